What follows belongs to an exercise in optimizing a design on an open flow for small area, a short achievable clock period and few clock cycles per item; a production flow would make more cautious choices.
Where RTL was checked, it was by simulation tests only, not by an equivalence proof against the original.
The runs stand in the order in which they began. Some may have run side by side, so a run need not build on the results above it, and the first need not be the original design.
Not every run is shown, and edits may drop behaviour that the tests do not exercise.
For run 1, only the layout was checked, not whether the RTL still works.
Power figures rest on the tool's default switching activity, not on a simulated workload.

==> flow/config.mk <==
export PLATFORM = sky130hd
export DESIGN_NAME = float_to_pcm24_output_conditioner_top
export DESIGN_NICKNAME = float_to_pcm24_output_conditioner_top
export VERILOG_FILES = /design/flow/design.v
export SDC_FILE = /design/flow/constraint.sdc
export NUM_CORES = 4
export LEC_CHECK = 0
export ABC_AREA = 1
export CAP_MARGIN = 20
export CELL_PAD_IN_SITES_DETAIL_PLACEMENT = 1
export CELL_PAD_IN_SITES_GLOBAL_PLACEMENT = 2
export CORE_MARGIN = 2
export CORE_UTILIZATION = 40
export CTS_BUF_LIST = sky130_fd_sc_hd__clkbuf_4 sky130_fd_sc_hd__clkbuf_8
export SETUP_SLACK_MARGIN = 5
export SLEW_MARGIN = 20
export SYNTH_HIERARCHICAL = 1
export SYNTH_MINIMUM_KEEP_SIZE = 0
==> flow/constraint.sdc <==
create_clock -name core_clock -period 10.0 [get_ports {clock}]
set_input_delay 2.0000 -clock core_clock [delete_from_list [all_inputs] [get_ports {clock}]]
set_output_delay 2.0000 -clock core_clock [all_outputs]
set_load 0.01 [all_outputs]
==> flow/design.v <==
`timescale 1ns / 1ps
package fpc_pkg;
   localparam int VOL_W  = 17;
   localparam int Q_W    = 40;     
   localparam int WORD_W = 24;
   localparam int CNT_W  = 16;
   localparam logic [VOL_W-1:0] UNITY_VOLUME = 17'd65536;
   localparam logic [CNT_W-1:0] COUNT_MAX    = 16'hFFFF;
endpackage
`timescale 1ns / 1ps
module fpc_mul (
   input  logic [23:0] m,
   input  logic [16:0] v,
   input  logic [17:0] v3,
   output logic [39:0] q
);
   logic [11:0] s1, s2, s3;
   genvar gi;
   for (gi = 0; gi < 12; gi++) begin : g_sel
      fpc_sel u_sel (.d(m[2*gi +: 2]), .s1(s1[gi]), .s2(s2[gi]), .s3(s3[gi]));
   end
   logic pp_0_0, pp_0_1, pp_0_2, pp_0_3, pp_0_4, pp_0_5, pp_0_6, pp_0_7;
   logic pp_0_8, pp_0_9, pp_0_10, pp_0_11, pp_0_12, pp_0_13, pp_0_14, pp_0_15;
   logic pp_0_16, pp_0_17, pp_1_0, pp_1_1, pp_1_2, pp_1_3, pp_1_4, pp_1_5;
   logic pp_1_6, pp_1_7, pp_1_8, pp_1_9, pp_1_10, pp_1_11, pp_1_12, pp_1_13;
   logic pp_1_14, pp_1_15, pp_1_16, pp_1_17, pp_2_0, pp_2_1, pp_2_2, pp_2_3;
   logic pp_2_4, pp_2_5, pp_2_6, pp_2_7, pp_2_8, pp_2_9, pp_2_10, pp_2_11;
   logic pp_2_12, pp_2_13, pp_2_14, pp_2_15, pp_2_16, pp_2_17, pp_3_0, pp_3_1;
   logic pp_3_2, pp_3_3, pp_3_4, pp_3_5, pp_3_6, pp_3_7, pp_3_8, pp_3_9;
   logic pp_3_10, pp_3_11, pp_3_12, pp_3_13, pp_3_14, pp_3_15, pp_3_16, pp_3_17;
   logic pp_4_0, pp_4_1, pp_4_2, pp_4_3, pp_4_4, pp_4_5, pp_4_6, pp_4_7;
   logic pp_4_8, pp_4_9, pp_4_10, pp_4_11, pp_4_12, pp_4_13, pp_4_14, pp_4_15;
   logic pp_4_16, pp_4_17, pp_5_0, pp_5_1, pp_5_2, pp_5_3, pp_5_4, pp_5_5;
   logic pp_5_6, pp_5_7, pp_5_8, pp_5_9, pp_5_10, pp_5_11, pp_5_12, pp_5_13;
   logic pp_5_14, pp_5_15, pp_5_16, pp_5_17, pp_6_0, pp_6_1, pp_6_2, pp_6_3;
   logic pp_6_4, pp_6_5, pp_6_6, pp_6_7, pp_6_8, pp_6_9, pp_6_10, pp_6_11;
   logic pp_6_12, pp_6_13, pp_6_14, pp_6_15, pp_6_16, pp_6_17, pp_7_0, pp_7_1;
   logic pp_7_2, pp_7_3, pp_7_4, pp_7_5, pp_7_6, pp_7_7, pp_7_8, pp_7_9;
   logic pp_7_10, pp_7_11, pp_7_12, pp_7_13, pp_7_14, pp_7_15, pp_7_16, pp_7_17;
   logic pp_8_0, pp_8_1, pp_8_2, pp_8_3, pp_8_4, pp_8_5, pp_8_6, pp_8_7;
   logic pp_8_8, pp_8_9, pp_8_10, pp_8_11, pp_8_12, pp_8_13, pp_8_14, pp_8_15;
   logic pp_8_16, pp_8_17, pp_9_0, pp_9_1, pp_9_2, pp_9_3, pp_9_4, pp_9_5;
   logic pp_9_6, pp_9_7, pp_9_8, pp_9_9, pp_9_10, pp_9_11, pp_9_12, pp_9_13;
   logic pp_9_14, pp_9_15, pp_9_16, pp_9_17, pp_10_0, pp_10_1, pp_10_2, pp_10_3;
   logic pp_10_4, pp_10_5, pp_10_6, pp_10_7, pp_10_8, pp_10_9, pp_10_10, pp_10_11;
   logic pp_10_12, pp_10_13, pp_10_14, pp_10_15, pp_10_16, pp_10_17, pp_11_0, pp_11_1;
   logic pp_11_2, pp_11_3, pp_11_4, pp_11_5, pp_11_6, pp_11_7, pp_11_8, pp_11_9;
   logic pp_11_10, pp_11_11, pp_11_12, pp_11_13, pp_11_14, pp_11_15, pp_11_16, pp_11_17;
   logic hs0_0, hc0_0, fs0_0, fc0_0, fs0_1, fc0_1, hs0_1, hc0_1;
   logic fs0_2, fc0_2, fs0_3, fc0_3, fs0_4, fc0_4, fs0_5, fc0_5;
   logic hs0_2, hc0_2, fs0_6, fc0_6, fs0_7, fc0_7, fs0_8, fc0_8;
   logic fs0_9, fc0_9, fs0_10, fc0_10, fs0_11, fc0_11, fs0_12, fc0_12;
   logic fs0_13, fc0_13, fs0_14, fc0_14, fs0_15, fc0_15, fs0_16, fc0_16;
   logic fs0_17, fc0_17, fs0_18, fc0_18, fs0_19, fc0_19, fs0_20, fc0_20;
   logic fs0_21, fc0_21, fs0_22, fc0_22, fs0_23, fc0_23, fs0_24, fc0_24;
   logic fs0_25, fc0_25, fs0_26, fc0_26, fs0_27, fc0_27, fs0_28, fc0_28;
   logic hs0_3, hc0_3, fs0_29, fc0_29, fs0_30, fc0_30, hs0_4, hc0_4;
   logic fs0_31, fc0_31, fs0_32, fc0_32, fs0_33, fc0_33, hs0_5, hc0_5;
   logic fs0_34, fc0_34, hs0_6, hc0_6, hs1_7, hc1_7, fs1_35, fc1_35;
   logic fs1_36, fc1_36, hs1_8, hc1_8, fs1_37, fc1_37, fs1_38, fc1_38;
   logic fs1_39, fc1_39, fs1_40, fc1_40, fs1_41, fc1_41, fs1_42, fc1_42;
   logic fs1_43, fc1_43, fs1_44, fc1_44, fs1_45, fc1_45, fs1_46, fc1_46;
   logic fs1_47, fc1_47, fs1_48, fc1_48, fs1_49, fc1_49, fs1_50, fc1_50;
   logic fs1_51, fc1_51, fs1_52, fc1_52, fs1_53, fc1_53, fs1_54, fc1_54;
   logic fs1_55, fc1_55, fs1_56, fc1_56, fs1_57, fc1_57, fs1_58, fc1_58;
   logic fs1_59, fc1_59, fs1_60, fc1_60, fs1_61, fc1_61, fs1_62, fc1_62;
   logic fs1_63, fc1_63, fs1_64, fc1_64, fs1_65, fc1_65, fs1_66, fc1_66;
   logic fs1_67, fc1_67, fs1_68, fc1_68, fs1_69, fc1_69, fs1_70, fc1_70;
   logic fs1_71, fc1_71, fs1_72, fc1_72, fs1_73, fc1_73, fs1_74, fc1_74;
   logic fs1_75, fc1_75, fs1_76, fc1_76, fs1_77, fc1_77, hs1_9, hc1_9;
   logic fs1_78, fc1_78, hs1_10, hc1_10, hs2_11, hc2_11, fs2_79, fc2_79;
   logic fs2_80, fc2_80, fs2_81, fc2_81, fs2_82, fc2_82, fs2_83, fc2_83;
   logic fs2_84, fc2_84, fs2_85, fc2_85, fs2_86, fc2_86, fs2_87, fc2_87;
   logic fs2_88, fc2_88, fs2_89, fc2_89, fs2_90, fc2_90, fs2_91, fc2_91;
   logic fs2_92, fc2_92, fs2_93, fc2_93, fs2_94, fc2_94, fs2_95, fc2_95;
   logic fs2_96, fc2_96, fs2_97, fc2_97, fs2_98, fc2_98, fs2_99, fc2_99;
   logic fs2_100, fc2_100, fs2_101, fc2_101, fs2_102, fc2_102, fs2_103, fc2_103;
   logic fs2_104, fc2_104, fs2_105, fc2_105, fs2_106, fc2_106, hs2_12, hc2_12;
   logic hs3_13, hc3_13, fs3_107, fc3_107, fs3_108, fc3_108, fs3_109, fc3_109;
   logic fs3_110, fc3_110, fs3_111, fc3_111, fs3_112, fc3_112, fs3_113, fc3_113;
   logic fs3_114, fc3_114, fs3_115, fc3_115, fs3_116, fc3_116, fs3_117, fc3_117;
   logic fs3_118, fc3_118, fs3_119, fc3_119, fs3_120, fc3_120, fs3_121, fc3_121;
   logic fs3_122, fc3_122, fs3_123, fc3_123, fs3_124, fc3_124, fs3_125, fc3_125;
   logic fs3_126, fc3_126, fs3_127, fc3_127, fs3_128, fc3_128, fs3_129, fc3_129;
   logic fs3_130, fc3_130, fs3_131, fc3_131, fs3_132, fc3_132, fs3_133, fc3_133;
   logic fs3_134, fc3_134, fs3_135, fc3_135, fs3_136, fc3_136, fs3_137, fc3_137;
   logic fs3_138, fc3_138, hs3_14, hc3_14;
   assign pp_0_0 = ~((s1[0] & v[0]) | (s2[0] & 1'b0) | (s3[0] & v3[0]));
   assign pp_0_1 = ~((s1[0] & v[1]) | (s2[0] & v[0]) | (s3[0] & v3[1]));
   assign pp_0_2 = ~((s1[0] & v[2]) | (s2[0] & v[1]) | (s3[0] & v3[2]));
   assign pp_0_3 = ~((s1[0] & v[3]) | (s2[0] & v[2]) | (s3[0] & v3[3]));
   assign pp_0_4 = ~((s1[0] & v[4]) | (s2[0] & v[3]) | (s3[0] & v3[4]));
   assign pp_0_5 = ~((s1[0] & v[5]) | (s2[0] & v[4]) | (s3[0] & v3[5]));
   assign pp_0_6 = ~((s1[0] & v[6]) | (s2[0] & v[5]) | (s3[0] & v3[6]));
   assign pp_0_7 = ~((s1[0] & v[7]) | (s2[0] & v[6]) | (s3[0] & v3[7]));
   assign pp_0_8 = ~((s1[0] & v[8]) | (s2[0] & v[7]) | (s3[0] & v3[8]));
   assign pp_0_9 = ~((s1[0] & v[9]) | (s2[0] & v[8]) | (s3[0] & v3[9]));
   assign pp_0_10 = ~((s1[0] & v[10]) | (s2[0] & v[9]) | (s3[0] & v3[10]));
   assign pp_0_11 = ~((s1[0] & v[11]) | (s2[0] & v[10]) | (s3[0] & v3[11]));
   assign pp_0_12 = ~((s1[0] & v[12]) | (s2[0] & v[11]) | (s3[0] & v3[12]));
   assign pp_0_13 = ~((s1[0] & v[13]) | (s2[0] & v[12]) | (s3[0] & v3[13]));
   assign pp_0_14 = ~((s1[0] & v[14]) | (s2[0] & v[13]) | (s3[0] & v3[14]));
   assign pp_0_15 = ~((s1[0] & v[15]) | (s2[0] & v[14]) | (s3[0] & v3[15]));
   assign pp_0_16 = ~((s1[0] & v[16]) | (s2[0] & v[15]) | (s3[0] & v3[16]));
   assign pp_0_17 = ~((s1[0] & 1'b0) | (s2[0] & v[16]) | (s3[0] & v3[17]));
   assign pp_1_0 = ~((s1[1] & v[0]) | (s2[1] & 1'b0) | (s3[1] & v3[0]));
   assign pp_1_1 = ~((s1[1] & v[1]) | (s2[1] & v[0]) | (s3[1] & v3[1]));
   assign pp_1_2 = ~((s1[1] & v[2]) | (s2[1] & v[1]) | (s3[1] & v3[2]));
   assign pp_1_3 = ~((s1[1] & v[3]) | (s2[1] & v[2]) | (s3[1] & v3[3]));
   assign pp_1_4 = ~((s1[1] & v[4]) | (s2[1] & v[3]) | (s3[1] & v3[4]));
   assign pp_1_5 = ~((s1[1] & v[5]) | (s2[1] & v[4]) | (s3[1] & v3[5]));
   assign pp_1_6 = ~((s1[1] & v[6]) | (s2[1] & v[5]) | (s3[1] & v3[6]));
   assign pp_1_7 = ~((s1[1] & v[7]) | (s2[1] & v[6]) | (s3[1] & v3[7]));
   assign pp_1_8 = ~((s1[1] & v[8]) | (s2[1] & v[7]) | (s3[1] & v3[8]));
   assign pp_1_9 = ~((s1[1] & v[9]) | (s2[1] & v[8]) | (s3[1] & v3[9]));
   assign pp_1_10 = ~((s1[1] & v[10]) | (s2[1] & v[9]) | (s3[1] & v3[10]));
   assign pp_1_11 = ~((s1[1] & v[11]) | (s2[1] & v[10]) | (s3[1] & v3[11]));
   assign pp_1_12 = ~((s1[1] & v[12]) | (s2[1] & v[11]) | (s3[1] & v3[12]));
   assign pp_1_13 = ~((s1[1] & v[13]) | (s2[1] & v[12]) | (s3[1] & v3[13]));
   assign pp_1_14 = ~((s1[1] & v[14]) | (s2[1] & v[13]) | (s3[1] & v3[14]));
   assign pp_1_15 = ~((s1[1] & v[15]) | (s2[1] & v[14]) | (s3[1] & v3[15]));
   assign pp_1_16 = ~((s1[1] & v[16]) | (s2[1] & v[15]) | (s3[1] & v3[16]));
   assign pp_1_17 = ~((s1[1] & 1'b0) | (s2[1] & v[16]) | (s3[1] & v3[17]));
   assign pp_2_0 = ~((s1[2] & v[0]) | (s2[2] & 1'b0) | (s3[2] & v3[0]));
   assign pp_2_1 = ~((s1[2] & v[1]) | (s2[2] & v[0]) | (s3[2] & v3[1]));
   assign pp_2_2 = ~((s1[2] & v[2]) | (s2[2] & v[1]) | (s3[2] & v3[2]));
   assign pp_2_3 = ~((s1[2] & v[3]) | (s2[2] & v[2]) | (s3[2] & v3[3]));
   assign pp_2_4 = ~((s1[2] & v[4]) | (s2[2] & v[3]) | (s3[2] & v3[4]));
   assign pp_2_5 = ~((s1[2] & v[5]) | (s2[2] & v[4]) | (s3[2] & v3[5]));
   assign pp_2_6 = ~((s1[2] & v[6]) | (s2[2] & v[5]) | (s3[2] & v3[6]));
   assign pp_2_7 = ~((s1[2] & v[7]) | (s2[2] & v[6]) | (s3[2] & v3[7]));
   assign pp_2_8 = ~((s1[2] & v[8]) | (s2[2] & v[7]) | (s3[2] & v3[8]));
   assign pp_2_9 = ~((s1[2] & v[9]) | (s2[2] & v[8]) | (s3[2] & v3[9]));
   assign pp_2_10 = ~((s1[2] & v[10]) | (s2[2] & v[9]) | (s3[2] & v3[10]));
   assign pp_2_11 = ~((s1[2] & v[11]) | (s2[2] & v[10]) | (s3[2] & v3[11]));
   assign pp_2_12 = ~((s1[2] & v[12]) | (s2[2] & v[11]) | (s3[2] & v3[12]));
   assign pp_2_13 = ~((s1[2] & v[13]) | (s2[2] & v[12]) | (s3[2] & v3[13]));
   assign pp_2_14 = ~((s1[2] & v[14]) | (s2[2] & v[13]) | (s3[2] & v3[14]));
   assign pp_2_15 = ~((s1[2] & v[15]) | (s2[2] & v[14]) | (s3[2] & v3[15]));
   assign pp_2_16 = ~((s1[2] & v[16]) | (s2[2] & v[15]) | (s3[2] & v3[16]));
   assign pp_2_17 = ~((s1[2] & 1'b0) | (s2[2] & v[16]) | (s3[2] & v3[17]));
   assign pp_3_0 = ~((s1[3] & v[0]) | (s2[3] & 1'b0) | (s3[3] & v3[0]));
   assign pp_3_1 = ~((s1[3] & v[1]) | (s2[3] & v[0]) | (s3[3] & v3[1]));
   assign pp_3_2 = ~((s1[3] & v[2]) | (s2[3] & v[1]) | (s3[3] & v3[2]));
   assign pp_3_3 = ~((s1[3] & v[3]) | (s2[3] & v[2]) | (s3[3] & v3[3]));
   assign pp_3_4 = ~((s1[3] & v[4]) | (s2[3] & v[3]) | (s3[3] & v3[4]));
   assign pp_3_5 = ~((s1[3] & v[5]) | (s2[3] & v[4]) | (s3[3] & v3[5]));
   assign pp_3_6 = ~((s1[3] & v[6]) | (s2[3] & v[5]) | (s3[3] & v3[6]));
   assign pp_3_7 = ~((s1[3] & v[7]) | (s2[3] & v[6]) | (s3[3] & v3[7]));
   assign pp_3_8 = ~((s1[3] & v[8]) | (s2[3] & v[7]) | (s3[3] & v3[8]));
   assign pp_3_9 = ~((s1[3] & v[9]) | (s2[3] & v[8]) | (s3[3] & v3[9]));
   assign pp_3_10 = ~((s1[3] & v[10]) | (s2[3] & v[9]) | (s3[3] & v3[10]));
   assign pp_3_11 = ~((s1[3] & v[11]) | (s2[3] & v[10]) | (s3[3] & v3[11]));
   assign pp_3_12 = ~((s1[3] & v[12]) | (s2[3] & v[11]) | (s3[3] & v3[12]));
   assign pp_3_13 = ~((s1[3] & v[13]) | (s2[3] & v[12]) | (s3[3] & v3[13]));
   assign pp_3_14 = ~((s1[3] & v[14]) | (s2[3] & v[13]) | (s3[3] & v3[14]));
   assign pp_3_15 = ~((s1[3] & v[15]) | (s2[3] & v[14]) | (s3[3] & v3[15]));
   assign pp_3_16 = ~((s1[3] & v[16]) | (s2[3] & v[15]) | (s3[3] & v3[16]));
   assign pp_3_17 = ~((s1[3] & 1'b0) | (s2[3] & v[16]) | (s3[3] & v3[17]));
   assign pp_4_0 = ~((s1[4] & v[0]) | (s2[4] & 1'b0) | (s3[4] & v3[0]));
   assign pp_4_1 = ~((s1[4] & v[1]) | (s2[4] & v[0]) | (s3[4] & v3[1]));
   assign pp_4_2 = ~((s1[4] & v[2]) | (s2[4] & v[1]) | (s3[4] & v3[2]));
   assign pp_4_3 = ~((s1[4] & v[3]) | (s2[4] & v[2]) | (s3[4] & v3[3]));
   assign pp_4_4 = ~((s1[4] & v[4]) | (s2[4] & v[3]) | (s3[4] & v3[4]));
   assign pp_4_5 = ~((s1[4] & v[5]) | (s2[4] & v[4]) | (s3[4] & v3[5]));
   assign pp_4_6 = ~((s1[4] & v[6]) | (s2[4] & v[5]) | (s3[4] & v3[6]));
   assign pp_4_7 = ~((s1[4] & v[7]) | (s2[4] & v[6]) | (s3[4] & v3[7]));
   assign pp_4_8 = ~((s1[4] & v[8]) | (s2[4] & v[7]) | (s3[4] & v3[8]));
   assign pp_4_9 = ~((s1[4] & v[9]) | (s2[4] & v[8]) | (s3[4] & v3[9]));
   assign pp_4_10 = ~((s1[4] & v[10]) | (s2[4] & v[9]) | (s3[4] & v3[10]));
   assign pp_4_11 = ~((s1[4] & v[11]) | (s2[4] & v[10]) | (s3[4] & v3[11]));
   assign pp_4_12 = ~((s1[4] & v[12]) | (s2[4] & v[11]) | (s3[4] & v3[12]));
   assign pp_4_13 = ~((s1[4] & v[13]) | (s2[4] & v[12]) | (s3[4] & v3[13]));
   assign pp_4_14 = ~((s1[4] & v[14]) | (s2[4] & v[13]) | (s3[4] & v3[14]));
   assign pp_4_15 = ~((s1[4] & v[15]) | (s2[4] & v[14]) | (s3[4] & v3[15]));
   assign pp_4_16 = ~((s1[4] & v[16]) | (s2[4] & v[15]) | (s3[4] & v3[16]));
   assign pp_4_17 = ~((s1[4] & 1'b0) | (s2[4] & v[16]) | (s3[4] & v3[17]));
   assign pp_5_0 = ~((s1[5] & v[0]) | (s2[5] & 1'b0) | (s3[5] & v3[0]));
   assign pp_5_1 = ~((s1[5] & v[1]) | (s2[5] & v[0]) | (s3[5] & v3[1]));
   assign pp_5_2 = ~((s1[5] & v[2]) | (s2[5] & v[1]) | (s3[5] & v3[2]));
   assign pp_5_3 = ~((s1[5] & v[3]) | (s2[5] & v[2]) | (s3[5] & v3[3]));
   assign pp_5_4 = ~((s1[5] & v[4]) | (s2[5] & v[3]) | (s3[5] & v3[4]));
   assign pp_5_5 = ~((s1[5] & v[5]) | (s2[5] & v[4]) | (s3[5] & v3[5]));
   assign pp_5_6 = ~((s1[5] & v[6]) | (s2[5] & v[5]) | (s3[5] & v3[6]));
   assign pp_5_7 = ~((s1[5] & v[7]) | (s2[5] & v[6]) | (s3[5] & v3[7]));
   assign pp_5_8 = ~((s1[5] & v[8]) | (s2[5] & v[7]) | (s3[5] & v3[8]));
   assign pp_5_9 = ~((s1[5] & v[9]) | (s2[5] & v[8]) | (s3[5] & v3[9]));
   assign pp_5_10 = ~((s1[5] & v[10]) | (s2[5] & v[9]) | (s3[5] & v3[10]));
   assign pp_5_11 = ~((s1[5] & v[11]) | (s2[5] & v[10]) | (s3[5] & v3[11]));
   assign pp_5_12 = ~((s1[5] & v[12]) | (s2[5] & v[11]) | (s3[5] & v3[12]));
   assign pp_5_13 = ~((s1[5] & v[13]) | (s2[5] & v[12]) | (s3[5] & v3[13]));
   assign pp_5_14 = ~((s1[5] & v[14]) | (s2[5] & v[13]) | (s3[5] & v3[14]));
   assign pp_5_15 = ~((s1[5] & v[15]) | (s2[5] & v[14]) | (s3[5] & v3[15]));
   assign pp_5_16 = ~((s1[5] & v[16]) | (s2[5] & v[15]) | (s3[5] & v3[16]));
   assign pp_5_17 = ~((s1[5] & 1'b0) | (s2[5] & v[16]) | (s3[5] & v3[17]));
   assign pp_6_0 = ~((s1[6] & v[0]) | (s2[6] & 1'b0) | (s3[6] & v3[0]));
   assign pp_6_1 = ~((s1[6] & v[1]) | (s2[6] & v[0]) | (s3[6] & v3[1]));
   assign pp_6_2 = ~((s1[6] & v[2]) | (s2[6] & v[1]) | (s3[6] & v3[2]));
   assign pp_6_3 = ~((s1[6] & v[3]) | (s2[6] & v[2]) | (s3[6] & v3[3]));
   assign pp_6_4 = ~((s1[6] & v[4]) | (s2[6] & v[3]) | (s3[6] & v3[4]));
   assign pp_6_5 = ~((s1[6] & v[5]) | (s2[6] & v[4]) | (s3[6] & v3[5]));
   assign pp_6_6 = ~((s1[6] & v[6]) | (s2[6] & v[5]) | (s3[6] & v3[6]));
   assign pp_6_7 = ~((s1[6] & v[7]) | (s2[6] & v[6]) | (s3[6] & v3[7]));
   assign pp_6_8 = ~((s1[6] & v[8]) | (s2[6] & v[7]) | (s3[6] & v3[8]));
   assign pp_6_9 = ~((s1[6] & v[9]) | (s2[6] & v[8]) | (s3[6] & v3[9]));
   assign pp_6_10 = ~((s1[6] & v[10]) | (s2[6] & v[9]) | (s3[6] & v3[10]));
   assign pp_6_11 = ~((s1[6] & v[11]) | (s2[6] & v[10]) | (s3[6] & v3[11]));
   assign pp_6_12 = ~((s1[6] & v[12]) | (s2[6] & v[11]) | (s3[6] & v3[12]));
   assign pp_6_13 = ~((s1[6] & v[13]) | (s2[6] & v[12]) | (s3[6] & v3[13]));
   assign pp_6_14 = ~((s1[6] & v[14]) | (s2[6] & v[13]) | (s3[6] & v3[14]));
   assign pp_6_15 = ~((s1[6] & v[15]) | (s2[6] & v[14]) | (s3[6] & v3[15]));
   assign pp_6_16 = ~((s1[6] & v[16]) | (s2[6] & v[15]) | (s3[6] & v3[16]));
   assign pp_6_17 = ~((s1[6] & 1'b0) | (s2[6] & v[16]) | (s3[6] & v3[17]));
   assign pp_7_0 = ~((s1[7] & v[0]) | (s2[7] & 1'b0) | (s3[7] & v3[0]));
   assign pp_7_1 = ~((s1[7] & v[1]) | (s2[7] & v[0]) | (s3[7] & v3[1]));
   assign pp_7_2 = ~((s1[7] & v[2]) | (s2[7] & v[1]) | (s3[7] & v3[2]));
   assign pp_7_3 = ~((s1[7] & v[3]) | (s2[7] & v[2]) | (s3[7] & v3[3]));
   assign pp_7_4 = ~((s1[7] & v[4]) | (s2[7] & v[3]) | (s3[7] & v3[4]));
   assign pp_7_5 = ~((s1[7] & v[5]) | (s2[7] & v[4]) | (s3[7] & v3[5]));
   assign pp_7_6 = ~((s1[7] & v[6]) | (s2[7] & v[5]) | (s3[7] & v3[6]));
   assign pp_7_7 = ~((s1[7] & v[7]) | (s2[7] & v[6]) | (s3[7] & v3[7]));
   assign pp_7_8 = ~((s1[7] & v[8]) | (s2[7] & v[7]) | (s3[7] & v3[8]));
   assign pp_7_9 = ~((s1[7] & v[9]) | (s2[7] & v[8]) | (s3[7] & v3[9]));
   assign pp_7_10 = ~((s1[7] & v[10]) | (s2[7] & v[9]) | (s3[7] & v3[10]));
   assign pp_7_11 = ~((s1[7] & v[11]) | (s2[7] & v[10]) | (s3[7] & v3[11]));
   assign pp_7_12 = ~((s1[7] & v[12]) | (s2[7] & v[11]) | (s3[7] & v3[12]));
   assign pp_7_13 = ~((s1[7] & v[13]) | (s2[7] & v[12]) | (s3[7] & v3[13]));
   assign pp_7_14 = ~((s1[7] & v[14]) | (s2[7] & v[13]) | (s3[7] & v3[14]));
   assign pp_7_15 = ~((s1[7] & v[15]) | (s2[7] & v[14]) | (s3[7] & v3[15]));
   assign pp_7_16 = ~((s1[7] & v[16]) | (s2[7] & v[15]) | (s3[7] & v3[16]));
   assign pp_7_17 = ~((s1[7] & 1'b0) | (s2[7] & v[16]) | (s3[7] & v3[17]));
   assign pp_8_0 = ~((s1[8] & v[0]) | (s2[8] & 1'b0) | (s3[8] & v3[0]));
   assign pp_8_1 = ~((s1[8] & v[1]) | (s2[8] & v[0]) | (s3[8] & v3[1]));
   assign pp_8_2 = ~((s1[8] & v[2]) | (s2[8] & v[1]) | (s3[8] & v3[2]));
   assign pp_8_3 = ~((s1[8] & v[3]) | (s2[8] & v[2]) | (s3[8] & v3[3]));
   assign pp_8_4 = ~((s1[8] & v[4]) | (s2[8] & v[3]) | (s3[8] & v3[4]));
   assign pp_8_5 = ~((s1[8] & v[5]) | (s2[8] & v[4]) | (s3[8] & v3[5]));
   assign pp_8_6 = ~((s1[8] & v[6]) | (s2[8] & v[5]) | (s3[8] & v3[6]));
   assign pp_8_7 = ~((s1[8] & v[7]) | (s2[8] & v[6]) | (s3[8] & v3[7]));
   assign pp_8_8 = ~((s1[8] & v[8]) | (s2[8] & v[7]) | (s3[8] & v3[8]));
   assign pp_8_9 = ~((s1[8] & v[9]) | (s2[8] & v[8]) | (s3[8] & v3[9]));
   assign pp_8_10 = ~((s1[8] & v[10]) | (s2[8] & v[9]) | (s3[8] & v3[10]));
   assign pp_8_11 = ~((s1[8] & v[11]) | (s2[8] & v[10]) | (s3[8] & v3[11]));
   assign pp_8_12 = ~((s1[8] & v[12]) | (s2[8] & v[11]) | (s3[8] & v3[12]));
   assign pp_8_13 = ~((s1[8] & v[13]) | (s2[8] & v[12]) | (s3[8] & v3[13]));
   assign pp_8_14 = ~((s1[8] & v[14]) | (s2[8] & v[13]) | (s3[8] & v3[14]));
   assign pp_8_15 = ~((s1[8] & v[15]) | (s2[8] & v[14]) | (s3[8] & v3[15]));
   assign pp_8_16 = ~((s1[8] & v[16]) | (s2[8] & v[15]) | (s3[8] & v3[16]));
   assign pp_8_17 = ~((s1[8] & 1'b0) | (s2[8] & v[16]) | (s3[8] & v3[17]));
   assign pp_9_0 = ~((s1[9] & v[0]) | (s2[9] & 1'b0) | (s3[9] & v3[0]));
   assign pp_9_1 = ~((s1[9] & v[1]) | (s2[9] & v[0]) | (s3[9] & v3[1]));
   assign pp_9_2 = ~((s1[9] & v[2]) | (s2[9] & v[1]) | (s3[9] & v3[2]));
   assign pp_9_3 = ~((s1[9] & v[3]) | (s2[9] & v[2]) | (s3[9] & v3[3]));
   assign pp_9_4 = ~((s1[9] & v[4]) | (s2[9] & v[3]) | (s3[9] & v3[4]));
   assign pp_9_5 = ~((s1[9] & v[5]) | (s2[9] & v[4]) | (s3[9] & v3[5]));
   assign pp_9_6 = ~((s1[9] & v[6]) | (s2[9] & v[5]) | (s3[9] & v3[6]));
   assign pp_9_7 = ~((s1[9] & v[7]) | (s2[9] & v[6]) | (s3[9] & v3[7]));
   assign pp_9_8 = ~((s1[9] & v[8]) | (s2[9] & v[7]) | (s3[9] & v3[8]));
   assign pp_9_9 = ~((s1[9] & v[9]) | (s2[9] & v[8]) | (s3[9] & v3[9]));
   assign pp_9_10 = ~((s1[9] & v[10]) | (s2[9] & v[9]) | (s3[9] & v3[10]));
   assign pp_9_11 = ~((s1[9] & v[11]) | (s2[9] & v[10]) | (s3[9] & v3[11]));
   assign pp_9_12 = ~((s1[9] & v[12]) | (s2[9] & v[11]) | (s3[9] & v3[12]));
   assign pp_9_13 = ~((s1[9] & v[13]) | (s2[9] & v[12]) | (s3[9] & v3[13]));
   assign pp_9_14 = ~((s1[9] & v[14]) | (s2[9] & v[13]) | (s3[9] & v3[14]));
   assign pp_9_15 = ~((s1[9] & v[15]) | (s2[9] & v[14]) | (s3[9] & v3[15]));
   assign pp_9_16 = ~((s1[9] & v[16]) | (s2[9] & v[15]) | (s3[9] & v3[16]));
   assign pp_9_17 = ~((s1[9] & 1'b0) | (s2[9] & v[16]) | (s3[9] & v3[17]));
   assign pp_10_0 = ~((s1[10] & v[0]) | (s2[10] & 1'b0) | (s3[10] & v3[0]));
   assign pp_10_1 = ~((s1[10] & v[1]) | (s2[10] & v[0]) | (s3[10] & v3[1]));
   assign pp_10_2 = ~((s1[10] & v[2]) | (s2[10] & v[1]) | (s3[10] & v3[2]));
   assign pp_10_3 = ~((s1[10] & v[3]) | (s2[10] & v[2]) | (s3[10] & v3[3]));
   assign pp_10_4 = ~((s1[10] & v[4]) | (s2[10] & v[3]) | (s3[10] & v3[4]));
   assign pp_10_5 = ~((s1[10] & v[5]) | (s2[10] & v[4]) | (s3[10] & v3[5]));
   assign pp_10_6 = ~((s1[10] & v[6]) | (s2[10] & v[5]) | (s3[10] & v3[6]));
   assign pp_10_7 = ~((s1[10] & v[7]) | (s2[10] & v[6]) | (s3[10] & v3[7]));
   assign pp_10_8 = ~((s1[10] & v[8]) | (s2[10] & v[7]) | (s3[10] & v3[8]));
   assign pp_10_9 = ~((s1[10] & v[9]) | (s2[10] & v[8]) | (s3[10] & v3[9]));
   assign pp_10_10 = ~((s1[10] & v[10]) | (s2[10] & v[9]) | (s3[10] & v3[10]));
   assign pp_10_11 = ~((s1[10] & v[11]) | (s2[10] & v[10]) | (s3[10] & v3[11]));
   assign pp_10_12 = ~((s1[10] & v[12]) | (s2[10] & v[11]) | (s3[10] & v3[12]));
   assign pp_10_13 = ~((s1[10] & v[13]) | (s2[10] & v[12]) | (s3[10] & v3[13]));
   assign pp_10_14 = ~((s1[10] & v[14]) | (s2[10] & v[13]) | (s3[10] & v3[14]));
   assign pp_10_15 = ~((s1[10] & v[15]) | (s2[10] & v[14]) | (s3[10] & v3[15]));
   assign pp_10_16 = ~((s1[10] & v[16]) | (s2[10] & v[15]) | (s3[10] & v3[16]));
   assign pp_10_17 = ~((s1[10] & 1'b0) | (s2[10] & v[16]) | (s3[10] & v3[17]));
   assign pp_11_0 = ~((s1[11] & v[0]) | (s2[11] & 1'b0) | (s3[11] & v3[0]));
   assign pp_11_1 = ~((s1[11] & v[1]) | (s2[11] & v[0]) | (s3[11] & v3[1]));
   assign pp_11_2 = ~((s1[11] & v[2]) | (s2[11] & v[1]) | (s3[11] & v3[2]));
   assign pp_11_3 = ~((s1[11] & v[3]) | (s2[11] & v[2]) | (s3[11] & v3[3]));
   assign pp_11_4 = ~((s1[11] & v[4]) | (s2[11] & v[3]) | (s3[11] & v3[4]));
   assign pp_11_5 = ~((s1[11] & v[5]) | (s2[11] & v[4]) | (s3[11] & v3[5]));
   assign pp_11_6 = ~((s1[11] & v[6]) | (s2[11] & v[5]) | (s3[11] & v3[6]));
   assign pp_11_7 = ~((s1[11] & v[7]) | (s2[11] & v[6]) | (s3[11] & v3[7]));
   assign pp_11_8 = ~((s1[11] & v[8]) | (s2[11] & v[7]) | (s3[11] & v3[8]));
   assign pp_11_9 = ~((s1[11] & v[9]) | (s2[11] & v[8]) | (s3[11] & v3[9]));
   assign pp_11_10 = ~((s1[11] & v[10]) | (s2[11] & v[9]) | (s3[11] & v3[10]));
   assign pp_11_11 = ~((s1[11] & v[11]) | (s2[11] & v[10]) | (s3[11] & v3[11]));
   assign pp_11_12 = ~((s1[11] & v[12]) | (s2[11] & v[11]) | (s3[11] & v3[12]));
   assign pp_11_13 = ~((s1[11] & v[13]) | (s2[11] & v[12]) | (s3[11] & v3[13]));
   assign pp_11_14 = ~((s1[11] & v[14]) | (s2[11] & v[13]) | (s3[11] & v3[14]));
   assign pp_11_15 = ~((s1[11] & v[15]) | (s2[11] & v[14]) | (s3[11] & v3[15]));
   assign pp_11_16 = ~((s1[11] & v[16]) | (s2[11] & v[15]) | (s3[11] & v3[16]));
   assign pp_11_17 = ~((s1[11] & 1'b0) | (s2[11] & v[16]) | (s3[11] & v3[17]));
   assign hs0_0 = ~(pp_0_12 ^ pp_1_10);
   assign hc0_0 = pp_0_12 | pp_1_10;
   fpc_fa u_fa0 (.a(pp_0_13), .b(pp_1_11), .c(pp_2_9), .s(fs0_0), .co(fc0_0));
   fpc_fa u_fa1 (.a(pp_0_14), .b(pp_1_12), .c(pp_2_10), .s(fs0_1), .co(fc0_1));
   assign hs0_1 = ~(pp_3_8 ^ pp_4_6);
   assign hc0_1 = pp_3_8 | pp_4_6;
   fpc_fa u_fa2 (.a(pp_0_15), .b(pp_1_13), .c(pp_2_11), .s(fs0_2), .co(fc0_2));
   fpc_fa u_fa3 (.a(pp_3_9), .b(pp_4_7), .c(pp_5_5), .s(fs0_3), .co(fc0_3));
   fpc_fa u_fa4 (.a(pp_0_16), .b(pp_1_14), .c(pp_2_12), .s(fs0_4), .co(fc0_4));
   fpc_fa u_fa5 (.a(pp_3_10), .b(pp_4_8), .c(pp_5_6), .s(fs0_5), .co(fc0_5));
   assign hs0_2 = ~(pp_6_4 ^ pp_7_2);
   assign hc0_2 = pp_6_4 | pp_7_2;
   fpc_fa u_fa6 (.a(pp_0_17), .b(pp_1_15), .c(pp_2_13), .s(fs0_6), .co(fc0_6));
   fpc_fa u_fa7 (.a(pp_3_11), .b(pp_4_9), .c(pp_5_7), .s(fs0_7), .co(fc0_7));
   fpc_fa u_fa8 (.a(pp_6_5), .b(pp_7_3), .c(pp_8_1), .s(fs0_8), .co(fc0_8));
   fpc_fa u_fa9 (.a(pp_1_16), .b(pp_2_14), .c(pp_3_12), .s(fs0_9), .co(fc0_9));
   fpc_fa u_fa10 (.a(pp_4_10), .b(pp_5_8), .c(pp_6_6), .s(fs0_10), .co(fc0_10));
   fpc_fa u_fa11 (.a(pp_7_4), .b(pp_8_2), .c(pp_9_0), .s(fs0_11), .co(fc0_11));
   fpc_fa u_fa12 (.a(pp_1_17), .b(pp_2_15), .c(pp_3_13), .s(fs0_12), .co(fc0_12));
   fpc_fa u_fa13 (.a(pp_4_11), .b(pp_5_9), .c(pp_6_7), .s(fs0_13), .co(fc0_13));
   fpc_fa u_fa14 (.a(pp_7_5), .b(pp_8_3), .c(pp_9_1), .s(fs0_14), .co(fc0_14));
   fpc_fa u_fa15 (.a(pp_2_16), .b(pp_3_14), .c(pp_4_12), .s(fs0_15), .co(fc0_15));
   fpc_fa u_fa16 (.a(pp_5_10), .b(pp_6_8), .c(pp_7_6), .s(fs0_16), .co(fc0_16));
   fpc_fa u_fa17 (.a(pp_8_4), .b(pp_9_2), .c(pp_10_0), .s(fs0_17), .co(fc0_17));
   fpc_fa u_fa18 (.a(pp_2_17), .b(pp_3_15), .c(pp_4_13), .s(fs0_18), .co(fc0_18));
   fpc_fa u_fa19 (.a(pp_5_11), .b(pp_6_9), .c(pp_7_7), .s(fs0_19), .co(fc0_19));
   fpc_fa u_fa20 (.a(pp_8_5), .b(pp_9_3), .c(pp_10_1), .s(fs0_20), .co(fc0_20));
   fpc_fa u_fa21 (.a(pp_3_16), .b(pp_4_14), .c(pp_5_12), .s(fs0_21), .co(fc0_21));
   fpc_fa u_fa22 (.a(pp_6_10), .b(pp_7_8), .c(pp_8_6), .s(fs0_22), .co(fc0_22));
   fpc_fa u_fa23 (.a(pp_9_4), .b(pp_10_2), .c(pp_11_0), .s(fs0_23), .co(fc0_23));
   fpc_fa u_fa24 (.a(pp_3_17), .b(pp_4_15), .c(pp_5_13), .s(fs0_24), .co(fc0_24));
   fpc_fa u_fa25 (.a(pp_6_11), .b(pp_7_9), .c(pp_8_7), .s(fs0_25), .co(fc0_25));
   fpc_fa u_fa26 (.a(pp_9_5), .b(pp_10_3), .c(pp_11_1), .s(fs0_26), .co(fc0_26));
   fpc_fa u_fa27 (.a(pp_4_16), .b(pp_5_14), .c(pp_6_12), .s(fs0_27), .co(fc0_27));
   fpc_fa u_fa28 (.a(pp_7_10), .b(pp_8_8), .c(pp_9_6), .s(fs0_28), .co(fc0_28));
   assign hs0_3 = ~(pp_10_4 ^ pp_11_2);
   assign hc0_3 = pp_10_4 | pp_11_2;
   fpc_fa u_fa29 (.a(pp_4_17), .b(pp_5_15), .c(pp_6_13), .s(fs0_29), .co(fc0_29));
   fpc_fa u_fa30 (.a(pp_7_11), .b(pp_8_9), .c(pp_9_7), .s(fs0_30), .co(fc0_30));
   assign hs0_4 = ~(pp_10_5 ^ pp_11_3);
   assign hc0_4 = pp_10_5 | pp_11_3;
   fpc_fa u_fa31 (.a(pp_5_16), .b(pp_6_14), .c(pp_7_12), .s(fs0_31), .co(fc0_31));
   fpc_fa u_fa32 (.a(pp_8_10), .b(pp_9_8), .c(pp_10_6), .s(fs0_32), .co(fc0_32));
   fpc_fa u_fa33 (.a(pp_5_17), .b(pp_6_15), .c(pp_7_13), .s(fs0_33), .co(fc0_33));
   assign hs0_5 = ~(pp_8_11 ^ pp_9_9);
   assign hc0_5 = pp_8_11 | pp_9_9;
   fpc_fa u_fa34 (.a(pp_6_16), .b(pp_7_14), .c(pp_8_12), .s(fs0_34), .co(fc0_34));
   assign hs0_6 = ~(pp_6_17 ^ pp_7_15);
   assign hc0_6 = pp_6_17 | pp_7_15;
   assign hs1_7 = ~(pp_0_8 ^ pp_1_6);
   assign hc1_7 = pp_0_8 | pp_1_6;
   fpc_fa u_fa35 (.a(pp_0_9), .b(pp_1_7), .c(pp_2_5), .s(fs1_35), .co(fc1_35));
   fpc_fa u_fa36 (.a(pp_0_10), .b(pp_1_8), .c(pp_2_6), .s(fs1_36), .co(fc1_36));
   assign hs1_8 = ~(pp_3_4 ^ pp_4_2);
   assign hc1_8 = pp_3_4 | pp_4_2;
   fpc_fa u_fa37 (.a(pp_0_11), .b(pp_1_9), .c(pp_2_7), .s(fs1_37), .co(fc1_37));
   fpc_fa u_fa38 (.a(pp_3_5), .b(pp_4_3), .c(pp_5_1), .s(fs1_38), .co(fc1_38));
   fpc_fa u_fa39 (.a(pp_2_8), .b(pp_3_6), .c(pp_4_4), .s(fs1_39), .co(fc1_39));
   fpc_fa u_fa40 (.a(pp_5_2), .b(pp_6_0), .c(hs0_0), .s(fs1_40), .co(fc1_40));
   fpc_fa u_fa41 (.a(pp_3_7), .b(pp_4_5), .c(pp_5_3), .s(fs1_41), .co(fc1_41));
   fpc_fa u_fa42 (.a(pp_6_1), .b(fs0_0), .c(hc0_0), .s(fs1_42), .co(fc1_42));
   fpc_fa u_fa43 (.a(pp_5_4), .b(pp_6_2), .c(pp_7_0), .s(fs1_43), .co(fc1_43));
   fpc_fa u_fa44 (.a(fs0_1), .b(hs0_1), .c(fc0_0), .s(fs1_44), .co(fc1_44));
   fpc_fa u_fa45 (.a(pp_6_3), .b(pp_7_1), .c(fs0_2), .s(fs1_45), .co(fc1_45));
   fpc_fa u_fa46 (.a(fs0_3), .b(fc0_1), .c(hc0_1), .s(fs1_46), .co(fc1_46));
   fpc_fa u_fa47 (.a(pp_8_0), .b(fs0_4), .c(fs0_5), .s(fs1_47), .co(fc1_47));
   fpc_fa u_fa48 (.a(hs0_2), .b(fc0_2), .c(fc0_3), .s(fs1_48), .co(fc1_48));
   fpc_fa u_fa49 (.a(fs0_6), .b(fs0_7), .c(fs0_8), .s(fs1_49), .co(fc1_49));
   fpc_fa u_fa50 (.a(fc0_4), .b(fc0_5), .c(hc0_2), .s(fs1_50), .co(fc1_50));
   fpc_fa u_fa51 (.a(fs0_9), .b(fs0_10), .c(fs0_11), .s(fs1_51), .co(fc1_51));
   fpc_fa u_fa52 (.a(fc0_6), .b(fc0_7), .c(fc0_8), .s(fs1_52), .co(fc1_52));
   fpc_fa u_fa53 (.a(fs0_12), .b(fs0_13), .c(fs0_14), .s(fs1_53), .co(fc1_53));
   fpc_fa u_fa54 (.a(fc0_9), .b(fc0_10), .c(fc0_11), .s(fs1_54), .co(fc1_54));
   fpc_fa u_fa55 (.a(fs0_15), .b(fs0_16), .c(fs0_17), .s(fs1_55), .co(fc1_55));
   fpc_fa u_fa56 (.a(fc0_12), .b(fc0_13), .c(fc0_14), .s(fs1_56), .co(fc1_56));
   fpc_fa u_fa57 (.a(fs0_18), .b(fs0_19), .c(fs0_20), .s(fs1_57), .co(fc1_57));
   fpc_fa u_fa58 (.a(fc0_15), .b(fc0_16), .c(fc0_17), .s(fs1_58), .co(fc1_58));
   fpc_fa u_fa59 (.a(fs0_21), .b(fs0_22), .c(fs0_23), .s(fs1_59), .co(fc1_59));
   fpc_fa u_fa60 (.a(fc0_18), .b(fc0_19), .c(fc0_20), .s(fs1_60), .co(fc1_60));
   fpc_fa u_fa61 (.a(fs0_24), .b(fs0_25), .c(fs0_26), .s(fs1_61), .co(fc1_61));
   fpc_fa u_fa62 (.a(fc0_21), .b(fc0_22), .c(fc0_23), .s(fs1_62), .co(fc1_62));
   fpc_fa u_fa63 (.a(fs0_27), .b(fs0_28), .c(hs0_3), .s(fs1_63), .co(fc1_63));
   fpc_fa u_fa64 (.a(fc0_24), .b(fc0_25), .c(fc0_26), .s(fs1_64), .co(fc1_64));
   fpc_fa u_fa65 (.a(fs0_29), .b(fs0_30), .c(hs0_4), .s(fs1_65), .co(fc1_65));
   fpc_fa u_fa66 (.a(fc0_27), .b(fc0_28), .c(hc0_3), .s(fs1_66), .co(fc1_66));
   fpc_fa u_fa67 (.a(pp_11_4), .b(fs0_31), .c(fs0_32), .s(fs1_67), .co(fc1_67));
   fpc_fa u_fa68 (.a(fc0_29), .b(fc0_30), .c(hc0_4), .s(fs1_68), .co(fc1_68));
   fpc_fa u_fa69 (.a(pp_10_7), .b(pp_11_5), .c(fs0_33), .s(fs1_69), .co(fc1_69));
   fpc_fa u_fa70 (.a(hs0_5), .b(fc0_31), .c(fc0_32), .s(fs1_70), .co(fc1_70));
   fpc_fa u_fa71 (.a(pp_9_10), .b(pp_10_8), .c(pp_11_6), .s(fs1_71), .co(fc1_71));
   fpc_fa u_fa72 (.a(fs0_34), .b(fc0_33), .c(hc0_5), .s(fs1_72), .co(fc1_72));
   fpc_fa u_fa73 (.a(pp_8_13), .b(pp_9_11), .c(pp_10_9), .s(fs1_73), .co(fc1_73));
   fpc_fa u_fa74 (.a(pp_11_7), .b(hs0_6), .c(fc0_34), .s(fs1_74), .co(fc1_74));
   fpc_fa u_fa75 (.a(pp_7_16), .b(pp_8_14), .c(pp_9_12), .s(fs1_75), .co(fc1_75));
   fpc_fa u_fa76 (.a(pp_10_10), .b(pp_11_8), .c(hc0_6), .s(fs1_76), .co(fc1_76));
   fpc_fa u_fa77 (.a(pp_7_17), .b(pp_8_15), .c(pp_9_13), .s(fs1_77), .co(fc1_77));
   assign hs1_9 = ~(pp_10_11 ^ pp_11_9);
   assign hc1_9 = pp_10_11 | pp_11_9;
   fpc_fa u_fa78 (.a(pp_8_16), .b(pp_9_14), .c(pp_10_12), .s(fs1_78), .co(fc1_78));
   assign hs1_10 = ~(pp_8_17 ^ pp_9_15);
   assign hc1_10 = pp_8_17 | pp_9_15;
   assign hs2_11 = ~(pp_0_6 ^ pp_1_4);
   assign hc2_11 = pp_0_6 | pp_1_4;
   fpc_fa u_fa79 (.a(pp_0_7), .b(pp_1_5), .c(pp_2_3), .s(fs2_79), .co(fc2_79));
   fpc_fa u_fa80 (.a(pp_2_4), .b(pp_3_2), .c(pp_4_0), .s(fs2_80), .co(fc2_80));
   fpc_fa u_fa81 (.a(pp_3_3), .b(pp_4_1), .c(fs1_35), .s(fs2_81), .co(fc2_81));
   fpc_fa u_fa82 (.a(pp_5_0), .b(fs1_36), .c(hs1_8), .s(fs2_82), .co(fc2_82));
   fpc_fa u_fa83 (.a(fs1_37), .b(fs1_38), .c(fc1_36), .s(fs2_83), .co(fc2_83));
   fpc_fa u_fa84 (.a(fs1_39), .b(fs1_40), .c(fc1_37), .s(fs2_84), .co(fc2_84));
   fpc_fa u_fa85 (.a(fs1_41), .b(fs1_42), .c(fc1_39), .s(fs2_85), .co(fc2_85));
   fpc_fa u_fa86 (.a(fs1_43), .b(fs1_44), .c(fc1_41), .s(fs2_86), .co(fc2_86));
   fpc_fa u_fa87 (.a(fs1_45), .b(fs1_46), .c(fc1_43), .s(fs2_87), .co(fc2_87));
   fpc_fa u_fa88 (.a(fs1_47), .b(fs1_48), .c(fc1_45), .s(fs2_88), .co(fc2_88));
   fpc_fa u_fa89 (.a(fs1_49), .b(fs1_50), .c(fc1_47), .s(fs2_89), .co(fc2_89));
   fpc_fa u_fa90 (.a(fs1_51), .b(fs1_52), .c(fc1_49), .s(fs2_90), .co(fc2_90));
   fpc_fa u_fa91 (.a(fs1_53), .b(fs1_54), .c(fc1_51), .s(fs2_91), .co(fc2_91));
   fpc_fa u_fa92 (.a(fs1_55), .b(fs1_56), .c(fc1_53), .s(fs2_92), .co(fc2_92));
   fpc_fa u_fa93 (.a(fs1_57), .b(fs1_58), .c(fc1_55), .s(fs2_93), .co(fc2_93));
   fpc_fa u_fa94 (.a(fs1_59), .b(fs1_60), .c(fc1_57), .s(fs2_94), .co(fc2_94));
   fpc_fa u_fa95 (.a(fs1_61), .b(fs1_62), .c(fc1_59), .s(fs2_95), .co(fc2_95));
   fpc_fa u_fa96 (.a(fs1_63), .b(fs1_64), .c(fc1_61), .s(fs2_96), .co(fc2_96));
   fpc_fa u_fa97 (.a(fs1_65), .b(fs1_66), .c(fc1_63), .s(fs2_97), .co(fc2_97));
   fpc_fa u_fa98 (.a(fs1_67), .b(fs1_68), .c(fc1_65), .s(fs2_98), .co(fc2_98));
   fpc_fa u_fa99 (.a(fs1_69), .b(fs1_70), .c(fc1_67), .s(fs2_99), .co(fc2_99));
   fpc_fa u_fa100 (.a(fs1_71), .b(fs1_72), .c(fc1_69), .s(fs2_100), .co(fc2_100));
   fpc_fa u_fa101 (.a(fs1_73), .b(fs1_74), .c(fc1_71), .s(fs2_101), .co(fc2_101));
   fpc_fa u_fa102 (.a(fs1_75), .b(fs1_76), .c(fc1_73), .s(fs2_102), .co(fc2_102));
   fpc_fa u_fa103 (.a(fs1_77), .b(hs1_9), .c(fc1_75), .s(fs2_103), .co(fc2_103));
   fpc_fa u_fa104 (.a(pp_11_10), .b(fs1_78), .c(fc1_77), .s(fs2_104), .co(fc2_104));
   fpc_fa u_fa105 (.a(pp_10_13), .b(pp_11_11), .c(hs1_10), .s(fs2_105), .co(fc2_105));
   fpc_fa u_fa106 (.a(pp_9_16), .b(pp_10_14), .c(pp_11_12), .s(fs2_106), .co(fc2_106));
   assign hs2_12 = ~(pp_9_17 ^ pp_10_15);
   assign hc2_12 = pp_9_17 | pp_10_15;
   assign hs3_13 = ~(pp_0_4 ^ pp_1_2);
   assign hc3_13 = pp_0_4 | pp_1_2;
   fpc_fa u_fa107 (.a(pp_0_5), .b(pp_1_3), .c(pp_2_1), .s(fs3_107), .co(fc3_107));
   fpc_fa u_fa108 (.a(pp_2_2), .b(pp_3_0), .c(hs2_11), .s(fs3_108), .co(fc3_108));
   fpc_fa u_fa109 (.a(pp_3_1), .b(fs2_79), .c(hc2_11), .s(fs3_109), .co(fc3_109));
   fpc_fa u_fa110 (.a(hs1_7), .b(fs2_80), .c(fc2_79), .s(fs3_110), .co(fc3_110));
   fpc_fa u_fa111 (.a(hc1_7), .b(fs2_81), .c(fc2_80), .s(fs3_111), .co(fc3_111));
   fpc_fa u_fa112 (.a(fc1_35), .b(fs2_82), .c(fc2_81), .s(fs3_112), .co(fc3_112));
   fpc_fa u_fa113 (.a(hc1_8), .b(fs2_83), .c(fc2_82), .s(fs3_113), .co(fc3_113));
   fpc_fa u_fa114 (.a(fc1_38), .b(fs2_84), .c(fc2_83), .s(fs3_114), .co(fc3_114));
   fpc_fa u_fa115 (.a(fc1_40), .b(fs2_85), .c(fc2_84), .s(fs3_115), .co(fc3_115));
   fpc_fa u_fa116 (.a(fc1_42), .b(fs2_86), .c(fc2_85), .s(fs3_116), .co(fc3_116));
   fpc_fa u_fa117 (.a(fc1_44), .b(fs2_87), .c(fc2_86), .s(fs3_117), .co(fc3_117));
   fpc_fa u_fa118 (.a(fc1_46), .b(fs2_88), .c(fc2_87), .s(fs3_118), .co(fc3_118));
   fpc_fa u_fa119 (.a(fc1_48), .b(fs2_89), .c(fc2_88), .s(fs3_119), .co(fc3_119));
   fpc_fa u_fa120 (.a(fc1_50), .b(fs2_90), .c(fc2_89), .s(fs3_120), .co(fc3_120));
   fpc_fa u_fa121 (.a(fc1_52), .b(fs2_91), .c(fc2_90), .s(fs3_121), .co(fc3_121));
   fpc_fa u_fa122 (.a(fc1_54), .b(fs2_92), .c(fc2_91), .s(fs3_122), .co(fc3_122));
   fpc_fa u_fa123 (.a(fc1_56), .b(fs2_93), .c(fc2_92), .s(fs3_123), .co(fc3_123));
   fpc_fa u_fa124 (.a(fc1_58), .b(fs2_94), .c(fc2_93), .s(fs3_124), .co(fc3_124));
   fpc_fa u_fa125 (.a(fc1_60), .b(fs2_95), .c(fc2_94), .s(fs3_125), .co(fc3_125));
   fpc_fa u_fa126 (.a(fc1_62), .b(fs2_96), .c(fc2_95), .s(fs3_126), .co(fc3_126));
   fpc_fa u_fa127 (.a(fc1_64), .b(fs2_97), .c(fc2_96), .s(fs3_127), .co(fc3_127));
   fpc_fa u_fa128 (.a(fc1_66), .b(fs2_98), .c(fc2_97), .s(fs3_128), .co(fc3_128));
   fpc_fa u_fa129 (.a(fc1_68), .b(fs2_99), .c(fc2_98), .s(fs3_129), .co(fc3_129));
   fpc_fa u_fa130 (.a(fc1_70), .b(fs2_100), .c(fc2_99), .s(fs3_130), .co(fc3_130));
   fpc_fa u_fa131 (.a(fc1_72), .b(fs2_101), .c(fc2_100), .s(fs3_131), .co(fc3_131));
   fpc_fa u_fa132 (.a(fc1_74), .b(fs2_102), .c(fc2_101), .s(fs3_132), .co(fc3_132));
   fpc_fa u_fa133 (.a(fc1_76), .b(fs2_103), .c(fc2_102), .s(fs3_133), .co(fc3_133));
   fpc_fa u_fa134 (.a(hc1_9), .b(fs2_104), .c(fc2_103), .s(fs3_134), .co(fc3_134));
   fpc_fa u_fa135 (.a(fc1_78), .b(fs2_105), .c(fc2_104), .s(fs3_135), .co(fc3_135));
   fpc_fa u_fa136 (.a(hc1_10), .b(fs2_106), .c(fc2_105), .s(fs3_136), .co(fc3_136));
   fpc_fa u_fa137 (.a(pp_11_13), .b(hs2_12), .c(fc2_106), .s(fs3_137), .co(fc3_137));
   fpc_fa u_fa138 (.a(pp_10_16), .b(pp_11_14), .c(hc2_12), .s(fs3_138), .co(fc3_138));
   assign hs3_14 = ~(pp_10_17 ^ pp_11_15);
   assign hc3_14 = pp_10_17 | pp_11_15;
   logic [39:0] row_a, row_b;
   assign row_a = {pp_11_17, pp_11_16, hs3_14, fs3_138, fs3_137, fs3_136, fs3_135, fs3_134, fs3_133, fs3_132, fs3_131, fs3_130, fs3_129, fs3_128, fs3_127, fs3_126, fs3_125, fs3_124, fs3_123, fs3_122, fs3_121, fs3_120, fs3_119, fs3_118, fs3_117, fs3_116, fs3_115, fs3_114, fs3_113, fs3_112, fs3_111, fs3_110, fs3_109, fs3_108, fs3_107, pp_2_0, pp_0_3, pp_0_2, pp_0_1, pp_0_0};
   assign row_b = {1'b1, hc3_14, fc3_138, fc3_137, fc3_136, fc3_135, fc3_134, fc3_133, fc3_132, fc3_131, fc3_130, fc3_129, fc3_128, fc3_127, fc3_126, fc3_125, fc3_124, fc3_123, fc3_122, fc3_121, fc3_120, fc3_119, fc3_118, fc3_117, fc3_116, fc3_115, fc3_114, fc3_113, fc3_112, fc3_111, fc3_110, fc3_109, fc3_108, fc3_107, hc3_13, hs3_13, pp_1_1, pp_1_0, 1'b1, 1'b1};
   assign q     = ~(row_a + row_b + 40'd1);
endmodule
module fpc_sel (
   input  logic [1:0] d,
   output logic       s1,
   output logic       s2,
   output logic       s3
);
   assign s1 =  d[0] & ~d[1];
   assign s2 = ~d[0] &  d[1];
   assign s3 =  d[0] &  d[1];
endmodule
module fpc_fa (
   input  logic a,
   input  logic b,
   input  logic c,
   output logic s,
   output logic co
);
   assign s  = a ^ b ^ c;
   assign co = (a & b) | (c & (a ^ b));
endmodule
`timescale 1ns / 1ps
module float_to_pcm24_output_conditioner_top (
   input  logic                clock,
   input  logic                reset,
   input  logic                req_valid,
   output logic                req_stall,
   input  logic [31:0]         req_left_sample_bits,
   input  logic [31:0]         req_right_sample_bits,
   output logic                rsp_valid,
   input  logic                rsp_stall,
   output logic signed [23:0]  rsp_left_word,
   output logic signed [23:0]  rsp_right_word,
   output logic [15:0]         rsp_peak_x1000,
   output logic [15:0]         rsp_nan_total,
   input  logic                csr_wr_en,
   input  logic [16:0]         csr_wr_data
);
   logic adv;
   logic [16:0] vol_ff;
   logic [17:0] vol3_ff;
   logic [16:0] vol_sat;
   logic        vol_nz;
   logic [7:0]  l_ctl, r_ctl;
   logic        l_nan, r_nan;
   logic        sel_r;
   logic        both_nan;
   fpc_dec u_left_dec (
      .bits (req_left_sample_bits),
      .ctl  (l_ctl),
      .nan  (l_nan)
   );
   fpc_dec u_right_dec (
      .bits (req_right_sample_bits),
      .ctl  (r_ctl),
      .nan  (r_nan)
   );
   assign sel_r    = l_nan || (!r_nan && (req_right_sample_bits[30:0] > req_left_sample_bits[30:0]));
   assign both_nan = l_nan && r_nan;
   logic        in_valid_ff;
   logic [22:0] in_l_f_ff, in_r_f_ff;
   logic [7:0]  in_l_ctl_ff, in_r_ctl_ff;
   logic [1:0]  in_nan_ff;
   logic        in_sel_r_ff, in_mzero_ff;
   logic [7:0]  in_me_ff;
   logic [39:0] l_q, r_q;
   logic [15:0] level;
   fpc_mul u_left_mul (
      .m  ({1'b1, in_l_f_ff}),
      .v  (vol_ff),
      .v3 (vol3_ff),
      .q  (l_q)
   );
   fpc_mul u_right_mul (
      .m  ({1'b1, in_r_f_ff}),
      .v  (vol_ff),
      .v3 (vol3_ff),
      .q  (r_q)
   );
   fpc_meter u_meter (
      .mag   ({in_me_ff, in_sel_r_ff ? in_r_f_ff : in_l_f_ff}),
      .zero  (in_mzero_ff),
      .level (level)
   );
   logic        s1_valid_ff;
   logic [39:0] s1_l_q_ff, s1_r_q_ff;
   logic [7:0]  s1_l_ctl_ff, s1_r_ctl_ff;
   logic [1:0]  s1_nan_ff;
   logic [15:0] s1_level_ff;
   logic [23:0] l_word, r_word;
   fpc_word u_left_word (
      .q      (s1_l_q_ff),
      .ctl    (s1_l_ctl_ff),
      .vol    (vol_ff),
      .vol_nz (vol_nz),
      .word   (l_word)
   );
   fpc_word u_right_word (
      .q      (s1_r_q_ff),
      .ctl    (s1_r_ctl_ff),
      .vol    (vol_ff),
      .vol_nz (vol_nz),
      .word   (r_word)
   );
   logic        rsp_valid_ff, rsp_hold_ff;
   logic [23:0] rsp_left_ff, rsp_right_ff;
   logic [15:0] peak_ff, nan_ff;
   logic [15:0] peak_in;
   logic [16:0] nan_sum;
   logic [15:0] nan_in;
   assign peak_in = (s1_level_ff > peak_ff) ? s1_level_ff : peak_ff;
   assign nan_sum = 17'(nan_ff) + 17'(s1_nan_ff[0]) + 17'(s1_nan_ff[1]);
   assign nan_in  = nan_sum[16] ? 16'hFFFF : nan_sum[15:0];
   assign adv       = !(rsp_valid_ff && rsp_stall);
   assign req_stall = rsp_hold_ff && rsp_stall;
   assign vol_sat   = (csr_wr_data > fpc_pkg::UNITY_VOLUME) ? fpc_pkg::UNITY_VOLUME : csr_wr_data;
   assign vol_nz    = (vol_ff != 17'd0);
   always_ff @(posedge clock) begin
      if (reset) begin
         vol_ff       <= fpc_pkg::UNITY_VOLUME;
         in_valid_ff  <= 1'b0;
         s1_valid_ff  <= 1'b0;
         rsp_valid_ff <= 1'b0;
         rsp_hold_ff  <= 1'b0;
         peak_ff      <= '0;
         nan_ff       <= '0;
      end else begin
         if (csr_wr_en) vol_ff <= vol_sat;
         if (adv) begin
            in_valid_ff  <= req_valid;
            s1_valid_ff  <= in_valid_ff;
            rsp_valid_ff <= s1_valid_ff;
            rsp_hold_ff  <= s1_valid_ff;
            if (s1_valid_ff) begin
               peak_ff <= peak_in;
               nan_ff  <= nan_in;
            end
         end
      end
   end
   always_ff @(posedge clock) begin
      vol3_ff <= 18'(vol_ff) + {vol_ff, 1'b0};
   end
   always_ff @(posedge clock) begin
      if (adv) begin
         in_l_f_ff    <= req_left_sample_bits[22:0];
         in_r_f_ff    <= req_right_sample_bits[22:0];
         in_l_ctl_ff  <= l_ctl;
         in_r_ctl_ff  <= r_ctl;
         in_nan_ff    <= {r_nan, l_nan};
         in_sel_r_ff  <= sel_r;
         in_mzero_ff  <= both_nan;
         in_me_ff     <= sel_r ? req_right_sample_bits[30:23] : req_left_sample_bits[30:23];
         s1_l_q_ff    <= l_q;
         s1_r_q_ff    <= r_q;
         s1_l_ctl_ff  <= in_l_ctl_ff;
         s1_r_ctl_ff  <= in_r_ctl_ff;
         s1_nan_ff    <= in_nan_ff;
         s1_level_ff  <= level;
         rsp_left_ff  <= l_word;
         rsp_right_ff <= r_word;
      end
   end
   assign rsp_valid      = rsp_valid_ff;
   assign rsp_left_word  = rsp_left_ff;
   assign rsp_right_word = rsp_right_ff;
   assign rsp_peak_x1000 = peak_ff;
   assign rsp_nan_total  = nan_ff;
endmodule
module fpc_dec (
   input  logic [31:0] bits,
   output logic [7:0]  ctl,
   output logic        nan
);
   logic [7:0] e;
   logic [7:0] k;
   logic       zero, clamp;
   assign e     = bits[30:23];
   assign nan   = (e == 8'hFF) && (bits[22:0] != 23'd0);
   assign zero  = nan || (e < 8'd104);
   assign clamp = (e >= 8'd127);
   assign k     = 8'd126 - e;
   assign ctl   = {bits[31], clamp, zero, k[4:0]};
endmodule
module fpc_meter (
   input  logic [30:0] mag,
   input  logic        zero,      
   output logic [15:0] level
);
   logic [7:0]  e;
   logic [23:0] m;
   logic [30:0] m125;
   logic [16:0] mt, msh;
   logic [7:0]  j;
   assign e    = mag[30:23];
   assign m    = {1'b1, mag[22:0]};
   assign m125 = {m, 7'd0} - {6'd0, m, 1'b0} - {7'd0, m};
   assign mt   = m125[30:14];
   assign j    = 8'd133 - e;
   assign msh  = mt >> j[4:0];
   always_comb begin
      if (zero || e < 8'd117) begin
         level = 16'd0;
      end else if (e >= 8'd134 || msh[16]) begin
         level = 16'hFFFF;
      end else begin
         level = msh[15:0];
      end
   end
endmodule
module fpc_word (
   input  logic [39:0] q,
   input  logic [7:0]  ctl,
   input  logic [16:0] vol,
   input  logic        vol_nz,
   output logic [23:0] word
);
   logic        sign, clamp, zero;
   logic [4:0]  k;
   logic [22:0] a, ash, lowmask;
   logic        beta, lowzero, gamma;
   logic [23:0] mag_a, na, t;
   logic [1:0]  c;
   assign {sign, clamp, zero, k} = ctl;
   assign a       = q[39:17];
   assign beta    = (q[16:0] <= a[22:6]) && vol_nz;
   assign ash     = a >> k;
   assign lowmask = ~(23'h7FFFFF << k);
   assign lowzero = ((a & lowmask) == 23'd0);
   always_comb begin
      if (zero) begin
         mag_a = 24'd0;
         gamma = 1'b0;
      end else if (clamp) begin
         mag_a = {vol[16:0], 7'd0};
         gamma = vol_nz;
      end else begin
         mag_a = {1'b0, ash};
         gamma = beta && lowzero;
      end
   end
   assign na   = ~mag_a;
   assign c    = sign ? (2'd1 + 2'(gamma)) : 2'(gamma);
   assign t    = na + 24'(c);
   assign word = sign ? t : ~t;
endmodule
==> flow/flow/run.sh <==
#!/bin/bash
# The standard layout (standard.sh, all steps), with the port buffers
# that global placement inserts made of the smallest plain buffer instead of
# the flow's default choice; repair may still resize them. Each tool's output
# goes to standard.log here; ORFS's own per-step logs stay under orfs/logs.
set -euo pipefail
export BUFFER_PORTS_ARGS="-buffer_cell sky130_fd_sc_hd__buf_1"
bash standard.sh > standard.log 2>&1
==> flow/standard.sh <==
#!/bin/bash
# synth_recipe.tcl (not shown) runs the flow's synth.tcl, then flattens the netlist and writes it again
# the make line also repeats each setting of config.mk as NAME=value (left out here)
make -C /OpenROAD-flow-scripts/flow DESIGN_CONFIG=/design/flow/config.mk WORK_HOME=/design/flow/orfs CLKGATE_MAP_FILE= SYNTH_SCRIPT=/design/flow/synth_recipe.tcl "${@:-finish}"
==> out/metrics.yaml, run 1 <==
cells_and_area:
  area_growth_syn_to_layout_pct: 14.1
  drive_above_1_share_pct: 14.5
  fin_nets: 6703
  post_layout_nonfiller_instances: 7503
  fin_area_um2: 48300
  finish.utilization_pct: 45.9
cts:
  clk_pin_slew_ps: 60
  cts_buffer_depth: 3
  cts_hold_buf: 0
  cts.sinks: 306
  cts_tree: "done"
  root_buffer: "clkbuf_8"
  htreeDepth: 3
  clk_latency_ps: 710
  cts_buffers: 66
yosys:
  synth_edf_count: 236
  synth-async-reset-ratio_pct: 0
  synth_ff_type: "edfxtp_1"
  synth_seq_area_share_pct: 20.1
  synthesis.instances: 5911
  synth_area_um2: 42300
  yosysWarnings: 9
  yosys_register_bits: 306
  syn_avg_cell_area_um2: 7.16
  synth.distinct_cells: 67
route:
  firstDrtPassIters: 6
  vias_per_cell: 5.66
  routedWlPerCell_um: 23.8
  drc: 0
  route.vias.total: 42400
  drt_iter0_drc: 2958
  wirelength_um: 178000
  drtAntennaViolNets: 0
setup_path:
  crit_start: "in_l_f_ff[14]"
  crit_path_frequent_cell: "fa_1"
  crit_chain: "nand2_2 > clkinvlp_4 > buf_4 > a22o_1 > a21oi_1 > fa_1 > fa_1 > fa_1 > fa_1 > ha_4 > nand2_1 > nor2_1 > inv_1 > nor3_1 > nand2_2 > nand3_1 > nand2_1"
  crit_fanout: 6
  slowest_stage: "fa_1"
  start_kind: "flop"
  r2r_slack_ps: 5070
  cp.required_ps: 10440
  max_stage_delay_ps: 590
  crit_type: "flop to flop"
  timing.rr.start: "in_l_f_ff[14]"
  cp-end-kind: "flop"
  crit_arrival_ps: 5370
die:
  die_h_um: 329
  start_util_pct: 40.3
  rows: 119
  die_w_um: 329
  die-area_um2: 108000
  top_level_ports: 168
  core-area_um2: 105000
grt:
  grt_pass1_vias: 43700
  antenna_found_initial: 4
  grt_pass1_wl_um: 265000
  overflow: 0
  track_usage_pct: 31.9
  grt_start_max_net_pins: 66
placed_design:
  portBuffers: 167
  place_ws_ps: 4600
  place_inst: 7214
  place_area_um2: 43800
  hpwl_um: 129000
  place.gp.congestion: 0.898
status:
  status: "complete, but fails checks"
  check.faults: "slew limit"
sta:
  worst_slew_pin_slew_ps: 1510
  fmax_ghz: 0.203
  grt_setup_unrepaired: "true"
  worst_hold_slack_ps: 419
  tns_ps: 0
  hold_viol_final: 0
  layout_min_cycle_time_ps: 4930
  finalWorstSetupSlack_ps: 5070
  period_share_pct: 49.3
  slew_viol_final: 18
  slew_headroom_pct: -1.20
  setup_violations: 0
  clock_skew_ps: 41.8
power_and_ir_drop:
  ir_worst_vdd_mv: 0.228
  powerDensity_nw_per_um2: 310
  p_total_mw: 15.0
  p_leak_nw: 21.3
min_path:
  worstHoldPathType: "flop to flop"
  worstHoldStart: "in_l_ctl_ff[7]"
job:
  drv_cap: 0
[per-module statistics from Yosys (local to each module, per instance)]
module / cell area (um2) / times used / cells inside / flip-flops and latches
fpc_sel: 22.5 / 24 / 6 / 0
fpc_fa: 20.0 / 278 / 1 / 0
fpc_word: 3210 / 2 / 591 / 0
float_to_pcm24_output_conditioner_top: 12400 / 1 / 1000 / 306
fpc_dec: 233 / 2 / 45 / 0
fpc_mul: 6600 / 2 / 1253 / 0
fpc_meter: 3680 / 1 / 711 / 0
[worst max-delay path, delay by kind of cell, from the launching register on]
kind	cells	cell delay [ps]
adder cells (fa/ha/maj)	5	2410
flip-flops	1	510
AND/OR/NAND/NOR	7	890
buffers and inverters	3	460
AO/OA/AOI/OAI	2	420
[synth_stat cells (5+ instances only)]
library cell  number  area, um2
nand3b_1          16        120
nand3_4            8        140
and2_1             9       56.3
clkbuf_1         223        837
a21oi_1          520       2600
nor2_2            45        282
o21bai_1           7       52.6
nand3_1          472       2360
edfxtp_1         236       7090
buf_6             16        180
o31ai_1            6       45.0
a21oi_2           15        131
buf_1             29        109
clkinv_1           6       22.5
buf_2             44        220
ha_1             259       3240
o211ai_1           5       37.5
nor2_1           317       1190
mux2_2            23        259
a31oi_1           20        125
xnor2_1           49        429
nand2_1         1524       5720
nand2_4           11        124
nand4_1           38        238
a22o_1           312       2730
buf_4             15        113
o21ai_0          135        676
dfxtp_1           70       1400
nand3_2           42        420
inv_2             28        105
nand2_2           73        457
nor2_4            14        158
o21ai_1           11       55.1
inv_1            828       3110
fa_1             300       6010
nor3_1            45        225
xor2_1            82        718
[path summary, 6_finish.rpt]
path                            cells after the start              to
worst max-delay path                               17   s1_l_q_ff[36]
worst min-delay path                                0  s1_l_ctl_ff[7]
worst max register to register                     17   s1_l_q_ff[36]
worst min register to register                      0  s1_l_ctl_ff[7]
[cell type report]
cell class	instances	area, um2
clock inverter	44	430
fill	13300	56800
antenna	1	2.50
timing repair inverter	4	27.5
timing repair buffer	399	3020
inverter	862	3330
clock buffer	77	997
multi-input combinational	4419	30200
sequential	306	8580
tap	1391	1740
[state kept, by name (all words and copies together) (netlist names), 16 cells and up]
signal and flops:
s1_l_q_ff 40, rsp_left_ff 24, nan_ff 16, s1_level_ff 16, peak_ff 16, in_l_f_ff 23
rsp_right_ff 24, s1_r_q_ff 40, vol_ff 17, vol3_ff 18, in_r_f_ff 23
[routing by layer]
metal	global-route usage [%]	part of all wire, %	up-vias
met5	0	0.047	-
met4	11.8	4.2	7
met3	6.50	8.1	459
met2	52.3	45	1666
met1	41.6	42	20700
li1	-	-	19600
[power by group]
part / total (mW) / switching (mW) / internal, mW
Sequential: 2.41 / 0.409 / 2.00
Combinational: 11.0 / 6.86 / 4.16
Clock: 1.52 / 0.664 / 0.860
[kinds of logic (layout without fill, tap and decap cells)]
logic type | after synthesis | count (layout) | share of synthesized area, %
flops | 306 | 306 | 20.1
other cells | 1 | 7 | 0.00886
fa+ha+maj | 559 | 559 | 21.8
simple gates | 2638 | 2638 | 27.7
xor+xnor | 132 | 132 | 2.75
mux | 23 | 23 | 0.612
buf+inv | 1191 | 1386 | 11.2
compound gates | 1061 | 1061 | 15.9
[cells in the final DEF (no fill, tap or decap), types with 23 or more instances in the layout]
master      netlist  routed
mux2_2           23      23
buf_4            15     163
a22o_1          312     312
nor2_2           45      59
ha_1            259     220
ha_4              0      26
nand2_1        1524    1491
buf_12            2      39
xnor2_1          49      49
clkinvlp_4        0      31
a21oi_2          15     101
dfxtp_1          70      39
fa_1            300     289
nor2_4           14      33
nor2_1          317     284
inv_1           828     798
nor3_1           45      42
o21ai_0         135     128
nand4_1          38      38
a21oi_1         520     433
xor2_1           82      82
inv_2            28      33
buf_1            29     166
nand2_2          73     101
edfxtp_1        236     236
nand3_2          42      42
clkbuf_8          0      69
nand3_1         472     472
[what timing repair did]
item	4_1_cts	5_1_grt
gates resized for setup	102	261
endpoints found under the hold margin	0	0
endpoints found under the setup margin	56	58
setup buffers	64	91
gates cloned	3	8
pin swaps	5	84
==> inputs of run 2 (changes only) <==
--- a/flow/design.v
+++ b/flow/design.v
@@ -16,9 +16,12 @@
 );
    logic [11:0] s1, s2, s3;
    genvar gi;
-   for (gi = 0; gi < 12; gi++) begin : g_sel
+   for (gi = 0; gi < 11; gi++) begin : g_sel
       fpc_sel u_sel (.d(m[2*gi +: 2]), .s1(s1[gi]), .s2(s2[gi]), .s3(s3[gi]));
    end
+   assign s1[11] = 1'b0;
+   assign s2[11] = ~m[22];
+   assign s3[11] =  m[22];
    logic pp_0_0, pp_0_1, pp_0_2, pp_0_3, pp_0_4, pp_0_5, pp_0_6, pp_0_7;
    logic pp_0_8, pp_0_9, pp_0_10, pp_0_11, pp_0_12, pp_0_13, pp_0_14, pp_0_15;
    logic pp_0_16, pp_0_17, pp_1_0, pp_1_1, pp_1_2, pp_1_3, pp_1_4, pp_1_5;
==> run 2 against run 1 <==
  * Now clean on timing, DRC and antenna
  * Critical path type unchanged
  * Critical endpoint is now s1_r_q_ff[23]
  * Critical path depth up 4
  * Synthesized cell count up 2.1%
  * Cell count up 3.2%
  * Wire length up 2.4%
  * Largest power group unchanged
  * First-iteration DRC count up 18%
==> out/metrics.yaml, run 2 <==
cts:
  root_buffer: "clkbuf_8"  # unchanged
  clk_pin_slew_ps: 60  # about the same
  cts_hold_buf: 0  # unchanged
  cts.sinks: 306  # unchanged
  cts_tree: "done"  # unchanged
  htreeDepth: 2  # was 3
  clk_latency_ps: 740  # was 710 ps
  cts_buffer_depth: 3  # unchanged
  cts_buffers: 58  # was 66
die:
  die-area_um2: 107000  # was 108000 um2
  die_w_um: 327  # was 329 um
  rows: 118  # was 119
  core-area_um2: 104000  # was 105000 um2
  start_util_pct: 40.3  # about the same
  die_h_um: 327  # was 329 um
  top_level_ports: 168  # unchanged
power_and_ir_drop:
  ir_worst_vdd_mv: 0.235  # was 0.228 mV
  p_total_mw: 15.4  # was 15.0 mW
  powerDensity_nw_per_um2: 318  # was 310 nW/um2
  p_leak_nw: 21.3  # about the same
min_path:
  worstHoldPathType: "flop to flop"  # unchanged
  worstHoldStart: "in_r_ctl_ff[2]"  # was in_l_ctl_ff[7]
  hold_end: "s1_r_ctl_ff[2]"  # was s1_l_ctl_ff[7]
  worst_hold_path.num_cells: 0  # unchanged
placed_design:
  place.gp.congestion: 0.924  # was 0.898
  portBuffers: 167  # unchanged
  hpwl_um: 136000  # was 129000 um
  place_area_um2: 43500  # was 43800 um2
sta:
  slew_headroom_pct: 33.4  # was -1.20%
  layout_min_cycle_time_ps: 4930  # about the same
  period_share_pct: 49.3  # about the same
  grt_setup_unrepaired: "true"  # unchanged
  hold_viol_final: 0  # unchanged
  fmax_ghz: 0.203  # about the same
  tns_ps: 0  # unchanged
  slew_viol_final: 0  # was 18
  worst_slew_pin_slew_ps: 998  # was 1510 ps
  clock_skew_ps: 68.8  # was 41.8 ps
  setup_violations: 0  # unchanged
cells_and_area:
  fillers: 13400  # was 13300
  reg_top3: "s1_l_q_ff (40), s1_r_q_ff (40)"  # unchanged
  area_growth_syn_to_layout_pct: 15.9  # was 14.1%
  fin_nets: 6955  # was 6703
  final_common_cell: "nand2_1"  # unchanged
  drive_above_1_share_pct: 15.1  # was 14.5%
  fin_area_um2: 48500  # was 48300 um2
  layout_common_cells: "nand2_1, inv_1, nand3_1"  # unchanged
setup_path:
  max_stage_delay_ps: 620  # was 590 ps
  r2r_slack_ps: 5070  # about the same
  r2r-end: "s1_r_q_ff[23]"  # was s1_l_q_ff[36]
  slowest_stage: "fa_2"  # was fa_1
  cp.required_ps: 10450  # was 10440 ps
  timing.rr.start: "in_r_f_ff[5]"  # was in_l_f_ff[14]
  crit_fanout: 4  # was 6
  cp-end-kind: "flop"  # unchanged
  reg2reg_depth: 21  # was 17
  crit_arrival_ps: 5380  # was 5370 ps
  start_kind: "flop"  # unchanged
  crit_chain: "buf_4 > nand2_2 > clkinvlp_4 > buf_4 > buf_4 > nand2_1 > nand2_1 > a21oi_1 > fa_1 > fa_1 > fa_1 > fa_2 > ha_4 > nand2_2 > inv_1 > a21oi_2 > nand2_1 > nand2_1 > nand3_2 > buf_4 > xnor2_1"  # was nand2_2 > clkinvlp_4 > buf_4 > a22o_1 > a21oi_1 > fa_1 > fa_1 > fa_1 > fa_1 > ha_4 > nand2_1 > nor2_1 > inv_1 > nor3_1 > nand2_2 > nand3_1 > nand2_1
  crit_type: "flop to flop"  # unchanged
grt:
  grt_pass1_vias: 44000  # was 43700
  track_usage_pct: 33.0  # was 31.9%
  grt_pass1_wl_um: 271000  # was 265000 um
  overflow: 0  # unchanged
  antenna_found_initial: 7  # was 4
  grt_start_max_net_pins: 67  # was 66
route:
  drc: 0  # unchanged
  routedWlPerCell_um: 23.6  # was 23.8 um
  route.vias.total: 43300  # was 42400
  drt_iter0_drc: 3480  # was 2958
  wirelength_um: 182000  # was 178000 um
  firstDrtPassIters: 6  # unchanged
  vias_per_cell: 5.60  # was 5.66
  drtAntennaViolNets: 0  # unchanged
yosys:
  synth_area_um2: 41800  # was 42300 um2
  syn_avg_cell_area_um2: 6.92  # was 7.16 um2
  yosysWarnings: 9  # unchanged
  synthesis.instances: 6038  # was 5911
job:
  drv_cap: 0  # unchanged
status:
  status: "complete, no violations"  # was complete, but fails checks
[run 2: repair_timing]
| item | CTS | global route |
|---|---|---|
| gates cloned | 1 | 8 |
| pin swaps | 4 | 86 |
| endpoints found under the setup margin | 51 | 58 |
| setup buffers | 77 | 155 |
| gates resized for setup | 101 | 348 |
[run 2: metrics by stage]
stage,worst slack (ps),hold slack [ps],utilization [%],instances
finish,5070,381,46.7,7740
global route,4870,386,46.7,7740
CTS,4940,370,44.2,7573
detailed placement,4260,406,42.0,7388
global placement,4280,401,42.0,7387
floorplan,5020,400,-,6038
[run 2: worst max-delay path by stage]
stage	startpoint	endpoint	slack, ps	cells past startpoint
final	in_r_f_ff[5]	s1_r_q_ff[23]	5070	21
after global routing	vol_ff[1]	s1_r_q_ff[34]	4870	21
after CTS	vol_ff[2]	s1_l_q_ff[37]	4940	18
after detailed placement	in_l_f_ff[1]	s1_l_q_ff[38]	4260	20
after global placement	in_l_f_ff[1]	s1_l_q_ff[29]	4280	19
after floorplan	rsp_stall	req_stall	5020	2
[run 2: worst max-delay path: cells and delay by family (launching register included)]
family | cells | cell delay, ps
buffers and inverters | 6 | 850
adders and majority gates | 5 | 2360
AOI/OAI and AO/OA | 2 | 330
and+or+nand+nor | 7 | 640
DFF | 1 | 390
xor gates and xnor gates | 1 | 110
[run 2: cell type report]
class	count	area, um2	share of cell area [%]
multi-input cells	4569	29900	61.7
flip-flops and latches	306	8550	17.6
inverters	892	3590	7.41
repair buffers	480	3440	7.11
well taps	1380	1730	3.56
clock buffers	75	951	1.96
clock inverters	32	280	0.578
repair inverters	3	15.0	0.0310
diodes	3	7.51	0.0155
[run 2: routing by layer]
metal	global-route usage [%]	share of wire, %	vias up
li1	-	-	20100
met1	43.5	43	21200
met2	54.2	46	1674
met3	6.21	7.7	432
met4	11.2	3.9	6
met5	0	0.021	-
[run 2: report_power, final]
group / internal [mW] / total, mW / switching (mW)
clock: 0.730 / 1.33 / 0.602
combinational: 4.45 / 11.7 / 7.26
sequential: 2.01 / 2.37 / 0.353
total: 7.19 / 15.4 / 8.21
Testbench counts for the RTL of run 2, summed over its fixed seeds: cycles 4,824, items 4,800.
==> inputs of run 3 (changes only) <==
--- a/flow/design.v
+++ b/flow/design.v
@@ -89,202 +89,202 @@
    logic fs3_134, fc3_134, fs3_135, fc3_135, fs3_136, fc3_136, fs3_137, fc3_137;
    logic fs3_138, fc3_138, hs3_14, hc3_14;
    assign pp_0_0 = ~((s1[0] & v[0]) | (s2[0] & 1'b0) | (s3[0] & v3[0]));
-   assign pp_0_1 = ~((s1[0] & v[1]) | (s2[0] & v[0]) | (s3[0] & v3[1]));
-   assign pp_0_2 = ~((s1[0] & v[2]) | (s2[0] & v[1]) | (s3[0] & v3[2]));
-   assign pp_0_3 = ~((s1[0] & v[3]) | (s2[0] & v[2]) | (s3[0] & v3[3]));
-   assign pp_0_4 = ~((s1[0] & v[4]) | (s2[0] & v[3]) | (s3[0] & v3[4]));
-   assign pp_0_5 = ~((s1[0] & v[5]) | (s2[0] & v[4]) | (s3[0] & v3[5]));
-   assign pp_0_6 = ~((s1[0] & v[6]) | (s2[0] & v[5]) | (s3[0] & v3[6]));
-   assign pp_0_7 = ~((s1[0] & v[7]) | (s2[0] & v[6]) | (s3[0] & v3[7]));
-   assign pp_0_8 = ~((s1[0] & v[8]) | (s2[0] & v[7]) | (s3[0] & v3[8]));
-   assign pp_0_9 = ~((s1[0] & v[9]) | (s2[0] & v[8]) | (s3[0] & v3[9]));
-   assign pp_0_10 = ~((s1[0] & v[10]) | (s2[0] & v[9]) | (s3[0] & v3[10]));
-   assign pp_0_11 = ~((s1[0] & v[11]) | (s2[0] & v[10]) | (s3[0] & v3[11]));
-   assign pp_0_12 = ~((s1[0] & v[12]) | (s2[0] & v[11]) | (s3[0] & v3[12]));
-   assign pp_0_13 = ~((s1[0] & v[13]) | (s2[0] & v[12]) | (s3[0] & v3[13]));
-   assign pp_0_14 = ~((s1[0] & v[14]) | (s2[0] & v[13]) | (s3[0] & v3[14]));
-   assign pp_0_15 = ~((s1[0] & v[15]) | (s2[0] & v[14]) | (s3[0] & v3[15]));
-   assign pp_0_16 = ~((s1[0] & v[16]) | (s2[0] & v[15]) | (s3[0] & v3[16]));
+   fpc_pp u_pp_0_1 (.s1(s1[0]), .s2(s2[0]), .s3(s3[0]), .x1(v[1]), .x2(v[0]), .x3(v3[1]), .y(pp_0_1));
+   fpc_pp u_pp_0_2 (.s1(s1[0]), .s2(s2[0]), .s3(s3[0]), .x1(v[2]), .x2(v[1]), .x3(v3[2]), .y(pp_0_2));
+   fpc_pp u_pp_0_3 (.s1(s1[0]), .s2(s2[0]), .s3(s3[0]), .x1(v[3]), .x2(v[2]), .x3(v3[3]), .y(pp_0_3));
+   fpc_pp u_pp_0_4 (.s1(s1[0]), .s2(s2[0]), .s3(s3[0]), .x1(v[4]), .x2(v[3]), .x3(v3[4]), .y(pp_0_4));
+   fpc_pp u_pp_0_5 (.s1(s1[0]), .s2(s2[0]), .s3(s3[0]), .x1(v[5]), .x2(v[4]), .x3(v3[5]), .y(pp_0_5));
+   fpc_pp u_pp_0_6 (.s1(s1[0]), .s2(s2[0]), .s3(s3[0]), .x1(v[6]), .x2(v[5]), .x3(v3[6]), .y(pp_0_6));
+   fpc_pp u_pp_0_7 (.s1(s1[0]), .s2(s2[0]), .s3(s3[0]), .x1(v[7]), .x2(v[6]), .x3(v3[7]), .y(pp_0_7));
+   fpc_pp u_pp_0_8 (.s1(s1[0]), .s2(s2[0]), .s3(s3[0]), .x1(v[8]), .x2(v[7]), .x3(v3[8]), .y(pp_0_8));
+   fpc_pp u_pp_0_9 (.s1(s1[0]), .s2(s2[0]), .s3(s3[0]), .x1(v[9]), .x2(v[8]), .x3(v3[9]), .y(pp_0_9));
+   fpc_pp u_pp_0_10 (.s1(s1[0]), .s2(s2[0]), .s3(s3[0]), .x1(v[10]), .x2(v[9]), .x3(v3[10]), .y(pp_0_10));
+   fpc_pp u_pp_0_11 (.s1(s1[0]), .s2(s2[0]), .s3(s3[0]), .x1(v[11]), .x2(v[10]), .x3(v3[11]), .y(pp_0_11));
+   fpc_pp u_pp_0_12 (.s1(s1[0]), .s2(s2[0]), .s3(s3[0]), .x1(v[12]), .x2(v[11]), .x3(v3[12]), .y(pp_0_12));
+   fpc_pp u_pp_0_13 (.s1(s1[0]), .s2(s2[0]), .s3(s3[0]), .x1(v[13]), .x2(v[12]), .x3(v3[13]), .y(pp_0_13));
+   fpc_pp u_pp_0_14 (.s1(s1[0]), .s2(s2[0]), .s3(s3[0]), .x1(v[14]), .x2(v[13]), .x3(v3[14]), .y(pp_0_14));
+   fpc_pp u_pp_0_15 (.s1(s1[0]), .s2(s2[0]), .s3(s3[0]), .x1(v[15]), .x2(v[14]), .x3(v3[15]), .y(pp_0_15));
+   fpc_pp u_pp_0_16 (.s1(s1[0]), .s2(s2[0]), .s3(s3[0]), .x1(v[16]), .x2(v[15]), .x3(v3[16]), .y(pp_0_16));
    assign pp_0_17 = ~((s1[0] & 1'b0) | (s2[0] & v[16]) | (s3[0] & v3[17]));
    assign pp_1_0 = ~((s1[1] & v[0]) | (s2[1] & 1'b0) | (s3[1] & v3[0]));
-   assign pp_1_1 = ~((s1[1] & v[1]) | (s2[1] & v[0]) | (s3[1] & v3[1]));
-   assign pp_1_2 = ~((s1[1] & v[2]) | (s2[1] & v[1]) | (s3[1] & v3[2]));
-   assign pp_1_3 = ~((s1[1] & v[3]) | (s2[1] & v[2]) | (s3[1] & v3[3]));
-   assign pp_1_4 = ~((s1[1] & v[4]) | (s2[1] & v[3]) | (s3[1] & v3[4]));
-   assign pp_1_5 = ~((s1[1] & v[5]) | (s2[1] & v[4]) | (s3[1] & v3[5]));
-   assign pp_1_6 = ~((s1[1] & v[6]) | (s2[1] & v[5]) | (s3[1] & v3[6]));
-   assign pp_1_7 = ~((s1[1] & v[7]) | (s2[1] & v[6]) | (s3[1] & v3[7]));
-   assign pp_1_8 = ~((s1[1] & v[8]) | (s2[1] & v[7]) | (s3[1] & v3[8]));
-   assign pp_1_9 = ~((s1[1] & v[9]) | (s2[1] & v[8]) | (s3[1] & v3[9]));
-   assign pp_1_10 = ~((s1[1] & v[10]) | (s2[1] & v[9]) | (s3[1] & v3[10]));
-   assign pp_1_11 = ~((s1[1] & v[11]) | (s2[1] & v[10]) | (s3[1] & v3[11]));
-   assign pp_1_12 = ~((s1[1] & v[12]) | (s2[1] & v[11]) | (s3[1] & v3[12]));
-   assign pp_1_13 = ~((s1[1] & v[13]) | (s2[1] & v[12]) | (s3[1] & v3[13]));
-   assign pp_1_14 = ~((s1[1] & v[14]) | (s2[1] & v[13]) | (s3[1] & v3[14]));
-   assign pp_1_15 = ~((s1[1] & v[15]) | (s2[1] & v[14]) | (s3[1] & v3[15]));
-   assign pp_1_16 = ~((s1[1] & v[16]) | (s2[1] & v[15]) | (s3[1] & v3[16]));
+   fpc_pp u_pp_1_1 (.s1(s1[1]), .s2(s2[1]), .s3(s3[1]), .x1(v[1]), .x2(v[0]), .x3(v3[1]), .y(pp_1_1));
+   fpc_pp u_pp_1_2 (.s1(s1[1]), .s2(s2[1]), .s3(s3[1]), .x1(v[2]), .x2(v[1]), .x3(v3[2]), .y(pp_1_2));
+   fpc_pp u_pp_1_3 (.s1(s1[1]), .s2(s2[1]), .s3(s3[1]), .x1(v[3]), .x2(v[2]), .x3(v3[3]), .y(pp_1_3));
+   fpc_pp u_pp_1_4 (.s1(s1[1]), .s2(s2[1]), .s3(s3[1]), .x1(v[4]), .x2(v[3]), .x3(v3[4]), .y(pp_1_4));
+   fpc_pp u_pp_1_5 (.s1(s1[1]), .s2(s2[1]), .s3(s3[1]), .x1(v[5]), .x2(v[4]), .x3(v3[5]), .y(pp_1_5));
+   fpc_pp u_pp_1_6 (.s1(s1[1]), .s2(s2[1]), .s3(s3[1]), .x1(v[6]), .x2(v[5]), .x3(v3[6]), .y(pp_1_6));
+   fpc_pp u_pp_1_7 (.s1(s1[1]), .s2(s2[1]), .s3(s3[1]), .x1(v[7]), .x2(v[6]), .x3(v3[7]), .y(pp_1_7));
+   fpc_pp u_pp_1_8 (.s1(s1[1]), .s2(s2[1]), .s3(s3[1]), .x1(v[8]), .x2(v[7]), .x3(v3[8]), .y(pp_1_8));
+   fpc_pp u_pp_1_9 (.s1(s1[1]), .s2(s2[1]), .s3(s3[1]), .x1(v[9]), .x2(v[8]), .x3(v3[9]), .y(pp_1_9));
+   fpc_pp u_pp_1_10 (.s1(s1[1]), .s2(s2[1]), .s3(s3[1]), .x1(v[10]), .x2(v[9]), .x3(v3[10]), .y(pp_1_10));
+   fpc_pp u_pp_1_11 (.s1(s1[1]), .s2(s2[1]), .s3(s3[1]), .x1(v[11]), .x2(v[10]), .x3(v3[11]), .y(pp_1_11));
+   fpc_pp u_pp_1_12 (.s1(s1[1]), .s2(s2[1]), .s3(s3[1]), .x1(v[12]), .x2(v[11]), .x3(v3[12]), .y(pp_1_12));
+   fpc_pp u_pp_1_13 (.s1(s1[1]), .s2(s2[1]), .s3(s3[1]), .x1(v[13]), .x2(v[12]), .x3(v3[13]), .y(pp_1_13));
+   fpc_pp u_pp_1_14 (.s1(s1[1]), .s2(s2[1]), .s3(s3[1]), .x1(v[14]), .x2(v[13]), .x3(v3[14]), .y(pp_1_14));
+   fpc_pp u_pp_1_15 (.s1(s1[1]), .s2(s2[1]), .s3(s3[1]), .x1(v[15]), .x2(v[14]), .x3(v3[15]), .y(pp_1_15));
+   fpc_pp u_pp_1_16 (.s1(s1[1]), .s2(s2[1]), .s3(s3[1]), .x1(v[16]), .x2(v[15]), .x3(v3[16]), .y(pp_1_16));
    assign pp_1_17 = ~((s1[1] & 1'b0) | (s2[1] & v[16]) | (s3[1] & v3[17]));
    assign pp_2_0 = ~((s1[2] & v[0]) | (s2[2] & 1'b0) | (s3[2] & v3[0]));
-   assign pp_2_1 = ~((s1[2] & v[1]) | (s2[2] & v[0]) | (s3[2] & v3[1]));
-   assign pp_2_2 = ~((s1[2] & v[2]) | (s2[2] & v[1]) | (s3[2] & v3[2]));
-   assign pp_2_3 = ~((s1[2] & v[3]) | (s2[2] & v[2]) | (s3[2] & v3[3]));
-   assign pp_2_4 = ~((s1[2] & v[4]) | (s2[2] & v[3]) | (s3[2] & v3[4]));
-   assign pp_2_5 = ~((s1[2] & v[5]) | (s2[2] & v[4]) | (s3[2] & v3[5]));
-   assign pp_2_6 = ~((s1[2] & v[6]) | (s2[2] & v[5]) | (s3[2] & v3[6]));
-   assign pp_2_7 = ~((s1[2] & v[7]) | (s2[2] & v[6]) | (s3[2] & v3[7]));
-   assign pp_2_8 = ~((s1[2] & v[8]) | (s2[2] & v[7]) | (s3[2] & v3[8]));
-   assign pp_2_9 = ~((s1[2] & v[9]) | (s2[2] & v[8]) | (s3[2] & v3[9]));
-   assign pp_2_10 = ~((s1[2] & v[10]) | (s2[2] & v[9]) | (s3[2] & v3[10]));
-   assign pp_2_11 = ~((s1[2] & v[11]) | (s2[2] & v[10]) | (s3[2] & v3[11]));
-   assign pp_2_12 = ~((s1[2] & v[12]) | (s2[2] & v[11]) | (s3[2] & v3[12]));
-   assign pp_2_13 = ~((s1[2] & v[13]) | (s2[2] & v[12]) | (s3[2] & v3[13]));
-   assign pp_2_14 = ~((s1[2] & v[14]) | (s2[2] & v[13]) | (s3[2] & v3[14]));
-   assign pp_2_15 = ~((s1[2] & v[15]) | (s2[2] & v[14]) | (s3[2] & v3[15]));
-   assign pp_2_16 = ~((s1[2] & v[16]) | (s2[2] & v[15]) | (s3[2] & v3[16]));
+   fpc_pp u_pp_2_1 (.s1(s1[2]), .s2(s2[2]), .s3(s3[2]), .x1(v[1]), .x2(v[0]), .x3(v3[1]), .y(pp_2_1));
+   fpc_pp u_pp_2_2 (.s1(s1[2]), .s2(s2[2]), .s3(s3[2]), .x1(v[2]), .x2(v[1]), .x3(v3[2]), .y(pp_2_2));
+   fpc_pp u_pp_2_3 (.s1(s1[2]), .s2(s2[2]), .s3(s3[2]), .x1(v[3]), .x2(v[2]), .x3(v3[3]), .y(pp_2_3));
+   fpc_pp u_pp_2_4 (.s1(s1[2]), .s2(s2[2]), .s3(s3[2]), .x1(v[4]), .x2(v[3]), .x3(v3[4]), .y(pp_2_4));
+   fpc_pp u_pp_2_5 (.s1(s1[2]), .s2(s2[2]), .s3(s3[2]), .x1(v[5]), .x2(v[4]), .x3(v3[5]), .y(pp_2_5));
+   fpc_pp u_pp_2_6 (.s1(s1[2]), .s2(s2[2]), .s3(s3[2]), .x1(v[6]), .x2(v[5]), .x3(v3[6]), .y(pp_2_6));
+   fpc_pp u_pp_2_7 (.s1(s1[2]), .s2(s2[2]), .s3(s3[2]), .x1(v[7]), .x2(v[6]), .x3(v3[7]), .y(pp_2_7));
+   fpc_pp u_pp_2_8 (.s1(s1[2]), .s2(s2[2]), .s3(s3[2]), .x1(v[8]), .x2(v[7]), .x3(v3[8]), .y(pp_2_8));
+   fpc_pp u_pp_2_9 (.s1(s1[2]), .s2(s2[2]), .s3(s3[2]), .x1(v[9]), .x2(v[8]), .x3(v3[9]), .y(pp_2_9));
+   fpc_pp u_pp_2_10 (.s1(s1[2]), .s2(s2[2]), .s3(s3[2]), .x1(v[10]), .x2(v[9]), .x3(v3[10]), .y(pp_2_10));
+   fpc_pp u_pp_2_11 (.s1(s1[2]), .s2(s2[2]), .s3(s3[2]), .x1(v[11]), .x2(v[10]), .x3(v3[11]), .y(pp_2_11));
+   fpc_pp u_pp_2_12 (.s1(s1[2]), .s2(s2[2]), .s3(s3[2]), .x1(v[12]), .x2(v[11]), .x3(v3[12]), .y(pp_2_12));
+   fpc_pp u_pp_2_13 (.s1(s1[2]), .s2(s2[2]), .s3(s3[2]), .x1(v[13]), .x2(v[12]), .x3(v3[13]), .y(pp_2_13));
+   fpc_pp u_pp_2_14 (.s1(s1[2]), .s2(s2[2]), .s3(s3[2]), .x1(v[14]), .x2(v[13]), .x3(v3[14]), .y(pp_2_14));
+   fpc_pp u_pp_2_15 (.s1(s1[2]), .s2(s2[2]), .s3(s3[2]), .x1(v[15]), .x2(v[14]), .x3(v3[15]), .y(pp_2_15));
+   fpc_pp u_pp_2_16 (.s1(s1[2]), .s2(s2[2]), .s3(s3[2]), .x1(v[16]), .x2(v[15]), .x3(v3[16]), .y(pp_2_16));
    assign pp_2_17 = ~((s1[2] & 1'b0) | (s2[2] & v[16]) | (s3[2] & v3[17]));
    assign pp_3_0 = ~((s1[3] & v[0]) | (s2[3] & 1'b0) | (s3[3] & v3[0]));
-   assign pp_3_1 = ~((s1[3] & v[1]) | (s2[3] & v[0]) | (s3[3] & v3[1]));
-   assign pp_3_2 = ~((s1[3] & v[2]) | (s2[3] & v[1]) | (s3[3] & v3[2]));
-   assign pp_3_3 = ~((s1[3] & v[3]) | (s2[3] & v[2]) | (s3[3] & v3[3]));
-   assign pp_3_4 = ~((s1[3] & v[4]) | (s2[3] & v[3]) | (s3[3] & v3[4]));
-   assign pp_3_5 = ~((s1[3] & v[5]) | (s2[3] & v[4]) | (s3[3] & v3[5]));
-   assign pp_3_6 = ~((s1[3] & v[6]) | (s2[3] & v[5]) | (s3[3] & v3[6]));
-   assign pp_3_7 = ~((s1[3] & v[7]) | (s2[3] & v[6]) | (s3[3] & v3[7]));
-   assign pp_3_8 = ~((s1[3] & v[8]) | (s2[3] & v[7]) | (s3[3] & v3[8]));
-   assign pp_3_9 = ~((s1[3] & v[9]) | (s2[3] & v[8]) | (s3[3] & v3[9]));
-   assign pp_3_10 = ~((s1[3] & v[10]) | (s2[3] & v[9]) | (s3[3] & v3[10]));
-   assign pp_3_11 = ~((s1[3] & v[11]) | (s2[3] & v[10]) | (s3[3] & v3[11]));
-   assign pp_3_12 = ~((s1[3] & v[12]) | (s2[3] & v[11]) | (s3[3] & v3[12]));
-   assign pp_3_13 = ~((s1[3] & v[13]) | (s2[3] & v[12]) | (s3[3] & v3[13]));
-   assign pp_3_14 = ~((s1[3] & v[14]) | (s2[3] & v[13]) | (s3[3] & v3[14]));
-   assign pp_3_15 = ~((s1[3] & v[15]) | (s2[3] & v[14]) | (s3[3] & v3[15]));
-   assign pp_3_16 = ~((s1[3] & v[16]) | (s2[3] & v[15]) | (s3[3] & v3[16]));
+   fpc_pp u_pp_3_1 (.s1(s1[3]), .s2(s2[3]), .s3(s3[3]), .x1(v[1]), .x2(v[0]), .x3(v3[1]), .y(pp_3_1));
+   fpc_pp u_pp_3_2 (.s1(s1[3]), .s2(s2[3]), .s3(s3[3]), .x1(v[2]), .x2(v[1]), .x3(v3[2]), .y(pp_3_2));
+   fpc_pp u_pp_3_3 (.s1(s1[3]), .s2(s2[3]), .s3(s3[3]), .x1(v[3]), .x2(v[2]), .x3(v3[3]), .y(pp_3_3));
+   fpc_pp u_pp_3_4 (.s1(s1[3]), .s2(s2[3]), .s3(s3[3]), .x1(v[4]), .x2(v[3]), .x3(v3[4]), .y(pp_3_4));
+   fpc_pp u_pp_3_5 (.s1(s1[3]), .s2(s2[3]), .s3(s3[3]), .x1(v[5]), .x2(v[4]), .x3(v3[5]), .y(pp_3_5));
+   fpc_pp u_pp_3_6 (.s1(s1[3]), .s2(s2[3]), .s3(s3[3]), .x1(v[6]), .x2(v[5]), .x3(v3[6]), .y(pp_3_6));
+   fpc_pp u_pp_3_7 (.s1(s1[3]), .s2(s2[3]), .s3(s3[3]), .x1(v[7]), .x2(v[6]), .x3(v3[7]), .y(pp_3_7));
+   fpc_pp u_pp_3_8 (.s1(s1[3]), .s2(s2[3]), .s3(s3[3]), .x1(v[8]), .x2(v[7]), .x3(v3[8]), .y(pp_3_8));
+   fpc_pp u_pp_3_9 (.s1(s1[3]), .s2(s2[3]), .s3(s3[3]), .x1(v[9]), .x2(v[8]), .x3(v3[9]), .y(pp_3_9));
+   fpc_pp u_pp_3_10 (.s1(s1[3]), .s2(s2[3]), .s3(s3[3]), .x1(v[10]), .x2(v[9]), .x3(v3[10]), .y(pp_3_10));
+   fpc_pp u_pp_3_11 (.s1(s1[3]), .s2(s2[3]), .s3(s3[3]), .x1(v[11]), .x2(v[10]), .x3(v3[11]), .y(pp_3_11));
+   fpc_pp u_pp_3_12 (.s1(s1[3]), .s2(s2[3]), .s3(s3[3]), .x1(v[12]), .x2(v[11]), .x3(v3[12]), .y(pp_3_12));
+   fpc_pp u_pp_3_13 (.s1(s1[3]), .s2(s2[3]), .s3(s3[3]), .x1(v[13]), .x2(v[12]), .x3(v3[13]), .y(pp_3_13));
+   fpc_pp u_pp_3_14 (.s1(s1[3]), .s2(s2[3]), .s3(s3[3]), .x1(v[14]), .x2(v[13]), .x3(v3[14]), .y(pp_3_14));
+   fpc_pp u_pp_3_15 (.s1(s1[3]), .s2(s2[3]), .s3(s3[3]), .x1(v[15]), .x2(v[14]), .x3(v3[15]), .y(pp_3_15));
+   fpc_pp u_pp_3_16 (.s1(s1[3]), .s2(s2[3]), .s3(s3[3]), .x1(v[16]), .x2(v[15]), .x3(v3[16]), .y(pp_3_16));
    assign pp_3_17 = ~((s1[3] & 1'b0) | (s2[3] & v[16]) | (s3[3] & v3[17]));
    assign pp_4_0 = ~((s1[4] & v[0]) | (s2[4] & 1'b0) | (s3[4] & v3[0]));
-   assign pp_4_1 = ~((s1[4] & v[1]) | (s2[4] & v[0]) | (s3[4] & v3[1]));
-   assign pp_4_2 = ~((s1[4] & v[2]) | (s2[4] & v[1]) | (s3[4] & v3[2]));
-   assign pp_4_3 = ~((s1[4] & v[3]) | (s2[4] & v[2]) | (s3[4] & v3[3]));
-   assign pp_4_4 = ~((s1[4] & v[4]) | (s2[4] & v[3]) | (s3[4] & v3[4]));
-   assign pp_4_5 = ~((s1[4] & v[5]) | (s2[4] & v[4]) | (s3[4] & v3[5]));
-   assign pp_4_6 = ~((s1[4] & v[6]) | (s2[4] & v[5]) | (s3[4] & v3[6]));
-   assign pp_4_7 = ~((s1[4] & v[7]) | (s2[4] & v[6]) | (s3[4] & v3[7]));
-   assign pp_4_8 = ~((s1[4] & v[8]) | (s2[4] & v[7]) | (s3[4] & v3[8]));
-   assign pp_4_9 = ~((s1[4] & v[9]) | (s2[4] & v[8]) | (s3[4] & v3[9]));
-   assign pp_4_10 = ~((s1[4] & v[10]) | (s2[4] & v[9]) | (s3[4] & v3[10]));
-   assign pp_4_11 = ~((s1[4] & v[11]) | (s2[4] & v[10]) | (s3[4] & v3[11]));
-   assign pp_4_12 = ~((s1[4] & v[12]) | (s2[4] & v[11]) | (s3[4] & v3[12]));
-   assign pp_4_13 = ~((s1[4] & v[13]) | (s2[4] & v[12]) | (s3[4] & v3[13]));
-   assign pp_4_14 = ~((s1[4] & v[14]) | (s2[4] & v[13]) | (s3[4] & v3[14]));
-   assign pp_4_15 = ~((s1[4] & v[15]) | (s2[4] & v[14]) | (s3[4] & v3[15]));
-   assign pp_4_16 = ~((s1[4] & v[16]) | (s2[4] & v[15]) | (s3[4] & v3[16]));
+   fpc_pp u_pp_4_1 (.s1(s1[4]), .s2(s2[4]), .s3(s3[4]), .x1(v[1]), .x2(v[0]), .x3(v3[1]), .y(pp_4_1));
+   fpc_pp u_pp_4_2 (.s1(s1[4]), .s2(s2[4]), .s3(s3[4]), .x1(v[2]), .x2(v[1]), .x3(v3[2]), .y(pp_4_2));
+   fpc_pp u_pp_4_3 (.s1(s1[4]), .s2(s2[4]), .s3(s3[4]), .x1(v[3]), .x2(v[2]), .x3(v3[3]), .y(pp_4_3));
+   fpc_pp u_pp_4_4 (.s1(s1[4]), .s2(s2[4]), .s3(s3[4]), .x1(v[4]), .x2(v[3]), .x3(v3[4]), .y(pp_4_4));
+   fpc_pp u_pp_4_5 (.s1(s1[4]), .s2(s2[4]), .s3(s3[4]), .x1(v[5]), .x2(v[4]), .x3(v3[5]), .y(pp_4_5));
+   fpc_pp u_pp_4_6 (.s1(s1[4]), .s2(s2[4]), .s3(s3[4]), .x1(v[6]), .x2(v[5]), .x3(v3[6]), .y(pp_4_6));
+   fpc_pp u_pp_4_7 (.s1(s1[4]), .s2(s2[4]), .s3(s3[4]), .x1(v[7]), .x2(v[6]), .x3(v3[7]), .y(pp_4_7));
+   fpc_pp u_pp_4_8 (.s1(s1[4]), .s2(s2[4]), .s3(s3[4]), .x1(v[8]), .x2(v[7]), .x3(v3[8]), .y(pp_4_8));
+   fpc_pp u_pp_4_9 (.s1(s1[4]), .s2(s2[4]), .s3(s3[4]), .x1(v[9]), .x2(v[8]), .x3(v3[9]), .y(pp_4_9));
+   fpc_pp u_pp_4_10 (.s1(s1[4]), .s2(s2[4]), .s3(s3[4]), .x1(v[10]), .x2(v[9]), .x3(v3[10]), .y(pp_4_10));
+   fpc_pp u_pp_4_11 (.s1(s1[4]), .s2(s2[4]), .s3(s3[4]), .x1(v[11]), .x2(v[10]), .x3(v3[11]), .y(pp_4_11));
+   fpc_pp u_pp_4_12 (.s1(s1[4]), .s2(s2[4]), .s3(s3[4]), .x1(v[12]), .x2(v[11]), .x3(v3[12]), .y(pp_4_12));
+   fpc_pp u_pp_4_13 (.s1(s1[4]), .s2(s2[4]), .s3(s3[4]), .x1(v[13]), .x2(v[12]), .x3(v3[13]), .y(pp_4_13));
+   fpc_pp u_pp_4_14 (.s1(s1[4]), .s2(s2[4]), .s3(s3[4]), .x1(v[14]), .x2(v[13]), .x3(v3[14]), .y(pp_4_14));
+   fpc_pp u_pp_4_15 (.s1(s1[4]), .s2(s2[4]), .s3(s3[4]), .x1(v[15]), .x2(v[14]), .x3(v3[15]), .y(pp_4_15));
+   fpc_pp u_pp_4_16 (.s1(s1[4]), .s2(s2[4]), .s3(s3[4]), .x1(v[16]), .x2(v[15]), .x3(v3[16]), .y(pp_4_16));
    assign pp_4_17 = ~((s1[4] & 1'b0) | (s2[4] & v[16]) | (s3[4] & v3[17]));
    assign pp_5_0 = ~((s1[5] & v[0]) | (s2[5] & 1'b0) | (s3[5] & v3[0]));
-   assign pp_5_1 = ~((s1[5] & v[1]) | (s2[5] & v[0]) | (s3[5] & v3[1]));
-   assign pp_5_2 = ~((s1[5] & v[2]) | (s2[5] & v[1]) | (s3[5] & v3[2]));
-   assign pp_5_3 = ~((s1[5] & v[3]) | (s2[5] & v[2]) | (s3[5] & v3[3]));
-   assign pp_5_4 = ~((s1[5] & v[4]) | (s2[5] & v[3]) | (s3[5] & v3[4]));
-   assign pp_5_5 = ~((s1[5] & v[5]) | (s2[5] & v[4]) | (s3[5] & v3[5]));
-   assign pp_5_6 = ~((s1[5] & v[6]) | (s2[5] & v[5]) | (s3[5] & v3[6]));
-   assign pp_5_7 = ~((s1[5] & v[7]) | (s2[5] & v[6]) | (s3[5] & v3[7]));
-   assign pp_5_8 = ~((s1[5] & v[8]) | (s2[5] & v[7]) | (s3[5] & v3[8]));
-   assign pp_5_9 = ~((s1[5] & v[9]) | (s2[5] & v[8]) | (s3[5] & v3[9]));
-   assign pp_5_10 = ~((s1[5] & v[10]) | (s2[5] & v[9]) | (s3[5] & v3[10]));
-   assign pp_5_11 = ~((s1[5] & v[11]) | (s2[5] & v[10]) | (s3[5] & v3[11]));
-   assign pp_5_12 = ~((s1[5] & v[12]) | (s2[5] & v[11]) | (s3[5] & v3[12]));
-   assign pp_5_13 = ~((s1[5] & v[13]) | (s2[5] & v[12]) | (s3[5] & v3[13]));
-   assign pp_5_14 = ~((s1[5] & v[14]) | (s2[5] & v[13]) | (s3[5] & v3[14]));
-   assign pp_5_15 = ~((s1[5] & v[15]) | (s2[5] & v[14]) | (s3[5] & v3[15]));
-   assign pp_5_16 = ~((s1[5] & v[16]) | (s2[5] & v[15]) | (s3[5] & v3[16]));
+   fpc_pp u_pp_5_1 (.s1(s1[5]), .s2(s2[5]), .s3(s3[5]), .x1(v[1]), .x2(v[0]), .x3(v3[1]), .y(pp_5_1));
+   fpc_pp u_pp_5_2 (.s1(s1[5]), .s2(s2[5]), .s3(s3[5]), .x1(v[2]), .x2(v[1]), .x3(v3[2]), .y(pp_5_2));
+   fpc_pp u_pp_5_3 (.s1(s1[5]), .s2(s2[5]), .s3(s3[5]), .x1(v[3]), .x2(v[2]), .x3(v3[3]), .y(pp_5_3));
+   fpc_pp u_pp_5_4 (.s1(s1[5]), .s2(s2[5]), .s3(s3[5]), .x1(v[4]), .x2(v[3]), .x3(v3[4]), .y(pp_5_4));
+   fpc_pp u_pp_5_5 (.s1(s1[5]), .s2(s2[5]), .s3(s3[5]), .x1(v[5]), .x2(v[4]), .x3(v3[5]), .y(pp_5_5));
+   fpc_pp u_pp_5_6 (.s1(s1[5]), .s2(s2[5]), .s3(s3[5]), .x1(v[6]), .x2(v[5]), .x3(v3[6]), .y(pp_5_6));
+   fpc_pp u_pp_5_7 (.s1(s1[5]), .s2(s2[5]), .s3(s3[5]), .x1(v[7]), .x2(v[6]), .x3(v3[7]), .y(pp_5_7));
+   fpc_pp u_pp_5_8 (.s1(s1[5]), .s2(s2[5]), .s3(s3[5]), .x1(v[8]), .x2(v[7]), .x3(v3[8]), .y(pp_5_8));
+   fpc_pp u_pp_5_9 (.s1(s1[5]), .s2(s2[5]), .s3(s3[5]), .x1(v[9]), .x2(v[8]), .x3(v3[9]), .y(pp_5_9));
+   fpc_pp u_pp_5_10 (.s1(s1[5]), .s2(s2[5]), .s3(s3[5]), .x1(v[10]), .x2(v[9]), .x3(v3[10]), .y(pp_5_10));
+   fpc_pp u_pp_5_11 (.s1(s1[5]), .s2(s2[5]), .s3(s3[5]), .x1(v[11]), .x2(v[10]), .x3(v3[11]), .y(pp_5_11));
+   fpc_pp u_pp_5_12 (.s1(s1[5]), .s2(s2[5]), .s3(s3[5]), .x1(v[12]), .x2(v[11]), .x3(v3[12]), .y(pp_5_12));
+   fpc_pp u_pp_5_13 (.s1(s1[5]), .s2(s2[5]), .s3(s3[5]), .x1(v[13]), .x2(v[12]), .x3(v3[13]), .y(pp_5_13));
+   fpc_pp u_pp_5_14 (.s1(s1[5]), .s2(s2[5]), .s3(s3[5]), .x1(v[14]), .x2(v[13]), .x3(v3[14]), .y(pp_5_14));
+   fpc_pp u_pp_5_15 (.s1(s1[5]), .s2(s2[5]), .s3(s3[5]), .x1(v[15]), .x2(v[14]), .x3(v3[15]), .y(pp_5_15));
+   fpc_pp u_pp_5_16 (.s1(s1[5]), .s2(s2[5]), .s3(s3[5]), .x1(v[16]), .x2(v[15]), .x3(v3[16]), .y(pp_5_16));
    assign pp_5_17 = ~((s1[5] & 1'b0) | (s2[5] & v[16]) | (s3[5] & v3[17]));
    assign pp_6_0 = ~((s1[6] & v[0]) | (s2[6] & 1'b0) | (s3[6] & v3[0]));
-   assign pp_6_1 = ~((s1[6] & v[1]) | (s2[6] & v[0]) | (s3[6] & v3[1]));
-   assign pp_6_2 = ~((s1[6] & v[2]) | (s2[6] & v[1]) | (s3[6] & v3[2]));
-   assign pp_6_3 = ~((s1[6] & v[3]) | (s2[6] & v[2]) | (s3[6] & v3[3]));
-   assign pp_6_4 = ~((s1[6] & v[4]) | (s2[6] & v[3]) | (s3[6] & v3[4]));
-   assign pp_6_5 = ~((s1[6] & v[5]) | (s2[6] & v[4]) | (s3[6] & v3[5]));
-   assign pp_6_6 = ~((s1[6] & v[6]) | (s2[6] & v[5]) | (s3[6] & v3[6]));
-   assign pp_6_7 = ~((s1[6] & v[7]) | (s2[6] & v[6]) | (s3[6] & v3[7]));
-   assign pp_6_8 = ~((s1[6] & v[8]) | (s2[6] & v[7]) | (s3[6] & v3[8]));
-   assign pp_6_9 = ~((s1[6] & v[9]) | (s2[6] & v[8]) | (s3[6] & v3[9]));
-   assign pp_6_10 = ~((s1[6] & v[10]) | (s2[6] & v[9]) | (s3[6] & v3[10]));
-   assign pp_6_11 = ~((s1[6] & v[11]) | (s2[6] & v[10]) | (s3[6] & v3[11]));
-   assign pp_6_12 = ~((s1[6] & v[12]) | (s2[6] & v[11]) | (s3[6] & v3[12]));
-   assign pp_6_13 = ~((s1[6] & v[13]) | (s2[6] & v[12]) | (s3[6] & v3[13]));
-   assign pp_6_14 = ~((s1[6] & v[14]) | (s2[6] & v[13]) | (s3[6] & v3[14]));
-   assign pp_6_15 = ~((s1[6] & v[15]) | (s2[6] & v[14]) | (s3[6] & v3[15]));
-   assign pp_6_16 = ~((s1[6] & v[16]) | (s2[6] & v[15]) | (s3[6] & v3[16]));
+   fpc_pp u_pp_6_1 (.s1(s1[6]), .s2(s2[6]), .s3(s3[6]), .x1(v[1]), .x2(v[0]), .x3(v3[1]), .y(pp_6_1));
+   fpc_pp u_pp_6_2 (.s1(s1[6]), .s2(s2[6]), .s3(s3[6]), .x1(v[2]), .x2(v[1]), .x3(v3[2]), .y(pp_6_2));
+   fpc_pp u_pp_6_3 (.s1(s1[6]), .s2(s2[6]), .s3(s3[6]), .x1(v[3]), .x2(v[2]), .x3(v3[3]), .y(pp_6_3));
+   fpc_pp u_pp_6_4 (.s1(s1[6]), .s2(s2[6]), .s3(s3[6]), .x1(v[4]), .x2(v[3]), .x3(v3[4]), .y(pp_6_4));
+   fpc_pp u_pp_6_5 (.s1(s1[6]), .s2(s2[6]), .s3(s3[6]), .x1(v[5]), .x2(v[4]), .x3(v3[5]), .y(pp_6_5));
+   fpc_pp u_pp_6_6 (.s1(s1[6]), .s2(s2[6]), .s3(s3[6]), .x1(v[6]), .x2(v[5]), .x3(v3[6]), .y(pp_6_6));
+   fpc_pp u_pp_6_7 (.s1(s1[6]), .s2(s2[6]), .s3(s3[6]), .x1(v[7]), .x2(v[6]), .x3(v3[7]), .y(pp_6_7));
+   fpc_pp u_pp_6_8 (.s1(s1[6]), .s2(s2[6]), .s3(s3[6]), .x1(v[8]), .x2(v[7]), .x3(v3[8]), .y(pp_6_8));
+   fpc_pp u_pp_6_9 (.s1(s1[6]), .s2(s2[6]), .s3(s3[6]), .x1(v[9]), .x2(v[8]), .x3(v3[9]), .y(pp_6_9));
+   fpc_pp u_pp_6_10 (.s1(s1[6]), .s2(s2[6]), .s3(s3[6]), .x1(v[10]), .x2(v[9]), .x3(v3[10]), .y(pp_6_10));
+   fpc_pp u_pp_6_11 (.s1(s1[6]), .s2(s2[6]), .s3(s3[6]), .x1(v[11]), .x2(v[10]), .x3(v3[11]), .y(pp_6_11));
+   fpc_pp u_pp_6_12 (.s1(s1[6]), .s2(s2[6]), .s3(s3[6]), .x1(v[12]), .x2(v[11]), .x3(v3[12]), .y(pp_6_12));
+   fpc_pp u_pp_6_13 (.s1(s1[6]), .s2(s2[6]), .s3(s3[6]), .x1(v[13]), .x2(v[12]), .x3(v3[13]), .y(pp_6_13));
+   fpc_pp u_pp_6_14 (.s1(s1[6]), .s2(s2[6]), .s3(s3[6]), .x1(v[14]), .x2(v[13]), .x3(v3[14]), .y(pp_6_14));
+   fpc_pp u_pp_6_15 (.s1(s1[6]), .s2(s2[6]), .s3(s3[6]), .x1(v[15]), .x2(v[14]), .x3(v3[15]), .y(pp_6_15));
+   fpc_pp u_pp_6_16 (.s1(s1[6]), .s2(s2[6]), .s3(s3[6]), .x1(v[16]), .x2(v[15]), .x3(v3[16]), .y(pp_6_16));
    assign pp_6_17 = ~((s1[6] & 1'b0) | (s2[6] & v[16]) | (s3[6] & v3[17]));
    assign pp_7_0 = ~((s1[7] & v[0]) | (s2[7] & 1'b0) | (s3[7] & v3[0]));
-   assign pp_7_1 = ~((s1[7] & v[1]) | (s2[7] & v[0]) | (s3[7] & v3[1]));
-   assign pp_7_2 = ~((s1[7] & v[2]) | (s2[7] & v[1]) | (s3[7] & v3[2]));
-   assign pp_7_3 = ~((s1[7] & v[3]) | (s2[7] & v[2]) | (s3[7] & v3[3]));
-   assign pp_7_4 = ~((s1[7] & v[4]) | (s2[7] & v[3]) | (s3[7] & v3[4]));
-   assign pp_7_5 = ~((s1[7] & v[5]) | (s2[7] & v[4]) | (s3[7] & v3[5]));
-   assign pp_7_6 = ~((s1[7] & v[6]) | (s2[7] & v[5]) | (s3[7] & v3[6]));
-   assign pp_7_7 = ~((s1[7] & v[7]) | (s2[7] & v[6]) | (s3[7] & v3[7]));
-   assign pp_7_8 = ~((s1[7] & v[8]) | (s2[7] & v[7]) | (s3[7] & v3[8]));
-   assign pp_7_9 = ~((s1[7] & v[9]) | (s2[7] & v[8]) | (s3[7] & v3[9]));
-   assign pp_7_10 = ~((s1[7] & v[10]) | (s2[7] & v[9]) | (s3[7] & v3[10]));
-   assign pp_7_11 = ~((s1[7] & v[11]) | (s2[7] & v[10]) | (s3[7] & v3[11]));
-   assign pp_7_12 = ~((s1[7] & v[12]) | (s2[7] & v[11]) | (s3[7] & v3[12]));
-   assign pp_7_13 = ~((s1[7] & v[13]) | (s2[7] & v[12]) | (s3[7] & v3[13]));
-   assign pp_7_14 = ~((s1[7] & v[14]) | (s2[7] & v[13]) | (s3[7] & v3[14]));
-   assign pp_7_15 = ~((s1[7] & v[15]) | (s2[7] & v[14]) | (s3[7] & v3[15]));
-   assign pp_7_16 = ~((s1[7] & v[16]) | (s2[7] & v[15]) | (s3[7] & v3[16]));
+   fpc_pp u_pp_7_1 (.s1(s1[7]), .s2(s2[7]), .s3(s3[7]), .x1(v[1]), .x2(v[0]), .x3(v3[1]), .y(pp_7_1));
+   fpc_pp u_pp_7_2 (.s1(s1[7]), .s2(s2[7]), .s3(s3[7]), .x1(v[2]), .x2(v[1]), .x3(v3[2]), .y(pp_7_2));
+   fpc_pp u_pp_7_3 (.s1(s1[7]), .s2(s2[7]), .s3(s3[7]), .x1(v[3]), .x2(v[2]), .x3(v3[3]), .y(pp_7_3));
+   fpc_pp u_pp_7_4 (.s1(s1[7]), .s2(s2[7]), .s3(s3[7]), .x1(v[4]), .x2(v[3]), .x3(v3[4]), .y(pp_7_4));
+   fpc_pp u_pp_7_5 (.s1(s1[7]), .s2(s2[7]), .s3(s3[7]), .x1(v[5]), .x2(v[4]), .x3(v3[5]), .y(pp_7_5));
+   fpc_pp u_pp_7_6 (.s1(s1[7]), .s2(s2[7]), .s3(s3[7]), .x1(v[6]), .x2(v[5]), .x3(v3[6]), .y(pp_7_6));
+   fpc_pp u_pp_7_7 (.s1(s1[7]), .s2(s2[7]), .s3(s3[7]), .x1(v[7]), .x2(v[6]), .x3(v3[7]), .y(pp_7_7));
+   fpc_pp u_pp_7_8 (.s1(s1[7]), .s2(s2[7]), .s3(s3[7]), .x1(v[8]), .x2(v[7]), .x3(v3[8]), .y(pp_7_8));
+   fpc_pp u_pp_7_9 (.s1(s1[7]), .s2(s2[7]), .s3(s3[7]), .x1(v[9]), .x2(v[8]), .x3(v3[9]), .y(pp_7_9));
+   fpc_pp u_pp_7_10 (.s1(s1[7]), .s2(s2[7]), .s3(s3[7]), .x1(v[10]), .x2(v[9]), .x3(v3[10]), .y(pp_7_10));
+   fpc_pp u_pp_7_11 (.s1(s1[7]), .s2(s2[7]), .s3(s3[7]), .x1(v[11]), .x2(v[10]), .x3(v3[11]), .y(pp_7_11));
+   fpc_pp u_pp_7_12 (.s1(s1[7]), .s2(s2[7]), .s3(s3[7]), .x1(v[12]), .x2(v[11]), .x3(v3[12]), .y(pp_7_12));
+   fpc_pp u_pp_7_13 (.s1(s1[7]), .s2(s2[7]), .s3(s3[7]), .x1(v[13]), .x2(v[12]), .x3(v3[13]), .y(pp_7_13));
+   fpc_pp u_pp_7_14 (.s1(s1[7]), .s2(s2[7]), .s3(s3[7]), .x1(v[14]), .x2(v[13]), .x3(v3[14]), .y(pp_7_14));
+   fpc_pp u_pp_7_15 (.s1(s1[7]), .s2(s2[7]), .s3(s3[7]), .x1(v[15]), .x2(v[14]), .x3(v3[15]), .y(pp_7_15));
+   fpc_pp u_pp_7_16 (.s1(s1[7]), .s2(s2[7]), .s3(s3[7]), .x1(v[16]), .x2(v[15]), .x3(v3[16]), .y(pp_7_16));
    assign pp_7_17 = ~((s1[7] & 1'b0) | (s2[7] & v[16]) | (s3[7] & v3[17]));
    assign pp_8_0 = ~((s1[8] & v[0]) | (s2[8] & 1'b0) | (s3[8] & v3[0]));
-   assign pp_8_1 = ~((s1[8] & v[1]) | (s2[8] & v[0]) | (s3[8] & v3[1]));
-   assign pp_8_2 = ~((s1[8] & v[2]) | (s2[8] & v[1]) | (s3[8] & v3[2]));
-   assign pp_8_3 = ~((s1[8] & v[3]) | (s2[8] & v[2]) | (s3[8] & v3[3]));
-   assign pp_8_4 = ~((s1[8] & v[4]) | (s2[8] & v[3]) | (s3[8] & v3[4]));
-   assign pp_8_5 = ~((s1[8] & v[5]) | (s2[8] & v[4]) | (s3[8] & v3[5]));
-   assign pp_8_6 = ~((s1[8] & v[6]) | (s2[8] & v[5]) | (s3[8] & v3[6]));
-   assign pp_8_7 = ~((s1[8] & v[7]) | (s2[8] & v[6]) | (s3[8] & v3[7]));
-   assign pp_8_8 = ~((s1[8] & v[8]) | (s2[8] & v[7]) | (s3[8] & v3[8]));
-   assign pp_8_9 = ~((s1[8] & v[9]) | (s2[8] & v[8]) | (s3[8] & v3[9]));
-   assign pp_8_10 = ~((s1[8] & v[10]) | (s2[8] & v[9]) | (s3[8] & v3[10]));
-   assign pp_8_11 = ~((s1[8] & v[11]) | (s2[8] & v[10]) | (s3[8] & v3[11]));
-   assign pp_8_12 = ~((s1[8] & v[12]) | (s2[8] & v[11]) | (s3[8] & v3[12]));
-   assign pp_8_13 = ~((s1[8] & v[13]) | (s2[8] & v[12]) | (s3[8] & v3[13]));
-   assign pp_8_14 = ~((s1[8] & v[14]) | (s2[8] & v[13]) | (s3[8] & v3[14]));
-   assign pp_8_15 = ~((s1[8] & v[15]) | (s2[8] & v[14]) | (s3[8] & v3[15]));
-   assign pp_8_16 = ~((s1[8] & v[16]) | (s2[8] & v[15]) | (s3[8] & v3[16]));
+   fpc_pp u_pp_8_1 (.s1(s1[8]), .s2(s2[8]), .s3(s3[8]), .x1(v[1]), .x2(v[0]), .x3(v3[1]), .y(pp_8_1));
+   fpc_pp u_pp_8_2 (.s1(s1[8]), .s2(s2[8]), .s3(s3[8]), .x1(v[2]), .x2(v[1]), .x3(v3[2]), .y(pp_8_2));
+   fpc_pp u_pp_8_3 (.s1(s1[8]), .s2(s2[8]), .s3(s3[8]), .x1(v[3]), .x2(v[2]), .x3(v3[3]), .y(pp_8_3));
+   fpc_pp u_pp_8_4 (.s1(s1[8]), .s2(s2[8]), .s3(s3[8]), .x1(v[4]), .x2(v[3]), .x3(v3[4]), .y(pp_8_4));
+   fpc_pp u_pp_8_5 (.s1(s1[8]), .s2(s2[8]), .s3(s3[8]), .x1(v[5]), .x2(v[4]), .x3(v3[5]), .y(pp_8_5));
+   fpc_pp u_pp_8_6 (.s1(s1[8]), .s2(s2[8]), .s3(s3[8]), .x1(v[6]), .x2(v[5]), .x3(v3[6]), .y(pp_8_6));
+   fpc_pp u_pp_8_7 (.s1(s1[8]), .s2(s2[8]), .s3(s3[8]), .x1(v[7]), .x2(v[6]), .x3(v3[7]), .y(pp_8_7));
+   fpc_pp u_pp_8_8 (.s1(s1[8]), .s2(s2[8]), .s3(s3[8]), .x1(v[8]), .x2(v[7]), .x3(v3[8]), .y(pp_8_8));
+   fpc_pp u_pp_8_9 (.s1(s1[8]), .s2(s2[8]), .s3(s3[8]), .x1(v[9]), .x2(v[8]), .x3(v3[9]), .y(pp_8_9));
+   fpc_pp u_pp_8_10 (.s1(s1[8]), .s2(s2[8]), .s3(s3[8]), .x1(v[10]), .x2(v[9]), .x3(v3[10]), .y(pp_8_10));
+   fpc_pp u_pp_8_11 (.s1(s1[8]), .s2(s2[8]), .s3(s3[8]), .x1(v[11]), .x2(v[10]), .x3(v3[11]), .y(pp_8_11));
+   fpc_pp u_pp_8_12 (.s1(s1[8]), .s2(s2[8]), .s3(s3[8]), .x1(v[12]), .x2(v[11]), .x3(v3[12]), .y(pp_8_12));
+   fpc_pp u_pp_8_13 (.s1(s1[8]), .s2(s2[8]), .s3(s3[8]), .x1(v[13]), .x2(v[12]), .x3(v3[13]), .y(pp_8_13));
+   fpc_pp u_pp_8_14 (.s1(s1[8]), .s2(s2[8]), .s3(s3[8]), .x1(v[14]), .x2(v[13]), .x3(v3[14]), .y(pp_8_14));
+   fpc_pp u_pp_8_15 (.s1(s1[8]), .s2(s2[8]), .s3(s3[8]), .x1(v[15]), .x2(v[14]), .x3(v3[15]), .y(pp_8_15));
+   fpc_pp u_pp_8_16 (.s1(s1[8]), .s2(s2[8]), .s3(s3[8]), .x1(v[16]), .x2(v[15]), .x3(v3[16]), .y(pp_8_16));
    assign pp_8_17 = ~((s1[8] & 1'b0) | (s2[8] & v[16]) | (s3[8] & v3[17]));
    assign pp_9_0 = ~((s1[9] & v[0]) | (s2[9] & 1'b0) | (s3[9] & v3[0]));
-   assign pp_9_1 = ~((s1[9] & v[1]) | (s2[9] & v[0]) | (s3[9] & v3[1]));
-   assign pp_9_2 = ~((s1[9] & v[2]) | (s2[9] & v[1]) | (s3[9] & v3[2]));
-   assign pp_9_3 = ~((s1[9] & v[3]) | (s2[9] & v[2]) | (s3[9] & v3[3]));
-   assign pp_9_4 = ~((s1[9] & v[4]) | (s2[9] & v[3]) | (s3[9] & v3[4]));
-   assign pp_9_5 = ~((s1[9] & v[5]) | (s2[9] & v[4]) | (s3[9] & v3[5]));
-   assign pp_9_6 = ~((s1[9] & v[6]) | (s2[9] & v[5]) | (s3[9] & v3[6]));
-   assign pp_9_7 = ~((s1[9] & v[7]) | (s2[9] & v[6]) | (s3[9] & v3[7]));
-   assign pp_9_8 = ~((s1[9] & v[8]) | (s2[9] & v[7]) | (s3[9] & v3[8]));
-   assign pp_9_9 = ~((s1[9] & v[9]) | (s2[9] & v[8]) | (s3[9] & v3[9]));
-   assign pp_9_10 = ~((s1[9] & v[10]) | (s2[9] & v[9]) | (s3[9] & v3[10]));
-   assign pp_9_11 = ~((s1[9] & v[11]) | (s2[9] & v[10]) | (s3[9] & v3[11]));
-   assign pp_9_12 = ~((s1[9] & v[12]) | (s2[9] & v[11]) | (s3[9] & v3[12]));
-   assign pp_9_13 = ~((s1[9] & v[13]) | (s2[9] & v[12]) | (s3[9] & v3[13]));
-   assign pp_9_14 = ~((s1[9] & v[14]) | (s2[9] & v[13]) | (s3[9] & v3[14]));
-   assign pp_9_15 = ~((s1[9] & v[15]) | (s2[9] & v[14]) | (s3[9] & v3[15]));
-   assign pp_9_16 = ~((s1[9] & v[16]) | (s2[9] & v[15]) | (s3[9] & v3[16]));
+   fpc_pp u_pp_9_1 (.s1(s1[9]), .s2(s2[9]), .s3(s3[9]), .x1(v[1]), .x2(v[0]), .x3(v3[1]), .y(pp_9_1));
+   fpc_pp u_pp_9_2 (.s1(s1[9]), .s2(s2[9]), .s3(s3[9]), .x1(v[2]), .x2(v[1]), .x3(v3[2]), .y(pp_9_2));
+   fpc_pp u_pp_9_3 (.s1(s1[9]), .s2(s2[9]), .s3(s3[9]), .x1(v[3]), .x2(v[2]), .x3(v3[3]), .y(pp_9_3));
+   fpc_pp u_pp_9_4 (.s1(s1[9]), .s2(s2[9]), .s3(s3[9]), .x1(v[4]), .x2(v[3]), .x3(v3[4]), .y(pp_9_4));
+   fpc_pp u_pp_9_5 (.s1(s1[9]), .s2(s2[9]), .s3(s3[9]), .x1(v[5]), .x2(v[4]), .x3(v3[5]), .y(pp_9_5));
+   fpc_pp u_pp_9_6 (.s1(s1[9]), .s2(s2[9]), .s3(s3[9]), .x1(v[6]), .x2(v[5]), .x3(v3[6]), .y(pp_9_6));
+   fpc_pp u_pp_9_7 (.s1(s1[9]), .s2(s2[9]), .s3(s3[9]), .x1(v[7]), .x2(v[6]), .x3(v3[7]), .y(pp_9_7));
+   fpc_pp u_pp_9_8 (.s1(s1[9]), .s2(s2[9]), .s3(s3[9]), .x1(v[8]), .x2(v[7]), .x3(v3[8]), .y(pp_9_8));
+   fpc_pp u_pp_9_9 (.s1(s1[9]), .s2(s2[9]), .s3(s3[9]), .x1(v[9]), .x2(v[8]), .x3(v3[9]), .y(pp_9_9));
+   fpc_pp u_pp_9_10 (.s1(s1[9]), .s2(s2[9]), .s3(s3[9]), .x1(v[10]), .x2(v[9]), .x3(v3[10]), .y(pp_9_10));
+   fpc_pp u_pp_9_11 (.s1(s1[9]), .s2(s2[9]), .s3(s3[9]), .x1(v[11]), .x2(v[10]), .x3(v3[11]), .y(pp_9_11));
+   fpc_pp u_pp_9_12 (.s1(s1[9]), .s2(s2[9]), .s3(s3[9]), .x1(v[12]), .x2(v[11]), .x3(v3[12]), .y(pp_9_12));
+   fpc_pp u_pp_9_13 (.s1(s1[9]), .s2(s2[9]), .s3(s3[9]), .x1(v[13]), .x2(v[12]), .x3(v3[13]), .y(pp_9_13));
+   fpc_pp u_pp_9_14 (.s1(s1[9]), .s2(s2[9]), .s3(s3[9]), .x1(v[14]), .x2(v[13]), .x3(v3[14]), .y(pp_9_14));
+   fpc_pp u_pp_9_15 (.s1(s1[9]), .s2(s2[9]), .s3(s3[9]), .x1(v[15]), .x2(v[14]), .x3(v3[15]), .y(pp_9_15));
+   fpc_pp u_pp_9_16 (.s1(s1[9]), .s2(s2[9]), .s3(s3[9]), .x1(v[16]), .x2(v[15]), .x3(v3[16]), .y(pp_9_16));
    assign pp_9_17 = ~((s1[9] & 1'b0) | (s2[9] & v[16]) | (s3[9] & v3[17]));
    assign pp_10_0 = ~((s1[10] & v[0]) | (s2[10] & 1'b0) | (s3[10] & v3[0]));
-   assign pp_10_1 = ~((s1[10] & v[1]) | (s2[10] & v[0]) | (s3[10] & v3[1]));
-   assign pp_10_2 = ~((s1[10] & v[2]) | (s2[10] & v[1]) | (s3[10] & v3[2]));
-   assign pp_10_3 = ~((s1[10] & v[3]) | (s2[10] & v[2]) | (s3[10] & v3[3]));
-   assign pp_10_4 = ~((s1[10] & v[4]) | (s2[10] & v[3]) | (s3[10] & v3[4]));
-   assign pp_10_5 = ~((s1[10] & v[5]) | (s2[10] & v[4]) | (s3[10] & v3[5]));
-   assign pp_10_6 = ~((s1[10] & v[6]) | (s2[10] & v[5]) | (s3[10] & v3[6]));
-   assign pp_10_7 = ~((s1[10] & v[7]) | (s2[10] & v[6]) | (s3[10] & v3[7]));
-   assign pp_10_8 = ~((s1[10] & v[8]) | (s2[10] & v[7]) | (s3[10] & v3[8]));
-   assign pp_10_9 = ~((s1[10] & v[9]) | (s2[10] & v[8]) | (s3[10] & v3[9]));
-   assign pp_10_10 = ~((s1[10] & v[10]) | (s2[10] & v[9]) | (s3[10] & v3[10]));
-   assign pp_10_11 = ~((s1[10] & v[11]) | (s2[10] & v[10]) | (s3[10] & v3[11]));
-   assign pp_10_12 = ~((s1[10] & v[12]) | (s2[10] & v[11]) | (s3[10] & v3[12]));
-   assign pp_10_13 = ~((s1[10] & v[13]) | (s2[10] & v[12]) | (s3[10] & v3[13]));
-   assign pp_10_14 = ~((s1[10] & v[14]) | (s2[10] & v[13]) | (s3[10] & v3[14]));
-   assign pp_10_15 = ~((s1[10] & v[15]) | (s2[10] & v[14]) | (s3[10] & v3[15]));
-   assign pp_10_16 = ~((s1[10] & v[16]) | (s2[10] & v[15]) | (s3[10] & v3[16]));
+   fpc_pp u_pp_10_1 (.s1(s1[10]), .s2(s2[10]), .s3(s3[10]), .x1(v[1]), .x2(v[0]), .x3(v3[1]), .y(pp_10_1));
+   fpc_pp u_pp_10_2 (.s1(s1[10]), .s2(s2[10]), .s3(s3[10]), .x1(v[2]), .x2(v[1]), .x3(v3[2]), .y(pp_10_2));
+   fpc_pp u_pp_10_3 (.s1(s1[10]), .s2(s2[10]), .s3(s3[10]), .x1(v[3]), .x2(v[2]), .x3(v3[3]), .y(pp_10_3));
+   fpc_pp u_pp_10_4 (.s1(s1[10]), .s2(s2[10]), .s3(s3[10]), .x1(v[4]), .x2(v[3]), .x3(v3[4]), .y(pp_10_4));
+   fpc_pp u_pp_10_5 (.s1(s1[10]), .s2(s2[10]), .s3(s3[10]), .x1(v[5]), .x2(v[4]), .x3(v3[5]), .y(pp_10_5));
+   fpc_pp u_pp_10_6 (.s1(s1[10]), .s2(s2[10]), .s3(s3[10]), .x1(v[6]), .x2(v[5]), .x3(v3[6]), .y(pp_10_6));
+   fpc_pp u_pp_10_7 (.s1(s1[10]), .s2(s2[10]), .s3(s3[10]), .x1(v[7]), .x2(v[6]), .x3(v3[7]), .y(pp_10_7));
+   fpc_pp u_pp_10_8 (.s1(s1[10]), .s2(s2[10]), .s3(s3[10]), .x1(v[8]), .x2(v[7]), .x3(v3[8]), .y(pp_10_8));
+   fpc_pp u_pp_10_9 (.s1(s1[10]), .s2(s2[10]), .s3(s3[10]), .x1(v[9]), .x2(v[8]), .x3(v3[9]), .y(pp_10_9));
+   fpc_pp u_pp_10_10 (.s1(s1[10]), .s2(s2[10]), .s3(s3[10]), .x1(v[10]), .x2(v[9]), .x3(v3[10]), .y(pp_10_10));
+   fpc_pp u_pp_10_11 (.s1(s1[10]), .s2(s2[10]), .s3(s3[10]), .x1(v[11]), .x2(v[10]), .x3(v3[11]), .y(pp_10_11));
+   fpc_pp u_pp_10_12 (.s1(s1[10]), .s2(s2[10]), .s3(s3[10]), .x1(v[12]), .x2(v[11]), .x3(v3[12]), .y(pp_10_12));
+   fpc_pp u_pp_10_13 (.s1(s1[10]), .s2(s2[10]), .s3(s3[10]), .x1(v[13]), .x2(v[12]), .x3(v3[13]), .y(pp_10_13));
+   fpc_pp u_pp_10_14 (.s1(s1[10]), .s2(s2[10]), .s3(s3[10]), .x1(v[14]), .x2(v[13]), .x3(v3[14]), .y(pp_10_14));
+   fpc_pp u_pp_10_15 (.s1(s1[10]), .s2(s2[10]), .s3(s3[10]), .x1(v[15]), .x2(v[14]), .x3(v3[15]), .y(pp_10_15));
+   fpc_pp u_pp_10_16 (.s1(s1[10]), .s2(s2[10]), .s3(s3[10]), .x1(v[16]), .x2(v[15]), .x3(v3[16]), .y(pp_10_16));
    assign pp_10_17 = ~((s1[10] & 1'b0) | (s2[10] & v[16]) | (s3[10] & v3[17]));
    assign pp_11_0 = ~((s1[11] & v[0]) | (s2[11] & 1'b0) | (s3[11] & v3[0]));
    assign pp_11_1 = ~((s1[11] & v[1]) | (s2[11] & v[0]) | (s3[11] & v3[1]));
@@ -488,6 +488,17 @@
    assign s2 = ~d[0] &  d[1];
    assign s3 =  d[0] &  d[1];
 endmodule
+module fpc_pp (
+   input  logic s1,
+   input  logic s2,
+   input  logic s3,
+   input  logic x1,
+   input  logic x2,
+   input  logic x3,
+   output logic y
+);
+   assign y = ~((s1 & x1) | (s2 & x2) | (s3 & x3));
+endmodule
 module fpc_fa (
    input  logic a,
    input  logic b,
--- a/flow/config.mk
+++ b/flow/config.mk
@@ -5,7 +5,6 @@
 export SDC_FILE = /design/flow/constraint.sdc
 export NUM_CORES = 4
 export LEC_CHECK = 0
-export ABC_AREA = 1
 export CAP_MARGIN = 20
 export CELL_PAD_IN_SITES_DETAIL_PLACEMENT = 1
 export CELL_PAD_IN_SITES_GLOBAL_PLACEMENT = 2
==> run 3 against run 2 <==
  * Synthesized area decreased by 10%
  * Highest routed layer unchanged
  * Power is 24% lower
  * Non-clock buffer count is 27 lower
  * Hold slack gained 41 ps
  * Synthesized cell count decreased by 40%
  * Worst setup slack lost 390 ps
  * Wire length decreased by 14%
==> out/metrics.yaml, run 3 <==
die:
  die-area_um2: 96200  # was 107000 um2
  die_h_um: 310  # was 327 um
  top_level_ports: 168  # unchanged
  start_util_pct: 40.3  # about the same
  core-area_um2: 93000  # was 104000 um2
  die_w_um: 310  # was 327 um
  rows: 112  # was 118
setup_path:
  cp.required_ps: 10460  # was 10450 ps
  cp.buffers_inverters: 2  # was 6
  crit_type: "flop to flop"  # unchanged
  crit_path_frequent_cell: "fa_1"
  crit_fanout: 7  # was 4
  slowest_stage: "fa_1"  # was fa_2
  crit_chain: "and2b_4 > buf_6 > buf_12 > a222oi_1 > fa_1 > fa_1 > fa_1 > fa_2 > ha_4 > a21o_1 > a31oi_2 > o211ai_1 > a2111oi_2 > o31a_1 > o31a_1 > o211ai_2"  # was buf_4 > nand2_2 > clkinvlp_4 > buf_4 > buf_4 > nand2_1 > nand2_1 > a21oi_1 > fa_1 > fa_1 > fa_1 > fa_2 > ha_4 > nand2_2 > inv_1 > a21oi_2 > nand2_1 > nand2_1 > nand3_2 > buf_4 > xnor2_1
  cp-end-kind: "flop"  # unchanged
  crit_arrival_ps: 5780  # was 5380 ps
  start_kind: "flop"  # unchanged
  max_stage_delay_ps: 540  # was 620 ps
  path_delay_family: "adder cells"  # unchanged
cts:
  cts_tree: "done"  # unchanged
  cts_hold_buf: 0  # unchanged
  cts_buffer_depth: 3  # unchanged
  clk_pin_slew_ps: 60  # about the same
  htreeDepth: 2  # unchanged
  clk_latency_ps: 760  # was 740 ps
  cts_buffers: 60  # was 58
  cts.sinks: 306  # unchanged
  root_buffer: "clkbuf_8"  # unchanged
cells_and_area:
  fin_nets: 4647  # was 6955
  fillers: 10300  # was 13400
  layout_common_cells: "a222oi_1, inv_1, fa_1"  # was nand2_1, inv_1, nand3_1
  drive_above_1_share_pct: 22.0  # was 15.1%
  reg_top3: "s1_l_q_ff (40), s1_r_q_ff (40)"  # unchanged
  final_common_cell: "a222oi_1"  # was nand2_1
  area_growth_syn_to_layout_pct: 18.7  # was 15.9%
  post_layout_nonfiller_instances: 5312  # was 7740
  finish.utilization_pct: 47.8  # was 46.7%
sta:
  fmax_ghz: 0.188  # was 0.203 GHz
  setup_violations: 0  # unchanged
  hold_viol_final: 0  # unchanged
  grt_setup_unrepaired: "true"  # unchanged
  period_share_pct: 53.2  # was 49.3%
  worst_slew_pin_slew_ps: 1140  # was 998 ps
  slew_viol_final: 0  # unchanged
  layout_min_cycle_time_ps: 5320  # was 4930 ps
  slew_headroom_pct: 23.3  # was 33.4%
  clock_skew_ps: 44.0  # was 68.8 ps
  finalWorstSetupSlack_ps: 4680  # was 5070 ps
  tns_ps: 0  # unchanged
  worst_hold_slack_ps: 422  # was 381 ps
min_path:
  worstHoldPathType: "flop to flop"  # unchanged
placed_design:
  place.gp.congestion: 0.902  # was 0.924
  hpwl_um: 107000  # was 136000 um
  place_ws_ps: 4140  # was 4260 ps
  place_inst: 4958  # was 7388
  portBuffers: 167  # unchanged
grt:
  grt_start_max_net_pins: 69  # was 67
  antenna_found_initial: 3  # was 7
  overflow: 0  # unchanged
  track_usage_pct: 31.6  # was 33.0%
  grt_pass1_wl_um: 233000  # was 271000 um
  grt_pass1_vias: 37500  # was 44000
route:
  drtAntennaViolNets: 0  # unchanged
  firstDrtPassIters: 17  # was 6
  drt_iter0_drc: 5560  # was 3480
  drc: 0  # unchanged
  route.vias.total: 36000  # was 43300
  wirelength_um: 157000  # was 182000 um
  vias_per_cell: 6.77  # was 5.60
  routedWlPerCell_um: 29.6  # was 23.6 um
yosys:
  synthesis.instances: 3621  # was 6038
  yosysWarnings: 9  # unchanged
  synth_area_um2: 37500  # was 41800 um2
  syn_avg_cell_area_um2: 10.4  # was 6.92 um2
power_and_ir_drop:
  powerDensity_nw_per_um2: 264  # was 318 nW/um2
  p_leak_nw: 15.6  # was 21.3 nW
  ir_worst_vdd_mv: 0.187  # was 0.235 mV
status:
  status: "complete, no violations"  # unchanged
job:
  drv_cap: 0  # unchanged
==> run 3: changes by cell type in the layout (fill, tap and decap cells not counted), moves of 60 or more <==
cell      before  now
nand2_1     1744  164
inv_1        787  288
nand3_1      426   71
a222oi_1       0  352
a21oi_1      423  139
nor2_1       283  105
o21ai_0      272   95
xnor2_1       49  129
nand2_2       82    3
a21oi_2       84   22
mux2i_1        8   68
==> run 3: cell type report <==
class                           instances  area [um2]  share of cell area, %
Sequential cell                       306        8510                   19.1
Tap cell                             1254        1570                   3.53
Timing Repair Buffer                  453        3180                   7.15
Clock inverter                         25         190                  0.427
Multi-Input combinational cell       2883       28800                   64.7
Inverter                              298        1130                   2.55
Clock buffer                           89        1110                   2.49
Antenna cell                            4        10.0                 0.0225
==> run 3: final timing paths <==
path                  start              to  slack (ps)  cells past startpoint
max           in_r_f_ff[10]   s1_r_q_ff[35]        4680                     16
min          in_l_ctl_ff[1]  s1_l_ctl_ff[1]         420                      0
max reg2reg   in_r_f_ff[10]   s1_r_q_ff[35]        4680                     16
min reg2reg  in_l_ctl_ff[1]  s1_l_ctl_ff[1]         420                      0
==> run 3: worst register-to-register path: stages, from the launching register on <==
cell,delay [ps]
edfxtp_1,520
and2b_4,290
buf_6,130
buf_12,120
a222oi_1,330
fa_1,520
fa_1,540
fa_1,540
fa_2,470
ha_4,180
a21o_1,230
a31oi_2,170
o211ai_1,160
a2111oi_2,240
o31a_1,290
o31a_1,230
o211ai_2,90
==> run 3: timing repair <==
item | in CTS | in global routing
gates resized for setup | 266 | 121
setup endpoints to repair | 61 | 74
pin swaps | 256 | 162
setup buffers | 141 | 82
cloned | 8 | 4
==> run 3: where the power goes <==
group	internal [mW]	total, mW	switching [mW]
registers	1.88	2.28	0.394
clock network	0.763	1.37	0.609
logic	3.62	8.11	4.49
==> run 3: layer usage <==
metal | share of wire [%] | global-route usage (%) | up-vias
met2 | 45 | 49.3 | 2045
met4 | 4.0 | 12.1 | 2
met1 | 42 | 43.1 | 18200
met5 | 0.0057 | 0 | -
li1 | - | - | 15200
met3 | 9.6 | 6.57 | 446
==> run 3: stage by stage <==
stage	total power, mW	area, um2
floorplan	6.65	37600
CTS	11.0	43200
global placement	8.36	39500
global route	12.5	44500
detailed placement	8.51	39500
finish	11.8	44500
Testbench counts for the RTL of run 3, summed over its fixed seeds: cycles 4,824, items 4,800.
==> inputs of run 4 (changes only) <==
==> flow/design.v: back to that of run 2 <==
==> flow/run.sh (new file) <==
#!/bin/bash
# synth_recipe.tcl (not shown) runs the flow's synth.tcl, then flattens the netlist and writes it again
# the make line also repeats each setting of config.mk as NAME=value (left out here)
make -C /OpenROAD-flow-scripts/flow DESIGN_CONFIG=/design/flow/config.mk WORK_HOME=/design/flow/orfs CLKGATE_MAP_FILE= SYNTH_SCRIPT=/design/flow/synth_recipe.tcl finish
--- a/flow/config.mk
+++ b/flow/config.mk
@@ -5,6 +5,7 @@
 export SDC_FILE = /design/flow/constraint.sdc
 export NUM_CORES = 4
 export LEC_CHECK = 0
+export ABC_AREA = 1
 export CAP_MARGIN = 20
 export CELL_PAD_IN_SITES_DETAIL_PLACEMENT = 1
 export CELL_PAD_IN_SITES_GLOBAL_PLACEMENT = 2
removed: flow/flow/run.sh
removed: flow/standard.sh
==> run 4 against run 3 <==
  * Critical path depth down 12
  * Sequential share of layout area down 1.8 points
  * Sequential cell count unchanged
  * Worst setup slack better by 340 ps
  * Global-route usage up 1.5 points
  * Wire length up 16%
  * First-iteration DRC count down 39%
  * Cell count up 45%
==> out/metrics.yaml, run 4 <==
cts:
  root_buffer: "clkbuf_8"  # unchanged
  cts_hold_buf: 0  # unchanged
  cts.sinks: 306  # unchanged
  htreeDepth: 3  # was 2
  cts_tree: "done"  # unchanged
  clk_latency_ps: 710  # was 760 ps
  cts_buffers: 66  # was 60
  cts_buffer_depth: 3  # unchanged
  clk_pin_slew_ps: 50  # was 60 ps
route:
  drt_iter0_drc: 3397  # was 5560
  route.vias.total: 43500  # was 36000
  met2_wirelength_um: 83100  # was 70300 um
  drtAntennaViolNets: 0  # unchanged
  firstDrtPassIters: 8  # was 17
  wirelength_um: 182000  # was 157000 um
  top_layer: "met5"  # unchanged
  wl_met1_um: 75700  # was 65400 um
  drc: 0  # unchanged
  route.met3.wl_um: 14200  # was 15100 um
  vias_per_cell: 5.64  # was 6.77
  routedWlPerCell_um: 23.6  # was 29.6 um
cells_and_area:
  layout_common_cells: "nand2_1, inv_1, a21oi_1, nand3_1, nor2_1"  # was a222oi_1, inv_1, fa_1
  reg_top3: "s1_l_q_ff (40), s1_r_q_ff (40)"  # unchanged
  post_layout_nonfiller_instances: 7715  # was 5312
  final_common_cell: "nand2_1"  # was a222oi_1
  finish.utilization_pct: 47.5  # was 47.8%
  fin_area_um2: 49300  # was 44500 um2
  multi_input_area_um2: 29900  # was 28800 um2
  drive_above_1_share_pct: 14.7  # was 22.0%
  fillers: 13200  # was 10300
  seqCellArea_um2: 8540  # was 8510 um2
  fin_nets: 6927  # was 4647
  area_growth_syn_to_layout_pct: 17.8  # was 18.7%
power_and_ir_drop:
  clkPwrFrac_pct: 9.9  # was 11.7%
  p_leak_nw: 21.6  # was 15.6 nW
  powerDensity_nw_per_um2: 317  # was 264 nW/um2
  pwr-share-seq_pct: 15.1  # was 19.4%
  p_int_mw: 7.40  # was 6.27 mW
  combPwrFrac_pct: 75.0  # was 69.0%
  p_total_mw: 15.6  # was 11.8 mW
  switchingPower_mw: 8.23  # was 5.49 mW
  sw_frac_of_total_pct: 52.7  # was 46.7%
  ir_worst_vdd_mv: 0.216  # was 0.187 mV
yosys:
  syn_avg_cell_area_um2: 6.92  # was 10.4 um2
  synthesis.instances: 6038  # was 3621
  synth_area_um2: 41800  # was 37500 um2
  yosysWarnings: 9  # unchanged
grt:
  grt_pass1_vias: 44700  # was 37500
  overflow: 0  # unchanged
  grt_start_max_net_pins: 65  # was 69
  grt_pass1_wl_um: 272000  # was 233000 um
  track_usage_pct: 33.1  # was 31.6%
  antenna_found_initial: 2  # was 3
sta:
  period_share_pct: 49.7  # was 53.2%
  hold_viol_final: 0  # unchanged
  finalWorstSetupSlack_ps: 5030  # was 4680 ps
  grt_setup_unrepaired: "true"  # unchanged
  slew_headroom_pct: 29.2  # was 23.3%
  worst_slew_pin_slew_ps: 1050  # was 1140 ps
  setup_violations: 0  # unchanged
  slew_viol_final: 0  # unchanged
  worst_hold_slack_ps: 419  # was 422 ps
  layout_min_cycle_time_ps: 4970  # was 5320 ps
  fmax_ghz: 0.201  # was 0.188 GHz
  tns_ps: 0  # unchanged
  clock_skew_ps: 52.7  # was 44.0 ps
min_path:
  worstHoldPathType: "flop to flop"  # unchanged
setup_path:
  cp.required_ps: 8000  # was 10460 ps
  crit_type: "input pin to output pin"  # was flop to flop
  crit_fanout: 4  # was 7
  start_kind: "input pin"  # was flop
  crit_arrival_ps: 2970  # was 5780 ps
  cp-end-kind: "output pin"  # was flop
die:
  start_util_pct: 40.3  # about the same
  core-area_um2: 104000  # was 93000 um2
  rows: 118  # was 112
  die-area_um2: 107000  # was 96200 um2
  die_w_um: 327  # was 310 um
  top_level_ports: 168  # unchanged
  die_h_um: 327  # was 310 um
placed_design:
  place_inst: 7390  # was 4958
  portBuffers: 167  # unchanged
  place_ws_ps: 4280  # was 4140 ps
  hpwl_um: 134000  # was 107000 um
  place.gp.congestion: 0.919  # was 0.902
  place_area_um2: 44600  # was 39500 um2
status:
  status: "complete, no violations"  # unchanged
job:
  drv_cap: 0  # unchanged
-- run 4: per-layer routing --
layer,track usage (%),vias to the layer above
met5,0,-
met4,13.9,2
met3,5.84,506
met2,54.6,1878
met1,42.8,21100
li1,-,20000
-- run 4: final timing paths --
kind	depth (start not counted)	slack (ps)	end	startpoint
worst max-delay path	4	5030	req_stall	rsp_stall
worst min-delay path	0	420	s1_nan_ff[0]	in_nan_ff[0]
worst max register to register	18	5050	s1_r_q_ff[32]	vol3_ff[0]
worst min register to register	0	420	s1_nan_ff[0]	in_nan_ff[0]
-- run 4: power by group through the flow --
stage	Sequential [mW]	Clock, mW	Combinational, mW
after CTS	2.35	1.59	10.3
after floorplan	2.22	0	7.03
final	2.36	1.54	11.7
after global placement	2.37	0	9.88
after global routing	2.39	1.64	13.1
after detailed placement	2.38	0	10.1
-- run 4: final cells by class --
type	count	share of cell area [%]
clock inverters	40	0.828
diodes	1	0.00508
repair inverters	4	0.0508
repair buffers	441	8.25
flip-flops and latches	306	17.3
well taps	1380	3.51
multi-input cells	4571	60.6
clock buffers	80	2.12
inverters	892	7.27
-- run 4: critical path, stage by stage --
cell and delay (ps):
buf_2 280, nand2_8 90, inv_6 70, clkdlybuf4s50_1 520
-- run 4: timing repair --
item                       CTS  global route
pin swaps                    3            88
setup endpoints to repair   55            55
setup buffers               76           119
gates resized for setup    118           336
cloned                       4             5
Testbench counts for the RTL of run 4, summed over its fixed seeds: cycles 4,824, items 4,800.
==> inputs of run 5 (changes only) <==
==> flow/flow/run.sh (new file) <==
#!/bin/bash
# The standard layout (standard.sh, all steps), with two changes to
# how it is made: the port buffers that global placement inserts are made of
# the smallest plain buffer (repair may still resize them), and timing repair
# aims for 5.4 ns of setup slack at the design's 10 ns clock. Each tool's
# output goes to standard.log here; ORFS's per-step logs stay under orfs/logs.
set -euo pipefail
export BUFFER_PORTS_ARGS="-buffer_cell sky130_fd_sc_hd__buf_1"
export SETUP_SLACK_MARGIN=5.4
bash standard.sh > standard.log 2>&1
==> flow/standard.sh (new file) <==
#!/bin/bash
# synth_recipe.tcl (not shown) runs the flow's synth.tcl, then flattens the netlist and writes it again
# the make line also repeats each setting of config.mk as NAME=value (left out here)
make -C /OpenROAD-flow-scripts/flow DESIGN_CONFIG=/design/flow/config.mk WORK_HOME=/design/flow/orfs CLKGATE_MAP_FILE= SYNTH_SCRIPT=/design/flow/synth_recipe.tcl "${@:-finish}"
--- a/flow/config.mk
+++ b/flow/config.mk
@@ -12,7 +12,6 @@
 export CORE_MARGIN = 2
 export CORE_UTILIZATION = 40
 export CTS_BUF_LIST = sky130_fd_sc_hd__clkbuf_4 sky130_fd_sc_hd__clkbuf_8
-export SETUP_SLACK_MARGIN = 5
 export SLEW_MARGIN = 20
 export SYNTH_HIERARCHICAL = 1
 export SYNTH_MINIMUM_KEEP_SIZE = 0
removed: flow/run.sh
==> run 5 against run 4 <==
  * Sequential cell count is the same
  * Largest cell class unchanged
  * Wire length grew 5.0%
  * Largest power group unchanged
  * Critical path type is now flop to flop
  * Via count grew 2.7%
  * Hold slack is essentially flat
==> out/metrics.yaml, run 5 <==
setup_path:
  cp.depth: 18  # was 4
  crit_fanout: 11  # was 4
  cp.required_ps: 10480  # was 8000 ps
  reg2reg_depth: 18  # unchanged
  start_kind: "flop"  # was input pin
  path_delay_family: "adder cells"  # was buffers and inverters
  slowest_stage: "fa_2"  # was clkdlybuf4s50_1
  max_stage_delay_ps: 590  # was 520 ps
  cp-end-kind: "flop"  # was output pin
  crit_arrival_ps: 5370  # was 2970 ps
  crit_chain: "buf_4 > inv_1 > nor2_4 > buf_4 > a21oi_1 > fa_1 > fa_2 > fa_1 > fa_1 > ha_4 > nand2_2 > inv_1 > nand2_4 > nor2_4 > nand4_1 > nand3_4 > buf_4 > xnor2_2"  # was buf_2 > nand2_8 > inv_6 > clkdlybuf4s50_1
  crit_type: "flop to flop"  # was input pin to output pin
  cp.buffers_inverters: 5  # was 3
die:
  start_util_pct: 40.3  # unchanged
  core-area_um2: 104000  # unchanged
  die_h_um: 327  # unchanged
  die-area_um2: 107000  # unchanged
  rows: 118  # unchanged
  die_w_um: 327  # unchanged
  top_level_ports: 168  # unchanged
power_and_ir_drop:
  clkPwrFrac_pct: 7.2  # was 9.9%
  switchingPower_mw: 9.62  # was 8.23 mW
  sw_frac_of_total_pct: 52.9  # was 52.7%
  p_leak_nw: 22.4  # was 21.6 nW
  pwr-share-seq_pct: 13.0  # was 15.1%
  p_total_mw: 18.2  # was 15.6 mW
  ir_worst_vdd_mv: 0.318  # was 0.216 mV
  powerDensity_nw_per_um2: 355  # was 317 nW/um2
  p_int_mw: 8.56  # was 7.40 mW
  combPwrFrac_pct: 79.8  # was 75.0%
sta:
  period_share_pct: 49.0  # was 49.7%
  finalWorstSetupSlack_ps: 5100  # was 5030 ps
  tns_ps: 0  # unchanged
  hold_viol_final: 0  # unchanged
  clock_skew_ps: 32.7  # was 52.7 ps
  grt_setup_unrepaired: "true"  # unchanged
  worst_slew_pin_slew_ps: 912  # was 1050 ps
  worst_hold_slack_ps: 419  # about the same
  slew_headroom_pct: 39.2  # was 29.2%
  layout_min_cycle_time_ps: 4900  # was 4970 ps
  slew_viol_final: 0  # unchanged
  fmax_ghz: 0.204  # was 0.201 GHz
  setup_violations: 0  # unchanged
min_path:
  worstHoldPathType: "flop to flop"  # unchanged
  worst_hold_path.num_cells: 0  # unchanged
grt:
  grtUsageMet1_pct: 44.6  # was 42.8%
  grt_pass1_wl_um: 280000  # was 272000 um
  met3_usage_pct: 6.19  # was 5.84%
  track_usage_pct: 34.3  # was 33.1%
  overflow: 0  # unchanged
  antenna_found_initial: 4  # was 2
  busiest_layer: "met2"  # unchanged
  grt_use_met2_pct: 56.1  # was 54.6%
  grt_start_max_net_pins: 66  # was 65
  grt_pass1_vias: 45500  # was 44700
placed_design:
  place.gp.congestion: 0.962  # was 0.919
  place_ws_ps: 4180  # was 4280 ps
  portBuffers: 167  # unchanged
  hpwl_um: 138000  # was 134000 um
cts:
  cts_buffer_depth: 3  # unchanged
  htreeDepth: 2  # was 3
  cts_tree: "done"  # unchanged
  cts_buffers: 60  # was 66
  cts_hold_buf: 0  # unchanged
  clk_latency_ps: 730  # was 710 ps
  cts.sinks: 306  # unchanged
  root_buffer: "clkbuf_8"  # unchanged
  clk_pin_slew_ps: 60  # was 50 ps
cells_and_area:
  fin_nets: 7105  # was 6927
  area_growth_syn_to_layout_pct: 22.7  # was 17.8%
  fillers: 13100  # was 13200
  layout_common_cells: "nand2_1, inv_1, nand3_1"  # was nand2_1, inv_1, a21oi_1, nand3_1, nor2_1
  reg_top3: "s1_l_q_ff (40), s1_r_q_ff (40)"  # unchanged
  final_common_cell: "nand2_1"  # unchanged
  drive_above_1_share_pct: 21.9  # was 14.7%
route:
  route.vias.total: 44700  # was 43500
  routedWlPerCell_um: 24.2  # was 23.6 um
  wirelength_um: 191000  # was 182000 um
  drtAntennaViolNets: 0  # unchanged
  vias_per_cell: 5.66  # was 5.64
  firstDrtPassIters: 6  # was 8
  drt_iter0_drc: 3635  # was 3397
  drc: 0  # unchanged
status:
  status: "complete, no violations"  # unchanged
yosys:
  synthesis.instances: 6038  # unchanged
  synth_area_um2: 41800  # unchanged
  yosysWarnings: 9  # unchanged
  syn_avg_cell_area_um2: 6.92  # unchanged
job:
  drv_cap: 0  # unchanged
[run 5: changes by cell type in the layout (fill, tap and decap cells not counted), moves of 31 or more]
| cell | before | now |
|---|---|---|
| clkdlybuf4s50_1 | 166 | 0 |
| buf_1 | 0 | 165 |
| buf_4 | 218 | 352 |
| nand2_1 | 1741 | 1637 |
| nand2_2 | 83 | 151 |
| a21oi_1 | 424 | 361 |
| inv_1 | 789 | 737 |
| a21oi_2 | 86 | 127 |
| nand2_4 | 17 | 52 |
| buf_6 | 35 | 68 |
| inv_2 | 30 | 61 |
[run 5: per-layer routing]
metal	vias to the layer above	part of all wire [%]
met4	0	4.8
met3	570	8.0
met1	21800	42
met5	-	0
li1	20400	-
met2	1897	46
[run 5: worst reg2reg max path, stage by stage (launching register included)]
cell	delay [ps]
edfxtp_1	490
buf_4	190
inv_1	110
nor2_4	70
buf_4	190
a21oi_1	370
fa_1	520
fa_2	590
fa_1	430
fa_1	520
ha_4	340
nand2_2	80
inv_1	100
nand2_4	80
nor2_4	110
nand4_1	160
nand3_4	170
buf_4	130
xnor2_2	50
[run 5: what timing repair did]
item                                    CTS  global route
endpoints found under the setup margin   68            74
cloned                                    4             4
pin swaps                               200           216
setup buffers                           262           119
gates resized for setup                 504           436
[run 5: power by group through the flow]
stage	clock, mW	combinational (mW)	sequential, mW
after floorplan	0	7.03	2.22
after global placement	0	9.83	2.38
after detailed placement	0	10.0	2.39
after CTS	1.35	12.2	2.36
final	1.31	14.5	2.37
after global routing	1.40	15.8	2.38
[run 5: path summary, 6_finish.rpt]
| kind | slack, ps | start | to |
|---|---|---|---|
| worst min-delay path | 420 | in_r_ctl_ff[2] | s1_r_ctl_ff[2] |
| worst min register to register | 420 | in_r_ctl_ff[2] | s1_r_ctl_ff[2] |
| worst max-delay path | 5100 | in_l_f_ff[6] | s1_l_q_ff[22] |
| worst max register to register | 5100 | in_l_f_ff[6] | s1_l_q_ff[22] |
[run 5: final cells by class]
type                            count  area (um2)  share of cell area, %
Clock inverter                     34         256                  0.500
Inverter                          892        3650                   7.12
Antenna cell                        1        2.50                0.00488
Multi-Input combinational cell   4571       31300                   61.1
Sequential cell                   306        8560                   16.7
Timing Repair Buffer              627        4790                   9.34
Clock buffer                       78         967                   1.89
Timing Repair inverter              2        15.0                 0.0293
Tap cell                         1380        1730                   3.37
[run 5: per-stage QoR]
stage	utilization, %	instances	cell area [um2]
floorplan	-	6038	41800
global placement	42.0	7388	43500
detailed placement	42.0	7389	43500
CTS	47.1	7767	48800
global route	49.5	7891	51300
finish	49.5	7891	51300
==> inputs of run 6 (changes only) <==
==> flow/flow/run.sh (replaced) <==
#!/bin/bash
# The standard layout (standard.sh, all steps), with the port buffers
# that global placement inserts made of the smallest plain buffer instead of
# the flow's default choice; repair may still resize them. Each tool's output
# goes to standard.log here; ORFS's own per-step logs stay under orfs/logs.
set -euo pipefail
export BUFFER_PORTS_ARGS="-buffer_cell sky130_fd_sc_hd__buf_1"
bash standard.sh > standard.log 2>&1
--- a/flow/config.mk
+++ b/flow/config.mk
@@ -10,8 +10,9 @@
 export CELL_PAD_IN_SITES_DETAIL_PLACEMENT = 1
 export CELL_PAD_IN_SITES_GLOBAL_PLACEMENT = 2
 export CORE_MARGIN = 2
-export CORE_UTILIZATION = 40
+export CORE_UTILIZATION = 55
 export CTS_BUF_LIST = sky130_fd_sc_hd__clkbuf_4 sky130_fd_sc_hd__clkbuf_8
+export SETUP_SLACK_MARGIN = 5
 export SLEW_MARGIN = 20
 export SYNTH_HIERARCHICAL = 1
 export SYNTH_MINIMUM_KEEP_SIZE = 0
==> run 6 against run 5 <==
  * The run now fails in 3_1_place_gp_skip_io
  * Synthesized area unchanged
  * Synthesized cell count unchanged
==> out/metrics.yaml, run 6 <==
yosys:
  syn_avg_cell_area_um2: 6.92  # unchanged
  synthesis.instances: 6038  # unchanged
  yosysWarnings: 9  # unchanged
  synth_area_um2: 41800  # unchanged
status:
  status: "aborted with a tool error"  # was complete, no violations
  haltStage: "3_1_place_gp_skip_io"
  stop_error: "[ERROR GPL-0301] Utilization 108.642 % exceeds 100%."
die:
  die_w_um: 280  # was 327 um
  start_util_pct: 55.3  # was 40.3%
  die_h_um: 280  # was 327 um
  rows: 101  # was 118
==> inputs of run 7 (changes only) <==
--- a/flow/config.mk
+++ b/flow/config.mk
@@ -10,9 +10,9 @@
 export CELL_PAD_IN_SITES_DETAIL_PLACEMENT = 1
 export CELL_PAD_IN_SITES_GLOBAL_PLACEMENT = 2
 export CORE_MARGIN = 2
-export CORE_UTILIZATION = 55
+export CORE_UTILIZATION = 40
 export CTS_BUF_LIST = sky130_fd_sc_hd__clkbuf_4 sky130_fd_sc_hd__clkbuf_8
-export SETUP_SLACK_MARGIN = 5
+export SETUP_SLACK_MARGIN = 4.6
 export SLEW_MARGIN = 20
 export SYNTH_HIERARCHICAL = 1
 export SYNTH_MINIMUM_KEEP_SIZE = 0
==> run 7 against run 6 <==
  * The run now finishes clean
  * Synthesized area did not move
  * Synthesized cell count did not move
==> out/metrics.yaml, run 7 <==
sta:
  layout_min_cycle_time_ps: 5290
  finalWorstSetupSlack_ps: 4710
  grt_setup_unrepaired: "true"
  tns_ps: 0
  slew_headroom_pct: 31.8
  clock_skew_ps: 87.6
  setup_violations: 0
  slew_viol_final: 0
  period_share_pct: 52.9
  fmax_ghz: 0.189
  worst_slew_pin_slew_ps: 1020
  worst_hold_slack_ps: 409
  hold_viol_final: 0
cells_and_area:
  final_common_cell: "nand2_1"
  drive_above_1_share_pct: 9.18
  finish.utilization_pct: 44.2
  area_growth_syn_to_layout_pct: 9.47
  layout_common_cells: "nand2_1, inv_1, a21oi_1"
  post_layout_nonfiller_instances: 7576
  fin_area_um2: 45800
  reg_top3: "s1_l_q_ff (40), s1_r_q_ff (40)"
  fin_nets: 6785
cts:
  clk_pin_slew_ps: 60
  root_buffer: "clkbuf_8"
  cts.sinks: 306
  cts_tree: "done"
  cts_hold_buf: 0
  cts_buffers: 59
  clk_latency_ps: 780
  cts_buffer_depth: 3
  htreeDepth: 2
min_path:
  hold_end: "s1_r_ctl_ff[2]"
  worst_hold_path.num_cells: 0
  worstHoldStart: "in_r_ctl_ff[2]"
  worstHoldPathType: "flop to flop"
power_and_ir_drop:
  p_leak_nw: 20.3
  switchingPower_mw: 7.61
  p_total_mw: 13.8
  pwr-share-seq_pct: 17.2
  sw_frac_of_total_pct: 55.2
  ir_worst_vdd_mv: 0.182
  powerDensity_nw_per_um2: 301
  clkPwrFrac_pct: 9.8
  p_int_mw: 6.17
  combPwrFrac_pct: 73.1
route:
  drc: 0
  drtAntennaViolNets: 0
  route.vias.total: 42100
  firstDrtPassIters: 5
  routedWlPerCell_um: 23.3
  drt_iter0_drc: 3534
  wirelength_um: 177000
  vias_per_cell: 5.55
setup_path:
  crit_chain: "buf_4 > nand2_1 > clkinvlp_4 > buf_12 > nand2_1 > o21ai_0 > a21oi_1 > fa_1 > fa_1 > fa_1 > fa_1 > ha_1 > a21oi_1 > o21ai_0 > inv_1 > nand2_1 > a21oi_1 > nand2_1 > nand2_1 > nand2_1"
  crit_arrival_ps: 5810
  slowest_stage: "fa_1"
  reg2reg_depth: 20
  start_kind: "flop"
  r2r_slack_ps: 4710
  cp-end-kind: "flop"
  crit_type: "flop to flop"
  crit_path_frequent_cell: "nand2_1"
  timing.rr.start: "in_l_f_ff[15]"
  cp.required_ps: 10520
  crit_fanout: 9
  max_stage_delay_ps: 580
  r2r-end: "s1_l_q_ff[37]"
die:
  top_level_ports: 168
  die_w_um: 327  # was 280 um
  rows: 118  # was 101
  die-area_um2: 107000
  core-area_um2: 104000
  start_util_pct: 40.3  # was 55.3%
  die_h_um: 327  # was 280 um
job:
  drv_cap: 0
placed_design:
  place_area_um2: 43500
  place_ws_ps: 4210
  portBuffers: 167
  hpwl_um: 135000
  place_inst: 7383
  place.gp.congestion: 0.940
yosys:
  yosysWarnings: 9  # unchanged
  synthesis.instances: 6038  # unchanged
  syn_avg_cell_area_um2: 6.92  # unchanged
  synth_area_um2: 41800  # unchanged
grt:
  grt_start_max_net_pins: 132
  antenna_found_initial: 8
  track_usage_pct: 32.5
  overflow: 0
  grt_pass1_vias: 43300
  grt_pass1_wl_um: 267000
status:
  status: "complete, no violations"  # was aborted with a tool error
run 7: how the worst max path moves through the flow:
stage             startpoint            end  slack (ps)
2_1_floorplan      rsp_stall      req_stall        4790
3_3_place_gp    in_l_f_ff[0]  s1_l_q_ff[39]        4190
3_5_place_dp    in_l_f_ff[1]  s1_l_q_ff[35]        4210
4_1_cts           vol_ff[12]  s1_l_q_ff[29]        4600
5_1_grt        in_r_f_ff[16]  s1_r_q_ff[32]        4560
6_report       in_l_f_ff[15]  s1_l_q_ff[37]        4710
run 7: cell type report:
| cell class | count | area [um2] |
|---|---|---|
| clock inverter | 38 | 320 |
| timing repair inverter | 2 | 10.0 |
| inverter | 892 | 3510 |
| multi-input combinational | 4569 | 28800 |
| clock buffer | 73 | 923 |
| fill | 13400 | 57900 |
| sequential | 306 | 8540 |
| tap | 1380 | 1730 |
| antenna | 6 | 15.0 |
| timing repair buffer | 310 | 1880 |
run 7: critical path: cells and delay by family, from the launching register on:
| family | cells | cell delay [ps] |
|---|---|---|
| DFF | 1 | 500 |
| buffers and inverters | 4 | 610 |
| adders and majority gates | 5 | 2410 |
| AOI/OAI and AO/OA | 5 | 1170 |
| and+or+nand+nor | 6 | 410 |
run 7: metal layers:
| metal | part of all wire (%) | vias to the layer above | GRT usage, % | routed length, um |
|---|---|---|---|---|
| met1 | 44 | 20500 | 43.0 | 77000 |
| met2 | 46 | 1529 | 53.8 | 81700 |
| met5 | 0 | - | 0 | 0 |
| met3 | 7.1 | 314 | 5.57 | 12600 |
| li1 | - | 19700 | - | - |
| met4 | 3.1 | 0 | 10.4 | 5410 |
run 7: what timing repair did:
| action | CTS | global route |
|---|---|---|
| gates resized for setup | 21 | 75 |
| pin swaps | 0 | 6 |
| setup buffers | 0 | 72 |
| cloned | 0 | 3 |
| endpoints found under the hold margin | 0 | 0 |
| endpoints found under the setup margin | 36 | 44 |
run 7: power groups by stage:
stage          Combinational, mW  Sequential [mW]  Clock, mW
2_1_floorplan               7.03             2.22          0
3_3_place_gp                9.79             2.38          0
3_5_place_dp                9.97             2.38          0
4_1_cts                     10.0             2.36       1.38
5_1_grt                     11.4             2.39       1.43
6_report                    10.1             2.37       1.35
==> inputs of run 8 (changes only) <==
--- a/flow/config.mk
+++ b/flow/config.mk
@@ -7,12 +7,10 @@
 export LEC_CHECK = 0
 export ABC_AREA = 1
 export CAP_MARGIN = 20
-export CELL_PAD_IN_SITES_DETAIL_PLACEMENT = 1
-export CELL_PAD_IN_SITES_GLOBAL_PLACEMENT = 2
 export CORE_MARGIN = 2
-export CORE_UTILIZATION = 40
+export CORE_UTILIZATION = 60
 export CTS_BUF_LIST = sky130_fd_sc_hd__clkbuf_4 sky130_fd_sc_hd__clkbuf_8
-export SETUP_SLACK_MARGIN = 4.6
+export SETUP_SLACK_MARGIN = 5
 export SLEW_MARGIN = 20
 export SYNTH_HIERARCHICAL = 1
 export SYNTH_MINIMUM_KEEP_SIZE = 0
==> run 8 against run 7 <==
  * Still clean on timing, DRC and antenna
  * Power rose by 5.0%
  * Sequential power is 2% lower
  * Critical path depth is the same
  * Maximum frequency rose by 7.1%
  * Design area rose by 2.6%
  * Combinational power increased by 7%
  * Clock skew fell by 19 ps
  * Register-to-register slack improved by 350 ps
  * Clock-buffer cell count grew 4
  * Sequential cell count did not move
  * Critical path type unchanged
==> out/metrics.yaml, run 8 <==
status:
  status: "complete, no violations"  # unchanged
cts:
  clk_latency_ps: 740  # was 780 ps
  root_buffer: "clkbuf_8"  # unchanged
  cts_tree: "done"  # unchanged
  htreeDepth: 2  # unchanged
  clk_pin_slew_ps: 60  # about the same
  cts_buffer_depth: 3  # unchanged
  cts_buffers: 54  # was 59
  cts.sinks: 306  # unchanged
placed_design:
  hpwl_um: 110000  # was 135000 um
  portBuffers: 167  # unchanged
  place.gp.congestion: 1.01  # was 0.940
job:
  drv_cap: 0  # unchanged
setup_path:
  crit_chain: "nand2_1 > clkinv_4 > clkinvlp_4 > buf_4 > o21ai_0 > a21oi_1 > fa_1 > fa_1 > fa_1 > fa_1 > ha_2 > nand2_1 > nand2_1 > inv_1 > o21ai_0 > nand2_1 > nand2_1 > a21oi_1 > nand3_1 > nand2_1"  # was buf_4 > nand2_1 > clkinvlp_4 > buf_12 > nand2_1 > o21ai_0 > a21oi_1 > fa_1 > fa_1 > fa_1 > fa_1 > ha_1 > a21oi_1 > o21ai_0 > inv_1 > nand2_1 > a21oi_1 > nand2_1 > nand2_1 > nand2_1
  start_kind: "flop"  # unchanged
  slowest_stage: "fa_1"  # unchanged
  crit_start: "in_r_f_ff[18]"  # was in_l_f_ff[15]
  reg2reg_depth: 20  # unchanged
  crit_fanout: 10  # was 9
  cp-end-kind: "flop"  # unchanged
  crit_type: "flop to flop"  # unchanged
  r2r_slack_ps: 5060  # was 4710 ps
  max_stage_delay_ps: 570  # was 580 ps
  r2r-end: "s1_r_q_ff[38]"  # was s1_l_q_ff[37]
  crit_path_frequent_cell: "nand2_1"  # unchanged
  timing.rr.start: "in_r_f_ff[18]"  # was in_l_f_ff[15]
  cp.required_ps: 10440  # was 10520 ps
  crit_arrival_ps: 5380  # was 5810 ps
sta:
  period_share_pct: 49.4  # was 52.9%
  worst_slew_pin_slew_ps: 1150  # was 1020 ps
  layout_min_cycle_time_ps: 4940  # was 5290 ps
  slew_viol_final: 0  # unchanged
  grt_setup_unrepaired: "true"  # unchanged
  tns_ps: 0  # unchanged
  fmax_ghz: 0.202  # was 0.189 GHz
  hold_viol_final: 0  # unchanged
  slew_headroom_pct: 22.8  # was 31.8%
  clock_skew_ps: 68.3  # was 87.6 ps
  setup_violations: 0  # unchanged
power_and_ir_drop:
  p_int_mw: 6.78  # was 6.17 mW
  sw_frac_of_total_pct: 53.1  # was 55.2%
  p_leak_nw: 21.0  # was 20.3 nW
  p_total_mw: 14.5  # was 13.8 mW
  pwr-share-seq_pct: 16.0  # was 17.2%
  powerDensity_nw_per_um2: 308  # was 301 nW/um2
  switchingPower_mw: 7.69  # was 7.61 mW
  clkPwrFrac_pct: 9.0  # was 9.8%
  ir_worst_vdd_mv: 0.276  # was 0.182 mV
  combPwrFrac_pct: 74.9  # was 73.1%
min_path:
  worstHoldStart: "in_l_ctl_ff[5]"  # was in_r_ctl_ff[2]
  worstHoldPathType: "flop to flop"  # unchanged
  hold_end: "s1_l_ctl_ff[5]"  # was s1_r_ctl_ff[2]
  worst_hold_path.num_cells: 0  # unchanged
die:
  top_level_ports: 168  # unchanged
  die_w_um: 268  # was 327 um
  die-area_um2: 71800  # was 107000 um2
  core-area_um2: 68800  # was 104000 um2
  start_util_pct: 60.7  # was 40.3%
  die_h_um: 268  # was 327 um
  rows: 96  # was 118
cells_and_area:
  area_growth_syn_to_layout_pct: 12.3  # was 9.47%
  fillers: 6084  # was 13400
  layout_common_cells: "nand2_1, inv_1, a21oi_1"  # unchanged
  fin_nets: 6909  # was 6785
  reg_top3: "s1_l_q_ff (40), s1_r_q_ff (40)"  # unchanged
  final_common_cell: "nand2_1"  # unchanged
  drive_above_1_share_pct: 13.1  # was 9.18%
yosys:
  yosysWarnings: 9  # unchanged
  syn_avg_cell_area_um2: 6.92  # unchanged
  synthesis.instances: 6038  # unchanged
  synth_area_um2: 41800  # unchanged
route:
  drtAntennaViolNets: 0  # unchanged
  drt_iter0_drc: 6130  # was 3534
  routedWlPerCell_um: 21.4  # was 23.3 um
  drc: 0  # unchanged
  firstDrtPassIters: 13  # was 5
  wirelength_um: 155000  # was 177000 um
  route.vias.total: 43900  # was 42100
  vias_per_cell: 6.06  # was 5.55
grt:
  grt_pass1_vias: 40700  # was 43300
  antenna_found_initial: 2  # was 8
  overflow: 0  # unchanged
  grt_pass1_wl_um: 228000  # was 267000 um
  grt_start_max_net_pins: 149  # was 132
  track_usage_pct: 41.4  # was 32.5%
==> run 8: power by group through the flow <==
stage	Sequential [mW]	Combinational [mW]	Clock (mW)
after floorplan	2.22	7.03	0
after global placement	2.33	9.40	0
after detailed placement	2.33	9.53	0
after CTS	2.30	9.60	1.32
after global routing	2.33	12.1	1.36
final	2.32	10.8	1.31
==> run 8: how the worst max path moves through the flow <==
| stage | to | slack [ps] | cells past startpoint |
|---|---|---|---|
| after floorplan | req_stall | 5020 | 2 |
| after global placement | s1_l_q_ff[28] | 4460 | 18 |
| after detailed placement | s1_l_q_ff[31] | 4430 | 17 |
| after CTS | s1_l_q_ff[31] | 4980 | 18 |
| after global routing | s1_r_q_ff[37] | 4900 | 18 |
| final | s1_r_q_ff[38] | 5060 | 20 |
==> run 8: repair_timing <==
action | in CTS | in global routing
hold buffers | 0 | 0
endpoints found under the hold margin | 0 | 0
gates resized for setup | 81 | 257
endpoints found under the setup margin | 54 | 58
gates cloned | 2 | 5
setup buffers | 37 | 163
pin swaps | 3 | 64
==> run 8: through the flow <==
step	cell area, um2	utilization, %	hold WS [ps]	worst slack, ps	instances
finish	47000	68.2	391	5060	7242
global route	47000	68.2	406	4900	7240
CTS	44600	64.9	404	4980	7071
detailed placement	42900	62.3	405	4430	6932
global placement	42900	62.3	402	4460	6932
floorplan	41800	-	400	5020	6038
==> run 8: area by class of cell <==
class                   instances  area (um2)  area share, %
multi-input cells            4572       29500           62.9
flip-flops and latches        306        8530           18.2
inverters                     892        3550           7.56
repair buffers                436        2970           6.32
well taps                     931        1160           2.48
clock buffers                  77         960           2.04
clock inverters                23         226          0.482
repair inverters                2        10.0         0.0213
diodes                          3        7.51         0.0160
==> run 8: critical path: cells and delay by family, from the launching register on <==
kind / cells / cell delay, ps
and+or+nand+nor: 7 / 650
AOI/OAI and AO/OA: 4 / 730
DFF: 1 / 480
buffers and inverters: 4 / 460
adders and majority gates: 5 / 2360
==> run 8: routing by layer <==
metal | track usage (%) | wire, um | vias to the layer above
li1 | - | - | 20000
met1 | 52.1 | 57500 | 20000
met2 | 63.7 | 66000 | 3107
met3 | 13.3 | 20700 | 814
met4 | 21.9 | 10300 | 9
met5 | 0 | 180 | -
==> inputs of run 9 (changes only) <==
==> flow/design.v: back to that of run 3 <==
--- a/flow/config.mk
+++ b/flow/config.mk
@@ -5,10 +5,9 @@
 export SDC_FILE = /design/flow/constraint.sdc
 export NUM_CORES = 4
 export LEC_CHECK = 0
-export ABC_AREA = 1
 export CAP_MARGIN = 20
 export CORE_MARGIN = 2
-export CORE_UTILIZATION = 60
+export CORE_UTILIZATION = 50
 export CTS_BUF_LIST = sky130_fd_sc_hd__clkbuf_4 sky130_fd_sc_hd__clkbuf_8
 export SETUP_SLACK_MARGIN = 5
 export SLEW_MARGIN = 20
==> run 9 against run 8 <==
  * Sequential cell count stayed put
  * Non-clock buffer count is 20 lower
  * Worst setup slack worse by 330 ps
  * Clock power hardly changed
  * Sequential share of layout area is 1.4 points higher
  * Clock skew is 33 ps lower
==> out/metrics.yaml, run 9 <==
sta:
  grt_setup_unrepaired: "true"  # unchanged
  slew_viol_final: 0  # unchanged
  clock_skew_ps: 35.6  # was 68.3 ps
  tns_ps: 0  # unchanged
  fmax_ghz: 0.190  # was 0.202 GHz
  period_share_pct: 52.7  # was 49.4%
  slew_headroom_pct: 22.3  # was 22.8%
  setup_violations: 0  # unchanged
  layout_min_cycle_time_ps: 5270  # was 4940 ps
  worst_hold_slack_ps: 417  # was 391 ps
  worst_slew_pin_slew_ps: 1140  # was 1150 ps
  hold_viol_final: 0  # unchanged
setup_path:
  crit_arrival_ps: 5710  # was 5380 ps
  start_kind: "flop"  # unchanged
  cp.required_ps: 10440  # about the same
  crit_type: "flop to flop"  # unchanged
  cp-end-kind: "flop"  # unchanged
  crit_fanout: 6  # was 10
grt:
  overflow: 0  # unchanged
  grt_pass1_vias: 35600  # was 40700
  grt_pass1_wl_um: 214000  # was 228000 um
  antenna_found_initial: 4  # was 2
  grt_start_max_net_pins: 76  # was 149
  track_usage_pct: 35.4  # was 41.4%
placed_design:
  place.gp.congestion: 0.943  # was 1.01
  portBuffers: 167  # unchanged
  place_inst: 4672  # was 6932
  hpwl_um: 96200  # was 110000 um
die:
  die_w_um: 278  # was 268 um
  die-area_um2: 77200  # was 71800 um2
  core-area_um2: 74300  # was 68800 um2
  die_h_um: 278  # was 268 um
  start_util_pct: 50.5  # was 60.7%
  top_level_ports: 168  # unchanged
  rows: 100  # was 96
cells_and_area:
  post_layout_nonfiller_instances: 4972  # was 7242
  seqCellArea_um2: 8520  # was 8530 um2
  fin_nets: 4600  # was 6909
  multi_input_area_um2: 28600  # was 29500 um2
  layout_common_cells: "a222oi_1, inv_1, fa_1"  # was nand2_1, inv_1, a21oi_1
  final_common_cell: "a222oi_1"  # was nand2_1
  area_growth_syn_to_layout_pct: 16.1  # was 12.3%
  reg_top3: "s1_l_q_ff (40), s1_r_q_ff (40)"  # unchanged
  fillers: 6364  # was 6084
  drive_above_1_share_pct: 20.0  # was 13.1%
power_and_ir_drop:
  p_leak_nw: 15.4  # was 21.0 nW
  ir_worst_vdd_mv: 0.201  # was 0.276 mV
  powerDensity_nw_per_um2: 259  # was 308 nW/um2
cts:
  root_buffer: "clkbuf_8"  # unchanged
  htreeDepth: 2  # unchanged
  cts_buffers: 58  # was 54
  cts.sinks: 306  # unchanged
  cts_tree: "done"  # unchanged
  clk_pin_slew_ps: 70  # was 60 ps
  cts_buffer_depth: 3  # unchanged
  cts_hold_buf: 0  # unchanged
  clk_latency_ps: 700  # was 740 ps
route:
  routedWlPerCell_um: 28.4  # was 21.4 um
  wirelength_um: 141000  # was 155000 um
  firstDrtPassIters: 17  # was 13
  route.vias.total: 35900  # was 43900
  drtAntennaViolNets: 0  # unchanged
  drt_iter0_drc: 7076  # was 6130
  vias_per_cell: 7.22  # was 6.06
  drc: 0  # unchanged
yosys:
  yosysWarnings: 9  # unchanged
  synth_area_um2: 37500  # was 41800 um2
  synthesis.instances: 3621  # was 6038
  syn_avg_cell_area_um2: 10.4  # was 6.92 um2
status:
  status: "complete, no violations"  # unchanged
min_path:
  worstHoldPathType: "flop to flop"  # unchanged
job:
  drv_cap: 0  # unchanged
==> run 9: path summary, 6_finish.rpt <==
check	start	endpoint	slack, ps	cells past startpoint
max	in_l_f_ff[4]	s1_l_q_ff[31]	4730	15
min	in_r_ctl_ff[0]	s1_r_ctl_ff[0]	420	0
max reg2reg	in_l_f_ff[4]	s1_l_q_ff[31]	4730	15
min reg2reg	in_r_ctl_ff[0]	s1_r_ctl_ff[0]	420	0
==> run 9: critical path: stages, from the launching register on <==
cell and delay [ps]:
edfxtp_1 440, nor2b_4 200, buf_4 150, a222oi_1 430
fa_1 520, fa_1 570, fa_1 440, fa_1 510
ha_4 320, and2_4 190, a31oi_1 90, a21boi_4 170
o31a_1 380, o31a_1 330, buf_4 140, xnor2_1 130
==> run 9: per-stage QoR <==
stage	util [%]	power, mW	area [um2]	worst slack, ps
floorplan	-	6.65	37600	4990
global placement	52.6	8.23	39100	4160
detailed placement	52.6	8.32	39100	4170
CTS	57.3	10.5	42600	4830
global route	58.6	12.0	43500	4520
finish	58.6	11.3	43500	4730
==> run 9: repair_timing <==
item,CTS,global route
cloned,5,2
pin swaps,262,131
endpoints found under the setup margin,61,56
resized for setup,228,109
setup buffers,146,38
endpoints found under the hold margin,0,0
==> run 9: power breakdown <==
| group | internal [mW] | leakage, nW | switching, mW |
|---|---|---|---|
| Clock | 0.744 | 0.650 | 0.594 |
| Sequential | 1.88 | 3.11 | 0.390 |
| Combinational | 3.41 | 11.6 | 4.27 |
| Total | 6.04 | 15.4 | 5.25 |
==> run 9: cell type report <==
| cell class | instances | share of cell area (%) |
|---|---|---|
| inverter | 298 | 2.58 |
| clock buffer | 82 | 2.29 |
| multi-input combinational | 2875 | 65.6 |
| timing repair buffer | 416 | 6.65 |
| tap | 969 | 2.79 |
| clock inverter | 25 | 0.509 |
| sequential | 306 | 19.6 |
| antenna | 1 | 0.00575 |
==> run 9: layer usage <==
layer | up-vias | global-route usage, % | share of wire [%]
met1 | 17700 | 48.2 | 40
met3 | 521 | 9.62 | 12
met2 | 2567 | 53.6 | 44
li1 | 15100 | - | -
met5 | - | 0.375 | 0.020
met4 | 4 | 13.9 | 4.4
Testbench counts for the RTL of run 9, summed over its fixed seeds: cycles 4,824, items 4,800.

## afterwards: timing with drivers on the ports
The flow's constraints put no driver on any port. The routed layouts listed below were extracted and timed again, unchanged, in two steps. Step 1 (the two cells are an assumption about what drives the block):
set clk [get_ports {clock}]
set_driving_cell -lib_cell sky130_fd_sc_hd__clkbuf_16 $clk
set_driving_cell -lib_cell sky130_fd_sc_hd__buf_2 [delete_from_list [all_inputs] $clk]
Step 2, shift: input delay + t, output delay - t, t = (earliest + latest rising clock arrival at the registers) / 2. This alone moves slack from input paths to output paths. Three values: no drivers, after step 1, after step 2; two values: the first two.
| run | t (ns) | setup slack, ns | worst register clock-pin slew, ns |
|---|---|---|---|
| run 1 | 0.752 | 5.066 / 5.066 / 5.066 | 0.07 / 0.07 |
| run 2 | 0.778 | 5.068 / 5.068 / 5.068 | 0.07 / 0.07 |
| run 3 | 0.803 | 4.681 / 4.681 / 4.587 | 0.06 / 0.06 |
| run 4 | 0.754 | 5.025 / 5.004 / 5.004 | 0.07 / 0.07 |
| run 5 | 0.788 | 5.103 / 5.103 / 5.103 | 0.07 / 0.07 |
| run 7 | 0.811 | 4.708 / 4.708 / 4.708 | 0.07 / 0.07 |
| run 8 | 0.776 | 5.060 / 5.060 / 5.060 | 0.08 / 0.08 |
| run 9 | 0.744 | 4.726 / 4.726 / 4.690 | 0.07 / 0.07 |
The setup slack of run 3, which loses most, moves by 0.000 ns with the drivers and by -0.094 ns with both steps.
